Source: an optimization exercise on an open RTL-to-GDS flow (aim: small area, a short achievable clock period and few clock cycles). Production flows keep margins and buffers that such runs may drop.
The RTL was checked by simulation tests, not by an equivalence proof against the original design.
The runs stand in the order in which they began. Some may have run side by side, so a run need not build on the results above it, and the first need not be the original design.
The series may have gaps, and a smaller design here may also do less where the tests do not look.
Power figures rest on the tool's default switching activity, not on a simulated workload.

$ cat flow/run.sh
#!/bin/bash
# synth_recipe.tcl (not shown) runs the flow's synth.tcl, then flattens the netlist and writes it again
# the make line also repeats each setting of config.mk as NAME=value (left out here)
make -C /OpenROAD-flow-scripts/flow DESIGN_CONFIG=/design/flow/config.mk WORK_HOME=/design/flow/orfs CLKGATE_MAP_FILE= SYNTH_SCRIPT=/design/flow/synth_recipe.tcl finish
$ cat flow/config.mk
export PLATFORM = sky130hd
export DESIGN_NAME = modular_exponentiation
export DESIGN_NICKNAME = modular_exponentiation
export VERILOG_FILES = /design/flow/design.v
export SDC_FILE = /design/flow/constraint.sdc
export NUM_CORES = 4
export LEC_CHECK = 0
export CAP_MARGIN = 20
export CORE_MARGIN = 2
export CORE_UTILIZATION = 40
export SLEW_MARGIN = 20
$ cat flow/constraint.sdc
create_clock -name core_clock -period 7.0 [get_ports {clk}]
set_input_delay 1.4000 -clock core_clock [delete_from_list [all_inputs] [get_ports {clk}]]
set_output_delay 1.4000 -clock core_clock [all_outputs]
set_load 0.01 [all_outputs]
$ cat flow/design.v
`timescale 1ns / 1ps
package mexp_pkg;
	localparam int unsigned FIELD_BITS = 32;
	typedef enum logic [1:0] {
		OP_MUL = 2'b01,
		OP_RED = 2'b10
	} mexp_op_t;
	typedef struct packed {
		logic     start;
		mexp_op_t op;
	} mexp_ctl_t;
	typedef struct packed {
		logic busy;
		logic done;
	} mexp_stat_t;
endpackage
`timescale 1ns / 1ps
module mexp_unit #(
	parameter int W = 32
) (
	input  logic                clk,
	input  logic                arst_n,
	input  mexp_pkg::mexp_ctl_t ctl,
	input  logic [W-1:0]        a_in,
	input  logic [W-1:0]        b_in,
	input  logic [W-1:0]        m_in,
	output mexp_pkg::mexp_stat_t stat,
	output logic [W-1:0]        result
);
	localparam int CW = $clog2(W + 1);
	typedef enum logic [2:0] {
		U_IDLE = 3'b001,
		U_MUL  = 3'b010,
		U_RED  = 3'b100
	} unit_state_t;
	unit_state_t  state_q;
	logic [W-1:0] a_q;
	logic [W-1:0] b_q;
	logic [W-1:0] m_q;
	logic [W-1:0] acc_q;
	logic [CW-1:0] cnt_q;
	logic [W:0]   red_t;
	logic [W:0]   red_diff;
	logic [W-1:0] red_next;
	logic [W-1:0] acc_plus;
	logic [W-1:0] a_dbl;
	function automatic logic [W-1:0] add_red(input logic [W-1:0] x, input logic [W-1:0] y,
		input logic [W-1:0] m);
		logic [W:0] s;
		s = {1'b0, x} + {1'b0, y};
		if (s >= {1'b0, m}) begin
			s = s - {1'b0, m};
		end
		add_red = s[W-1:0];
	endfunction
	assign acc_plus = add_red(acc_q, a_q, m_q);
	assign a_dbl    = add_red(a_q, a_q, m_q);
	assign red_t    = {acc_q, a_q[W-1]};
	assign red_diff = red_t - {1'b0, m_q};
	assign red_next = (red_t >= {1'b0, m_q}) ? red_diff[W-1:0] : red_t[W-1:0];
	assign stat.busy = (state_q != U_IDLE);
	assign stat.done = ((state_q == U_MUL) && (b_q == '0)) ||
		((state_q == U_RED) && (cnt_q == '0));
	assign result    = acc_q;
	always_ff @(posedge clk or negedge arst_n) begin
		if (!arst_n) begin
			state_q <= U_IDLE;
			cnt_q   <= '0;
		end else begin
			unique case (state_q)
				U_IDLE: begin
					if (ctl.start) begin
						if (ctl.op == mexp_pkg::OP_RED) begin
							state_q <= U_RED;
						end else begin
							state_q <= U_MUL;
						end
						cnt_q <= CW'(W);
					end
				end
				U_MUL: begin
					if (b_q == '0) begin
						state_q <= U_IDLE;
					end
				end
				U_RED: begin
					if (cnt_q == '0) begin
						state_q <= U_IDLE;
					end else begin
						cnt_q <= cnt_q - CW'(1);
					end
				end
				default: begin
					state_q <= U_IDLE;
				end
			endcase
		end
	end
	always_ff @(posedge clk) begin
		if (state_q == U_IDLE && ctl.start) begin
			a_q   <= a_in;
			b_q   <= b_in;
			m_q   <= m_in;
			acc_q <= '0;
		end else if (state_q == U_MUL && b_q != '0) begin
			if (b_q[0]) begin
				acc_q <= acc_plus;
			end
			a_q <= a_dbl;
			b_q <= b_q >> 1;
		end else if (state_q == U_RED && cnt_q != '0) begin
			acc_q <= red_next;
			a_q   <= a_q << 1;
		end
	end
endmodule
`timescale 1ns / 1ps
module modular_exponentiation #(
	parameter int OPERAND_BITS = 32
) (
	input  logic        clk,
	input  logic        arst_n,
	input  logic        s_tvalid,
	output logic        s_tready,
	input  logic [95:0] s_tdata,
	output logic        m_tvalid,
	input  logic        m_tready,
	output logic [31:0] m_tdata,
	output logic        m_tuser
);
	localparam int W = OPERAND_BITS;
	typedef enum logic [7:0] {
		S_IDLE = 8'b0000_0001,
		S_CHK  = 8'b0000_0010,
		S_RED  = 8'b0000_0100,
		S_BIT  = 8'b0000_1000,
		S_MUL  = 8'b0001_0000,
		S_SQ0  = 8'b0010_0000,
		S_SQR  = 8'b0100_0000,
		S_FIN  = 8'b1000_0000
	} seq_state_t;
	seq_state_t   state_q;
	logic [W-1:0] base_q;
	logic [W-1:0] exp_q;
	logic [W-1:0] mod_q;
	logic [W-1:0] acc_q;
	logic         err_q;
	logic                      out_valid_q;
	logic [mexp_pkg::FIELD_BITS-1:0]     out_data_q;
	logic                      out_err_q;
	mexp_pkg::mexp_ctl_t    u_ctl;
	mexp_pkg::mexp_stat_t   u_st;
	logic [W-1:0] u_a;
	logic [W-1:0] u_res;
	logic         in_beat;
	logic         out_free;
	assign in_beat  = s_tvalid && s_tready;
	assign s_tready = (state_q == S_IDLE);
	assign out_free = !out_valid_q || m_tready;
	always_comb begin
		u_ctl.start = 1'b0;
		u_ctl.op    = mexp_pkg::OP_MUL;
		unique case (state_q)
			S_CHK: begin
				if (mod_q != '0 && exp_q != '0) begin
					u_ctl.start = 1'b1;
					u_ctl.op    = mexp_pkg::OP_RED;
				end
			end
			S_BIT: begin
				u_ctl.start = exp_q[0];
			end
			S_SQ0: begin
				u_ctl.start = (exp_q[W-1:1] != '0);
			end
			default: begin
				u_ctl.start = 1'b0;
			end
		endcase
	end
	assign u_a = (state_q == S_BIT) ? acc_q : base_q;
	mexp_unit #(
		.W(W)
	) u_unit (
		.clk    (clk),
		.arst_n (arst_n),
		.ctl    (u_ctl),
		.a_in   (u_a),
		.b_in   (base_q),
		.m_in   (mod_q),
		.stat   (u_st),
		.result (u_res)
	);
	always_ff @(posedge clk or negedge arst_n) begin
		if (!arst_n) begin
			state_q <= S_IDLE;
		end else begin
			unique case (state_q)
				S_IDLE: begin
					if (in_beat) begin
						state_q <= S_CHK;
					end
				end
				S_CHK: begin
					if (mod_q == '0 || exp_q == '0) begin
						state_q <= S_FIN;
					end else begin
						state_q <= S_RED;
					end
				end
				S_RED: begin
					if (u_st.done) begin
						state_q <= S_BIT;
					end
				end
				S_BIT: begin
					if (exp_q[0]) begin
						state_q <= S_MUL;
					end else begin
						state_q <= S_SQ0;
					end
				end
				S_MUL: begin
					if (u_st.done) begin
						state_q <= S_SQ0;
					end
				end
				S_SQ0: begin
					if (exp_q[W-1:1] == '0) begin
						state_q <= S_FIN;
					end else begin
						state_q <= S_SQR;
					end
				end
				S_SQR: begin
					if (u_st.done) begin
						state_q <= S_BIT;
					end
				end
				S_FIN: begin
					if (out_free) begin
						state_q <= S_IDLE;
					end
				end
				default: begin
					state_q <= S_IDLE;
				end
			endcase
		end
	end
	always_ff @(posedge clk) begin
		if (in_beat) begin
			base_q <= W'(s_tdata[31:0]);
			exp_q  <= W'(s_tdata[63:32]);
			mod_q  <= W'(s_tdata[95:64]);
		end
		if (state_q == S_CHK) begin
			err_q <= (mod_q == '0);
			if (mod_q == '0) begin
				acc_q <= '0;
			end else if (exp_q == '0 || mod_q != W'(1)) begin
				acc_q <= W'(1);
			end else begin
				acc_q <= '0;
			end
		end
		if (state_q == S_RED && u_st.done) begin
			base_q <= u_res;
		end
		if (state_q == S_MUL && u_st.done) begin
			acc_q <= u_res;
		end
		if (state_q == S_SQ0) begin
			exp_q <= exp_q >> 1;
		end
		if (state_q == S_SQR && u_st.done) begin
			base_q <= u_res;
		end
	end
	always_ff @(posedge clk or negedge arst_n) begin
		if (!arst_n) begin
			out_valid_q <= 1'b0;
		end else if (state_q == S_FIN && out_free) begin
			out_valid_q <= 1'b1;
		end else if (m_tready) begin
			out_valid_q <= 1'b0;
		end
	end
	always_ff @(posedge clk) begin
		if (state_q == S_FIN && out_free) begin
			out_data_q <= mexp_pkg::FIELD_BITS'(acc_q);
			out_err_q  <= err_q;
		end
	end
	assign m_tvalid = out_valid_q;
	assign m_tdata  = out_data_q;
	assign m_tuser  = out_err_q;
endmodule
==> impl_metrics.yaml, run 1 <==
layout:
  fin_cells: 2929
  seqCellArea_um2: 8830
  drive_gt1_share_pct: 6.65
  areaGrowthSynthToFinish_pct: 15.5
  fillers: 4784
  multi_input_area_um2: 10900
  design_area_um2: 23500
  n_antenna_cell: 0
  final_nets: 2464
  final_util_pct: 46.8
routing:
  remaining_drc_errors: 0
  detail-route-antenna-nets: 0
  vias: 17200
  routedWlPerCell_um: 22.0
  wirelength_um: 64500
  vias_per_cell: 5.87
  first_pass_iters: 5
  drt-initial-drc-count: 1592
power_and_ir_drop:
  power_density_nw_per_um2: 493
  power.leakage_uw: 0.00920
  sw_frac_of_total_pct: 47.2
  p_clk_share_pct: 16.0
  ir_drop_mv: 0.275
  internal_power_uw: 6120
  pwr-share-seq_pct: 26.5
  power_frac_comb_pct: 57.5
  p_sw_uw: 5470
yosys:
  synthXorXnorAreaFrac_pct: 4.34
  synth.avg_cell_area_um2: 9.59
  muxShareOfSynthArea_pct: 4.40
  ys_seq_area_share_pct: 43.3
  synth_adder_area_share_pct: 8.38
  synth_area_leaders: "edfxtp_1, ha_1, nand2_1, a21oi_1, dfxtp_1"
  ys_seq_elements: 308
  synth_top_cell_area_share_pct: 37.9
  yosysWarnings: 2
  async_flop_share_pct: 5.84
  synthesis.instances: 2125
  synthFlopType: "edfxtp_1"
  syn_nets: 2359
  synth_largest_area_cell: "edfxtp_1"
  synth_cell_types: 87
  synth-compound-area-share_pct: 18.5
  synth_comb_area_leader: "compound AO/OA/AOI/OAI gates"
  synth_simple_gate_area_share_pct: 17.8
  synth-edff-count: 257
  syn_area_um2: 20400
critical_path:
  required_ns: 7.44
  reg2reg_slack_ns: 0.91
  crit_path_start_kind: "flip-flop"
  worst-setup-path-type: "reg2reg"
  cp_max_fo: 17
  r2r_cells: 20
  crit_arrival_ns: 6.53
  worst_setup_path_end_kind: "flip-flop"
timing:
  slew-limit-headroom_pct: 28.0
  finalClockSkew_ns: 0.0213
  fin_crit_sh_pct: 87.0
  setup_viol: 0
  finalHoldViolCount: 0
  fin_crit_ns: 6.09
  rsz0062_at_grt: "no"
  fmax_mhz: 164
  setup_tns_ns: 0
  worstMarginPinSlew_ns: 1.08
  final_max_slew_viol_count: 0
global_route:
  grt_pass1_wl_um: 97500
  grt_pass1_vias: 16500
  grt_max_degree: 62
  grt_util_met3_pct: 3.92
  gr-usage-all-layers_pct: 24.1
  overflow: 0
  top_usage_layer: "met2"
  use_met2_pct: 36.0
  grtUsageMet1_pct: 35.6
  antenna_found_initial: 0
clock_tree:
  h-tree-depth: 2
  cts_hold_buf: 0
  cts_resized: 0
  cts.sinks: 308
  cts_made_buffers: 37
  cts-root-buf: "clkbuf_16"
  clockBufferDepth: 3
  cts_setup_buffers: 0
  cts_tree: "built"
  clk_latency_ns: 0.57
  clk_pin_slew_ns: 0.06
place:
  placedInstanceArea_um2: 22400
  io_buffers: 134
  hpwl_um: 49500
  gp_congestion: 0.987
  dp.cells: 2863
die:
  die_w_um: 230
  core.rowCount: 82
  die_h_um: 230
  core_area_um2: 50300
  ios: 135
  start_util_pct: 40.5
  dieArea_um2: 52800
hold_path:
  min_path_type: "reg2reg"
  holdPathStages: 0
status:
  status: "no timing/DRC/antenna violations"
flow_run:
  cap_violations: 0
## synth_stat cells (31+ instances only)
cell type and n:
mux2_2 37, and2_1 40, a211oi_1 41, nand2_1 359
nand3_1 59, nor3_1 48, a21oi_1 141, a21o_1 49
ha_1 130, mux2i_1 48, dfxtp_1 33, nor2_1 100
nor4_1 31, inv_1 74, clkbuf_1 68, xnor2_1 72
edfxtp_1 257, o21ai_0 101
## worst max-delay path, cell delays in order (launching register included)
cell      delay (ns)
edfxtp_1        0.43
ha_1            0.26
fa_1            0.44
a211oi_1        0.30
nor3_1          0.14
o31ai_1         0.49
o21ai_2         0.20
a31oi_2         0.33
o21ai_0         0.20
a211oi_1        0.34
nor3_1          0.11
ha_1            0.35
a21o_1          0.17
a211oi_1        0.28
o211ai_1        0.19
a311o_1         0.30
a31oi_1         0.23
o21a_1          0.18
nand2_2         0.33
mux2_2          0.40
a221o_1         0.28
## final cells by class
type,instances,area share (%)
clock inverter,22,0.744
sequential,308,37.5
clock buffer,44,4.14
timing repair buffer,157,6.43
tap,672,3.57
inverter,75,1.20
multi-input combinational,1651,46.4
## worst paths after layout
| kind | startpoint | to |
|---|---|---|
| setup reg to reg | u_unit.a_q[0] | u_unit.acc_q[8] |
| setup / recovery | u_unit.a_q[0] | u_unit.acc_q[8] |
| hold reg to reg | err_q | out_err_q |
| max in group asynchronous | arst_n | state_q[4] |
| min in group asynchronous | arst_n | u_unit.cnt_q[4] |
| hold / removal | err_q | out_err_q |
## flip-flops by register name, summed over array words and instances, names as in the netlist, 3 cells and up
name,count
acc_q,32
base_q,32
exp_q,32
mod_q,32
out_data_q,32
u_unit.a_q,32
u_unit.acc_q,32
u_unit.b_q,32
u_unit.m_q,32
state_q,8
u_unit.cnt_q,6
u_unit.state_q,3
## layer usage
metal / vias up / routed length [µm]
li1: 8176 / -
met5: - / 0
met4: 0 / 1880
met2: 674 / 27400
met1: 8248 / 30100
met3: 101 / 5200
## kinds of logic (layout without fill, tap and decap cells)
| group | count (synthesis) | in the layout |
|---|---|---|
| AO/OA/AOI/OAI | 559 | 559 |
| XOR/XNOR | 101 | 101 |
| adder cells (fa/ha/maj) | 134 | 134 |
| buffers and inverters | 166 | 298 |
| flip-flops | 308 | 308 |
| multiplexers | 85 | 85 |
| AND/OR/NAND/NOR | 772 | 772 |
## cell usage in the layout, fill, tap and decap left out, drive strengths merged, types with 12 or more instances in the layout
cell type | synthesis | final
a211oi | 43 | 43
a21boi | 12 | 12
a21o | 49 | 49
a21oi | 142 | 142
a221o | 12 | 12
a31oi | 20 | 20
and2 | 40 | 40
and3 | 24 | 24
buf | 23 | 23
clkbuf | 68 | 44
clkdlybuf4s50 | 0 | 134
clkinv | 1 | 14
dfrtp | 16 | 16
dfxtp | 33 | 33
edfxtp | 257 | 257
ha | 130 | 130
inv | 74 | 77
mux2 | 37 | 37
mux2i | 48 | 48
nand2 | 360 | 360
nand2b | 21 | 21
nand3 | 59 | 59
nand4 | 22 | 22
nor2 | 101 | 101
nor2b | 20 | 20
nor3 | 49 | 49
nor4 | 31 | 31
o211ai | 29 | 29
o21a | 17 | 17
o21ai | 106 | 106
o221ai | 30 | 30
o31ai | 14 | 14
xnor2 | 72 | 72
xor2 | 29 | 29
## power by group through the flow
stage	Sequential (µW)	Combinational (µW)	Clock (µW)
after global placement	3080	6430	0
after global routing	3130	7230	1960
after detailed placement	3090	6500	0
final	3080	6660	1850
after CTS	3060	6520	1900
after floorplan	2880	4760	0
## metrics by stage
stage               setup slack (ns)  total power (µW)  hold WS [ns]
global route                   0.499             12300         0.456
floorplan                       1.95              7640         0.400
finish                         0.911             11600         0.432
global placement                1.08              9510         0.413
CTS                            0.913             11500         0.434
detailed placement             0.954              9590         0.421
Testbench counts, summed over its fixed seeds: cycles 287,643.
==> run 2, diff against run 1 <==
==> flow/design.v (replaced) <==
`timescale 1ns / 1ps
package mexp_pkg;
	localparam int unsigned FIELD_BITS = 32;
endpackage
`timescale 1ns / 1ps
module mexp_unit #(
	parameter int W = 32
) (
	input  logic         bit_i,
	input  logic [W-1:0] r_i,
	input  logic [W-1:0] a_i,
	input  logic [W-1:0] m_i,
	output logic [W-1:0] y_o
);
	localparam int X = W + 3;
	logic [X-1:0] r2, p, nm1, nm2;
	logic [X-1:0] s1, c1, s2, c2;
	logic [X-1:0] t, x1, x2;
	assign r2  = {2'b00, r_i, 1'b0};
	assign p   = bit_i ? {3'b000, a_i} : '0;
	assign nm1 = ~{3'b000, m_i};
	assign nm2 = ~{2'b00, m_i, 1'b0};
	assign s1 = r2 ^ p ^ nm1;
	assign c1 = {((r2 & p) | (r2 & nm1) | (p & nm1)), 1'b1};
	assign s2 = r2 ^ p ^ nm2;
	assign c2 = {((r2 & p) | (r2 & nm2) | (p & nm2)), 1'b1};
	assign t  = r2 + p;
	assign x1 = s1 + c1;
	assign x2 = s2 + c2;
	always_comb begin
		if (!x2[X-1]) begin
			y_o = x2[W-1:0];
		end else if (!x1[X-1]) begin
			y_o = x1[W-1:0];
		end else begin
			y_o = t[W-1:0];
		end
	end
endmodule
`timescale 1ns / 1ps
module modular_exponentiation #(
	parameter int OPERAND_BITS = 32
) (
	input  logic        clk,
	input  logic        arst_n,
	input  logic        s_tvalid,
	output logic        s_tready,
	input  logic [95:0] s_tdata,
	output logic        m_tvalid,
	input  logic        m_tready,
	output logic [31:0] m_tdata,
	output logic        m_tuser
);
	localparam int W = OPERAND_BITS;
	typedef enum logic [2:0] {
		S_IDLE = 3'd0,
		S_CHK  = 3'd1,
		S_SKIP = 3'd2,
		S_RUN  = 3'd3,
		S_DONE = 3'd4,
		S_OUT  = 3'd5
	} seq_state_t;
	seq_state_t   state_q;
	logic [W-1:0] mod_q;
	logic [W-1:0] acc_q;
	logic [W-1:0] r_q;
	logic         bit_q;
	logic         sq_q;
	logic [4:0]   cnt_q;
	logic [4:0]   eidx_q;
	logic         err_q;
	logic [W-1:0] in_b;
	logic [W-1:0] in_e;
	logic [W-1:0] step;
	logic         ebit;
	logic         last;
	assign in_b = s_tdata[31:0];
	assign in_e = s_tdata[63:32];
	assign ebit = in_e[eidx_q];
	assign last = (cnt_q == 5'd0);
	mexp_unit #(
		.W(W)
	) u_unit (
		.bit_i(bit_q),
		.r_i  (r_q),
		.a_i  (acc_q),
		.m_i  (mod_q),
		.y_o  (step)
	);
	always_ff @(posedge clk) begin
		mod_q <= s_tdata[95:64];
	end
	always_ff @(posedge clk or negedge arst_n) begin
		if (!arst_n) begin
			state_q <= S_IDLE;
		end else begin
			unique case (state_q)
				S_IDLE: begin
					if (s_tvalid) begin
						state_q <= S_CHK;
					end
				end
				S_CHK: begin
					if (mod_q == '0 || in_e == '0) begin
						state_q <= S_DONE;
					end else begin
						state_q <= S_SKIP;
					end
				end
				S_SKIP: begin
					if (ebit) begin
						state_q <= S_RUN;
					end
				end
				S_RUN: begin
					if (last && !(sq_q && ebit) && eidx_q == 5'd0) begin
						state_q <= S_DONE;
					end
				end
				S_DONE: begin
					state_q <= S_OUT;
				end
				S_OUT: begin
					if (m_tready) begin
						state_q <= s_tvalid ? S_CHK : S_IDLE;
					end
				end
				default: begin
					state_q <= S_IDLE;
				end
			endcase
		end
	end
	always_ff @(posedge clk) begin
		unique case (state_q)
			S_CHK: begin
				err_q  <= (mod_q == '0);
				acc_q  <= (mod_q == '0) ? W'(0) : W'(1);
				eidx_q <= 5'd31;
			end
			S_SKIP: begin
				r_q   <= '0;
				sq_q  <= 1'b0;
				cnt_q <= 5'd31;
				bit_q <= in_b[W-1];
				if (!ebit) begin
					eidx_q <= eidx_q - 5'd1;
				end
			end
			S_RUN: begin
				if (!last) begin
					r_q   <= step;
					cnt_q <= cnt_q - 5'd1;
					bit_q <= sq_q ? acc_q[cnt_q - 5'd1] : in_b[cnt_q - 5'd1];
				end else begin
					acc_q <= step;
					r_q   <= '0;
					cnt_q <= 5'd31;
					if (sq_q && ebit) begin
						sq_q  <= 1'b0;
						bit_q <= in_b[W-1];
					end else begin
						sq_q   <= 1'b1;
						bit_q  <= step[W-1];
						eidx_q <= eidx_q - 5'd1;
					end
				end
			end
			default: begin
			end
		endcase
	end
	assign s_tready = (state_q == S_DONE);
	assign m_tvalid = (state_q == S_OUT);
	assign m_tdata  = acc_q;
	assign m_tuser  = err_q;
endmodule
==> impl_metrics.yaml, run 2 <==
yosys:
  ys_seq_elements: 112
  synthFlopType: "edfxtp_1"
  yosysWarnings: 2
  syn_nets: 1605
  synth_simple_gate_area_share_pct: 15.6
  syn_area_um2: 12000
  async_flop_share_pct: 2.68
  synth_area_leaders: "edfxtp_1, fa_1, ha_1, dfxtp_1, inv_1"
  synth.avg_cell_area_um2: 8.94
  synthXorXnorAreaFrac_pct: 6.06
  synth-edff-count: 77
  synth_common_cells: "inv_1, nor2_1, a21oi_1"
  ys_seq_area_share_pct: 25.2
  yosysMostFrequentCell: "inv_1"
  synth_comb_area_leader: "adder cells"
  synth_adder_area_share_pct: 21.1
  synthesis.instances: 1342
  synth_cell_types: 78
  synth_top_cell_area_share_pct: 19.3
  muxShareOfSynthArea_pct: 6.20
  synth_largest_area_cell: "edfxtp_1"
  synth-compound-area-share_pct: 19.0
critical_path:
  cp_max_fo: 24
  worst_setup_path_end_kind: "flip-flop"
  crit_arrival_ns: 5.19
  r2r_start: "bit_q"
  worst-setup-path-type: "reg2reg"
  required_ns: 7.10
  crit_start: "bit_q"
  crit_path_start_kind: "flip-flop"
timing:
  fin_crit_ns: 5.10
  slew-limit-headroom_pct: 30.6
  final_max_slew_viol_count: 0
  worstMarginPinSlew_ns: 1.03
  rsz0062_at_grt: "no"
  setup_tns_ns: 0
  fin_crit_sh_pct: 72.8
  fmax_mhz: 196
  finalClockSkew_ns: 0.0122
  setup_viol: 0
  whs_ns: 0.648
  finalHoldViolCount: 0
layout:
  fillers: 2827
  drive_gt1_share_pct: 5.87
  mostFrequentLayoutCell: "inv_1"
  n_antenna_cell: 0
  areaGrowthSynthToFinish_pct: 17.2
  final_nets: 1724
  reg_top3: "acc_q (32), mod_q (32), r_q (32)"
  layout_common_cells: "inv_1, clkdlybuf4s50_1, nor2_1, a21oi_1, nand2_1"
  final_util_pct: 47.6
routing:
  wl_met3_um: 2980
  met2WireLength_um: 16700
  vias: 10500
  routedWlPerCell_um: 20.7
  drt-initial-drc-count: 1093
  remaining_drc_errors: 0
  vias_per_cell: 5.68
  detail-route-antenna-nets: 0
  wirelength_um: 38500
  wl_met1_um: 17700
  highest_layer: "met4"
  first_pass_iters: 5
clock_tree:
  cts.sinks: 112
  cts_setup_buffers: 0
  clockBufferDepth: 2
  cts-root-buf: "clkbuf_16"
  clk_pin_slew_ns: 0.08
  cts_tree: "built"
  cts_resized: 0
  cts_hold_buf: 0
  h-tree-depth: 3
  cts_made_buffers: 9
  clk_latency_ns: 0.38
hold_path:
  min_path_type: "reg2reg"
  hold_path_startpoint: "eidx_q[4]"
global_route:
  antenna_found_initial: 0
  gr-usage-all-layers_pct: 25.1
  overflow: 0
  grt_pass1_wl_um: 59300
  grt_max_degree: 48
  grt_pass1_vias: 10400
die:
  die_h_um: 177
  die_w_um: 177
  dieArea_um2: 31400
  start_util_pct: 40.6
  core_area_um2: 29600
  ios: 135
  core.rowCount: 63
place:
  gp_congestion: 0.932
  io_buffers: 134
  hpwl_um: 30500
status:
  status: "no timing/DRC/antenna violations"
flow_run:
  cap_violations: 0
run 2: changes by cell type after synthesis, moves of 40 or more:
cell      before  now
a21oi_1      141  101
clkbuf_1      68   20
edfxtp_1     257   77
fa_1           4   65
inv_1         74  169
nand2_1      359  100
o21ai_0      101   51
run 2: worst paths after layout:
kind	end	slack (ns)	cells after the start
setup / recovery	acc_q[10]	1.90	15
hold / removal	eidx_q[4]	0.65	2
setup reg to reg	acc_q[10]	1.90	15
hold reg to reg	eidx_q[4]	0.65	2
max in group asynchronous	state_q[2]	5.64	1
min in group asynchronous	state_q[0]	1.21	1
run 2: routing by layer:
metal | up-vias | global-route usage (%)
li1 | 5009 | -
met1 | 5087 | 35.9
met2 | 389 | 38.2
met3 | 50 | 4.62
met4 | 0 | 8.23
met5 | - | 0
run 2: logic make-up after synthesis:
group,count (synthesis)
fa+ha+maj,163
simple gates,387
mux,44
flops,112
xor+xnor,83
buf+inv,209
compound gates,344
run 2: layout make-up:
type	count	area, µm²	area share [%]
Clock buffer	9	225	1.60
Clock inverter	6	60.1	0.427
Inverter	169	634	4.51
Multi-Input combinational cell	1021	8180	58.2
Sequential cell	112	3030	21.5
Tap cell	390	488	3.47
Timing Repair Buffer	148	1450	10.3
run 2: through the flow:
stage / setup WS, ns / instance area (µm²) / cells
CTS: 1.99 / 14100 / 1854
detailed placement: 2.02 / 13800 / 1839
global placement: 2.03 / 13800 / 1839
finish: 1.90 / 14100 / 1855
floorplan: 2.59 / 12000 / 1342
global route: 1.70 / 14100 / 1855
run 2: worst max-delay path: stages (launching register included):
cell and delay (ns):
edfxtp_1 0.36, buf_4 0.25, nand2_1 0.17, fa_1 0.51, inv_1 0.05, ha_1 0.48
nand4_1 0.22, a211oi_1 0.27, o21a_1 0.20, o21ai_1 0.16, o21ba_2 0.31, o21ai_4 0.69
buf_4 0.37, mux2_2 0.37, o21ai_0 0.29, nor2_1 0.07
Testbench counts for the RTL of run 2, summed over its fixed seeds: cycles 282,571.
Power of run 2 is left out: the tool's default activity adds up to more than one toggle a clock period on the data nets, which glitch-free logic cannot reach.
==> run 3, diff against run 2 <==
--- a/flow/config.mk
+++ b/flow/config.mk
@@ -6,6 +6,9 @@
 export NUM_CORES = 4
 export LEC_CHECK = 0
+export ABC_CLOCK_PERIOD_IN_PS = 2500
 export CAP_MARGIN = 20
 export CORE_MARGIN = 2
 export CORE_UTILIZATION = 40
+export SETUP_SLACK_MARGIN = 3.5
 export SLEW_MARGIN = 20
+export TNS_END_PERCENT = 100
==> impl_metrics.yaml, run 3 <==
layout:
  drive_gt1_share_pct: 21.7
  seqCellArea_um2: 3030
  final_nets: 1794
  areaGrowthSynthToFinish_pct: 33.5
  reg_top3: "acc_q (32), mod_q (32), r_q (32)"
  multi_input_area_um2: 9360
  fin_cells: 1927
  fillers: 2657
  layout_common_cells: "inv_1, clkdlybuf4s50_1, nor2_1, nand2_1"
  mostFrequentLayoutCell: "inv_1"
yosys:
  synth.avg_cell_area_um2: 8.94
  async_flop_share_pct: 2.68
  ys_seq_elements: 112
  synth_adder_area_share_pct: 21.1
  synth-edff-count: 77
  muxShareOfSynthArea_pct: 6.20
  synth_largest_area_cell: "edfxtp_1"
  synthesis.instances: 1342
  synth_area_leaders: "edfxtp_1, fa_1, ha_1, dfxtp_1, inv_1"
  yosysMostFrequentCell: "inv_1"
  synth_simple_gate_area_share_pct: 15.6
  ys_seq_area_share_pct: 25.2
  synth_top_cell_area_share_pct: 19.3
  synthXorXnorAreaFrac_pct: 6.06
  syn_area_um2: 12000
  synth_cell_types: 78
  yosysWarnings: 2
  synthFlopType: "edfxtp_1"
  synth-compound-area-share_pct: 19.0
  synth_comb_area_leader: "adder cells"
  synth_common_cells: "inv_1, nor2_1, a21oi_1"
  syn_nets: 1605
timing:
  setup_viol: 0
  finalHoldViolCount: 0
  worstMarginPinSlew_ns: 1.10
  finalClockSkew_ns: 0.00963
  slew-limit-headroom_pct: 26.7
  fin_crit_sh_pct: 58.4
  fmax_mhz: 244
  setup_tns_ns: 0
  final_max_slew_viol_count: 0
  rsz0062_at_grt: "yes"
  fin_crit_ns: 4.09
critical_path:
  required_ns: 7.11
  critPathMaxStageDelay_ns: 0.59
  crit_arrival_ns: 4.20
  r2r_cells: 15
  cp_top_family: "compound AO/OA/AOI/OAI gates"
  crit_path_start_kind: "flip-flop"
  worst_setup_path_end_kind: "flip-flop"
  worstPathCellList: "buf_6, buf_12, and2_4, fa_1, ha_4, o211ai_1, o21ai_4, or2_2, a31oi_2, o221a_2, o221ai_1, xor2_1, a21oi_1, a21o_1, nor2_1"
  worst-setup-path-type: "reg2reg"
  crit_end: "r_q[17]"
  reg2reg_slack_ns: 2.91
  slowest_stage: "fa_1"
  path_buf_inv: 2
  r2r_start: "bit_q"
  worstReg2RegEnd: "r_q[17]"
  crit_start: "bit_q"
  worst-path-stages: 15
  cp_max_fo: 6
routing:
  routedWlPerCell_um: 22.4
  drt-initial-drc-count: 1172
  detail-route-antenna-nets: 0
  first_pass_iters: 5
  remaining_drc_errors: 0
  vias_per_cell: 5.83
  wirelength_um: 43200
  vias: 11200
die:
  dieArea_um2: 31400
  die_h_um: 177
  ios: 135
  die_w_um: 177
  core_area_um2: 29600
  core.rowCount: 63
  start_util_pct: 40.6
flow_run:
  cap_violations: 0
global_route:
  grt_pass1_vias: 11000
  antenna_found_initial: 1
  gr-usage-all-layers_pct: 27.1
  overflow: 0
  grt_pass1_wl_um: 63700
  grt_max_degree: 47
clock_tree:
  cts.sinks: 112
  cts-root-buf: "clkbuf_16"
  clk_latency_ns: 0.38
  clockBufferDepth: 2
  h-tree-depth: 3
  clk_pin_slew_ns: 0.08
  cts_tree: "built"
  cts_made_buffers: 9
hold_path:
  min_path_type: "reg2reg"
place:
  gp_congestion: 0.942
  dp.cells: 1838
  io_buffers: 134
  hpwl_um: 31900
status:
  status: "no timing/DRC/antenna violations"
run 3: stage by stage:
stage / area (µm²) / utilization (%) / hold slack (ns) / worst slack [ns]
after CTS: 15400 / 52.2 / 0.645 / 2.97
after global placement: 13900 / 47.1 / 0.612 / 2.20
after detailed placement: 13900 / 47.1 / 0.625 / 2.07
final: 16000 / 54.2 / 0.659 / 2.91
after global routing: 16000 / 54.2 / 0.690 / 2.85
after floorplan: 12200 / - / 0.577 / 3.45
run 3: per-layer routing:
| layer | global-route usage [%] | part of all wire (%) | up-vias |
|---|---|---|---|
| met5 | 0 | 0.025 | - |
| met4 | 8.64 | 2.8 | 2 |
| met3 | 6.36 | 9.1 | 69 |
| met2 | 41.4 | 45 | 531 |
| met1 | 37.8 | 43 | 5481 |
| li1 | - | - | 5158 |
run 3: logic make-up after synthesis:
logic type                 Yosys count
muxes                               44
and+or+nand+nor                    387
AOI/OAI and AO/OA                  344
buffers and inverters              209
adders and majority gates          163
xor gates and xnor gates            83
DFF                                112
run 3: cell type report:
class                   instances  share of cell area, %
diodes                          1                 0.0156
clock buffers                  12                   1.61
clock inverters                 4                  0.164
inverters                     169                   3.96
multi-input cells            1023                   58.4
flip-flops and latches        112                   18.9
well taps                     390                   3.05
repair buffers                216                   13.9
run 3: worst min-delay path, cell delays in order, from the launching register on:
cell      delay (ns)
edfxtp_1        0.42
nand2_1         0.07
nand3b_1        0.07
run 3: worst min path at each step:
stage	start	endpoint	slack, ns	cells past startpoint
2_1_floorplan	eidx_q[4]	eidx_q[4]	0.58	2
3_3_place_gp	eidx_q[4]	eidx_q[4]	0.61	2
3_5_place_dp	eidx_q[4]	eidx_q[4]	0.63	2
4_1_cts	eidx_q[4]	eidx_q[4]	0.64	2
5_1_grt	eidx_q[4]	eidx_q[4]	0.69	2
6_report	eidx_q[4]	eidx_q[4]	0.66	2
run 3: what timing repair did:
| action | CTS | global route |
|---|---|---|
| setup buffers | 47 | 15 |
| gates cloned | 7 | 3 |
| resized for setup | 160 | 87 |
| pin swaps | 28 | 41 |
| endpoints found under the setup margin | 91 | 67 |
| hold buffers | 0 | 0 |
Power of run 3 is left out for the same reason.
==> run 4, diff against run 3 <==
--- a/flow/config.mk
+++ b/flow/config.mk
@@ -10,5 +10,5 @@
 export CORE_MARGIN = 2
 export CORE_UTILIZATION = 40
-export SETUP_SLACK_MARGIN = 3.5
+export SETUP_SLACK_MARGIN = 2.5
 export SLEW_MARGIN = 20
 export TNS_END_PERCENT = 100
==> impl_metrics.yaml, run 4 <==
clock_tree:
  cts-root-buf: "clkbuf_16"
  h-tree-depth: 3
  clk_pin_slew_ns: 0.08
  cts.sinks: 112
  clk_latency_ns: 0.38
  cts_made_buffers: 9
  clockBufferDepth: 2
  cts_tree: "built"
yosys:
  yosysMostFrequentCell: "inv_1"
  synth_area_leaders: "edfxtp_1, fa_1, ha_1, dfxtp_1, inv_1"
  synth-edff-count: 77
  synth_cell_types: 78
  synthFlopType: "edfxtp_1"
  syn_nets: 1605
  ys_seq_elements: 112
  synth_top_cell_area_share_pct: 19.3
  async_flop_share_pct: 2.68
  yosysWarnings: 2
  synthesis.instances: 1342
  synth_largest_area_cell: "edfxtp_1"
  synth.avg_cell_area_um2: 8.94
  ys_seq_area_share_pct: 25.2
  syn_area_um2: 12000
  synth_common_cells: "inv_1, nor2_1, a21oi_1"
critical_path:
  cp_top_family: "compound AO/OA/AOI/OAI gates"
  cp_max_fo: 16
  required_ns: 7.09
  worstPathCellList: "buf_6, and2_1, inv_1, fa_1, inv_1, ha_1, nand2_1, o21ai_2, a31oi_1, o31ai_4, and4b_2, buf_4, o31ai_4, buf_12, buf_12, a21oi_1, nor2_1"
  critPathMaxStageDelay_ns: 0.48
  slowest_stage: "fa_1"
  path_buf_inv: 6
  worst-setup-path-type: "reg2reg"
  crit_path_start_kind: "flip-flop"
  worst_setup_path_end_kind: "flip-flop"
  crit_arrival_ns: 4.41
layout:
  design_area_um2: 14300
  final_util_pct: 48.4
  final_nets: 1736
  areaGrowthSynthToFinish_pct: 19.3
  drive_gt1_share_pct: 7.45
  layout_common_cells: "inv_1, clkdlybuf4s50_1, nor2_1, a21oi_1, nand2_1"
  fillers: 2804
  reg_top3: "acc_q (32), mod_q (32), r_q (32)"
  mostFrequentLayoutCell: "inv_1"
  n_antenna_cell: 0
routing:
  wl_met1_um: 17800
  wirelength_um: 39800
  drt-initial-drc-count: 956
  first_pass_iters: 6
  routedWlPerCell_um: 21.3
  vias_per_cell: 5.73
  remaining_drc_errors: 0
  vias: 10700
  detail-route-antenna-nets: 0
  highest_layer: "met4"
  wl_met3_um: 3470
  met2WireLength_um: 17300
timing:
  setup_tns_ns: 0
  finalClockSkew_ns: 0.0116
  slew-limit-headroom_pct: 39.9
  rsz0062_at_grt: "no"
  finalHoldViolCount: 0
  fin_crit_sh_pct: 61.8
  setup_viol: 0
  final_max_slew_viol_count: 0
  worstMarginPinSlew_ns: 0.899
  whs_ns: 0.651
  fin_crit_ns: 4.32
  fmax_mhz: 231
die:
  start_util_pct: 40.6
  die_w_um: 177
  core.rowCount: 63
  dieArea_um2: 31400
  core_area_um2: 29600
  die_h_um: 177
  ios: 135
place:
  hpwl_um: 30500
  io_buffers: 134
  placedInstanceArea_um2: 13800
  gp_congestion: 0.932
flow_run:
  cap_violations: 0
global_route:
  grt_max_degree: 48
  gr-usage-all-layers_pct: 25.8
  grt_pass1_vias: 10600
  antenna_found_initial: 0
  grt_pass1_wl_um: 60700
  overflow: 0
hold_path:
  min_path_type: "reg2reg"
status:
  status: "no timing/DRC/antenna violations"
[run 4: cell counts after synthesis]
No cell type changed its count.
[run 4: what timing repair did]
| action | in CTS | in global routing |
|---|---|---|
| cloned | 2 | 0 |
| setup buffers | 6 | 4 |
| hold buffers | 0 | 0 |
| setup endpoints to repair | 65 | 63 |
| resized for setup | 8 | 19 |
| pin swaps | 3 | 4 |
[run 4: cells by family after synthesis]
group           count (synthesis)  share of synthesized area, %
simple gates                  387                          15.6
compound gates                344                          19.0
buf+inv                       209                          6.84
fa+ha+maj                     163                          21.1
flops                         112                          25.2
xor+xnor                       83                          6.06
mux                            44                          6.20
[run 4: final timing paths]
kind / from / endpoint / slack, ns / depth (start not counted)
max: bit_q / acc_q[21] / 2.68 / 17
min: eidx_q[4] / eidx_q[4] / 0.65 / 2
max reg2reg: bit_q / acc_q[21] / 2.68 / 17
min reg2reg: eidx_q[4] / eidx_q[4] / 0.65 / 2
max in group asynchronous: arst_n / state_q[2] / 5.64 / 1
min in group asynchronous: arst_n / state_q[0] / 1.21 / 1
[run 4: worst register-to-register path, cell delays in order, from the launching register on]
cell      delay, ns
edfxtp_1       0.39
buf_6          0.22
and2_1         0.18
inv_1          0.08
fa_1           0.48
inv_1          0.04
ha_1           0.39
nand2_1        0.09
o21ai_2        0.25
a31oi_1        0.29
o31ai_4        0.39
and4b_2        0.35
buf_4          0.16
o31ai_4        0.07
buf_12         0.19
buf_12         0.13
a21oi_1        0.25
nor2_1         0.08
[run 4: final cells by class]
cell class                 instances  area, µm²  area share [%]
timing repair buffer             158       1570            11.0
sequential                       112       3030            21.2
tap                              390        488            3.41
inverter                         169        634            4.43
multi-input combinational       1023       8310            58.0
clock inverter                     6       60.1           0.420
clock buffer                       9        225            1.57
[run 4: routing by layer]
| layer | global-route usage [%] | up-vias |
|---|---|---|
| met2 | 39.1 | 483 |
| li1 | - | 5035 |
| met4 | 9.16 | 0 |
| met5 | 0 | - |
| met3 | 4.57 | 66 |
| met1 | 36.7 | 5112 |
[run 4: through the flow]
stage,setup slack [ns],instances
6_report,2.68,1867
5_1_grt,2.50,1867
4_1_cts,2.49,1862
3_5_place_dp,2.02,1839
3_3_place_gp,2.03,1839
2_1_floorplan,2.59,1342
Power of run 4 is left out for the same reason.
==> run 5, diff against run 4 <==
--- a/flow/design.v
+++ b/flow/design.v
@@ -133,4 +133,11 @@
 	end
 	always_ff @(posedge clk) begin
+		if (state_q == S_RUN && !last) begin
+			r_q <= step;
+		end else begin
+			r_q <= '0;
+		end
+	end
+	always_ff @(posedge clk) begin
 		unique case (state_q)
 			S_CHK: begin
@@ -140,5 +147,4 @@
 			end
 			S_SKIP: begin
-				r_q   <= '0;
 				sq_q  <= 1'b0;
 				cnt_q <= 5'd31;
@@ -150,10 +156,8 @@
 			S_RUN: begin
 				if (!last) begin
-					r_q   <= step;
 					cnt_q <= cnt_q - 5'd1;
 					bit_q <= sq_q ? acc_q[cnt_q - 5'd1] : in_b[cnt_q - 5'd1];
 				end else begin
 					acc_q <= step;
-					r_q   <= '0;
 					cnt_q <= 5'd31;
 					if (sq_q && ebit) begin
--- a/flow/config.mk
+++ b/flow/config.mk
@@ -6,5 +6,4 @@
 export NUM_CORES = 4
 export LEC_CHECK = 0
-export ABC_CLOCK_PERIOD_IN_PS = 2500
 export CAP_MARGIN = 20
 export CORE_MARGIN = 2
==> impl_metrics.yaml, run 5 <==
layout:
  mostFrequentLayoutCell: "inv_1"
  design_area_um2: 14000
  reg_top3: "acc_q (32), mod_q (32), r_q (32)"
  areaGrowthSynthToFinish_pct: 19.9
  final_nets: 1753
  layout_common_cells: "inv_1, nor2_1, clkdlybuf4s50_1, a21oi_1, nand2_1"
  fillers: 2792
  drive_gt1_share_pct: 6.69
  fin_cells: 1880
timing:
  final_max_slew_viol_count: 0
  finalClockSkew_ns: 0.0154
  finalHoldViolCount: 0
  slew-limit-headroom_pct: 25.2
  fin_crit_ns: 4.47
  worstMarginPinSlew_ns: 1.11
  setup_viol: 0
  fin_crit_sh_pct: 63.9
  rsz0062_at_grt: "yes"
  fmax_mhz: 224
  setup_tns_ns: 0
yosys:
  synth_cell_types: 70
  synth-edff-count: 45
  synth_comb_area_leader: "adder cells"
  synth.avg_cell_area_um2: 8.53
  muxShareOfSynthArea_pct: 5.93
  synth-compound-area-share_pct: 20.4
  synthesis.instances: 1368
  synth_adder_area_share_pct: 21.7
  synthFlopType: "dfxtp_1"
  ys_seq_elements: 112
  synthXorXnorAreaFrac_pct: 6.15
  synth_largest_area_cell: "edfxtp_1"
  syn_nets: 1631
  synth_area_leaders: "edfxtp_1, fa_1, dfxtp_1, ha_1, inv_1"
  synth_simple_gate_area_share_pct: 15.5
  ys_seq_area_share_pct: 23.2
  synth_common_cells: "inv_1, nor2_1, a21oi_1"
  synth_top_cell_area_share_pct: 11.6
  syn_area_um2: 11700
  yosysWarnings: 2
  async_flop_share_pct: 2.68
  yosysMostFrequentCell: "inv_1"
critical_path:
  worstPathCellList: "buf_4, buf_4, and2_1, fa_1, ha_1, a2111oi_0, o21ai_0, a41oi_4, buf_4, buf_4, nand3_1, o211ai_1, o21ai_0, nor2_1"
  crit_path_start_kind: "flip-flop"
  critPathMaxStageDelay_ns: 0.51
  worst-setup-path-type: "reg2reg"
  r2r_cells: 14
  crit_path_frequent_cell: "buf_4"
  worst_setup_path_end_kind: "flip-flop"
  required_ns: 7.23
  slowest_stage: "o21ai_0"
  crit_arrival_ns: 4.70
  cp_max_fo: 9
die:
  die_w_um: 175
  ios: 135
  dieArea_um2: 30600
  core_area_um2: 28700
  die_h_um: 175
  core.rowCount: 62
  start_util_pct: 40.7
routing:
  vias: 10700
  first_pass_iters: 5
  remaining_drc_errors: 0
  drt-initial-drc-count: 880
  routedWlPerCell_um: 20.7
  vias_per_cell: 5.71
  wirelength_um: 38900
  detail-route-antenna-nets: 0
clock_tree:
  clk_pin_slew_ns: 0.08
  cts_tree: "built"
  cts_hold_buf: 0
  h-tree-depth: 3
  cts.sinks: 112
  cts_made_buffers: 9
  cts-root-buf: "clkbuf_16"
  clk_latency_ns: 0.38
  clockBufferDepth: 2
global_route:
  antenna_found_initial: 0
  grt_pass1_vias: 10500
  grt_max_degree: 36
  grt_pass1_wl_um: 59100
  overflow: 0
  gr-usage-all-layers_pct: 25.3
place:
  hpwl_um: 30400
  io_buffers: 134
  gp_congestion: 0.948
  placedInstanceArea_um2: 13400
  dp.cells: 1845
hold_path:
  min_path_type: "reg2reg"
  holdPathStages: 2
flow_run:
  cap_violations: 0
status:
  status: "no timing/DRC/antenna violations"
run 5: changes by cell type after synthesis, moves of 9 or more:
cell	delta
o211ai_1	+11
clkbuf_1	+9
edfxtp_1	-32
dfxtp_1	+32
xnor2_1	+11
nor2_1	+24
a21oi_1	+16
o21ai_0	+9
xor2_1	-12
run 5: worst paths after layout:
| kind | slack [ns] | endpoint | start |
|---|---|---|---|
| min in group asynchronous | 1.21 | state_q[0] | arst_n |
| min | 0.66 | cnt_q[4] | cnt_q[4] |
| min reg2reg | 0.66 | cnt_q[4] | cnt_q[4] |
| max | 2.53 | acc_q[15] | bit_q |
| max in group asynchronous | 5.65 | state_q[2] | arst_n |
| max reg2reg | 2.53 | acc_q[15] | bit_q |
run 5: layout make-up:
cell class | count | area [µm²] | area share [%]
clock inverters | 7 | 70.1 | 0.501
well taps | 384 | 480 | 3.43
diodes | 1 | 2.50 | 0.0179
inverters | 166 | 623 | 4.45
multi-input cells | 1044 | 8330 | 59.5
flip-flops and latches | 112 | 2710 | 19.4
clock buffers | 9 | 225 | 1.61
repair buffers | 157 | 1550 | 11.1
run 5: logic make-up after synthesis:
kind of cell               count (synthesis)
adders and majority gates                163
AOI/OAI and AO/OA                        366
buffers and inverters                    214
DFF                                      112
and+or+nand+nor                          392
muxes                                     39
xor gates and xnor gates                  82
run 5: stage by stage:
step	setup WS, ns	util [%]	hold slack [ns]
after floorplan	3.09	-	0.594
after global placement	1.53	46.5	0.622
after detailed placement	1.36	46.5	0.626
after CTS	2.46	47.9	0.648
after global routing	2.43	48.7	0.723
final	2.53	48.7	0.660
run 5: worst max-delay path, delay by kind of cell (launching register included):
kind                     cells  cell delay (ns)
AO/OA/AOI/OAI                5             1.78
flip-flops                   1             0.41
buffers and inverters        4             0.80
adder cells (fa/ha/maj)      2             0.94
AND/OR/NAND/NOR              3             0.39
run 5: timing repair:
action	CTS	global route
gates resized for setup	5	31
setup endpoints to repair	65	60
gates cloned	1	1
pin swaps	1	9
setup buffers	7	9
run 5: per-layer routing:
metal	global-route usage [%]	routed length, µm	vias up
met3	3.85	2260	92
met2	42.7	18800	396
met5	0	0	-
met4	10.5	1570	0
li1	-	-	5074
met1	32.6	16300	5172
Testbench counts for the RTL of run 5, summed over its fixed seeds: cycles 282,571.
Power of run 5 is left out for the same reason.
==> run 6, diff against run 5 <==
--- a/flow/config.mk
+++ b/flow/config.mk
@@ -6,4 +6,5 @@
 export NUM_CORES = 4
 export LEC_CHECK = 0
+export ABC_AREA = 1
 export CAP_MARGIN = 20
 export CORE_MARGIN = 2
==> impl_metrics.yaml, run 6 <==
status:
  status: "no timing/DRC/antenna violations"
die:
  dieArea_um2: 34800
  ios: 135
  start_util_pct: 40.8
  die_h_um: 187
  core_area_um2: 32700
  die_w_um: 187
  core.rowCount: 66
clock_tree:
  clk_pin_slew_ns: 0.08
  h-tree-depth: 3
  cts_made_buffers: 9
  cts.sinks: 112
  clk_latency_ns: 0.39
  cts_hold_buf: 0
  cts-root-buf: "clkbuf_16"
  clockBufferDepth: 2
  cts_tree: "built"
  cts_resized: 0
layout:
  layout_common_cells: "nand2_1, inv_1, nor2_1, clkdlybuf4s50_1, a21oi_1"
  areaGrowthSynthToFinish_pct: 16.0
  reg_top3: "acc_q (32), mod_q (32), r_q (32)"
  drive_gt1_share_pct: 3.43
  mostFrequentLayoutCell: "nand2_1"
  n_antenna_cell: 0
  final_nets: 2414
global_route:
  grt_pass1_wl_um: 81000
  gr-usage-all-layers_pct: 31.3
  grt_max_degree: 43
  grt_pass1_vias: 13200
  overflow: 0
  antenna_found_initial: 2
timing:
  final_max_slew_viol_count: 0
  finalHoldViolCount: 0
  rsz0062_at_grt: "no"
  fin_crit_ns: 4.09
  finalClockSkew_ns: 0.0130
  setup_tns_ns: 0
  timing.final.ws_setup_ns: 2.91
  setup_viol: 0
  fin_crit_sh_pct: 58.4
  worstMarginPinSlew_ns: 1.07
  fmax_mhz: 245
  slew-limit-headroom_pct: 28.3
critical_path:
  r2r_cells: 20
  reg2reg_slack_ns: 2.91
  worst_setup_path_end_kind: "flip-flop"
  r2r_start: "bit_q"
  cp_max_fo: 15
  worst-setup-path-type: "reg2reg"
  required_ns: 7.13
  crit_path_start_kind: "flip-flop"
  worstReg2RegEnd: "acc_q[30]"
  crit_arrival_ns: 4.21
routing:
  wirelength_um: 55100
  drt-initial-drc-count: 1429
  first_pass_iters: 6
  remaining_drc_errors: 0
  vias: 14100
  vias_per_cell: 5.42
  routedWlPerCell_um: 21.2
  detail-route-antenna-nets: 0
place:
  pre_cts_slack_ns: 2.65
  io_buffers: 134
  gp_congestion: 0.990
  hpwl_um: 47400
flow_run:
  cap_violations: 0
yosys:
  synth.avg_cell_area_um2: 6.56
  synth_cell_types: 52
  synth_common_cells: "nand2_1, inv_1, nor2_1"
  synth_largest_area_cell: "nand2_1"
  synthFlopType: "dfxtp_1"
  synth_area_leaders: "nand2_1, edfxtp_1, fa_1, dfxtp_1, inv_1"
  synth-edff-count: 45
  synth_top_cell_area_share_pct: 14.9
  syn_nets: 2296
  syn_area_um2: 13300
  ys_seq_area_share_pct: 20.3
  yosysMostFrequentCell: "nand2_1"
  ys_seq_elements: 112
  yosysWarnings: 2
  synthesis.instances: 2033
  async_flop_share_pct: 2.68
hold_path:
  min_path_type: "reg2reg"
  holdPathStages: 2
  hold_path_startpoint: "state_q[0]"
  holdPathEnd: "state_q[0]"
run 6: worst max path at each step:
stage / from / to / slack, ns
2_1_floorplan: cnt_q[0] / acc_q[0] / 3.83
5_1_grt: bit_q / acc_q[31] / 2.62
3_5_place_dp: bit_q / acc_q[31] / 2.65
6_report: bit_q / acc_q[30] / 2.91
4_1_cts: bit_q / acc_q[31] / 2.62
3_3_place_gp: bit_q / acc_q[31] / 2.75
run 6: critical path, stage by stage, from the launching register on:
cell      delay (ns)
edfxtp_1        0.51
buf_12          0.17
buf_4           0.24
nand2_1         0.15
fa_1            0.51
inv_1           0.05
ha_1            0.19
nor2_1          0.49
o21ai_1         0.24
nand2_1         0.11
nand2_1         0.11
nand2_1         0.09
nand2_1         0.10
nand2_1         0.08
nand2_1         0.11
nand2_1         0.20
nand2_1         0.09
nand2_1         0.07
nand2_1         0.05
nand2_1         0.14
a21oi_1         0.11
run 6: repair_timing:
| action | 4_1_cts | 5_1_grt |
|---|---|---|
| setup endpoints to repair | 0 | 24 |
| setup buffers | 0 | 4 |
| endpoints found under the hold margin | 0 | 0 |
run 6: through the flow:
stage / cell area, µm² / cells / util, % / hold slack [ns]
6_report: 15500 / 2598 / 47.3 / 0.543
5_1_grt: 15500 / 2598 / 47.3 / 0.590
4_1_cts: 15400 / 2594 / 47.2 / 0.547
3_5_place_dp: 15100 / 2578 / 46.1 / 0.529
3_3_place_gp: 15100 / 2577 / 46.0 / 0.530
2_1_floorplan: 13300 / 2033 / - / 0.487
run 6: cells by family (layout without fill, tap and decap cells):
kind of cell	after synthesis	count (layout)	share of synthesized area, %
AND/OR/NAND/NOR	1008	1008	32.5
flip-flops	112	112	20.3
adder cells (fa/ha/maj)	163	163	19.0
buffers and inverters	377	500	11.2
XOR/XNOR	55	55	3.61
AO/OA/AOI/OAI	318	318	13.5
run 6: metal layers:
metal	vias to the layer above	routed length (µm)	global-route usage (%)	part of all wire [%]
met5	-	11	0	0.020
met4	2	2140	12.1	3.9
met3	80	5680	7.09	10
met2	620	21900	44.2	40
met1	6627	25300	45.9	46
li1	6760	-	-	-
run 6: area by class of cell:
cell class                      instances  area, µm²
Fill cell                            3527      17200
Multi-Input combinational cell       1544       9150
Sequential cell                       112       2710
Timing Repair Buffer                  142       1430
Inverter                              342       1280
Tap cell                              442        553
Clock buffer                           10        250
Clock inverter                          6       95.1
Power of run 6 is not shown: the default activity estimate is doubtful for this run.
==> run 7, diff against run 6 <==
==> flow/flow/run.sh (new file) <==
#!/bin/bash
# layout flow: the standard one, except that repair may resize cells to any footprint
# (the platform default limits resizing to cells of the same footprint)
bash standard.sh MATCH_CELL_FOOTPRINT=0 finish > standard.log 2>&1
==> flow/standard.sh (new file) <==
#!/bin/bash
# synth_recipe.tcl (not shown) runs the flow's synth.tcl, then flattens the netlist and writes it again
# the make line also repeats each setting of config.mk as NAME=value (left out here)
make -C /OpenROAD-flow-scripts/flow DESIGN_CONFIG=/design/flow/config.mk WORK_HOME=/design/flow/orfs CLKGATE_MAP_FILE= SYNTH_SCRIPT=/design/flow/synth_recipe.tcl "${@:-finish}"
--- a/flow/config.mk
+++ b/flow/config.mk
@@ -6,9 +6,8 @@
 export NUM_CORES = 4
 export LEC_CHECK = 0
-export ABC_AREA = 1
 export CAP_MARGIN = 20
 export CORE_MARGIN = 2
 export CORE_UTILIZATION = 40
-export SETUP_SLACK_MARGIN = 2.5
+export SETUP_SLACK_MARGIN = 3.5
 export SLEW_MARGIN = 20
 export TNS_END_PERCENT = 100
removed: flow/run.sh
==> impl_metrics.yaml, run 7 <==
yosys:
  syn_nets: 1631
  synth_area_leaders: "edfxtp_1, fa_1, dfxtp_1, ha_1, inv_1"
  synthFlopType: "dfxtp_1"
  syn_area_um2: 11700
  synth_top_cell_area_share_pct: 11.6
  yosysWarnings: 2
  synth_largest_area_cell: "edfxtp_1"
  ys_seq_elements: 112
  async_flop_share_pct: 2.68
  synthesis.instances: 1368
  ys_seq_area_share_pct: 23.2
  synth_common_cells: "inv_1, nor2_1, a21oi_1"
  synth-edff-count: 45
  yosysMostFrequentCell: "inv_1"
  synth.avg_cell_area_um2: 8.53
  synth_cell_types: 70
layout:
  layout_common_cells: "inv_1, nor2_1, clkdlybuf4s50_1, a21oi_1, nand2_1"
  drive_gt1_share_pct: 21.4
  fin_cells: 1947
  mostFrequentLayoutCell: "inv_1"
  n_antenna_cell: 0
  reg_top3: "acc_q (32), mod_q (32), r_q (32)"
  final_nets: 1821
  areaGrowthSynthToFinish_pct: 36.0
  fillers: 2586
flow_run:
  cap_violations: 0
routing:
  remaining_drc_errors: 0
  vias_per_cell: 5.73
  wirelength_um: 42300
  drt-initial-drc-count: 845
  detail-route-antenna-nets: 0
  routedWlPerCell_um: 21.7
  vias: 11200
  first_pass_iters: 6
die:
  start_util_pct: 40.7
  die_h_um: 175
  dieArea_um2: 30600
  die_w_um: 175
  core_area_um2: 28700
  core.rowCount: 62
  ios: 135
timing:
  rsz0062_at_grt: "yes"
  setup_viol: 0
  setup_tns_ns: 0
  fmax_mhz: 242
  fin_crit_sh_pct: 58.9
  slew-limit-headroom_pct: 31.6
  finalClockSkew_ns: 0.0160
  fin_crit_ns: 4.13
  finalHoldViolCount: 0
  final_max_slew_viol_count: 0
  worstMarginPinSlew_ns: 1.02
clock_tree:
  clk_pin_slew_ns: 0.08
  clk_latency_ns: 0.38
  cts-root-buf: "clkbuf_16"
  cts_made_buffers: 9
  cts_tree: "built"
  cts.sinks: 112
  h-tree-depth: 3
  clockBufferDepth: 2
global_route:
  grt_pass1_wl_um: 63300
  overflow: 0
  grt_max_degree: 36
  gr-usage-all-layers_pct: 27.3
  grt_pass1_vias: 11100
  antenna_found_initial: 0
place:
  io_buffers: 134
  gp_congestion: 0.918
  dp.cells: 1846
  hpwl_um: 30900
critical_path:
  cp_max_fo: 8
  crit_arrival_ns: 4.35
  worst_setup_path_end_kind: "flip-flop"
  worst-setup-path-type: "reg2reg"
  required_ns: 7.23
  crit_path_start_kind: "flip-flop"
status:
  status: "no timing/DRC/antenna violations"
hold_path:
  min_path_type: "reg2reg"
run 7: changes by cell type after synthesis, sizes merged, moves of 24 or more:
| cell | before | now |
|---|---|---|
| mux4 | 0 | 24 |
| nand3 | 131 | 23 |
| a21o | 11 | 37 |
| o21ai | 106 | 65 |
| xnor2 | 20 | 56 |
| nor2 | 241 | 140 |
| inv | 338 | 166 |
| nand2 | 540 | 101 |
run 7: per-layer routing:
metal | global-route usage, % | up-vias | part of all wire, %
met2 | 47.7 | 382 | 50
met1 | 34.3 | 5472 | 41
met5 | 0 | - | 0
met4 | 10.9 | 0 | 4.5
li1 | - | 5212 | -
met3 | 3.39 | 98 | 5.0
run 7: per-stage QoR:
| step | hold slack (ns) | cell area (µm²) | setup WS, ns | util (%) |
|---|---|---|---|---|
| floorplan | 0.594 | 11900 | 3.41 | - |
| global placement | 0.623 | 13600 | 2.08 | 47.4 |
| detailed placement | 0.633 | 13600 | 1.96 | 47.4 |
| CTS | 0.655 | 15100 | 2.92 | 52.6 |
| global route | 0.709 | 15900 | 2.79 | 55.3 |
| finish | 0.661 | 15900 | 2.87 | 55.3 |
run 7: cell type report:
| type | instances | area, µm² | share of cell area (%) |
|---|---|---|---|
| Multi-Input combinational cell | 1045 | 9410 | 59.3 |
| Sequential cell | 112 | 2710 | 17.1 |
| Timing Repair Buffer | 224 | 2380 | 15.0 |
| Inverter | 166 | 633 | 3.99 |
| Tap cell | 384 | 480 | 3.03 |
| Clock buffer | 10 | 229 | 1.44 |
| Clock inverter | 6 | 36.3 | 0.229 |
run 7: path summary, 6_finish.rpt:
check	to	cells after the start	from	slack, ns
hold reg to reg	cnt_q[4]	2	cnt_q[4]	0.66
max in group asynchronous	state_q[1]	1	arst_n	5.66
hold / removal	cnt_q[4]	2	cnt_q[4]	0.66
setup / recovery	acc_q[16]	19	bit_q	2.87
setup reg to reg	acc_q[16]	19	bit_q	2.87
min in group asynchronous	state_q[0]	1	arst_n	1.20
run 7: repair_timing:
item                       4_1_cts  5_1_grt
setup buffers                   49       28
gates resized for setup        160      121
pin swaps                       32       50
setup endpoints to repair       70       73
cloned                           7        1
hold buffers                     0        0
run 7: worst max-delay path, cell delays in order, from the launching register on:
cell and delay, ns:
edfxtp_1 0.37, buf_6 0.13, buf_6 0.12, and2_4 0.16, inv_4 0.04, fa_1 0.54
inv_2 0.05, ha_4 0.27, o211ai_1 0.12, a21oi_4 0.25, o41ai_4 0.08, buf_4 0.16
o31ai_4 0.24, a41o_4 0.30, a41oi_4 0.18, buf_12 0.23, buf_12 0.15, o211ai_1 0.35
o21ai_2 0.12, nor2_1 0.10
run 7: logic make-up (layout without fill, tap and decap cells):
| kind of cell | after synthesis | after routing | synth area share (%) |
|---|---|---|---|
| and+or+nand+nor | 392 | 394 | 15.5 |
| AOI/OAI and AO/OA | 366 | 367 | 20.4 |
| buffers and inverters | 214 | 406 | 7.14 |
| adders and majority gates | 163 | 163 | 21.7 |
| DFF | 112 | 112 | 23.2 |
| xor gates and xnor gates | 82 | 82 | 6.15 |
| muxes | 39 | 39 | 5.93 |
Power of run 7 is left out: the tool's default activity adds up to more than one toggle a clock period on the data nets, which glitch-free logic cannot reach.
==> run 8, diff against run 7 <==
--- a/flow/config.mk
+++ b/flow/config.mk
@@ -9,5 +9,5 @@
 export CORE_MARGIN = 2
 export CORE_UTILIZATION = 40
-export SETUP_SLACK_MARGIN = 3.5
+export SETUP_SLACK_MARGIN = 2.5
 export SLEW_MARGIN = 20
 export TNS_END_PERCENT = 100
==> impl_metrics.yaml, run 8 <==
layout:
  reg_top3: "acc_q (32), mod_q (32), r_q (32)"
  areaGrowthSynthToFinish_pct: 19.9
  mostFrequentLayoutCell: "inv_1"
  design_area_um2: 14000
  drive_gt1_share_pct: 6.69
  multi_input_area_um2: 8330
  final_nets: 1753
  fillers: 2792
  layout_common_cells: "inv_1, nor2_1, clkdlybuf4s50_1, a21oi_1, nand2_1"
  seqCellArea_um2: 2710
die:
  ios: 135
  dieArea_um2: 30600
  core.rowCount: 62
  die_w_um: 175
  die_h_um: 175
  start_util_pct: 40.7
  core_area_um2: 28700
timing:
  finalHoldViolCount: 0
  worstMarginPinSlew_ns: 1.11
  fin_crit_sh_pct: 63.9
  slew-limit-headroom_pct: 25.2
  finalClockSkew_ns: 0.0154
  final_max_slew_viol_count: 0
  setup_viol: 0
  fmax_mhz: 224
  rsz0062_at_grt: "yes"
  fin_crit_ns: 4.47
  setup_tns_ns: 0
hold_path:
  holdPathStages: 2
  holdPathEnd: "cnt_q[4]"
  min_path_type: "reg2reg"
  hold_path_startpoint: "cnt_q[4]"
critical_path:
  r2r_cells: 14
  reg2reg_slack_ns: 2.53
  r2r_start: "bit_q"
  crit_arrival_ns: 4.70
  crit_path_frequent_cell: "buf_4"
  cp_max_fo: 9
  worstPathCellList: "buf_4, buf_4, and2_1, fa_1, ha_1, a2111oi_0, o21ai_0, a41oi_4, buf_4, buf_4, nand3_1, o211ai_1, o21ai_0, nor2_1"
  worstReg2RegEnd: "acc_q[15]"
  cp_top_family: "compound AO/OA/AOI/OAI gates"
  required_ns: 7.23
  path_buf_inv: 4
  worst-setup-path-type: "reg2reg"
  critPathMaxStageDelay_ns: 0.51
  slowest_stage: "o21ai_0"
  worst_setup_path_end_kind: "flip-flop"
  crit_path_start_kind: "flip-flop"
routing:
  met2WireLength_um: 18800
  detail-route-antenna-nets: 0
  vias: 10700
  vias_per_cell: 5.71
  highest_layer: "met4"
  routedWlPerCell_um: 20.7
  first_pass_iters: 5
  wl_met1_um: 16300
  remaining_drc_errors: 0
  drt-initial-drc-count: 880
  wirelength_um: 38900
  wl_met3_um: 2260
global_route:
  overflow: 0
  gr-usage-all-layers_pct: 25.3
  grt_max_degree: 36
  antenna_found_initial: 0
  grt_pass1_vias: 10500
  grt_pass1_wl_um: 59100
clock_tree:
  cts_made_buffers: 9
  clk_pin_slew_ns: 0.08
  cts_hold_buf: 0
  cts-root-buf: "clkbuf_16"
  h-tree-depth: 3
  clk_latency_ns: 0.38
  cts_tree: "built"
  cts.sinks: 112
  clockBufferDepth: 2
yosys:
  synth_area_leaders: "edfxtp_1, fa_1, dfxtp_1, ha_1, inv_1"
  synth_top_cell_area_share_pct: 11.6
  ys_seq_area_share_pct: 23.2
  synth_cell_types: 70
  synthesis.instances: 1368
  ys_seq_elements: 112
  yosysWarnings: 2
  yosysMostFrequentCell: "inv_1"
  synthFlopType: "dfxtp_1"
  syn_area_um2: 11700
  synth-edff-count: 45
  async_flop_share_pct: 2.68
  synth_largest_area_cell: "edfxtp_1"
  synth_common_cells: "inv_1, nor2_1, a21oi_1"
  syn_nets: 1631
  synth.avg_cell_area_um2: 8.53
place:
  hpwl_um: 30400
  gp_congestion: 0.948
  placedInstanceArea_um2: 13400
  io_buffers: 134
flow_run:
  cap_violations: 0
status:
  status: "no timing/DRC/antenna violations"
-- run 8: cell families after synthesis --
kind of cell / after synthesis / synth area share (%)
buf+inv: 214 / 7.14
flops: 112 / 23.2
xor+xnor: 82 / 6.15
compound gates: 366 / 20.4
simple gates: 392 / 15.5
fa+ha+maj: 163 / 21.7
mux: 39 / 5.93
-- run 8: how the worst max path moves through the flow --
stage / startpoint / to / slack, ns / cells after the start
detailed placement: bit_q / bit_q / 1.36 / 15
floorplan: bit_q / acc_q[22] / 3.09 / 17
CTS: bit_q / bit_q / 2.46 / 15
global route: bit_q / bit_q / 2.43 / 15
finish: bit_q / acc_q[15] / 2.53 / 14
global placement: bit_q / acc_q[2] / 1.53 / 16
-- run 8: layout make-up --
type / count / area share [%]
multi-input cells: 1044 / 59.5
flip-flops and latches: 112 / 19.4
repair buffers: 157 / 11.1
inverters: 166 / 4.45
well taps: 384 / 3.43
clock buffers: 9 / 1.61
clock inverters: 7 / 0.501
diodes: 1 / 0.0179
-- run 8: worst register-to-register path: stages, from the launching register on --
cell,delay [ns]
edfxtp_1,0.41
buf_4,0.17
buf_4,0.16
and2_1,0.19
fa_1,0.45
ha_1,0.49
a2111oi_0,0.49
o21ai_0,0.51
a41oi_4,0.44
buf_4,0.27
buf_4,0.20
nand3_1,0.09
o211ai_1,0.15
o21ai_0,0.19
nor2_1,0.12
-- run 8: stage by stage --
step	worst slack (ns)	std cells	hold WS [ns]	utilization, %
2_1_floorplan	3.09	1368	0.594	-
3_3_place_gp	1.53	1845	0.622	46.5
3_5_place_dp	1.36	1845	0.626	46.5
4_1_cts	2.46	1869	0.648	47.9
5_1_grt	2.43	1879	0.723	48.7
6_report	2.53	1880	0.660	48.7
-- run 8: layer usage --
layer	track usage [%]	up-vias
met4	10.5	0
met1	32.6	5172
met2	42.7	396
met3	3.85	92
met5	0	-
li1	-	5074
-- run 8: what timing repair did --
| item | in CTS | in global routing |
|---|---|---|
| gates resized for setup | 5 | 31 |
| setup buffers | 7 | 9 |
| pin swaps | 1 | 9 |
| gates cloned | 1 | 1 |
| endpoints found under the setup margin | 65 | 60 |
Power of run 8 is left out for the same reason.
==> run 9, diff against run 8 <==
--- a/flow/design.v
+++ b/flow/design.v
@@ -58,4 +58,5 @@
 		S_SKIP = 3'd2,
 		S_RUN  = 3'd3,
+		S_FRST = 3'd6,
 		S_DONE = 3'd4,
 		S_OUT  = 3'd5
@@ -110,10 +111,17 @@
 				S_SKIP: begin
 					if (ebit) begin
-						state_q <= S_RUN;
+						state_q <= S_FRST;
 					end
 				end
+				S_FRST: begin
+					state_q <= S_RUN;
+				end
 				S_RUN: begin
-					if (last && !(sq_q && ebit) && eidx_q == 5'd0) begin
-						state_q <= S_DONE;
+					if (last) begin
+						if (!(sq_q && ebit) && eidx_q == 5'd0) begin
+							state_q <= S_DONE;
+						end else begin
+							state_q <= S_FRST;
+						end
 					end
 				end
@@ -133,6 +141,8 @@
 	end
 	always_ff @(posedge clk) begin
-		if (state_q == S_RUN && !last) begin
+		if (state_q == S_RUN) begin
 			r_q <= step;
+		end else if (state_q == S_FRST && (sq_q ? acc_q[W-1] : in_b[W-1])) begin
+			r_q <= acc_q;
 		end else begin
 			r_q <= '0;
@@ -148,9 +158,11 @@
 			S_SKIP: begin
 				sq_q  <= 1'b0;
-				cnt_q <= 5'd31;
-				bit_q <= in_b[W-1];
 				if (!ebit) begin
 					eidx_q <= eidx_q - 5'd1;
 				end
+			end
+			S_FRST: begin
+				cnt_q <= 5'd30;
+				bit_q <= sq_q ? acc_q[W-2] : in_b[W-2];
 			end
 			S_RUN: begin
@@ -160,11 +172,8 @@
 				end else begin
 					acc_q <= step;
-					cnt_q <= 5'd31;
 					if (sq_q && ebit) begin
 						sq_q  <= 1'b0;
-						bit_q <= in_b[W-1];
 					end else begin
 						sq_q   <= 1'b1;
-						bit_q  <= step[W-1];
 						eidx_q <= eidx_q - 5'd1;
 					end
==> flow/run.sh (new file) <==
#!/bin/bash
# synth_recipe.tcl (not shown) runs the flow's synth.tcl, then flattens the netlist and writes it again
# the make line also repeats each setting of config.mk as NAME=value (left out here)
make -C /OpenROAD-flow-scripts/flow DESIGN_CONFIG=/design/flow/config.mk WORK_HOME=/design/flow/orfs CLKGATE_MAP_FILE= SYNTH_SCRIPT=/design/flow/synth_recipe.tcl finish
removed: flow/flow/run.sh
removed: flow/standard.sh
==> impl_metrics.yaml, run 9 <==
flow_run:
  cap_violations: 0
critical_path:
  worst_setup_path_end_kind: "flip-flop"
  critPathMaxStageDelay_ns: 0.50
  worst-setup-path-type: "reg2reg"
  required_ns: 7.13
  cp_max_fo: 22
  worstPathCellList: "buf_4, buf_4, nand2_1, fa_1, inv_1, ha_1, a21o_1, a21oi_1, a31oi_1, a41oi_2, a211oi_2, buf_4, nor4bb_4, buf_6, nor3_1, a21o_1, and2_1"
  crit_arrival_ns: 4.43
  crit_path_frequent_cell: "buf_4"
  crit_path_start_kind: "flip-flop"
  slowest_stage: "fa_1"
global_route:
  grt_pass1_wl_um: 60700
  grt_util_met3_pct: 4.16
  use_met2_pct: 40.6
  overflow: 0
  gr-usage-all-layers_pct: 25.7
  antenna_found_initial: 0
  grt_pass1_vias: 10600
  top_usage_layer: "met2"
  grt_max_degree: 39
  grtUsageMet1_pct: 36.3
yosys:
  ys_seq_area_share_pct: 23.0
  ys_seq_elements: 112
  synth_simple_gate_area_share_pct: 14.6
  synth_adder_area_share_pct: 21.1
  synth-compound-area-share_pct: 22.2
  synth_cell_types: 81
  async_flop_share_pct: 2.68
  muxShareOfSynthArea_pct: 6.44
  yosysMostFrequentCell: "inv_1"
  syn_nets: 1583
  synthXorXnorAreaFrac_pct: 6.41
  synthesis.instances: 1323
  synth_largest_area_cell: "edfxtp_1"
  synthFlopType: "dfxtp_1"
  synth.avg_cell_area_um2: 8.88
  synth_common_cells: "inv_1, a21oi_1, nand2_1"
  synth_comb_area_leader: "compound AO/OA/AOI/OAI gates"
  syn_area_um2: 11800
  yosysWarnings: 2
  synth_area_leaders: "edfxtp_1, dfxtp_1, fa_1, ha_1, a21oi_1"
  synth_top_cell_area_share_pct: 11.5
  synth-edff-count: 45
timing:
  slew-limit-headroom_pct: 35.9
  final_max_slew_viol_count: 0
  setup_tns_ns: 0
  rsz0062_at_grt: "no"
  fmax_mhz: 232
  fin_crit_ns: 4.30
  finalClockSkew_ns: 0.0138
  fin_crit_sh_pct: 61.5
  setup_viol: 0
  worstMarginPinSlew_ns: 0.952
  finalHoldViolCount: 0
clock_tree:
  cts.sinks: 112
  cts-root-buf: "clkbuf_16"
  cts_hold_buf: 0
  clk_pin_slew_ns: 0.08
  cts_made_buffers: 9
  clk_latency_ns: 0.38
  cts_tree: "built"
  clockBufferDepth: 2
  h-tree-depth: 3
die:
  core_area_um2: 28800
  core.rowCount: 62
  die_w_um: 175
  ios: 135
  die_h_um: 175
  start_util_pct: 40.8
  dieArea_um2: 30800
routing:
  vias: 10600
  routedWlPerCell_um: 21.6
  drt-initial-drc-count: 881
  detail-route-antenna-nets: 0
  wirelength_um: 39600
  first_pass_iters: 5
  vias_per_cell: 5.78
  remaining_drc_errors: 0
layout:
  drive_gt1_share_pct: 6.98
  mostFrequentLayoutCell: "clkdlybuf4s50_1"
  reg_top3: "acc_q (32), mod_q (32), r_q (32)"
  areaGrowthSynthToFinish_pct: 19.0
  multi_input_area_um2: 8450
  final_nets: 1702
  seqCellArea_um2: 2710
  fillers: 2745
  n_antenna_cell: 0
  layout_common_cells: "clkdlybuf4s50_1, inv_1, a21oi_1, nand2_1, ha_1"
status:
  status: "no timing/DRC/antenna violations"
place:
  gp_congestion: 0.938
  hpwl_um: 30700
  io_buffers: 134
hold_path:
  min_path_type: "reg2reg"
-- run 9: cell count changes after synthesis, sizes merged, moves of 5 or more --
cell    delta
a21oi      -6
nor2      -58
nand2b     -5
inv       -35
a21o      +29
o21bai     -5
clkbuf     +5
o21ai      -7
and3       +9
mux2       +6
a211oi    +11
and2       +6
-- run 9: per-stage QoR --
step	setup WS [ns]	util [%]	instances	hold slack (ns)	cell area, µm²
4_1_cts	2.55	48.4	1828	0.534	13900
3_3_place_gp	1.80	46.8	1803	0.519	13500
5_1_grt	2.50	48.6	1831	0.555	14000
6_report	2.70	48.6	1831	0.533	14000
3_5_place_dp	1.67	46.8	1803	0.522	13500
2_1_floorplan	3.15	-	1323	0.470	11800
-- run 9: cell families after synthesis --
group / after synthesis
compound gates: 390
xor+xnor: 86
fa+ha+maj: 161
buf+inv: 180
flops: 112
mux: 46
simple gates: 348
-- run 9: routing by layer --
metal,up-vias,share of wire (%)
met5,-,0
met4,0,1.9
met3,44,7.6
met2,406,45
met1,5106,46
li1,5032,-
-- run 9: critical path, delay by kind of cell, from the launching register on --
kind | cells | cell delay [ns]
AOI/OAI and AO/OA | 6 | 1.16
buffers and inverters | 5 | 0.88
DFF | 1 | 0.39
adders and majority gates | 2 | 0.89
and+or+nand+nor | 4 | 0.73
-- run 9: final timing paths --
check / cells past startpoint / startpoint / slack, ns / to
max reg2reg: 17 / bit_q / 2.70 / acc_q[17]
min reg2reg: 1 / state_q[1] / 0.53 / state_q[2]
min: 1 / state_q[1] / 0.53 / state_q[2]
max: 17 / bit_q / 2.70 / acc_q[17]
max in group asynchronous: 1 / arst_n / 5.65 / state_q[2]
min in group asynchronous: 1 / arst_n / 1.20 / state_q[0]
-- run 9: repair_timing --
item	4_1_cts	5_1_grt
gates resized for setup	7	7
endpoints found under the setup margin	64	64
pin swaps	3	2
gates cloned	1	0
setup buffers	8	3
-- run 9: cell type report --
class / count / area share [%]
multi-input cells: 1032 / 60.4
flip-flops and latches: 112 / 19.4
repair buffers: 156 / 11.1
inverters: 131 / 3.52
well taps: 384 / 3.44
clock buffers: 10 / 1.64
clock inverters: 6 / 0.537
Testbench counts for the RTL of run 9, summed over its fixed seeds: cycles 282,571.
Power of run 9 is not shown: the default activity estimate is doubtful for this run.
==> run 10, diff against run 9 <==
--- a/flow/config.mk
+++ b/flow/config.mk
@@ -6,4 +6,5 @@
 export NUM_CORES = 4
 export LEC_CHECK = 0
+export ABC_AREA = 1
 export CAP_MARGIN = 20
 export CORE_MARGIN = 2
==> impl_metrics.yaml, run 10 <==
timing:
  fin_crit_ns: 4.18
  final_max_slew_viol_count: 0
  rsz0062_at_grt: "no"
  slew-limit-headroom_pct: 27.3
  timing.final.ws_setup_ns: 2.82
  worstMarginPinSlew_ns: 1.08
  setup_viol: 0
  whs_ns: 0.620
  setup_tns_ns: 0
  finalClockSkew_ns: 0.0138
  finalHoldViolCount: 0
  fin_crit_sh_pct: 59.8
  fmax_mhz: 239
critical_path:
  worstReg2RegEnd: "acc_q[23]"
  required_ns: 7.14
  reg2reg_slack_ns: 2.82
  r2r_start: "bit_q"
  crit_start: "bit_q"
  crit_path_start_kind: "flip-flop"
  slowest_stage: "clkinv_2"
  worst-setup-path-type: "reg2reg"
  cp_max_fo: 31
  crit_path_frequent_cell: "nand2_1"
  worst_setup_path_end_kind: "flip-flop"
  critPathMaxStageDelay_ns: 0.49
  r2r_cells: 18
  crit_arrival_ns: 4.33
  worstPathCellList: "buf_4, buf_6, buf_4, nand2_1, inv_1, fa_1, ha_1, nand2_1, nor2_1, nand4_1, nor2_1, nand3_1, nand3_2, clkinv_2, nand3_1, nand2_1, nand2_1, inv_1"
place:
  hpwl_um: 46700
  gp_congestion: 0.975
  pre_cts_slack_ns: 2.37
  io_buffers: 134
  dp.cells: 2726
routing:
  vias: 14600
  wirelength_um: 54900
  routedWlPerCell_um: 20.0
  remaining_drc_errors: 0
  vias_per_cell: 5.32
  drt-initial-drc-count: 1295
  detail-route-antenna-nets: 0
  first_pass_iters: 6
clock_tree:
  cts-root-buf: "clkbuf_16"
  h-tree-depth: 3
  cts_tree: "built"
  cts.sinks: 112
  cts_made_buffers: 9
  clk_pin_slew_ns: 0.09
  clk_latency_ns: 0.38
  clockBufferDepth: 2
  cts_hold_buf: 0
yosys:
  yosysWarnings: 2
  synth-compound-area-share_pct: 11.5
  synth_adder_area_share_pct: 18.2
  synth-edff-count: 45
  yosysMostFrequentCell: "nand2_1"
  synth_cell_types: 46
  synth_simple_gate_area_share_pct: 34.4
  syn_nets: 2433
  synth_largest_area_cell: "nand2_1"
  synthesis.instances: 2173
  syn_area_um2: 13600
  ys_seq_elements: 112
  synthXorXnorAreaFrac_pct: 3.15
  ys_seq_area_share_pct: 19.9
  synth_top_cell_area_share_pct: 18.8
  synth_comb_area_leader: "simple AND/OR/NAND/NOR gates"
  synth.avg_cell_area_um2: 6.27
  async_flop_share_pct: 2.68
  muxShareOfSynthArea_pct: 0.220
  synthFlopType: "dfxtp_1"
  synth_area_leaders: "nand2_1, inv_1, edfxtp_1, dfxtp_1, fa_1"
  synth_common_cells: "nand2_1, inv_1, nor2_1"
die:
  ios: 135
  start_util_pct: 40.6
  dieArea_um2: 35600
  die_w_um: 189
  core_area_um2: 33500
  die_h_um: 189
  core.rowCount: 67
hold_path:
  hold_path_startpoint: "acc_q[17]"
  min_path_type: "reg2reg"
  holdPathEnd: "r_q[17]"
  holdPathStages: 2
global_route:
  grt_max_degree: 42
  grt_pass1_vias: 14400
  overflow: 0
  gr-usage-all-layers_pct: 31.1
  grt_pass1_wl_um: 84200
  antenna_found_initial: 0
layout:
  fin_cells: 2746
  final_nets: 2553
  n_antenna_cell: 0
  mostFrequentLayoutCell: "nand2_1"
  layout_common_cells: "nand2_1, inv_1, nor2_1, nand3_1, clkdlybuf4s50_1"
  areaGrowthSynthToFinish_pct: 15.5
  reg_top3: "acc_q (32), mod_q (32), r_q (32)"
  drive_gt1_share_pct: 2.65
status:
  status: "no timing/DRC/antenna violations"
flow_run:
  cap_violations: 0
[run 10: cell count changes in the layout (fill, tap and decap cells not counted), sizes merged, moves of 32 or more]
| cell | change |
|---|---|
| nand2 | +589 |
| inv | +271 |
| nand3 | +147 |
| nor2 | +108 |
| a21o | -62 |
| o21ai | +51 |
| xnor2 | -40 |
| a211oi | -32 |
[run 10: cell families after synthesis]
family          count (synthesis)
flops                         112
buf+inv                       439
xor+xnor                       49
fa+ha+maj                     160
compound gates                285
mux                             3
simple gates                 1125
[run 10: layout make-up]
class | count | area [µm²]
Clock buffer | 9 | 225
Clock inverter | 7 | 91.3
Fill cell | 3626 | 17800
Inverter | 403 | 1520
Multi-Input combinational cell | 1622 | 9210
Sequential cell | 112 | 2710
Tap cell | 448 | 561
Timing Repair Buffer | 145 | 1430
[run 10: worst max-delay path: cells and delay by family, from the launching register on]
family | cells | cell delay [ns]
fa+ha+maj | 2 | 0.81
buf+inv | 6 | 1.11
flops | 1 | 0.39
simple gates | 10 | 1.59
[run 10: timing repair]
action                                  CTS  global route
resized for setup                         0             1
endpoints found under the setup margin   28            56
setup buffers                             1             3
[run 10: how the worst max path moves through the flow]
stage / to / slack, ns / depth (start not counted)
3_3_place_gp: acc_q[3] / 2.36 / 14
2_1_floorplan: acc_q[0] / 3.77 / 7
4_1_cts: acc_q[23] / 2.51 / 19
5_1_grt: acc_q[23] / 2.63 / 18
3_5_place_dp: acc_q[5] / 2.37 / 13
6_report: acc_q[23] / 2.82 / 18
[run 10: metal layers]
layer / part of all wire, % / up-vias / track usage (%)
li1: - / 7125 / -
met1: 47 / 6820 / 45.6
met2: 42 / 588 / 47.9
met3: 8.0 / 63 / 4.30
met4: 2.6 / 0 / 8.53
met5: 0 / - / 0
[run 10: per-stage QoR]
stage / instance area (µm²) / util (%)
after floorplan: 13600 / -
after global placement: 15400 / 45.9
after detailed placement: 15400 / 45.9
after CTS: 15700 / 46.9
after global routing: 15700 / 46.9
final: 15700 / 46.9
Power of run 10 is not shown: the default activity estimate is doubtful for this run.
==> run 11, diff against run 10 <==
--- a/flow/design.v
+++ b/flow/design.v
@@ -7,7 +7,6 @@
 	parameter int W = 32
 ) (
-	input  logic         bit_i,
 	input  logic [W-1:0] r_i,
-	input  logic [W-1:0] a_i,
+	input  logic [W-1:0] p_i,
 	input  logic [W-1:0] m_i,
 	output logic [W-1:0] y_o
@@ -18,5 +17,5 @@
 	logic [X-1:0] t, x1, x2;
 	assign r2  = {2'b00, r_i, 1'b0};
-	assign p   = bit_i ? {3'b000, a_i} : '0;
+	assign p   = {3'b000, p_i};
 	assign nm1 = ~{3'b000, m_i};
 	assign nm2 = ~{2'b00, m_i, 1'b0};
@@ -66,5 +65,5 @@
 	logic [W-1:0] acc_q;
 	logic [W-1:0] r_q;
-	logic         bit_q;
+	logic [W-1:0] p_q;
 	logic         sq_q;
 	logic [4:0]   cnt_q;
@@ -83,7 +82,6 @@
 		.W(W)
 	) u_unit (
-		.bit_i(bit_q),
 		.r_i  (r_q),
-		.a_i  (acc_q),
+		.p_i  (p_q),
 		.m_i  (mod_q),
 		.y_o  (step)
@@ -141,4 +139,7 @@
 	end
 	always_ff @(posedge clk) begin
+		p_q <= (sq_q ? acc_q[cnt_q - 5'd1] : in_b[cnt_q - 5'd1]) ? acc_q : '0;
+	end
+	always_ff @(posedge clk) begin
 		if (state_q == S_RUN) begin
 			r_q <= step;
@@ -158,4 +159,5 @@
 			S_SKIP: begin
 				sq_q  <= 1'b0;
+				cnt_q <= 5'd31;
 				if (!ebit) begin
 					eidx_q <= eidx_q - 5'd1;
@@ -163,12 +165,9 @@
 			end
 			S_FRST: begin
-				cnt_q <= 5'd30;
-				bit_q <= sq_q ? acc_q[W-2] : in_b[W-2];
+				cnt_q <= cnt_q - 5'd1;
 			end
 			S_RUN: begin
-				if (!last) begin
-					cnt_q <= cnt_q - 5'd1;
-					bit_q <= sq_q ? acc_q[cnt_q - 5'd1] : in_b[cnt_q - 5'd1];
-				end else begin
+				cnt_q <= cnt_q - 5'd1;
+				if (last) begin
 					acc_q <= step;
 					if (sq_q && ebit) begin
--- a/flow/config.mk
+++ b/flow/config.mk
@@ -6,5 +6,4 @@
 export NUM_CORES = 4
 export LEC_CHECK = 0
-export ABC_AREA = 1
 export CAP_MARGIN = 20
 export CORE_MARGIN = 2
==> impl_metrics.yaml, run 11 <==
yosys:
  synth_largest_area_cell: "dfxtp_1"
  synth_top_cell_area_share_pct: 14.4
  syn_nets: 1795
  ys_seq_area_share_pct: 24.9
  yosysWarnings: 2
  synthesis.instances: 1532
  async_flop_share_pct: 2.10
  syn_area_um2: 13300
  ys_seq_elements: 143
  yosysMostFrequentCell: "inv_1"
  synth-edff-count: 44
  synthFlopType: "dfxtp_1"
  synth_area_leaders: "dfxtp_1, edfxtp_1, fa_1, ha_1, inv_1"
  synth_common_cells: "inv_1, a21oi_1, nand2_1"
  synth.avg_cell_area_um2: 8.70
  synth_cell_types: 85
layout:
  layout_common_cells: "inv_1, clkdlybuf4s50_1, a21oi_1, nand2_1, ha_1"
  areaGrowthSynthToFinish_pct: 17.8
  n_antenna_cell: 0
  drive_gt1_share_pct: 6.19
  mostFrequentLayoutCell: "inv_1"
  final_nets: 1899
critical_path:
  crit_arrival_ns: 4.61
  crit_path_start_kind: "flip-flop"
  worst_setup_path_end_kind: "flip-flop"
  required_ns: 7.27
  cp_max_fo: 30
  worst-setup-path-type: "reg2reg"
die:
  dieArea_um2: 34800
  core.rowCount: 66
  die_w_um: 187
  ios: 135
  start_util_pct: 40.8
  die_h_um: 187
  core_area_um2: 32700
hold_path:
  min_path_type: "reg2reg"
timing:
  final_max_slew_viol_count: 0
  worstMarginPinSlew_ns: 1.09
  fin_crit_sh_pct: 62.0
  fmax_mhz: 231
  setup_tns_ns: 0
  rsz0062_at_grt: "no"
  slew-limit-headroom_pct: 27.6
  finalHoldViolCount: 0
  fin_crit_ns: 4.34
  finalClockSkew_ns: 0.0153
  setup_viol: 0
global_route:
  grt_pass1_wl_um: 72200
  antenna_found_initial: 0
  grt_pass1_vias: 12100
  grt_max_degree: 33
  overflow: 0
  gr-usage-all-layers_pct: 26.9
clock_tree:
  h-tree-depth: 4
  clk_pin_slew_ns: 0.07
  cts.sinks: 143
  clk_latency_ns: 0.44
  cts-root-buf: "clkbuf_16"
  cts_made_buffers: 17
  clockBufferDepth: 2
  cts_tree: "built"
routing:
  routedWlPerCell_um: 22.6
  detail-route-antenna-nets: 0
  drt-initial-drc-count: 1227
  vias: 12400
  first_pass_iters: 6
  wirelength_um: 47200
  vias_per_cell: 5.91
  remaining_drc_errors: 0
place:
  gp_congestion: 0.936
  io_buffers: 134
  hpwl_um: 37600
flow_run:
  cap_violations: 0
status:
  status: "no timing/DRC/antenna violations"
[run 11: cell count changes after synthesis, moves of 15 or more]
cell      change
a211oi_1     +16
a21o_1       +43
a31oi_1      +15
clkbuf_1     +26
dfxtp_1      +32
inv_1       -194
mux4_2       +30
nand2_1     -573
nand3_1     -127
nor2_1       -95
nor2b_1      +43
xnor2_1      +32
[run 11: per-stage QoR]
step	utilization (%)	std cells	setup slack (ns)	hold WS [ns]	area, µm²
2_1_floorplan	-	1532	3.41	0.541	13300
3_3_place_gp	46.1	2059	2.54	0.525	15100
3_5_place_dp	46.1	2059	2.48	0.539	15100
4_1_cts	47.9	2091	2.63	0.555	15700
5_1_grt	48.0	2091	2.54	0.575	15700
6_report	48.0	2091	2.66	0.560	15700
[run 11: path summary, 6_finish.rpt]
kind | end | start | depth (start not counted) | slack, ns
max | acc_q[20] | mod_q[2] | 12 | 2.66
min reg2reg | r_q[30] | acc_q[30] | 2 | 0.56
max in group asynchronous | state_q[0] | arst_n | 1 | 5.73
max reg2reg | acc_q[20] | mod_q[2] | 12 | 2.66
min | r_q[30] | acc_q[30] | 2 | 0.56
min in group asynchronous | state_q[1] | arst_n | 1 | 1.13
[run 11: what timing repair did]
action | CTS | global route
setup endpoints to repair | 3 | 20
pin swaps | 0 | 2
resized for setup | 1 | 7
setup buffers | 0 | 0
cloned | 0 | 0
hold buffers | 0 | 0
[run 11: kinds of logic after synthesis]
| logic type | Yosys count | share of synthesized area [%] |
|---|---|---|
| fa+ha+maj | 163 | 19.0 |
| buf+inv | 264 | 7.80 |
| simple gates | 407 | 15.1 |
| mux | 46 | 6.29 |
| flops | 143 | 24.9 |
| compound gates | 430 | 21.7 |
| xor+xnor | 79 | 5.19 |
[run 11: per-layer routing]
| layer | GRT usage [%] | wire [µm] | share of wire (%) | vias to the layer above |
|---|---|---|---|---|
| met3 | 3.65 | 3120 | 6.6 | 81 |
| met1 | 36.9 | 20700 | 44 | 6060 |
| met5 | 0 | 0 | 0 | - |
| li1 | - | - | - | 5678 |
| met2 | 44.4 | 22000 | 47 | 548 |
| met4 | 7.94 | 1310 | 2.8 | 0 |
[run 11: final cells by class]
class	count	area (µm²)
Tap cell	442	553
Inverter	201	754
Timing Repair Buffer	148	1450
Fill cell	3234	17000
Multi-Input combinational cell	1125	9020
Clock buffer	20	447
Sequential cell	143	3320
Clock inverter	12	156
[run 11: worst max-delay path: stages, from the launching register on]
cell and delay, ns:
dfxtp_1 0.43, inv_1 0.09, fa_1 0.48, ha_1 0.35, o211ai_1 0.19, a211oi_2 0.50, nor4_4 0.11, o41ai_4 0.52
a31o_4 0.28, a41oi_4 0.30, buf_6 0.31, or3b_1 0.42, a31oi_2 0.17
Testbench counts for the RTL of run 11, summed over its fixed seeds: cycles 282,571.
Power of run 11 is not shown: the default activity estimate is doubtful for this run.
==> run 12, diff against run 11 <==
--- a/flow/design.v
+++ b/flow/design.v
@@ -7,6 +7,7 @@
 	parameter int W = 32
 ) (
+	input  logic         bit_i,
 	input  logic [W-1:0] r_i,
-	input  logic [W-1:0] p_i,
+	input  logic [W-1:0] a_i,
 	input  logic [W-1:0] m_i,
 	output logic [W-1:0] y_o
@@ -17,5 +18,5 @@
 	logic [X-1:0] t, x1, x2;
 	assign r2  = {2'b00, r_i, 1'b0};
-	assign p   = {3'b000, p_i};
+	assign p   = bit_i ? {3'b000, a_i} : '0;
 	assign nm1 = ~{3'b000, m_i};
 	assign nm2 = ~{2'b00, m_i, 1'b0};
@@ -65,5 +66,5 @@
 	logic [W-1:0] acc_q;
 	logic [W-1:0] r_q;
-	logic [W-1:0] p_q;
+	logic         bit_q;
 	logic         sq_q;
 	logic [4:0]   cnt_q;
@@ -82,6 +83,7 @@
 		.W(W)
 	) u_unit (
+		.bit_i(bit_q),
 		.r_i  (r_q),
-		.p_i  (p_q),
+		.a_i  (acc_q),
 		.m_i  (mod_q),
 		.y_o  (step)
@@ -139,7 +141,4 @@
 	end
 	always_ff @(posedge clk) begin
-		p_q <= (sq_q ? acc_q[cnt_q - 5'd1] : in_b[cnt_q - 5'd1]) ? acc_q : '0;
-	end
-	always_ff @(posedge clk) begin
 		if (state_q == S_RUN) begin
 			r_q <= step;
@@ -159,5 +158,4 @@
 			S_SKIP: begin
 				sq_q  <= 1'b0;
-				cnt_q <= 5'd31;
 				if (!ebit) begin
 					eidx_q <= eidx_q - 5'd1;
@@ -165,9 +163,12 @@
 			end
 			S_FRST: begin
-				cnt_q <= cnt_q - 5'd1;
+				cnt_q <= 5'd30;
+				bit_q <= sq_q ? acc_q[W-2] : in_b[W-2];
 			end
 			S_RUN: begin
-				cnt_q <= cnt_q - 5'd1;
-				if (last) begin
+				if (!last) begin
+					cnt_q <= cnt_q - 5'd1;
+					bit_q <= sq_q ? acc_q[cnt_q - 5'd1] : in_b[cnt_q - 5'd1];
+				end else begin
 					acc_q <= step;
 					if (sq_q && ebit) begin
--- a/flow/config.mk
+++ b/flow/config.mk
@@ -8,5 +8,5 @@
 export CAP_MARGIN = 20
 export CORE_MARGIN = 2
-export CORE_UTILIZATION = 40
+export CORE_UTILIZATION = 60
 export SETUP_SLACK_MARGIN = 2.5
 export SLEW_MARGIN = 20
==> impl_metrics.yaml, run 12 <==
status:
  status: "no timing/DRC/antenna violations"
clock_tree:
  cts-root-buf: "clkbuf_16"
  cts_hold_buf: 0
  cts.sinks: 112
  clk_latency_ns: 0.37
  clk_pin_slew_ns: 0.08
  clockBufferDepth: 2
  h-tree-depth: 3
  cts_tree: "built"
  cts_made_buffers: 9
timing:
  setup_tns_ns: 0
  worstMarginPinSlew_ns: 1.07
  rsz0062_at_grt: "yes"
  slew-limit-headroom_pct: 28.0
  finalClockSkew_ns: 0.0115
  finalHoldViolCount: 0
  whs_ns: 0.530
  fin_crit_ns: 4.34
  setup_viol: 0
  fmax_mhz: 230
  fin_crit_sh_pct: 62.0
  final_max_slew_viol_count: 0
layout:
  reg_top3: "acc_q (32), mod_q (32), r_q (32)"
  fillers: 1581
  seqCellArea_um2: 2710
  n_antenna_cell: 0
  drive_gt1_share_pct: 6.72
  areaGrowthSynthToFinish_pct: 17.2
  fin_cells: 1709
  layout_common_cells: "clkdlybuf4s50_1, inv_1, a21oi_1, nand2_1, ha_1"
  mostFrequentLayoutCell: "clkdlybuf4s50_1"
  multi_input_area_um2: 8450
  final_nets: 1699
critical_path:
  crit_arrival_ns: 4.60
  required_ns: 7.26
  crit_path_start_kind: "flip-flop"
  r2r_start: "bit_q"
  worst-setup-path-type: "reg2reg"
  critPathMaxStageDelay_ns: 0.51
  r2r_cells: 15
  worstReg2RegEnd: "r_q[30]"
  worstPathCellList: "buf_4, nand2_1, fa_1, inv_1, ha_1, a21o_1, a21oi_1, a31oi_1, a41oi_2, a211oi_2, nor4bb_4, buf_6, o21ai_0, o31a_1, a21o_1"
  crit_path_frequent_cell: "a21o_1"
  worst_setup_path_end_kind: "flip-flop"
  cp_max_fo: 15
  slowest_stage: "fa_1"
  reg2reg_slack_ns: 2.66
  cp_top_family: "compound AO/OA/AOI/OAI gates"
  path_buf_inv: 3
die:
  dieArea_um2: 20700
  core_area_um2: 19300
  die_h_um: 144
  die_w_um: 144
  core.rowCount: 51
  start_util_pct: 60.8
  ios: 135
yosys:
  synth_largest_area_cell: "edfxtp_1"
  synth_area_leaders: "edfxtp_1, dfxtp_1, fa_1, ha_1, a21oi_1"
  ys_seq_area_share_pct: 23.0
  synth_cell_types: 81
  syn_area_um2: 11800
  yosysWarnings: 2
  synthFlopType: "dfxtp_1"
  yosysMostFrequentCell: "inv_1"
  ys_seq_elements: 112
  synth_top_cell_area_share_pct: 11.5
  syn_nets: 1583
  synth-edff-count: 45
  async_flop_share_pct: 2.68
  synth_common_cells: "inv_1, a21oi_1, nand2_1"
  synthesis.instances: 1323
  synth.avg_cell_area_um2: 8.88
place:
  io_buffers: 134
  gp_congestion: 0.989
  dp.cells: 1683
  hpwl_um: 28500
global_route:
  grt_pass1_wl_um: 56500
  grt_pass1_vias: 10400
  antenna_found_initial: 0
  gr-usage-all-layers_pct: 36.2
  grt_max_degree: 36
  overflow: 0
routing:
  wirelength_um: 37000
  first_pass_iters: 6
  routedWlPerCell_um: 21.6
  vias_per_cell: 6.29
  vias: 10800
  detail-route-antenna-nets: 0
  drt-initial-drc-count: 875
  remaining_drc_errors: 0
hold_path:
  min_path_type: "reg2reg"
  holdPathEnd: "state_q[2]"
  holdPathStages: 1
  hold_path_startpoint: "state_q[1]"
flow_run:
  cap_violations: 0
[run 12: cell count changes after synthesis, sizes merged, moves of 10 or more]
cell and change:
a211oi +15, a21o +19, and2 +22, and3 +10, dfxtp -32, inv -70, nand3 -17, nor2b -36
o21ai -29
[run 12: cell families after synthesis]
family	share of synthesized area, %
AO/OA/AOI/OAI	22.2
AND/OR/NAND/NOR	14.6
multiplexers	6.44
adder cells (fa/ha/maj)	21.1
XOR/XNOR	6.41
buffers and inverters	6.10
flip-flops	23.0
[run 12: worst register-to-register path, cell delays in order (launching register included)]
cell	delay [ns]
edfxtp_1	0.46
buf_4	0.30
nand2_1	0.18
fa_1	0.51
inv_1	0.04
ha_1	0.40
a21o_1	0.22
a21oi_1	0.19
a31oi_1	0.19
a41oi_2	0.31
a211oi_2	0.16
nor4bb_4	0.42
buf_6	0.25
o21ai_0	0.12
o31a_1	0.34
a21o_1	0.15
[run 12: through the flow]
stage          setup WS [ns]  utilization (%)  cell area, µm²
2_1_floorplan           3.15                -           11800
3_3_place_gp            1.98             68.8           13300
3_5_place_dp            1.83             68.8           13300
4_1_cts                 2.59             70.6           13600
5_1_grt                 2.39             71.2           13800
6_report                2.66             71.2           13800
[run 12: how the worst max path moves through the flow]
stage               startpoint        end  slack (ns)  depth (start not counted)
floorplan                bit_q  acc_q[17]        3.15                         16
CTS                      bit_q   acc_q[9]        2.59                         14
detailed placement       bit_q  acc_q[25]        1.83                         14
finish                   bit_q    r_q[30]        2.66                         15
global placement         bit_q   acc_q[9]        1.98                         13
global route             bit_q  acc_q[31]        2.39                         14
[run 12: area by class of cell]
type,count,share of cell area (%)
Multi-Input combinational cell,1032,61.3
Tap cell,265,2.41
Inverter,131,3.57
Clock inverter,5,0.263
Clock buffer,11,1.69
Timing Repair Buffer,153,11.1
Sequential cell,112,19.7
[run 12: metal layers]
layer | GRT usage (%) | vias to the layer above | part of all wire, %
li1 | - | 5026 | -
met1 | 47.0 | 5118 | 40
met2 | 57.9 | 510 | 46
met3 | 9.03 | 94 | 9.8
met4 | 14.1 | 2 | 3.9
met5 | 3.26 | - | 0.23
[run 12: repair_timing]
item | 4_1_cts | 5_1_grt
pin swaps | 3 | 2
endpoints found under the setup margin | 64 | 38
resized for setup | 2 | 10
cloned | 1 | 0
setup buffers | 5 | 3
Testbench counts for the RTL of run 12, summed over its fixed seeds: cycles 282,571.
Power of run 12 is not shown: the default activity estimate is doubtful for this run.
==> run 13, diff against run 12 <==
--- a/flow/design.v
+++ b/flow/design.v
@@ -7,7 +7,6 @@
 	parameter int W = 32
 ) (
-	input  logic         bit_i,
 	input  logic [W-1:0] r_i,
-	input  logic [W-1:0] a_i,
+	input  logic [W-1:0] p_i,
 	input  logic [W-1:0] m_i,
 	output logic [W-1:0] y_o
@@ -18,5 +17,5 @@
 	logic [X-1:0] t, x1, x2;
 	assign r2  = {2'b00, r_i, 1'b0};
-	assign p   = bit_i ? {3'b000, a_i} : '0;
+	assign p   = {3'b000, p_i};
 	assign nm1 = ~{3'b000, m_i};
 	assign nm2 = ~{2'b00, m_i, 1'b0};
@@ -66,9 +65,12 @@
 	logic [W-1:0] acc_q;
 	logic [W-1:0] r_q;
-	logic         bit_q;
+	logic [W-1:0] p_q;
 	logic         sq_q;
 	logic [4:0]   cnt_q;
 	logic [4:0]   eidx_q;
 	logic         err_q;
+	logic         spec_q;
+	logic         init_q;
+	logic [W-1:0] mul;
 	logic [W-1:0] in_b;
 	logic [W-1:0] in_e;
@@ -83,7 +85,6 @@
 		.W(W)
 	) u_unit (
-		.bit_i(bit_q),
 		.r_i  (r_q),
-		.a_i  (acc_q),
+		.p_i  (p_q),
 		.m_i  (mod_q),
 		.y_o  (step)
@@ -140,9 +141,13 @@
 		end
 	end
+	assign mul = init_q ? W'(1) : acc_q;
+	always_ff @(posedge clk) begin
+		p_q <= (sq_q ? acc_q[cnt_q - 5'd1] : in_b[cnt_q - 5'd1]) ? mul : '0;
+	end
 	always_ff @(posedge clk) begin
 		if (state_q == S_RUN) begin
 			r_q <= step;
 		end else if (state_q == S_FRST && (sq_q ? acc_q[W-1] : in_b[W-1])) begin
-			r_q <= acc_q;
+			r_q <= mul;
 		end else begin
 			r_q <= '0;
@@ -153,9 +158,11 @@
 			S_CHK: begin
 				err_q  <= (mod_q == '0);
-				acc_q  <= (mod_q == '0) ? W'(0) : W'(1);
+				spec_q <= (mod_q == '0) || (in_e == '0);
 				eidx_q <= 5'd31;
 			end
 			S_SKIP: begin
-				sq_q  <= 1'b0;
+				sq_q   <= 1'b0;
+				init_q <= 1'b1;
+				cnt_q <= 5'd31;
 				if (!ebit) begin
 					eidx_q <= eidx_q - 5'd1;
@@ -163,13 +170,11 @@
 			end
 			S_FRST: begin
-				cnt_q <= 5'd30;
-				bit_q <= sq_q ? acc_q[W-2] : in_b[W-2];
+				cnt_q <= cnt_q - 5'd1;
 			end
 			S_RUN: begin
-				if (!last) begin
-					cnt_q <= cnt_q - 5'd1;
-					bit_q <= sq_q ? acc_q[cnt_q - 5'd1] : in_b[cnt_q - 5'd1];
-				end else begin
-					acc_q <= step;
+				cnt_q <= cnt_q - 5'd1;
+				if (last) begin
+					acc_q  <= step;
+					init_q <= 1'b0;
 					if (sq_q && ebit) begin
 						sq_q  <= 1'b0;
@@ -186,5 +191,5 @@
 	assign s_tready = (state_q == S_DONE);
 	assign m_tvalid = (state_q == S_OUT);
-	assign m_tdata  = acc_q;
+	assign m_tdata  = spec_q ? {{(W - 1){1'b0}}, !err_q} : acc_q;
 	assign m_tuser  = err_q;
 endmodule
--- a/flow/config.mk
+++ b/flow/config.mk
@@ -8,5 +8,5 @@
 export CAP_MARGIN = 20
 export CORE_MARGIN = 2
-export CORE_UTILIZATION = 60
+export CORE_UTILIZATION = 40
 export SETUP_SLACK_MARGIN = 2.5
 export SLEW_MARGIN = 20
==> impl_metrics.yaml, run 13 <==
status:
  status: "no timing/DRC/antenna violations"
routing:
  vias: 11200
  drt-initial-drc-count: 867
  detail-route-antenna-nets: 0
  remaining_drc_errors: 0
  wirelength_um: 42100
  first_pass_iters: 5
  vias_per_cell: 5.51
  routedWlPerCell_um: 20.6
die:
  core_area_um2: 32500
  die_w_um: 185
  start_util_pct: 40.6
  ios: 135
  core.rowCount: 66
  die_h_um: 185
  dieArea_um2: 34400
place:
  hpwl_um: 33700
  io_buffers: 134
  dp.cells: 2007
  gp_congestion: 0.941
  pre_cts_slack_ns: 2.46
yosys:
  ys_seq_elements: 145
  synth_comb_area_leader: "compound AO/OA/AOI/OAI gates"
  synth_common_cells: "inv_1, a21oi_1, ha_1"
  muxShareOfSynthArea_pct: 7.19
  synth_simple_gate_area_share_pct: 14.7
  synth_top_cell_area_share_pct: 14.6
  synth-compound-area-share_pct: 20.1
  synthFlopType: "dfxtp_1"
  ys_seq_area_share_pct: 25.7
  synth_adder_area_share_pct: 19.2
  syn_area_um2: 13200
  yosysWarnings: 2
  synth_area_leaders: "dfxtp_1, edfxtp_1, fa_1, ha_1, inv_1"
  synthXorXnorAreaFrac_pct: 5.72
  yosysMostFrequentCell: "inv_1"
  synth_cell_types: 81
  synth.avg_cell_area_um2: 8.98
  synth_largest_area_cell: "dfxtp_1"
  synthesis.instances: 1467
  async_flop_share_pct: 2.07
  syn_nets: 1730
  synth-edff-count: 46
layout:
  final_nets: 1847
  fin_cells: 2039
  n_antenna_cell: 0
  areaGrowthSynthToFinish_pct: 17.5
  layout_common_cells: "inv_1, clkdlybuf4s50_1, a21oi_1, ha_1, dfxtp_1"
  drive_gt1_share_pct: 7.14
  multi_input_area_um2: 8820
  fillers: 3102
  mostFrequentLayoutCell: "inv_1"
  seqCellArea_um2: 3380
critical_path:
  cp_max_fo: 6
  worst_setup_path_end_kind: "flip-flop"
  crit_path_start_kind: "flip-flop"
  crit_arrival_ns: 4.66
  worst-setup-path-type: "reg2reg"
  required_ns: 7.37
timing:
  worstMarginPinSlew_ns: 1.08
  fin_crit_sh_pct: 61.3
  setup_viol: 0
  timing.final.ws_setup_ns: 2.71
  finalClockSkew_ns: 0.0158
  fmax_mhz: 233
  slew-limit-headroom_pct: 28.1
  rsz0062_at_grt: "no"
  setup_tns_ns: 0
  finalHoldViolCount: 0
  fin_crit_ns: 4.29
  final_max_slew_viol_count: 0
global_route:
  antenna_found_initial: 2
  grt_pass1_vias: 11200
  grt_max_degree: 41
  overflow: 0
  gr-usage-all-layers_pct: 25.4
  grt_pass1_wl_um: 64800
clock_tree:
  h-tree-depth: 4
  cts_made_buffers: 17
  clockBufferDepth: 2
  cts_tree: "built"
  clk_latency_ns: 0.47
  cts_hold_buf: 0
  cts.sinks: 145
  cts-root-buf: "clkbuf_16"
  cts_setup_buffers: 0
  clk_pin_slew_ns: 0.08
hold_path:
  min_path_type: "reg2reg"
flow_run:
  cap_violations: 0
[run 13: changes by cell type in the layout (fill, tap and decap cells not counted), sizes merged, moves of 7 or more]
| cell | previous run | this run |
|---|---|---|
| o211ai | 20 | 9 |
| dfxtp | 64 | 96 |
| nor2b | 7 | 46 |
| a21o | 66 | 46 |
| buf | 19 | 12 |
| a22o | 3 | 23 |
| mux2i | 16 | 26 |
| o21ai | 58 | 78 |
| inv | 134 | 205 |
| a211oi | 34 | 21 |
| nor2 | 82 | 94 |
| and2 | 30 | 39 |
[run 13: final timing paths]
check	endpoint	slack (ns)	start	cells past startpoint
worst min-delay path	r_q[29]	0.53	acc_q[29]	2
min in group asynchronous	state_q[0]	1.12	arst_n	1
max in group asynchronous	state_q[2]	5.73	arst_n	1
worst max register to register	r_q[29]	2.71	mod_q[11]	13
worst min register to register	r_q[29]	0.53	acc_q[29]	2
worst max-delay path	r_q[29]	2.71	mod_q[11]	13
[run 13: cell type report]
type	instances	area share, %
Clock buffer	17	2.75
Clock inverter	15	0.792
Tap cell	442	3.57
Multi-Input combinational cell	1077	57.0
Sequential cell	145	21.8
Inverter	197	4.78
Timing Repair Buffer	146	9.25
[run 13: kinds of logic (layout without fill, tap and decap cells)]
group / count (synthesis) / count (layout)
flip-flops: 145 / 145
buffers and inverters: 245 / 375
XOR/XNOR: 86 / 86
AND/OR/NAND/NOR: 386 / 386
adder cells (fa/ha/maj): 163 / 163
AO/OA/AOI/OAI: 384 / 384
multiplexers: 58 / 58
[run 13: critical path, stage by stage (launching register included)]
cell,delay (ns)
dfxtp_1,0.43
fa_1,0.57
inv_1,0.05
ha_1,0.36
nand2_1,0.09
nor2_1,0.05
a211oi_1,0.55
o31ai_1,0.18
a2111oi_1,0.98
nor3_1,0.18
nor2_1,0.16
xnor2_1,0.22
nor2_1,0.12
o31ai_1,0.24
[run 13: repair_timing]
item                       4_1_cts  5_1_grt
setup endpoints to repair        6       11
gates resized for setup          2        2
pin swaps                        0        0
[run 13: per-stage QoR]
stage               utilization [%]  hold WS, ns  instance area, µm²
global route                   47.7        0.558               15500
global placement               46.0        0.513               14900
CTS                            47.7        0.528               15500
detailed placement             46.0        0.510               14900
floorplan                         -        0.468               13200
finish                         47.7        0.526               15500
[run 13: per-layer routing]
metal	vias up	GRT usage (%)	part of all wire (%)
li1	5386	-	-
met1	5417	35.5	46
met2	384	40.3	45
met3	43	4.76	6.8
met4	2	6.22	1.7
met5	-	0	0.033
Testbench counts for the RTL of run 13, summed over its fixed seeds: cycles 282,571.
Power of run 13 is not shown: the default activity estimate is doubtful for this run.
==> run 14, diff against run 13 <==
==> flow/flow/run.sh (new file) <==
#!/bin/bash
# layout flow: the standard one, except that repair may resize cells to any footprint
# (the platform default limits resizing to cells of the same footprint)
bash standard.sh MATCH_CELL_FOOTPRINT=0 finish > standard.log 2>&1
==> flow/standard.sh (new file) <==
#!/bin/bash
# synth_recipe.tcl (not shown) runs the flow's synth.tcl, then flattens the netlist and writes it again
# the make line also repeats each setting of config.mk as NAME=value (left out here)
make -C /OpenROAD-flow-scripts/flow DESIGN_CONFIG=/design/flow/config.mk WORK_HOME=/design/flow/orfs CLKGATE_MAP_FILE= SYNTH_SCRIPT=/design/flow/synth_recipe.tcl "${@:-finish}"
removed: flow/run.sh
==> impl_metrics.yaml, run 14 <==
clock_tree:
  clockBufferDepth: 2
  cts_hold_buf: 0
  cts.sinks: 145
  clk_pin_slew_ns: 0.08
  clk_latency_ns: 0.47
  h-tree-depth: 4
  cts-root-buf: "clkbuf_16"
  cts_made_buffers: 17
  cts_tree: "built"
  cts_setup_buffers: 0
yosys:
  yosysWarnings: 2
  synth_cell_types: 81
  ys_seq_area_share_pct: 25.7
  synth-edff-count: 46
  yosysMostFrequentCell: "inv_1"
  ys_seq_elements: 145
  synth_top_cell_area_share_pct: 14.6
  synth_largest_area_cell: "dfxtp_1"
  synth.avg_cell_area_um2: 8.98
  synthesis.instances: 1467
  syn_area_um2: 13200
  synthFlopType: "dfxtp_1"
  async_flop_share_pct: 2.07
  synth_area_leaders: "dfxtp_1, edfxtp_1, fa_1, ha_1, inv_1"
  syn_nets: 1730
  synth_common_cells: "inv_1, a21oi_1, ha_1"
critical_path:
  required_ns: 7.37
  cp_max_fo: 6
  r2r_cells: 13
  crit_arrival_ns: 4.66
  worst_setup_path_end_kind: "flip-flop"
  worst-setup-path-type: "reg2reg"
  crit_path_start_kind: "flip-flop"
routing:
  wirelength_um: 42100
  drt-initial-drc-count: 867
  vias: 11200
  remaining_drc_errors: 0
  detail-route-antenna-nets: 0
  first_pass_iters: 5
  routedWlPerCell_um: 20.6
  vias_per_cell: 5.51
global_route:
  grt_max_degree: 41
  grt_pass1_wl_um: 64800
  grt_pass1_vias: 11200
  overflow: 0
  gr-usage-all-layers_pct: 25.4
  antenna_found_initial: 2
timing:
  setup_tns_ns: 0
  finalClockSkew_ns: 0.0158
  worstMarginPinSlew_ns: 1.08
  timing.final.ws_setup_ns: 2.71
  fin_crit_sh_pct: 61.3
  final_max_slew_viol_count: 0
  rsz0062_at_grt: "no"
  slew-limit-headroom_pct: 28.1
  setup_viol: 0
  finalHoldViolCount: 0
  fmax_mhz: 233
  fin_crit_ns: 4.29
layout:
  seqCellArea_um2: 3380
  drive_gt1_share_pct: 7.14
  final_util_pct: 47.7
  mostFrequentLayoutCell: "inv_1"
  final_nets: 1847
  n_antenna_cell: 0
  areaGrowthSynthToFinish_pct: 17.5
  layout_common_cells: "inv_1, clkdlybuf4s50_1, a21oi_1, ha_1, dfxtp_1"
  multi_input_area_um2: 8820
  design_area_um2: 15500
  fillers: 3102
die:
  core_area_um2: 32500
  die_h_um: 185
  core.rowCount: 66
  ios: 135
  start_util_pct: 40.6
  dieArea_um2: 34400
  die_w_um: 185
hold_path:
  holdPathStages: 2
  min_path_type: "reg2reg"
place:
  io_buffers: 134
  placedInstanceArea_um2: 14900
  pre_cts_slack_ns: 2.46
  hpwl_um: 33700
  gp_congestion: 0.941
flow_run:
  cap_violations: 0
status:
  status: "no timing/DRC/antenna violations"
[run 14: final cells by class]
| class | instances | share of cell area, % |
|---|---|---|
| clock inverters | 15 | 0.792 |
| multi-input cells | 1077 | 57.0 |
| repair buffers | 146 | 9.25 |
| clock buffers | 17 | 2.75 |
| inverters | 197 | 4.78 |
| well taps | 442 | 3.57 |
| flip-flops and latches | 145 | 21.8 |
[run 14: layer usage]
metal  GRT usage (%)  up-vias  routed length [µm]
met2            40.3      384               19100
li1                -     5386                   -
met5               0        -                  14
met4            6.22        2                 694
met1            35.5     5417               19400
met3            4.76       43                2850
[run 14: worst paths after layout]
kind / from / slack (ns) / endpoint
hold reg to reg: acc_q[29] / 0.53 / r_q[29]
max in group asynchronous: arst_n / 5.73 / state_q[2]
hold / removal: acc_q[29] / 0.53 / r_q[29]
setup / recovery: mod_q[11] / 2.71 / r_q[29]
setup reg to reg: mod_q[11] / 2.71 / r_q[29]
min in group asynchronous: arst_n / 1.12 / state_q[0]
[run 14: worst max-delay path: stages (launching register included)]
cell and delay [ns]:
dfxtp_1 0.43, fa_1 0.57, inv_1 0.05, ha_1 0.36
nand2_1 0.09, nor2_1 0.05, a211oi_1 0.55, o31ai_1 0.18
a2111oi_1 0.98, nor3_1 0.18, nor2_1 0.16, xnor2_1 0.22
nor2_1 0.12, o31ai_1 0.24
[run 14: cells by family after synthesis]
group | count (synthesis) | share of synthesized area, %
AOI/OAI and AO/OA | 384 | 20.1
xor gates and xnor gates | 86 | 5.72
buffers and inverters | 245 | 7.50
muxes | 58 | 7.19
DFF | 145 | 25.7
adders and majority gates | 163 | 19.2
and+or+nand+nor | 386 | 14.7
[run 14: repair_timing]
action,4_1_cts,5_1_grt
gates resized for setup,2,2
setup endpoints to repair,6,11
pin swaps,0,0
[run 14: through the flow]
stage | instances | hold slack, ns
CTS | 2039 | 0.528
detailed placement | 2007 | 0.510
global route | 2039 | 0.558
finish | 2039 | 0.526
floorplan | 1467 | 0.468
global placement | 2007 | 0.513
Power of run 14 is not shown: the default activity estimate is doubtful for this run.
==> run 15, diff against run 14 <==
--- a/flow/design.v
+++ b/flow/design.v
@@ -7,6 +7,7 @@
 	parameter int W = 32
 ) (
+	input  logic         bit_i,
 	input  logic [W-1:0] r_i,
-	input  logic [W-1:0] p_i,
+	input  logic [W-1:0] a_i,
 	input  logic [W-1:0] m_i,
 	output logic [W-1:0] y_o
@@ -17,5 +18,5 @@
 	logic [X-1:0] t, x1, x2;
 	assign r2  = {2'b00, r_i, 1'b0};
-	assign p   = {3'b000, p_i};
+	assign p   = bit_i ? {3'b000, a_i} : '0;
 	assign nm1 = ~{3'b000, m_i};
 	assign nm2 = ~{2'b00, m_i, 1'b0};
@@ -65,12 +66,9 @@
 	logic [W-1:0] acc_q;
 	logic [W-1:0] r_q;
-	logic [W-1:0] p_q;
+	logic         bit_q;
 	logic         sq_q;
 	logic [4:0]   cnt_q;
 	logic [4:0]   eidx_q;
 	logic         err_q;
-	logic         spec_q;
-	logic         init_q;
-	logic [W-1:0] mul;
 	logic [W-1:0] in_b;
 	logic [W-1:0] in_e;
@@ -85,6 +83,7 @@
 		.W(W)
 	) u_unit (
+		.bit_i(bit_q),
 		.r_i  (r_q),
-		.p_i  (p_q),
+		.a_i  (acc_q),
 		.m_i  (mod_q),
 		.y_o  (step)
@@ -141,13 +140,9 @@
 		end
 	end
-	assign mul = init_q ? W'(1) : acc_q;
-	always_ff @(posedge clk) begin
-		p_q <= (sq_q ? acc_q[cnt_q - 5'd1] : in_b[cnt_q - 5'd1]) ? mul : '0;
-	end
 	always_ff @(posedge clk) begin
 		if (state_q == S_RUN) begin
 			r_q <= step;
 		end else if (state_q == S_FRST && (sq_q ? acc_q[W-1] : in_b[W-1])) begin
-			r_q <= mul;
+			r_q <= acc_q;
 		end else begin
 			r_q <= '0;
@@ -158,11 +153,9 @@
 			S_CHK: begin
 				err_q  <= (mod_q == '0);
-				spec_q <= (mod_q == '0) || (in_e == '0);
+				acc_q  <= (mod_q == '0) ? W'(0) : W'(1);
 				eidx_q <= 5'd31;
 			end
 			S_SKIP: begin
-				sq_q   <= 1'b0;
-				init_q <= 1'b1;
-				cnt_q <= 5'd31;
+				sq_q  <= 1'b0;
 				if (!ebit) begin
 					eidx_q <= eidx_q - 5'd1;
@@ -170,11 +163,13 @@
 			end
 			S_FRST: begin
-				cnt_q <= cnt_q - 5'd1;
+				cnt_q <= 5'd30;
+				bit_q <= sq_q ? acc_q[W-2] : in_b[W-2];
 			end
 			S_RUN: begin
-				cnt_q <= cnt_q - 5'd1;
-				if (last) begin
-					acc_q  <= step;
-					init_q <= 1'b0;
+				if (!last) begin
+					cnt_q <= cnt_q - 5'd1;
+					bit_q <= sq_q ? acc_q[cnt_q - 5'd1] : in_b[cnt_q - 5'd1];
+				end else begin
+					acc_q <= step;
 					if (sq_q && ebit) begin
 						sq_q  <= 1'b0;
@@ -191,5 +186,5 @@
 	assign s_tready = (state_q == S_DONE);
 	assign m_tvalid = (state_q == S_OUT);
-	assign m_tdata  = spec_q ? {{(W - 1){1'b0}}, !err_q} : acc_q;
+	assign m_tdata  = acc_q;
 	assign m_tuser  = err_q;
 endmodule
==> flow/run.sh (new file) <==
#!/bin/bash
# synth_recipe.tcl (not shown) runs the flow's synth.tcl, then flattens the netlist and writes it again
# the make line also repeats each setting of config.mk as NAME=value (left out here)
make -C /OpenROAD-flow-scripts/flow DESIGN_CONFIG=/design/flow/config.mk WORK_HOME=/design/flow/orfs CLKGATE_MAP_FILE= SYNTH_SCRIPT=/design/flow/synth_recipe.tcl finish
--- a/flow/config.mk
+++ b/flow/config.mk
@@ -9,5 +9,5 @@
 export CORE_MARGIN = 2
 export CORE_UTILIZATION = 40
-export SETUP_SLACK_MARGIN = 2.5
+export SETUP_SLACK_MARGIN = 2.0
 export SLEW_MARGIN = 20
 export TNS_END_PERCENT = 100
removed: flow/flow/run.sh
removed: flow/standard.sh
==> impl_metrics.yaml, run 15 <==
die:
  start_util_pct: 40.8
  core_area_um2: 28800
  core.rowCount: 62
  die_h_um: 175
  dieArea_um2: 30800
  die_w_um: 175
  ios: 135
yosys:
  synth_comb_area_leader: "compound AO/OA/AOI/OAI gates"
  synth_adder_area_share_pct: 21.1
  async_flop_share_pct: 2.68
  synth-compound-area-share_pct: 22.2
  syn_nets: 1583
  synth_top_cell_area_share_pct: 11.5
  yosysMostFrequentCell: "inv_1"
  synth_cell_types: 81
  synth_common_cells: "inv_1, a21oi_1, nand2_1"
  synthFlopType: "dfxtp_1"
  synth_area_leaders: "edfxtp_1, dfxtp_1, fa_1, ha_1, a21oi_1"
  synth-edff-count: 45
  synth_largest_area_cell: "edfxtp_1"
  synthXorXnorAreaFrac_pct: 6.41
  ys_seq_area_share_pct: 23.0
  ys_seq_elements: 112
  yosysWarnings: 2
  muxShareOfSynthArea_pct: 6.44
  synth_simple_gate_area_share_pct: 14.6
  synth.avg_cell_area_um2: 8.88
  synthesis.instances: 1323
  syn_area_um2: 11800
critical_path:
  reg2reg_slack_ns: 2.22
  crit_path_start_kind: "flip-flop"
  worst_setup_path_end_kind: "flip-flop"
  crit_arrival_ns: 4.94
  required_ns: 7.16
  critPathMaxStageDelay_ns: 0.47
  worst-setup-path-type: "reg2reg"
  cp_max_fo: 22
  worstPathCellList: "buf_4, and2_1, inv_1, fa_1, inv_1, ha_1, o211ai_1, a21boi_1, o2111ai_1, a211oi_1, o211ai_1, nor4bb_4, buf_4, nand2_1, o21ai_0"
  slowest_stage: "fa_1"
global_route:
  gr-usage-all-layers_pct: 25.2
  antenna_found_initial: 1
  overflow: 0
  grt_pass1_vias: 10500
  grt_max_degree: 39
  grt_pass1_wl_um: 59800
timing:
  worstMarginPinSlew_ns: 0.865
  finalClockSkew_ns: 0.0128
  setup_tns_ns: 0
  final_max_slew_viol_count: 0
  finalHoldViolCount: 0
  fmax_mhz: 209
  setup_viol: 0
  slew-limit-headroom_pct: 41.8
  fin_crit_ns: 4.78
  rsz0062_at_grt: "no"
  fin_crit_sh_pct: 68.2
layout:
  layout_common_cells: "clkdlybuf4s50_1, inv_1, a21oi_1, nand2_1, ha_1"
  drive_gt1_share_pct: 5.91
  fillers: 2759
  seqCellArea_um2: 2710
  mostFrequentLayoutCell: "clkdlybuf4s50_1"
  areaGrowthSynthToFinish_pct: 17.7
  multi_input_area_um2: 8380
  n_antenna_cell: 0
  reg_top3: "acc_q (32), mod_q (32), r_q (32)"
  final_nets: 1694
hold_path:
  min_path_type: "reg2reg"
routing:
  drt-initial-drc-count: 849
  vias: 10500
  vias_per_cell: 5.78
  detail-route-antenna-nets: 0
  wirelength_um: 38800
  first_pass_iters: 5
  routedWlPerCell_um: 21.3
  remaining_drc_errors: 0
clock_tree:
  clk_latency_ns: 0.38
  cts.sinks: 112
  cts_made_buffers: 9
  cts-root-buf: "clkbuf_16"
  h-tree-depth: 3
  cts_tree: "built"
  clk_pin_slew_ns: 0.08
  clockBufferDepth: 2
  cts_hold_buf: 0
place:
  gp_congestion: 0.938
  io_buffers: 134
  hpwl_um: 30700
flow_run:
  cap_violations: 0
status:
  status: "no timing/DRC/antenna violations"
## run 15: changes by cell type after synthesis, sizes merged, moves of 13 or more
cell,change
inv,-65
nor2b,-39
dfxtp,-32
a21o,+20
a22o,-20
o21ai,-20
a211oi,+13
## run 15: path summary, 6_finish.rpt
| path | startpoint | to | cells past startpoint |
|---|---|---|---|
| max | bit_q | acc_q[12] | 15 |
| min | state_q[1] | state_q[2] | 1 |
| max reg2reg | bit_q | acc_q[12] | 15 |
| min reg2reg | state_q[1] | state_q[2] | 1 |
| max in group asynchronous | arst_n | state_q[2] | 1 |
| min in group asynchronous | arst_n | state_q[0] | 1 |
## run 15: kinds of logic (layout without fill, tap and decap cells)
logic type               count (synthesis)  in the layout
AO/OA/AOI/OAI                          390            390
AND/OR/NAND/NOR                        348            348
buffers and inverters                  180            296
adder cells (fa/ha/maj)                161            161
flip-flops                             112            112
XOR/XNOR                                86             86
multiplexers                            46             46
## run 15: cell type report
class	instances	share of cell area (%)
clock inverters	6	0.543
clock buffers	10	1.66
inverters	131	3.56
repair buffers	149	10.6
multi-input cells	1031	60.6
flip-flops and latches	112	19.6
well taps	384	3.47
## run 15: per-stage QoR
stage	setup slack, ns	hold WS (ns)	cell area, µm²	util (%)	instances
2_1_floorplan	3.15	0.470	11800	-	1323
3_5_place_dp	1.67	0.522	13500	46.8	1803
5_1_grt	2.04	0.555	13800	48.1	1823
4_1_cts	2.01	0.534	13800	47.9	1820
3_3_place_gp	1.80	0.519	13500	46.8	1803
6_report	2.22	0.531	13800	48.1	1823
## run 15: metal layers
| layer | track usage [%] | share of wire [%] |
|---|---|---|
| met4 | 5.35 | 1.2 |
| met2 | 40.5 | 45 |
| met5 | 0 | 0 |
| met1 | 35.9 | 47 |
| met3 | 3.98 | 7.0 |
## run 15: critical path: cells and delay by family (launching register included)
kind,cells,cell delay [ns]
DFF,1,0.33
buffers and inverters,4,0.70
adders and majority gates,2,0.69
AOI/OAI and AO/OA,6,1.96
and+or+nand+nor,3,0.86
## run 15: timing repair
| action | CTS | global route |
|---|---|---|
| endpoints found under the setup margin | 46 | 53 |
| resized for setup | 1 | 1 |
| pin swaps | 0 | 1 |
| setup buffers | 1 | 3 |
Testbench counts for the RTL of run 15, summed over its fixed seeds: cycles 282,571.
Power of run 15 is not shown: the default activity estimate is doubtful for this run.
==> run 16, diff against run 15 <==
--- a/flow/config.mk
+++ b/flow/config.mk
@@ -9,5 +9,5 @@
 export CORE_MARGIN = 2
 export CORE_UTILIZATION = 40
-export SETUP_SLACK_MARGIN = 2.0
+export SETUP_SLACK_MARGIN = 3.0
 export SLEW_MARGIN = 20
 export TNS_END_PERCENT = 100
==> impl_metrics.yaml, run 16 <==
timing:
  fin_crit_sh_pct: 57.2
  fin_crit_ns: 4.01
  finalHoldViolCount: 0
  setup_tns_ns: 0
  rsz0062_at_grt: "yes"
  setup_viol: 0
  worstMarginPinSlew_ns: 0.918
  slew-limit-headroom_pct: 38.3
  fmax_mhz: 250
  timing.final.ws_setup_ns: 2.99
  finalClockSkew_ns: 0.0149
  final_max_slew_viol_count: 0
place:
  io_buffers: 134
  hpwl_um: 30700
  gp_congestion: 0.938
  pre_cts_slack_ns: 1.67
yosys:
  synth.avg_cell_area_um2: 8.88
  synth-edff-count: 45
  synth_adder_area_share_pct: 21.1
  ys_seq_area_share_pct: 23.0
  yosysMostFrequentCell: "inv_1"
  syn_area_um2: 11800
  synth_top_cell_area_share_pct: 11.5
  synthFlopType: "dfxtp_1"
  synth_area_leaders: "edfxtp_1, dfxtp_1, fa_1, ha_1, a21oi_1"
  async_flop_share_pct: 2.68
  synthesis.instances: 1323
  yosysWarnings: 2
  ys_seq_elements: 112
  muxShareOfSynthArea_pct: 6.44
  synth_cell_types: 81
  syn_nets: 1583
  synth_largest_area_cell: "edfxtp_1"
  synth_comb_area_leader: "compound AO/OA/AOI/OAI gates"
  synthXorXnorAreaFrac_pct: 6.41
  synth_simple_gate_area_share_pct: 14.6
  synth_common_cells: "inv_1, a21oi_1, nand2_1"
  synth-compound-area-share_pct: 22.2
global_route:
  top_usage_layer: "met2"
  grt_pass1_wl_um: 62600
  grtUsageMet1_pct: 37.0
  grt_max_degree: 36
  overflow: 0
  grt_util_met3_pct: 4.33
  use_met2_pct: 42.9
  grt_pass1_vias: 10800
  gr-usage-all-layers_pct: 26.6
  antenna_found_initial: 1
layout:
  reg_top3: "acc_q (32), mod_q (32), r_q (32)"
  final_nets: 1745
  n_antenna_cell: 0
  fillers: 2631
  areaGrowthSynthToFinish_pct: 28.9
  layout_common_cells: "clkdlybuf4s50_1, inv_1, a21oi_1, nand2_1, nor2_1"
  mostFrequentLayoutCell: "clkdlybuf4s50_1"
  drive_gt1_share_pct: 17.1
status:
  status: "no timing/DRC/antenna violations"
routing:
  detail-route-antenna-nets: 0
  wirelength_um: 41700
  drt-initial-drc-count: 970
  first_pass_iters: 5
  remaining_drc_errors: 0
  routedWlPerCell_um: 22.3
  vias_per_cell: 5.89
  vias: 11000
die:
  core.rowCount: 62
  die_h_um: 175
  ios: 135
  die_w_um: 175
  core_area_um2: 28800
  dieArea_um2: 30800
  start_util_pct: 40.8
critical_path:
  r2r_start: "bit_q"
  critPathMaxStageDelay_ns: 0.46
  required_ns: 7.12
  worst_setup_path_end_kind: "flip-flop"
  worst-setup-path-type: "reg2reg"
  r2r_cells: 18
  worstPathCellList: "buf_6, and2_4, inv_1, fa_1, inv_1, ha_4, a211o_1, a31o_4, nand3_4, a31oi_4, a211oi_4, o31ai_4, buf_6, buf_6, clkbuf_16, a31o_1, a21o_1, and2_1"
  slowest_stage: "edfxtp_1"
  crit_path_start_kind: "flip-flop"
  crit_start: "bit_q"
  cp_top_family: "compound AO/OA/AOI/OAI gates"
  cp_max_fo: 9
  worst-path-stages: 18
  crit_path_frequent_cell: "buf_6"
  path_buf_inv: 6
  crit_arrival_ns: 4.13
clock_tree:
  cts_hold_buf: 0
  cts.sinks: 112
  cts_tree: "built"
  clockBufferDepth: 2
  clk_latency_ns: 0.38
  cts-root-buf: "clkbuf_16"
  cts_made_buffers: 9
  h-tree-depth: 3
  clk_pin_slew_ns: 0.08
hold_path:
  holdPathStages: 1
  hold_path_startpoint: "state_q[1]"
  min_path_type: "reg2reg"
flow_run:
  cap_violations: 0
==> run 16: what timing repair did <==
action | 4_1_cts | 5_1_grt
endpoints found under the hold margin | 0 | 0
cloned | 4 | 2
gates resized for setup | 53 | 127
setup buffers | 29 | 20
setup endpoints to repair | 64 | 64
pin swaps | 17 | 48
==> run 16: final timing paths <==
check	slack [ns]	end
min	0.53	state_q[2]
max in group asynchronous	5.64	state_q[2]
min reg2reg	0.53	state_q[2]
max	2.99	acc_q[17]
max reg2reg	2.99	acc_q[17]
min in group asynchronous	1.21	state_q[0]
==> run 16: stage by stage <==
step	area [µm²]	instances	hold slack, ns	util (%)
final	15100	1874	0.527	52.6
after global routing	15100	1874	0.555	52.6
after detailed placement	13500	1803	0.522	46.8
after floorplan	11800	1323	0.470	-
after CTS	14400	1852	0.534	50.1
after global placement	13500	1803	0.519	46.8
==> run 16: per-layer routing <==
metal | up-vias | share of wire (%) | wire [µm]
li1 | 5117 | - | -
met5 | - | 0 | 0
met4 | 0 | 2.6 | 1090
met2 | 468 | 45 | 18800
met1 | 5385 | 45 | 18900
met3 | 62 | 7.3 | 3030
==> run 16: kinds of logic after synthesis <==
kind of cell / Yosys count
AOI/OAI and AO/OA: 390
xor gates and xnor gates: 86
adders and majority gates: 161
buffers and inverters: 180
DFF: 112
muxes: 46
and+or+nand+nor: 348
==> run 16: layout make-up <==
type                            count  area, µm²  area share, %
Clock buffer                       10        229           1.51
Clock inverter                      6       75.1          0.496
Inverter                          131        492           3.25
Multi-Input combinational cell   1032       9130           60.3
Sequential cell                   112       2710           17.9
Tap cell                          384        480           3.17
Timing Repair Buffer              199       2030           13.4
Power of run 16 is not shown: the default activity estimate is doubtful for this run.
==> run 17, diff against run 16 <==
==> flow/flow/run.sh (new file) <==
#!/bin/bash
# layout flow: the standard one, except that the port buffers (every input and output port still
# gets one) are the platform's smallest plain buffer instead of the delay buffer buffer_ports picks
bash standard.sh "BUFFER_PORTS_ARGS=-buffer_cell sky130_fd_sc_hd__buf_1" finish > standard.log 2>&1
==> flow/standard.sh (new file) <==
#!/bin/bash
# synth_recipe.tcl (not shown) runs the flow's synth.tcl, then flattens the netlist and writes it again
# the make line also repeats each setting of config.mk as NAME=value (left out here)
make -C /OpenROAD-flow-scripts/flow DESIGN_CONFIG=/design/flow/config.mk WORK_HOME=/design/flow/orfs CLKGATE_MAP_FILE= SYNTH_SCRIPT=/design/flow/synth_recipe.tcl "${@:-finish}"
--- a/flow/config.mk
+++ b/flow/config.mk
@@ -9,5 +9,5 @@
 export CORE_MARGIN = 2
 export CORE_UTILIZATION = 40
-export SETUP_SLACK_MARGIN = 3.0
+export SETUP_SLACK_MARGIN = 2.5
 export SLEW_MARGIN = 20
 export TNS_END_PERCENT = 100
removed: flow/run.sh
==> impl_metrics.yaml, run 17 <==
routing:
  drt-initial-drc-count: 836
  vias_per_cell: 5.80
  detail-route-antenna-nets: 0
  remaining_drc_errors: 0
  wirelength_um: 37800
  routedWlPerCell_um: 20.6
  first_pass_iters: 5
  vias: 10600
critical_path:
  worst_setup_path_end_kind: "flip-flop"
  required_ns: 7.22
  reg2reg_slack_ns: 2.60
  worst-setup-path-type: "reg2reg"
  crit_path_start_kind: "flip-flop"
  cp_max_fo: 15
  crit_arrival_ns: 4.62
die:
  core_area_um2: 28800
  core.rowCount: 62
  dieArea_um2: 30800
  die_h_um: 175
  start_util_pct: 40.8
  die_w_um: 175
  ios: 135
layout:
  n_antenna_cell: 0
  reg_top3: "acc_q (32), mod_q (32), r_q (32)"
  drive_gt1_share_pct: 6.91
  final_nets: 1703
  fillers: 2866
  layout_common_cells: "buf_1, inv_1, a21oi_1, nand2_1, ha_1"
  mostFrequentLayoutCell: "buf_1"
  areaGrowthSynthToFinish_pct: 11.0
yosys:
  synth_top_cell_area_share_pct: 11.5
  yosysWarnings: 2
  synth_common_cells: "inv_1, a21oi_1, nand2_1"
  synth_cell_types: 81
  synthesis.instances: 1323
  synth_area_leaders: "edfxtp_1, dfxtp_1, fa_1, ha_1, a21oi_1"
  ys_seq_elements: 112
  ys_seq_area_share_pct: 23.0
  synth-edff-count: 45
  syn_area_um2: 11800
  async_flop_share_pct: 2.68
  synth_largest_area_cell: "edfxtp_1"
  syn_nets: 1583
  synthFlopType: "dfxtp_1"
  yosysMostFrequentCell: "inv_1"
  synth.avg_cell_area_um2: 8.88
global_route:
  grt_pass1_vias: 10300
  antenna_found_initial: 0
  overflow: 0
  gr-usage-all-layers_pct: 24.7
  grt_pass1_wl_um: 58600
  grt_max_degree: 41
place:
  hpwl_um: 29900
  gp_congestion: 0.976
  io_buffers: 134
clock_tree:
  h-tree-depth: 3
  clockBufferDepth: 2
  clk_latency_ns: 0.38
  cts_made_buffers: 9
  clk_pin_slew_ns: 0.09
  cts_tree: "built"
  cts.sinks: 112
  cts-root-buf: "clkbuf_16"
timing:
  fin_crit_ns: 4.40
  fmax_mhz: 227
  worstMarginPinSlew_ns: 1.04
  setup_tns_ns: 0
  finalHoldViolCount: 0
  rsz0062_at_grt: "yes"
  slew-limit-headroom_pct: 30.0
  fin_crit_sh_pct: 62.8
  finalClockSkew_ns: 0.0193
  setup_viol: 0
  final_max_slew_viol_count: 0
hold_path:
  min_path_type: "reg2reg"
status:
  status: "no timing/DRC/antenna violations"
flow_run:
  cap_violations: 0
## run 17: cell count changes in the layout (fill, tap and decap cells not counted), sizes merged, moves of 2 or more
| cell | delta |
|---|---|
| clkdlybuf4s50 | -134 |
| buf | +96 |
| clkbuf | -2 |
| inv | +2 |
## run 17: through the flow
step                setup WS [ns]  util [%]  hold WS, ns  cells  cell area, µm²
finish                       2.60      45.3        0.524   1832           13000
global route                 2.42      45.3        0.559   1832           13000
CTS                          2.56      45.1        0.527   1828           13000
detailed placement           1.65      43.9        0.514   1805           12600
global placement             1.73      43.9        0.509   1805           12600
floorplan                    3.15         -        0.470   1323           11800
## run 17: metal layers
layer  GRT usage [%]  vias to the layer above  wire (µm)
met2            39.7                      390      17100
li1                -                     5020          -
met3            3.90                       35       2590
met5               0                        -          0
met4            6.18                        0        593
met1            34.7                     5172      17500
## run 17: cell type report
type,instances,area [µm²],area share (%)
clock buffer,10,229,1.76
clock inverter,6,51.3,0.393
inverter,131,492,3.77
multi-input combinational,1031,8400,64.4
sequential,112,2710,20.8
tap,384,480,3.68
timing repair buffer,158,691,5.29
## run 17: logic make-up after synthesis
family,share of synthesized area (%)
AO/OA/AOI/OAI,22.2
AND/OR/NAND/NOR,14.6
buffers and inverters,6.10
adder cells (fa/ha/maj),21.1
flip-flops,23.0
XOR/XNOR,6.41
multiplexers,6.44
## run 17: worst max-delay path: stages, from the launching register on
cell and delay, ns:
edfxtp_1 0.45, buf_4 0.30, nand2_1 0.16, fa_1 0.50, inv_1 0.04, ha_1 0.44
a21oi_1 0.16, nand4b_1 0.25, a31oi_2 0.33, a41oi_1 0.21, a211oi_2 0.34, nand4bb_1 0.20
buf_4 0.27, nand2_1 0.18, or2_2 0.34, o21ai_0 0.07
## run 17: repair_timing
item / CTS / global route
setup buffers: 7 / 4
pin swaps: 2 / 4
hold buffers: 0 / 0
resized for setup: 1 / 11
setup endpoints to repair: 64 / 60
## run 17: final timing paths
check,startpoint,end,depth (start not counted)
max,bit_q,acc_q[25],15
min,state_q[1],state_q[2],1
max reg2reg,bit_q,acc_q[25],15
min reg2reg,state_q[1],state_q[2],1
max in group asynchronous,arst_n,state_q[1],1
min in group asynchronous,arst_n,state_q[0],1
Power of run 17 is not shown: the default activity estimate is doubtful for this run.
==> run 18, diff against run 17 <==
--- a/flow/config.mk
+++ b/flow/config.mk
@@ -9,5 +9,5 @@
 export CORE_MARGIN = 2
 export CORE_UTILIZATION = 40
-export SETUP_SLACK_MARGIN = 2.5
+export SETUP_SLACK_MARGIN = 3.0
 export SLEW_MARGIN = 20
 export TNS_END_PERCENT = 100
==> impl_metrics.yaml, run 18 <==
status:
  status: "no timing/DRC/antenna violations"
timing:
  final_max_slew_viol_count: 0
  fmax_mhz: 242
  timing.final.ws_setup_ns: 2.86
  rsz0062_at_grt: "yes"
  fin_crit_ns: 4.14
  fin_crit_sh_pct: 59.1
  finalClockSkew_ns: 0.0192
  setup_viol: 0
  worstMarginPinSlew_ns: 1.05
  slew-limit-headroom_pct: 29.4
  finalHoldViolCount: 0
  setup_tns_ns: 0
layout:
  drive_gt1_share_pct: 18.0
  mostFrequentLayoutCell: "buf_1"
  final_nets: 1747
  n_antenna_cell: 0
  areaGrowthSynthToFinish_pct: 22.4
  reg_top3: "acc_q (32), mod_q (32), r_q (32)"
  layout_common_cells: "buf_1, inv_1, nand2_1, a21oi_1, nor2_1"
  fillers: 2731
clock_tree:
  cts_made_buffers: 9
  cts_hold_buf: 0
  clockBufferDepth: 2
  h-tree-depth: 3
  clk_latency_ns: 0.38
  cts_tree: "built"
  clk_pin_slew_ns: 0.09
  cts.sinks: 112
  cts-root-buf: "clkbuf_16"
yosys:
  synth-edff-count: 45
  yosysMostFrequentCell: "inv_1"
  ys_seq_area_share_pct: 23.0
  synthesis.instances: 1323
  async_flop_share_pct: 2.68
  syn_nets: 1583
  synthFlopType: "dfxtp_1"
  synth.avg_cell_area_um2: 8.88
  synth_common_cells: "inv_1, a21oi_1, nand2_1"
  yosysWarnings: 2
  synth_area_leaders: "edfxtp_1, dfxtp_1, fa_1, ha_1, a21oi_1"
  synth_top_cell_area_share_pct: 11.5
  ys_seq_elements: 112
  syn_area_um2: 11800
  synth_cell_types: 81
  synth_largest_area_cell: "edfxtp_1"
global_route:
  grt_pass1_wl_um: 61100
  grt_max_degree: 36
  grt_pass1_vias: 10800
  gr-usage-all-layers_pct: 25.8
  overflow: 0
  antenna_found_initial: 0
place:
  pre_cts_slack_ns: 1.65
  gp_congestion: 0.976
  hpwl_um: 29900
  io_buffers: 134
routing:
  wirelength_um: 40600
  remaining_drc_errors: 0
  first_pass_iters: 7
  detail-route-antenna-nets: 0
  vias_per_cell: 5.86
  routedWlPerCell_um: 21.6
  drt-initial-drc-count: 892
  vias: 11000
critical_path:
  worst-setup-path-type: "reg2reg"
  slowest_stage: "edfxtp_1"
  cp_max_fo: 7
  crit_arrival_ns: 4.27
  r2r_cells: 15
  required_ns: 7.13
  crit_path_start_kind: "flip-flop"
  worstReg2RegEnd: "acc_q[17]"
  worst_setup_path_end_kind: "flip-flop"
  worstPathCellList: "buf_6, buf_6, and2_1, fa_1, ha_4, and3_4, a21boi_4, o2111ai_4, a211oi_4, o211ai_1, nor4bb_4, buf_6, buf_6, a21o_1, and2_1"
  critPathMaxStageDelay_ns: 0.51
  crit_path_frequent_cell: "buf_6"
  r2r_start: "bit_q"
  reg2reg_slack_ns: 2.86
die:
  dieArea_um2: 30800
  ios: 135
  core.rowCount: 62
  die_h_um: 175
  start_util_pct: 40.8
  die_w_um: 175
  core_area_um2: 28800
hold_path:
  hold_path_startpoint: "state_q[1]"
  holdPathStages: 1
  holdPathEnd: "state_q[2]"
  min_path_type: "reg2reg"
flow_run:
  cap_violations: 0
==> run 18: cell counts after synthesis <==
Identical to the previous run, type by type.
==> run 18: worst max-delay path, delay by kind of cell, from the launching register on <==
kind / cells / cell delay [ns]
and+or+nand+nor: 4 / 0.73
buffers and inverters: 4 / 0.62
adders and majority gates: 2 / 0.81
AOI/OAI and AO/OA: 5 / 1.23
DFF: 1 / 0.51
==> run 18: kinds of logic after synthesis <==
group | count (synthesis) | synth area share (%)
adder cells (fa/ha/maj) | 161 | 21.1
flip-flops | 112 | 23.0
AND/OR/NAND/NOR | 348 | 14.6
XOR/XNOR | 86 | 6.41
AO/OA/AOI/OAI | 390 | 22.2
buffers and inverters | 180 | 6.10
multiplexers | 46 | 6.44
==> run 18: through the flow <==
step	cell area [µm²]	hold slack, ns	util, %	std cells
after detailed placement	12600	0.514	43.9	1805
after CTS	13600	0.527	47.2	1853
after global placement	12600	0.509	43.9	1805
after global routing	14400	0.559	50.0	1876
final	14400	0.524	50.0	1876
after floorplan	11800	0.470	-	1323
==> run 18: layout make-up <==
cell class	instances	area (µm²)	area share, %
clock buffers	10	229	1.59
clock inverters	6	51.3	0.357
inverters	131	497	3.45
multi-input cells	1031	9160	63.6
flip-flops and latches	112	2710	18.8
well taps	384	480	3.34
repair buffers	202	1260	8.79
==> run 18: worst max path at each step <==
| stage | startpoint | endpoint | slack, ns | cells after the start |
|---|---|---|---|---|
| finish | bit_q | acc_q[17] | 2.86 | 15 |
| global placement | bit_q | acc_q[17] | 1.73 | 15 |
| floorplan | bit_q | acc_q[17] | 3.15 | 16 |
| detailed placement | bit_q | acc_q[17] | 1.65 | 15 |
| CTS | bit_q | acc_q[17] | 2.97 | 15 |
| global route | bit_q | acc_q[0] | 2.81 | 16 |
==> run 18: routing by layer <==
layer	GRT usage, %	wire length [µm]	up-vias
met1	35.4	17600	5305
met3	5.02	3430	94
met2	40.9	18100	487
met5	0	0	-
li1	-	-	5116
met4	8.02	1420	0
==> run 18: timing repair <==
item                       4_1_cts  5_1_grt
resized for setup               72      136
pin swaps                       19       38
setup buffers                   28       20
setup endpoints to repair       64       64
gates cloned                     4        3
Power of run 18 is not shown: the default activity estimate is doubtful for this run.
==> run 19, diff against run 18 <==
--- a/flow/design.v
+++ b/flow/design.v
@@ -22,10 +22,10 @@
 	assign nm2 = ~{2'b00, m_i, 1'b0};
 	assign s1 = r2 ^ p ^ nm1;
-	assign c1 = {((r2 & p) | (r2 & nm1) | (p & nm1)), 1'b1};
+	assign c1 = {((r2[X-2:0] & p[X-2:0]) | (r2[X-2:0] & nm1[X-2:0]) | (p[X-2:0] & nm1[X-2:0])), 1'b1};
 	assign s2 = r2 ^ p ^ nm2;
-	assign c2 = {((r2 & p) | (r2 & nm2) | (p & nm2)), 1'b1};
-	assign t  = r2 + p;
-	assign x1 = s1 + c1;
-	assign x2 = s2 + c2;
+	assign c2 = {((r2[X-2:0] & p[X-2:0]) | (r2[X-2:0] & nm2[X-2:0]) | (p[X-2:0] & nm2[X-2:0])), 1'b1};
+	mexp_add u_t  (.a(r2), .b(p),  .ci(1'b0), .y(t));
+	mexp_add u_x1 (.a(s1), .b(c1), .ci(1'b0), .y(x1));
+	mexp_add u_x2 (.a(s2), .b(c2), .ci(1'b0), .y(x2));
 	always_comb begin
 		if (!x2[X-1]) begin
@@ -38,4 +38,321 @@
 	end
 endmodule
+module mexp_add (
+	input  logic [34:0] a,
+	input  logic [34:0] b,
+	input  logic        ci,
+	output logic [34:0] y
+);
+	logic [34:0] p, g0;
+	assign p = a ^ b;
+	assign g0 = {a[34:1] & b[34:1], (a[0] & b[0]) | (ci & (a[0] | b[0]))};
+	logic g1_1;
+	assign g1_1 = g0[1] | (p[1] & g0[0]);
+	logic g1_3;
+	assign g1_3 = g0[3] | (p[3] & g0[2]);
+	logic p1_3;
+	assign p1_3 = p[3] & p[2];
+	logic g1_5;
+	assign g1_5 = g0[5] | (p[5] & g0[4]);
+	logic p1_5;
+	assign p1_5 = p[5] & p[4];
+	logic g1_7;
+	assign g1_7 = g0[7] | (p[7] & g0[6]);
+	logic p1_7;
+	assign p1_7 = p[7] & p[6];
+	logic g1_9;
+	assign g1_9 = g0[9] | (p[9] & g0[8]);
+	logic p1_9;
+	assign p1_9 = p[9] & p[8];
+	logic g1_11;
+	assign g1_11 = g0[11] | (p[11] & g0[10]);
+	logic p1_11;
+	assign p1_11 = p[11] & p[10];
+	logic g1_13;
+	assign g1_13 = g0[13] | (p[13] & g0[12]);
+	logic p1_13;
+	assign p1_13 = p[13] & p[12];
+	logic g1_15;
+	assign g1_15 = g0[15] | (p[15] & g0[14]);
+	logic p1_15;
+	assign p1_15 = p[15] & p[14];
+	logic g1_17;
+	assign g1_17 = g0[17] | (p[17] & g0[16]);
+	logic p1_17;
+	assign p1_17 = p[17] & p[16];
+	logic g1_19;
+	assign g1_19 = g0[19] | (p[19] & g0[18]);
+	logic p1_19;
+	assign p1_19 = p[19] & p[18];
+	logic g1_21;
+	assign g1_21 = g0[21] | (p[21] & g0[20]);
+	logic p1_21;
+	assign p1_21 = p[21] & p[20];
+	logic g1_23;
+	assign g1_23 = g0[23] | (p[23] & g0[22]);
+	logic p1_23;
+	assign p1_23 = p[23] & p[22];
+	logic g1_25;
+	assign g1_25 = g0[25] | (p[25] & g0[24]);
+	logic p1_25;
+	assign p1_25 = p[25] & p[24];
+	logic g1_27;
+	assign g1_27 = g0[27] | (p[27] & g0[26]);
+	logic p1_27;
+	assign p1_27 = p[27] & p[26];
+	logic g1_29;
+	assign g1_29 = g0[29] | (p[29] & g0[28]);
+	logic p1_29;
+	assign p1_29 = p[29] & p[28];
+	logic g1_31;
+	assign g1_31 = g0[31] | (p[31] & g0[30]);
+	logic p1_31;
+	assign p1_31 = p[31] & p[30];
+	logic g1_33;
+	assign g1_33 = g0[33] | (p[33] & g0[32]);
+	logic p1_33;
+	assign p1_33 = p[33] & p[32];
+	logic g2_2;
+	assign g2_2 = g0[2] | (p[2] & g1_1);
+	logic g2_3;
+	assign g2_3 = g1_3 | (p1_3 & g1_1);
+	logic g2_6;
+	assign g2_6 = g0[6] | (p[6] & g1_5);
+	logic p2_6;
+	assign p2_6 = p[6] & p1_5;
+	logic g2_7;
+	assign g2_7 = g1_7 | (p1_7 & g1_5);
+	logic p2_7;
+	assign p2_7 = p1_7 & p1_5;
+	logic g2_10;
+	assign g2_10 = g0[10] | (p[10] & g1_9);
+	logic p2_10;
+	assign p2_10 = p[10] & p1_9;
+	logic g2_11;
+	assign g2_11 = g1_11 | (p1_11 & g1_9);
+	logic p2_11;
+	assign p2_11 = p1_11 & p1_9;
+	logic g2_14;
+	assign g2_14 = g0[14] | (p[14] & g1_13);
+	logic p2_14;
+	assign p2_14 = p[14] & p1_13;
+	logic g2_15;
+	assign g2_15 = g1_15 | (p1_15 & g1_13);
+	logic p2_15;
+	assign p2_15 = p1_15 & p1_13;
+	logic g2_18;
+	assign g2_18 = g0[18] | (p[18] & g1_17);
+	logic p2_18;
+	assign p2_18 = p[18] & p1_17;
+	logic g2_19;
+	assign g2_19 = g1_19 | (p1_19 & g1_17);
+	logic p2_19;
+	assign p2_19 = p1_19 & p1_17;
+	logic g2_22;
+	assign g2_22 = g0[22] | (p[22] & g1_21);
+	logic p2_22;
+	assign p2_22 = p[22] & p1_21;
+	logic g2_23;
+	assign g2_23 = g1_23 | (p1_23 & g1_21);
+	logic p2_23;
+	assign p2_23 = p1_23 & p1_21;
+	logic g2_26;
+	assign g2_26 = g0[26] | (p[26] & g1_25);
+	logic p2_26;
+	assign p2_26 = p[26] & p1_25;
+	logic g2_27;
+	assign g2_27 = g1_27 | (p1_27 & g1_25);
+	logic p2_27;
+	assign p2_27 = p1_27 & p1_25;
+	logic g2_30;
+	assign g2_30 = g0[30] | (p[30] & g1_29);
+	logic p2_30;
+	assign p2_30 = p[30] & p1_29;
+	logic g2_31;
+	assign g2_31 = g1_31 | (p1_31 & g1_29);
+	logic p2_31;
+	assign p2_31 = p1_31 & p1_29;
+	logic g2_34;
+	assign g2_34 = g0[34] | (p[34] & g1_33);
+	logic p2_34;
+	assign p2_34 = p[34] & p1_33;
+	logic g3_4;
+	assign g3_4 = g0[4] | (p[4] & g2_3);
+	logic g3_5;
+	assign g3_5 = g1_5 | (p1_5 & g2_3);
+	logic g3_6;
+	assign g3_6 = g2_6 | (p2_6 & g2_3);
+	logic g3_7;
+	assign g3_7 = g2_7 | (p2_7 & g2_3);
+	logic g3_12;
+	assign g3_12 = g0[12] | (p[12] & g2_11);
+	logic p3_12;
+	assign p3_12 = p[12] & p2_11;
+	logic g3_13;
+	assign g3_13 = g1_13 | (p1_13 & g2_11);
+	logic p3_13;
+	assign p3_13 = p1_13 & p2_11;
+	logic g3_14;
+	assign g3_14 = g2_14 | (p2_14 & g2_11);
+	logic p3_14;
+	assign p3_14 = p2_14 & p2_11;
+	logic g3_15;
+	assign g3_15 = g2_15 | (p2_15 & g2_11);
+	logic p3_15;
+	assign p3_15 = p2_15 & p2_11;
+	logic g3_20;
+	assign g3_20 = g0[20] | (p[20] & g2_19);
+	logic p3_20;
+	assign p3_20 = p[20] & p2_19;
+	logic g3_21;
+	assign g3_21 = g1_21 | (p1_21 & g2_19);
+	logic p3_21;
+	assign p3_21 = p1_21 & p2_19;
+	logic g3_22;
+	assign g3_22 = g2_22 | (p2_22 & g2_19);
+	logic p3_22;
+	assign p3_22 = p2_22 & p2_19;
+	logic g3_23;
+	assign g3_23 = g2_23 | (p2_23 & g2_19);
+	logic p3_23;
+	assign p3_23 = p2_23 & p2_19;
+	logic g3_28;
+	assign g3_28 = g0[28] | (p[28] & g2_27);
+	logic p3_28;
+	assign p3_28 = p[28] & p2_27;
+	logic g3_29;
+	assign g3_29 = g1_29 | (p1_29 & g2_27);
+	logic p3_29;
+	assign p3_29 = p1_29 & p2_27;
+	logic g3_30;
+	assign g3_30 = g2_30 | (p2_30 & g2_27);
+	logic p3_30;
+	assign p3_30 = p2_30 & p2_27;
+	logic g3_31;
+	assign g3_31 = g2_31 | (p2_31 & g2_27);
+	logic p3_31;
+	assign p3_31 = p2_31 & p2_27;
+	logic g4_8;
+	assign g4_8 = g0[8] | (p[8] & g3_7);
+	logic g4_9;
+	assign g4_9 = g1_9 | (p1_9 & g3_7);
+	logic g4_10;
+	assign g4_10 = g2_10 | (p2_10 & g3_7);
+	logic g4_11;
+	assign g4_11 = g2_11 | (p2_11 & g3_7);
+	logic g4_12;
+	assign g4_12 = g3_12 | (p3_12 & g3_7);
+	logic g4_13;
+	assign g4_13 = g3_13 | (p3_13 & g3_7);
+	logic g4_14;
+	assign g4_14 = g3_14 | (p3_14 & g3_7);
+	logic g4_15;
+	assign g4_15 = g3_15 | (p3_15 & g3_7);
+	logic g4_24;
+	assign g4_24 = g0[24] | (p[24] & g3_23);
+	logic p4_24;
+	assign p4_24 = p[24] & p3_23;
+	logic g4_25;
+	assign g4_25 = g1_25 | (p1_25 & g3_23);
+	logic p4_25;
+	assign p4_25 = p1_25 & p3_23;
+	logic g4_26;
+	assign g4_26 = g2_26 | (p2_26 & g3_23);
+	logic p4_26;
+	assign p4_26 = p2_26 & p3_23;
+	logic g4_27;
+	assign g4_27 = g2_27 | (p2_27 & g3_23);
+	logic p4_27;
+	assign p4_27 = p2_27 & p3_23;
+	logic g4_28;
+	assign g4_28 = g3_28 | (p3_28 & g3_23);
+	logic p4_28;
+	assign p4_28 = p3_28 & p3_23;
+	logic g4_29;
+	assign g4_29 = g3_29 | (p3_29 & g3_23);
+	logic p4_29;
+	assign p4_29 = p3_29 & p3_23;
+	logic g4_30;
+	assign g4_30 = g3_30 | (p3_30 & g3_23);
+	logic p4_30;
+	assign p4_30 = p3_30 & p3_23;
+	logic g4_31;
+	assign g4_31 = g3_31 | (p3_31 & g3_23);
+	logic p4_31;
+	assign p4_31 = p3_31 & p3_23;
+	logic g5_16;
+	assign g5_16 = g0[16] | (p[16] & g4_15);
+	logic g5_17;
+	assign g5_17 = g1_17 | (p1_17 & g4_15);
+	logic g5_18;
+	assign g5_18 = g2_18 | (p2_18 & g4_15);
+	logic g5_19;
+	assign g5_19 = g2_19 | (p2_19 & g4_15);
+	logic g5_20;
+	assign g5_20 = g3_20 | (p3_20 & g4_15);
+	logic g5_21;
+	assign g5_21 = g3_21 | (p3_21 & g4_15);
+	logic g5_22;
+	assign g5_22 = g3_22 | (p3_22 & g4_15);
+	logic g5_23;
+	assign g5_23 = g3_23 | (p3_23 & g4_15);
+	logic g5_24;
+	assign g5_24 = g4_24 | (p4_24 & g4_15);
+	logic g5_25;
+	assign g5_25 = g4_25 | (p4_25 & g4_15);
+	logic g5_26;
+	assign g5_26 = g4_26 | (p4_26 & g4_15);
+	logic g5_27;
+	assign g5_27 = g4_27 | (p4_27 & g4_15);
+	logic g5_28;
+	assign g5_28 = g4_28 | (p4_28 & g4_15);
+	logic g5_29;
+	assign g5_29 = g4_29 | (p4_29 & g4_15);
+	logic g5_30;
+	assign g5_30 = g4_30 | (p4_30 & g4_15);
+	logic g5_31;
+	assign g5_31 = g4_31 | (p4_31 & g4_15);
+	logic g6_32;
+	assign g6_32 = g0[32] | (p[32] & g5_31);
+	logic g6_33;
+	assign g6_33 = g1_33 | (p1_33 & g5_31);
+	logic g6_34;
+	assign g6_34 = g2_34 | (p2_34 & g5_31);
+	assign y[0] = p[0] ^ ci;
+	assign y[1] = p[1] ^ g0[0];
+	assign y[2] = p[2] ^ g1_1;
+	assign y[3] = p[3] ^ g2_2;
+	assign y[4] = p[4] ^ g2_3;
+	assign y[5] = p[5] ^ g3_4;
+	assign y[6] = p[6] ^ g3_5;
+	assign y[7] = p[7] ^ g3_6;
+	assign y[8] = p[8] ^ g3_7;
+	assign y[9] = p[9] ^ g4_8;
+	assign y[10] = p[10] ^ g4_9;
+	assign y[11] = p[11] ^ g4_10;
+	assign y[12] = p[12] ^ g4_11;
+	assign y[13] = p[13] ^ g4_12;
+	assign y[14] = p[14] ^ g4_13;
+	assign y[15] = p[15] ^ g4_14;
+	assign y[16] = p[16] ^ g4_15;
+	assign y[17] = p[17] ^ g5_16;
+	assign y[18] = p[18] ^ g5_17;
+	assign y[19] = p[19] ^ g5_18;
+	assign y[20] = p[20] ^ g5_19;
+	assign y[21] = p[21] ^ g5_20;
+	assign y[22] = p[22] ^ g5_21;
+	assign y[23] = p[23] ^ g5_22;
+	assign y[24] = p[24] ^ g5_23;
+	assign y[25] = p[25] ^ g5_24;
+	assign y[26] = p[26] ^ g5_25;
+	assign y[27] = p[27] ^ g5_26;
+	assign y[28] = p[28] ^ g5_27;
+	assign y[29] = p[29] ^ g5_28;
+	assign y[30] = p[30] ^ g5_29;
+	assign y[31] = p[31] ^ g5_30;
+	assign y[32] = p[32] ^ g5_31;
+	assign y[33] = p[33] ^ g6_32;
+	assign y[34] = p[34] ^ g6_33;
+endmodule
 `timescale 1ns / 1ps
 module modular_exponentiation #(
--- a/flow/config.mk
+++ b/flow/config.mk
@@ -9,5 +9,5 @@
 export CORE_MARGIN = 2
 export CORE_UTILIZATION = 40
-export SETUP_SLACK_MARGIN = 3.0
+export SETUP_SLACK_MARGIN = 2.5
 export SLEW_MARGIN = 20
 export TNS_END_PERCENT = 100
==> impl_metrics.yaml, run 19 <==
status:
  status: "no timing/DRC/antenna violations"
global_route:
  gr-usage-all-layers_pct: 23.2
  antenna_found_initial: 0
  overflow: 0
  grt_pass1_vias: 8814
  grt_pass1_wl_um: 50100
  grt_max_degree: 39
die:
  core_area_um2: 26200
  die_h_um: 168
  core.rowCount: 59
  die_w_um: 168
  start_util_pct: 40.9
  ios: 135
  dieArea_um2: 28100
yosys:
  synth.avg_cell_area_um2: 9.41
  syn_nets: 1404
  synthesis.instances: 1138
  synthFlopType: "dfxtp_1"
  yosysWarnings: 2
  syn_area_um2: 10700
  synth_common_cells: "inv_1, ha_1, nand2_1"
  yosysMostFrequentCell: "inv_1"
  ys_seq_area_share_pct: 25.3
  async_flop_share_pct: 2.68
  synth-edff-count: 45
  synth_largest_area_cell: "fa_1"
  synth_area_leaders: "fa_1, edfxtp_1, dfxtp_1, ha_1, mux4_2"
  ys_seq_elements: 112
  synth_cell_types: 69
  synth_top_cell_area_share_pct: 13.5
power_and_ir_drop:
  power.leakage_uw: 0.00552
  power_density_nw_per_um2: 490
  p_sw_uw: 2990
  power_frac_comb_pct: 72.0
  sw_frac_of_total_pct: 50.5
  ir_drop_mv: 0.185
  internal_power_uw: 2930
  pwr-share-seq_pct: 18.9
  p_clk_share_pct: 9.1
timing:
  finalHoldViolCount: 0
  worstMarginPinSlew_ns: 1.11
  rsz0062_at_grt: "yes"
  fin_crit_sh_pct: 62.3
  setup_viol: 0
  fin_crit_ns: 4.36
  finalClockSkew_ns: 0.00898
  setup_tns_ns: 0
  slew-limit-headroom_pct: 26.1
  timing.final.ws_setup_ns: 2.64
  whs_ns: 0.543
  fmax_mhz: 229
  final_max_slew_viol_count: 0
clock_tree:
  clockBufferDepth: 2
  cts_tree: "built"
  cts_made_buffers: 9
  clk_latency_ns: 0.37
  h-tree-depth: 3
  cts-root-buf: "clkbuf_16"
  clk_pin_slew_ns: 0.09
  cts_hold_buf: 0
  cts.sinks: 112
layout:
  final_nets: 1534
  areaGrowthSynthToFinish_pct: 12.8
  n_antenna_cell: 0
  reg_top3: "acc_q (32), mod_q (32), r_q (32)"
  layout_common_cells: "inv_1, buf_1, ha_1, nand2_1, a21oi_1"
  fillers: 2531
  mostFrequentLayoutCell: "inv_1"
  drive_gt1_share_pct: 8.09
place:
  hpwl_um: 25400
  pre_cts_slack_ns: 1.56
  io_buffers: 134
  gp_congestion: 0.889
routing:
  vias_per_cell: 5.49
  remaining_drc_errors: 0
  drt-initial-drc-count: 595
  detail-route-antenna-nets: 0
  wirelength_um: 32000
  routedWlPerCell_um: 19.9
  vias: 8820
  first_pass_iters: 5
critical_path:
  worstPathCellList: "buf_12, buf_4, nand2_1, fa_1, inv_1, ha_1, a21o_1, a21o_1, a221o_1, a221oi_4, a21oi_4, a31o_4, buf_6, nor2_2, mux2i_1, o21a_1"
  worst-setup-path-type: "reg2reg"
  crit_path_start_kind: "flip-flop"
  reg2reg_slack_ns: 2.64
  crit_arrival_ns: 4.50
  cp_max_fo: 19
  worst_setup_path_end_kind: "flip-flop"
  crit_path_frequent_cell: "a21o_1"
  slowest_stage: "fa_1"
  critPathMaxStageDelay_ns: 0.50
  required_ns: 7.14
flow_run:
  cap_violations: 0
hold_path:
  min_path_type: "reg2reg"
## run 19: cells by family (layout without fill, tap and decap cells)
kind of cell | after synthesis | after routing | synth area share (%)
AOI/OAI and AO/OA | 282 | 283 | 17.4
and+or+nand+nor | 273 | 273 | 12.2
buffers and inverters | 182 | 316 | 6.60
adders and majority gates | 167 | 167 | 24.5
DFF | 112 | 112 | 25.3
xor gates and xnor gates | 81 | 81 | 6.69
muxes | 41 | 41 | 7.25
## run 19: cell type report
cell class / instances / area, µm² / area share, %
multi-input cells: 845 / 7450 / 61.7
flip-flops and latches: 112 / 2710 / 22.4
repair buffers: 151 / 654 / 5.42
inverters: 149 / 559 / 4.63
well taps: 335 / 419 / 3.47
clock buffers: 9 / 225 / 1.86
clock inverters: 7 / 62.6 / 0.518
## run 19: path summary, 6_finish.rpt
path,to,start,depth (start not counted)
max,acc_q[0],bit_q,16
min,r_q[23],acc_q[23],1
max reg2reg,acc_q[0],bit_q,16
min reg2reg,r_q[23],acc_q[23],1
max in group asynchronous,state_q[1],arst_n,1
min in group asynchronous,state_q[0],arst_n,1
## run 19: what timing repair did
action	in CTS	in global routing
setup endpoints to repair	64	61
gates resized for setup	7	17
cloned	1	0
pin swaps	2	2
setup buffers	8	1
## run 19: power by group through the flow
stage                     Clock, µW  Combinational [µW]  Sequential, µW
after CTS                       548                4180            1120
after floorplan                   0                3110            1020
after detailed placement          0                4000            1150
after global placement            0                3960            1150
after global routing            570                4720            1150
final                           538                4260            1120
## run 19: per-layer routing
metal	up-vias	GRT usage (%)	wire length [µm]
met3	49	2.88	1570
met4	0	7.49	888
li1	4269	-	-
met5	-	0	0
met2	254	38.5	14900
met1	4248	31.7	14600
## run 19: critical path: cells and delay by family, from the launching register on
kind	cells	cell delay, ns
buffers and inverters	4	0.60
and+or+nand+nor	2	0.29
AOI/OAI and AO/OA	7	1.80
adders and majority gates	2	0.85
DFF	1	0.44
muxes	1	0.12
## run 19: through the flow
step | power [µW] | cell area, µm² | util (%) | std cells
after CTS | 5850 | 12000 | 45.7 | 1607
final | 5920 | 12100 | 46.1 | 1608
after global routing | 6430 | 12100 | 46.1 | 1608
after global placement | 5110 | 11600 | 44.2 | 1582
after detailed placement | 5150 | 11600 | 44.2 | 1582
after floorplan | 4130 | 10700 | - | 1138
Testbench counts for the RTL of run 19, summed over its fixed seeds: cycles 282,571.
==> run 20, diff against run 19 <==
==> flow/design.v: back to that of run 9 <==
--- a/flow/config.mk
+++ b/flow/config.mk
@@ -8,6 +8,6 @@
 export CAP_MARGIN = 20
 export CORE_MARGIN = 2
-export CORE_UTILIZATION = 40
-export SETUP_SLACK_MARGIN = 2.5
+export CORE_UTILIZATION = 55
+export SETUP_SLACK_MARGIN = 2.75
 export SLEW_MARGIN = 20
 export TNS_END_PERCENT = 100
==> impl_metrics.yaml, run 20 <==
global_route:
  gr-usage-all-layers_pct: 34.0
  grt_pass1_vias: 10300
  grt_pass1_wl_um: 57600
  grtUsageMet1_pct: 45.8
  use_met2_pct: 55.8
  overflow: 0
  antenna_found_initial: 0
  top_usage_layer: "met2"
  grt_util_met3_pct: 5.42
  grt_max_degree: 36
clock_tree:
  clockBufferDepth: 2
  cts_hold_buf: 0
  cts-root-buf: "clkbuf_16"
  clk_pin_slew_ns: 0.09
  cts_made_buffers: 9
  cts_tree: "built"
  cts.sinks: 112
  clk_latency_ns: 0.38
  h-tree-depth: 3
yosys:
  yosysMostFrequentCell: "inv_1"
  yosysWarnings: 2
  synth_top_cell_area_share_pct: 11.5
  synth_area_leaders: "edfxtp_1, dfxtp_1, fa_1, ha_1, a21oi_1"
  synth_largest_area_cell: "edfxtp_1"
  syn_nets: 1583
  ys_seq_elements: 112
  synth_comb_area_leader: "compound AO/OA/AOI/OAI gates"
  synth.avg_cell_area_um2: 8.88
  ys_seq_area_share_pct: 23.0
  syn_area_um2: 11800
  synth-edff-count: 45
  synthesis.instances: 1323
  synth_adder_area_share_pct: 21.1
  async_flop_share_pct: 2.68
  synthFlopType: "dfxtp_1"
  synth_cell_types: 81
  synth_simple_gate_area_share_pct: 14.6
  synth_common_cells: "inv_1, a21oi_1, nand2_1"
  synthXorXnorAreaFrac_pct: 6.41
  synth-compound-area-share_pct: 22.2
  muxShareOfSynthArea_pct: 6.44
layout:
  reg_top3: "acc_q (32), mod_q (32), r_q (32)"
  final_nets: 1714
  fin_cells: 1734
  drive_gt1_share_pct: 9.87
  layout_common_cells: "buf_1, inv_1, a21oi_1, nand2_1, ha_1"
  areaGrowthSynthToFinish_pct: 12.6
  mostFrequentLayoutCell: "buf_1"
  n_antenna_cell: 0
timing:
  finalClockSkew_ns: 0.0121
  final_max_slew_viol_count: 0
  setup_tns_ns: 0
  slew-limit-headroom_pct: 31.2
  fin_crit_ns: 4.17
  fin_crit_sh_pct: 59.6
  setup_viol: 0
  rsz0062_at_grt: "yes"
  fmax_mhz: 240
  worstMarginPinSlew_ns: 1.02
  finalHoldViolCount: 0
place:
  io_buffers: 134
  dp.cells: 1695
  hpwl_um: 29800
  gp_congestion: 0.965
critical_path:
  path_buf_inv: 2
  slowest_stage: "edfxtp_1"
  crit_path_start_kind: "flip-flop"
  worst-setup-path-type: "reg2reg"
  cp_max_fo: 14
  crit_arrival_ns: 4.33
  reg2reg_slack_ns: 2.83
  critPathMaxStageDelay_ns: 0.45
  r2r_start: "bit_q"
  worst_setup_path_end_kind: "flip-flop"
  crit_start: "bit_q"
  cp_top_family: "compound AO/OA/AOI/OAI gates"
  worstPathCellList: "buf_4, buf_8, and2_1, fa_1, ha_2, nand4_2, nor2_1, nor2_1, o211ai_1, a21oi_2, o21ai_2, a31oi_1, xnor2_1, a211oi_1, a211oi_1"
  required_ns: 7.16
routing:
  detail-route-antenna-nets: 0
  first_pass_iters: 5
  drt-initial-drc-count: 778
  remaining_drc_errors: 0
  routedWlPerCell_um: 22.1
  vias_per_cell: 6.19
  vias: 10700
  wirelength_um: 38400
hold_path:
  hold_path_startpoint: "state_q[1]"
  min_path_type: "reg2reg"
die:
  ios: 135
  start_util_pct: 55.9
  core.rowCount: 53
  core_area_um2: 21000
  die_h_um: 150
  dieArea_um2: 22600
  die_w_um: 150
flow_run:
  cap_violations: 0
status:
  status: "no timing/DRC/antenna violations"
==> run 20: cell types whose count changed in the layout (fill, tap and decap cells not counted), moves of 15 or more <==
| cell | change |
|---|---|
| xnor2_1 | +16 |
| nor2_1 | +19 |
| a21oi_1 | +24 |
| inv_1 | -19 |
| o21ai_0 | +15 |
| buf_4 | +17 |
==> run 20: final timing paths <==
path	to	depth (start not counted)
worst max-delay path	acc_q[31]	15
worst min-delay path	state_q[2]	1
worst max register to register	acc_q[31]	15
worst min register to register	state_q[2]	1
max in group asynchronous	state_q[0]	1
min in group asynchronous	state_q[1]	1
==> run 20: kinds of logic (layout without fill, tap and decap cells) <==
logic type,Yosys count,count (layout)
compound gates,390,390
simple gates,348,348
buf+inv,180,316
fa+ha+maj,161,161
flops,112,112
xor+xnor,86,86
mux,46,46
==> run 20: area by class of cell <==
type | instances | area [µm²]
Fill cell | 1865 | 7790
Multi-Input combinational cell | 1031 | 8580
Clock inverter | 7 | 73.8
Sequential cell | 112 | 2710
Clock buffer | 9 | 225
Timing Repair Buffer | 169 | 806
Inverter | 131 | 492
Tap cell | 275 | 344
==> run 20: timing repair <==
action,CTS,global route
pin swaps,3,10
setup buffers,14,9
setup endpoints to repair,64,62
resized for setup,9,45
==> run 20: routing by layer <==
layer  vias up  routed length [µm]
met5         -                   0
met4         0                1040
met3        53                2880
met2       440               17900
met1      5194               16600
li1       5043                   -
==> run 20: through the flow <==
step / hold WS [ns] / area (µm²) / utilization [%] / worst slack (ns)
2_1_floorplan: 0.470 / 11800 / - / 3.15
3_3_place_gp: 0.511 / 12500 / 59.5 / 1.44
3_5_place_dp: 0.509 / 12500 / 59.6 / 1.34
4_1_cts: 0.520 / 13000 / 61.7 / 2.76
5_1_grt: 0.537 / 13200 / 62.9 / 2.71
6_report: 0.518 / 13200 / 62.9 / 2.83
Testbench counts for the RTL of run 20, summed over its fixed seeds: cycles 282,571.
Power of run 20 is not shown: the default activity estimate is doubtful for this run.
==> run 21, diff against run 20 <==
--- a/flow/design.v
+++ b/flow/design.v
@@ -22,10 +22,10 @@
 	assign nm2 = ~{2'b00, m_i, 1'b0};
 	assign s1 = r2 ^ p ^ nm1;
-	assign c1 = {((r2 & p) | (r2 & nm1) | (p & nm1)), 1'b1};
+	assign c1 = {((r2[X-2:0] & p[X-2:0]) | (r2[X-2:0] & nm1[X-2:0]) | (p[X-2:0] & nm1[X-2:0])), 1'b1};
 	assign s2 = r2 ^ p ^ nm2;
-	assign c2 = {((r2 & p) | (r2 & nm2) | (p & nm2)), 1'b1};
-	assign t  = r2 + p;
-	assign x1 = s1 + c1;
-	assign x2 = s2 + c2;
+	assign c2 = {((r2[X-2:0] & p[X-2:0]) | (r2[X-2:0] & nm2[X-2:0]) | (p[X-2:0] & nm2[X-2:0])), 1'b1};
+	mexp_add u_t  (.a(r2), .b(p),  .ci(1'b0), .y(t));
+	mexp_add u_x1 (.a(s1), .b(c1), .ci(1'b0), .y(x1));
+	mexp_add u_x2 (.a(s2), .b(c2), .ci(1'b0), .y(x2));
 	always_comb begin
 		if (!x2[X-1]) begin
@@ -38,4 +38,333 @@
 	end
 endmodule
+module mexp_add (
+	input  logic [34:0] a,
+	input  logic [34:0] b,
+	input  logic        ci,
+	output logic [34:0] y
+);
+	logic [34:0] p, g0;
+	assign p = a ^ b;
+	assign g0 = {a[34:1] & b[34:1], (a[0] & b[0]) | (ci & (a[0] | b[0]))};
+	logic g1_1;
+	assign g1_1 = g0[1] | (p[1] & g0[0]);
+	logic g1_3;
+	assign g1_3 = g0[3] | (p[3] & g0[2]);
+	logic p1_3;
+	assign p1_3 = p[3] & p[2];
+	logic g1_5;
+	assign g1_5 = g0[5] | (p[5] & g0[4]);
+	logic p1_5;
+	assign p1_5 = p[5] & p[4];
+	logic g1_7;
+	assign g1_7 = g0[7] | (p[7] & g0[6]);
+	logic p1_7;
+	assign p1_7 = p[7] & p[6];
+	logic g1_9;
+	assign g1_9 = g0[9] | (p[9] & g0[8]);
+	logic p1_9;
+	assign p1_9 = p[9] & p[8];
+	logic g1_11;
+	assign g1_11 = g0[11] | (p[11] & g0[10]);
+	logic p1_11;
+	assign p1_11 = p[11] & p[10];
+	logic g1_13;
+	assign g1_13 = g0[13] | (p[13] & g0[12]);
+	logic p1_13;
+	assign p1_13 = p[13] & p[12];
+	logic g1_15;
+	assign g1_15 = g0[15] | (p[15] & g0[14]);
+	logic p1_15;
+	assign p1_15 = p[15] & p[14];
+	logic g1_17;
+	assign g1_17 = g0[17] | (p[17] & g0[16]);
+	logic p1_17;
+	assign p1_17 = p[17] & p[16];
+	logic g1_19;
+	assign g1_19 = g0[19] | (p[19] & g0[18]);
+	logic p1_19;
+	assign p1_19 = p[19] & p[18];
+	logic g1_21;
+	assign g1_21 = g0[21] | (p[21] & g0[20]);
+	logic p1_21;
+	assign p1_21 = p[21] & p[20];
+	logic g1_23;
+	assign g1_23 = g0[23] | (p[23] & g0[22]);
+	logic p1_23;
+	assign p1_23 = p[23] & p[22];
+	logic g1_25;
+	assign g1_25 = g0[25] | (p[25] & g0[24]);
+	logic p1_25;
+	assign p1_25 = p[25] & p[24];
+	logic g1_27;
+	assign g1_27 = g0[27] | (p[27] & g0[26]);
+	logic p1_27;
+	assign p1_27 = p[27] & p[26];
+	logic g1_29;
+	assign g1_29 = g0[29] | (p[29] & g0[28]);
+	logic p1_29;
+	assign p1_29 = p[29] & p[28];
+	logic g1_31;
+	assign g1_31 = g0[31] | (p[31] & g0[30]);
+	logic p1_31;
+	assign p1_31 = p[31] & p[30];
+	logic g1_33;
+	assign g1_33 = g0[33] | (p[33] & g0[32]);
+	logic p1_33;
+	assign p1_33 = p[33] & p[32];
+	logic g2_3;
+	assign g2_3 = g1_3 | (p1_3 & g1_1);
+	logic g2_5;
+	assign g2_5 = g1_5 | (p1_5 & g1_3);
+	logic p2_5;
+	assign p2_5 = p1_5 & p1_3;
+	logic g2_7;
+	assign g2_7 = g1_7 | (p1_7 & g1_5);
+	logic p2_7;
+	assign p2_7 = p1_7 & p1_5;
+	logic g2_9;
+	assign g2_9 = g1_9 | (p1_9 & g1_7);
+	logic p2_9;
+	assign p2_9 = p1_9 & p1_7;
+	logic g2_11;
+	assign g2_11 = g1_11 | (p1_11 & g1_9);
+	logic p2_11;
+	assign p2_11 = p1_11 & p1_9;
+	logic g2_13;
+	assign g2_13 = g1_13 | (p1_13 & g1_11);
+	logic p2_13;
+	assign p2_13 = p1_13 & p1_11;
+	logic g2_15;
+	assign g2_15 = g1_15 | (p1_15 & g1_13);
+	logic p2_15;
+	assign p2_15 = p1_15 & p1_13;
+	logic g2_17;
+	assign g2_17 = g1_17 | (p1_17 & g1_15);
+	logic p2_17;
+	assign p2_17 = p1_17 & p1_15;
+	logic g2_19;
+	assign g2_19 = g1_19 | (p1_19 & g1_17);
+	logic p2_19;
+	assign p2_19 = p1_19 & p1_17;
+	logic g2_21;
+	assign g2_21 = g1_21 | (p1_21 & g1_19);
+	logic p2_21;
+	assign p2_21 = p1_21 & p1_19;
+	logic g2_23;
+	assign g2_23 = g1_23 | (p1_23 & g1_21);
+	logic p2_23;
+	assign p2_23 = p1_23 & p1_21;
+	logic g2_25;
+	assign g2_25 = g1_25 | (p1_25 & g1_23);
+	logic p2_25;
+	assign p2_25 = p1_25 & p1_23;
+	logic g2_27;
+	assign g2_27 = g1_27 | (p1_27 & g1_25);
+	logic p2_27;
+	assign p2_27 = p1_27 & p1_25;
+	logic g2_29;
+	assign g2_29 = g1_29 | (p1_29 & g1_27);
+	logic p2_29;
+	assign p2_29 = p1_29 & p1_27;
+	logic g2_31;
+	assign g2_31 = g1_31 | (p1_31 & g1_29);
+	logic p2_31;
+	assign p2_31 = p1_31 & p1_29;
+	logic g2_33;
+	assign g2_33 = g1_33 | (p1_33 & g1_31);
+	logic p2_33;
+	assign p2_33 = p1_33 & p1_31;
+	logic g3_5;
+	assign g3_5 = g2_5 | (p2_5 & g1_1);
+	logic g3_7;
+	assign g3_7 = g2_7 | (p2_7 & g2_3);
+	logic g3_9;
+	assign g3_9 = g2_9 | (p2_9 & g2_5);
+	logic p3_9;
+	assign p3_9 = p2_9 & p2_5;
+	logic g3_11;
+	assign g3_11 = g2_11 | (p2_11 & g2_7);
+	logic p3_11;
+	assign p3_11 = p2_11 & p2_7;
+	logic g3_13;
+	assign g3_13 = g2_13 | (p2_13 & g2_9);
+	logic p3_13;
+	assign p3_13 = p2_13 & p2_9;
+	logic g3_15;
+	assign g3_15 = g2_15 | (p2_15 & g2_11);
+	logic p3_15;
+	assign p3_15 = p2_15 & p2_11;
+	logic g3_17;
+	assign g3_17 = g2_17 | (p2_17 & g2_13);
+	logic p3_17;
+	assign p3_17 = p2_17 & p2_13;
+	logic g3_19;
+	assign g3_19 = g2_19 | (p2_19 & g2_15);
+	logic p3_19;
+	assign p3_19 = p2_19 & p2_15;
+	logic g3_21;
+	assign g3_21 = g2_21 | (p2_21 & g2_17);
+	logic p3_21;
+	assign p3_21 = p2_21 & p2_17;
+	logic g3_23;
+	assign g3_23 = g2_23 | (p2_23 & g2_19);
+	logic p3_23;
+	assign p3_23 = p2_23 & p2_19;
+	logic g3_25;
+	assign g3_25 = g2_25 | (p2_25 & g2_21);
+	logic p3_25;
+	assign p3_25 = p2_25 & p2_21;
+	logic g3_27;
+	assign g3_27 = g2_27 | (p2_27 & g2_23);
+	logic p3_27;
+	assign p3_27 = p2_27 & p2_23;
+	logic g3_29;
+	assign g3_29 = g2_29 | (p2_29 & g2_25);
+	logic p3_29;
+	assign p3_29 = p2_29 & p2_25;
+	logic g3_31;
+	assign g3_31 = g2_31 | (p2_31 & g2_27);
+	logic p3_31;
+	assign p3_31 = p2_31 & p2_27;
+	logic g3_33;
+	assign g3_33 = g2_33 | (p2_33 & g2_29);
+	logic p3_33;
+	assign p3_33 = p2_33 & p2_29;
+	logic g4_9;
+	assign g4_9 = g3_9 | (p3_9 & g1_1);
+	logic g4_11;
+	assign g4_11 = g3_11 | (p3_11 & g2_3);
+	logic g4_13;
+	assign g4_13 = g3_13 | (p3_13 & g3_5);
+	logic g4_15;
+	assign g4_15 = g3_15 | (p3_15 & g3_7);
+	logic g4_17;
+	assign g4_17 = g3_17 | (p3_17 & g3_9);
+	logic p4_17;
+	assign p4_17 = p3_17 & p3_9;
+	logic g4_19;
+	assign g4_19 = g3_19 | (p3_19 & g3_11);
+	logic p4_19;
+	assign p4_19 = p3_19 & p3_11;
+	logic g4_21;
+	assign g4_21 = g3_21 | (p3_21 & g3_13);
+	logic p4_21;
+	assign p4_21 = p3_21 & p3_13;
+	logic g4_23;
+	assign g4_23 = g3_23 | (p3_23 & g3_15);
+	logic p4_23;
+	assign p4_23 = p3_23 & p3_15;
+	logic g4_25;
+	assign g4_25 = g3_25 | (p3_25 & g3_17);
+	logic p4_25;
+	assign p4_25 = p3_25 & p3_17;
+	logic g4_27;
+	assign g4_27 = g3_27 | (p3_27 & g3_19);
+	logic p4_27;
+	assign p4_27 = p3_27 & p3_19;
+	logic g4_29;
+	assign g4_29 = g3_29 | (p3_29 & g3_21);
+	logic p4_29;
+	assign p4_29 = p3_29 & p3_21;
+	logic g4_31;
+	assign g4_31 = g3_31 | (p3_31 & g3_23);
+	logic p4_31;
+	assign p4_31 = p3_31 & p3_23;
+	logic g4_33;
+	assign g4_33 = g3_33 | (p3_33 & g3_25);
+	logic p4_33;
+	assign p4_33 = p3_33 & p3_25;
+	logic g5_17;
+	assign g5_17 = g4_17 | (p4_17 & g1_1);
+	logic g5_19;
+	assign g5_19 = g4_19 | (p4_19 & g2_3);
+	logic g5_21;
+	assign g5_21 = g4_21 | (p4_21 & g3_5);
+	logic g5_23;
+	assign g5_23 = g4_23 | (p4_23 & g3_7);
+	logic g5_25;
+	assign g5_25 = g4_25 | (p4_25 & g4_9);
+	logic g5_27;
+	assign g5_27 = g4_27 | (p4_27 & g4_11);
+	logic g5_29;
+	assign g5_29 = g4_29 | (p4_29 & g4_13);
+	logic g5_31;
+	assign g5_31 = g4_31 | (p4_31 & g4_15);
+	logic g5_33;
+	assign g5_33 = g4_33 | (p4_33 & g4_17);
+	logic p5_33;
+	assign p5_33 = p4_33 & p4_17;
+	logic g6_33;
+	assign g6_33 = g5_33 | (p5_33 & g1_1);
+	logic g7_2;
+	assign g7_2 = g0[2] | (p[2] & g1_1);
+	logic g7_4;
+	assign g7_4 = g0[4] | (p[4] & g2_3);
+	logic g7_6;
+	assign g7_6 = g0[6] | (p[6] & g3_5);
+	logic g7_8;
+	assign g7_8 = g0[8] | (p[8] & g3_7);
+	logic g7_10;
+	assign g7_10 = g0[10] | (p[10] & g4_9);
+	logic g7_12;
+	assign g7_12 = g0[12] | (p[12] & g4_11);
+	logic g7_14;
+	assign g7_14 = g0[14] | (p[14] & g4_13);
+	logic g7_16;
+	assign g7_16 = g0[16] | (p[16] & g4_15);
+	logic g7_18;
+	assign g7_18 = g0[18] | (p[18] & g5_17);
+	logic g7_20;
+	assign g7_20 = g0[20] | (p[20] & g5_19);
+	logic g7_22;
+	assign g7_22 = g0[22] | (p[22] & g5_21);
+	logic g7_24;
+	assign g7_24 = g0[24] | (p[24] & g5_23);
+	logic g7_26;
+	assign g7_26 = g0[26] | (p[26] & g5_25);
+	logic g7_28;
+	assign g7_28 = g0[28] | (p[28] & g5_27);
+	logic g7_30;
+	assign g7_30 = g0[30] | (p[30] & g5_29);
+	logic g7_32;
+	assign g7_32 = g0[32] | (p[32] & g5_31);
+	logic g7_34;
+	assign g7_34 = g0[34] | (p[34] & g6_33);
+	assign y[0] = p[0] ^ ci;
+	assign y[1] = p[1] ^ g0[0];
+	assign y[2] = p[2] ^ g1_1;
+	assign y[3] = p[3] ^ g7_2;
+	assign y[4] = p[4] ^ g2_3;
+	assign y[5] = p[5] ^ g7_4;
+	assign y[6] = p[6] ^ g3_5;
+	assign y[7] = p[7] ^ g7_6;
+	assign y[8] = p[8] ^ g3_7;
+	assign y[9] = p[9] ^ g7_8;
+	assign y[10] = p[10] ^ g4_9;
+	assign y[11] = p[11] ^ g7_10;
+	assign y[12] = p[12] ^ g4_11;
+	assign y[13] = p[13] ^ g7_12;
+	assign y[14] = p[14] ^ g4_13;
+	assign y[15] = p[15] ^ g7_14;
+	assign y[16] = p[16] ^ g4_15;
+	assign y[17] = p[17] ^ g7_16;
+	assign y[18] = p[18] ^ g5_17;
+	assign y[19] = p[19] ^ g7_18;
+	assign y[20] = p[20] ^ g5_19;
+	assign y[21] = p[21] ^ g7_20;
+	assign y[22] = p[22] ^ g5_21;
+	assign y[23] = p[23] ^ g7_22;
+	assign y[24] = p[24] ^ g5_23;
+	assign y[25] = p[25] ^ g7_24;
+	assign y[26] = p[26] ^ g5_25;
+	assign y[27] = p[27] ^ g7_26;
+	assign y[28] = p[28] ^ g5_27;
+	assign y[29] = p[29] ^ g7_28;
+	assign y[30] = p[30] ^ g5_29;
+	assign y[31] = p[31] ^ g7_30;
+	assign y[32] = p[32] ^ g5_31;
+	assign y[33] = p[33] ^ g7_32;
+	assign y[34] = p[34] ^ g6_33;
+endmodule
 `timescale 1ns / 1ps
 module modular_exponentiation #(
--- a/flow/config.mk
+++ b/flow/config.mk
@@ -8,6 +8,6 @@
 export CAP_MARGIN = 20
 export CORE_MARGIN = 2
-export CORE_UTILIZATION = 55
-export SETUP_SLACK_MARGIN = 2.75
+export CORE_UTILIZATION = 40
+export SETUP_SLACK_MARGIN = 2.5
 export SLEW_MARGIN = 20
 export TNS_END_PERCENT = 100
==> impl_metrics.yaml, run 21 <==
routing:
  wl_met3_um: 1290
  drt-initial-drc-count: 572
  wl_met1_um: 14200
  detail-route-antenna-nets: 0
  remaining_drc_errors: 0
  routedWlPerCell_um: 19.5
  vias_per_cell: 5.45
  wirelength_um: 31900
  first_pass_iters: 5
  vias: 8878
  highest_layer: "met4"
  met2WireLength_um: 15400
yosys:
  syn_area_um2: 11100
  synth.avg_cell_area_um2: 9.84
  yosysMostFrequentCell: "inv_1"
  synthesis.instances: 1127
  synth_area_leaders: "fa_1, edfxtp_1, dfxtp_1, ha_1, mux4_2"
  yosysWarnings: 2
  syn_nets: 1413
  ys_seq_area_share_pct: 24.4
  synth_largest_area_cell: "fa_1"
  synth_top_cell_area_share_pct: 17.5
  ys_seq_elements: 112
  synthFlopType: "dfxtp_1"
  async_flop_share_pct: 2.68
  synth_cell_types: 65
  synth-edff-count: 45
  synth_common_cells: "inv_1, fa_1, ha_1"
clock_tree:
  clk_latency_ns: 0.38
  cts_hold_buf: 0
  cts.sinks: 112
  clockBufferDepth: 2
  cts_tree: "built"
  clk_pin_slew_ns: 0.09
  h-tree-depth: 3
  cts_made_buffers: 9
  cts-root-buf: "clkbuf_16"
die:
  core_area_um2: 27100
  core.rowCount: 60
  start_util_pct: 40.9
  die_h_um: 170
  dieArea_um2: 29100
  die_w_um: 170
  ios: 135
critical_path:
  r2r_cells: 15
  worst_setup_path_end_kind: "flip-flop"
  crit_end: "acc_q[30]"
  worstReg2RegEnd: "acc_q[30]"
  required_ns: 7.21
  worst-setup-path-type: "reg2reg"
  crit_path_start_kind: "flip-flop"
  cp_max_fo: 6
  reg2reg_slack_ns: 2.62
  crit_arrival_ns: 4.59
  crit_start: "bit_q"
  r2r_start: "bit_q"
global_route:
  grt_max_degree: 46
  grt_pass1_vias: 8762
  antenna_found_initial: 0
  overflow: 0
  gr-usage-all-layers_pct: 22.4
  grt_pass1_wl_um: 48900
layout:
  n_antenna_cell: 0
  final_nets: 1539
  reg_top3: "acc_q (32), mod_q (32), r_q (32)"
  areaGrowthSynthToFinish_pct: 13.8
  fin_cells: 1630
  mostFrequentLayoutCell: "inv_1"
  drive_gt1_share_pct: 9.94
  fillers: 2588
  layout_common_cells: "inv_1, buf_1, fa_1, ha_1, nand2_1"
place:
  gp_congestion: 0.919
  dp.cells: 1603
  hpwl_um: 24800
  io_buffers: 134
hold_path:
  min_path_type: "reg2reg"
timing:
  setup_tns_ns: 0
  worstMarginPinSlew_ns: 1.11
  fin_crit_ns: 4.38
  slew-limit-headroom_pct: 25.8
  setup_viol: 0
  finalClockSkew_ns: 0.0141
  rsz0062_at_grt: "yes"
  fin_crit_sh_pct: 62.6
  final_max_slew_viol_count: 0
  finalHoldViolCount: 0
  fmax_mhz: 228
flow_run:
  cap_violations: 0
power_and_ir_drop:
  power.leakage_uw: 0.00540
  ir_drop_mv: 0.203
  power_density_nw_per_um2: 456
status:
  status: "no timing/DRC/antenna violations"
run 21: cell types whose count changed in the layout (fill, tap and decap cells not counted), moves of 11 or more:
cell      delta
nor2_1      -45
inv_1       +35
a211oi_1    -19
and3_1      -14
nor3_1      -15
fa_1        +34
nand2_1     -11
a21oi_1     -47
xnor2_1     -15
buf_4       -16
o21ai_0     -13
a21o_1      -27
run 21: critical path: stages, from the launching register on:
cell and delay [ns]:
edfxtp_1 0.42, buf_6 0.17, buf_12 0.14, and2_4 0.14, ha_1 0.26, a21o_1 0.21, maj3_2 0.33, a31oi_2 0.27
a41oi_2 0.23, a221oi_4 0.41, a31o_1 0.27, o31ai_1 0.17, a31oi_1 0.28, fa_1 0.46, mux2_1 0.31, o21ai_1 0.14
run 21: logic make-up (layout without fill, tap and decap cells):
family	after synthesis	after routing	synth area share, %
AND/OR/NAND/NOR	241	241	10.6
buffers and inverters	206	337	7.20
flip-flops	112	112	24.4
adder cells (fa/ha/maj)	190	190	27.9
AO/OA/AOI/OAI	249	249	15.1
multiplexers	61	61	9.32
XOR/XNOR	68	68	5.37
run 21: report_power, final:
part	switching (µW)	total (µW)	internal [µW]
clock	274	593	319
combinational	2310	4090	1780
sequential	208	1070	861
total	2800	5750	2960
run 21: per-layer routing:
layer  vias to the layer above  track usage [%]
met5                         -                0
met1                      4405             30.2
met3                        48             2.33
met2                       234             37.8
met4                         0             7.13
li1                       4191                -
run 21: area by class of cell:
class                      count  area, µm²  area share (%)
tap                          372        465            3.69
sequential                   112       2710            21.5
multi-input combinational    809       7780            61.7
timing repair buffer         153        701            5.56
clock buffer                   9        225            1.79
inverter                     168        631            5.00
clock inverter                 7        100           0.794
run 21: worst min-delay path by stage:
stage                          from      end  cells past startpoint
after floorplan           acc_q[17]  r_q[17]                      2
after global placement     acc_q[4]   r_q[4]                      2
after detailed placement  acc_q[10]  r_q[10]                      2
after CTS                  acc_q[6]   r_q[6]                      2
after global routing      acc_q[10]  r_q[10]                      2
final                      acc_q[6]   r_q[6]                      2
run 21: timing repair:
action                     CTS  global route
pin swaps                    0            17
setup endpoints to repair   64            62
setup buffers                3             6
gates cloned                 0             2
gates resized for setup      8            32
run 21: through the flow:
| step | setup WS, ns | hold WS [ns] | instance area [µm²] | utilization, % | total power (µW) |
|---|---|---|---|---|---|
| 2_1_floorplan | 2.78 | 0.552 | 11100 | - | 3950 |
| 3_3_place_gp | 1.92 | 0.548 | 12000 | 44.2 | 4900 |
| 3_5_place_dp | 1.82 | 0.544 | 12000 | 44.2 | 4950 |
| 4_1_cts | 2.48 | 0.569 | 12400 | 45.6 | 5610 |
| 5_1_grt | 2.40 | 0.602 | 12600 | 46.5 | 6250 |
| 6_report | 2.62 | 0.557 | 12600 | 46.5 | 5750 |
Testbench counts for the RTL of run 21, summed over its fixed seeds: cycles 282,571.
==> run 22, diff against run 21 <==
==> flow/design.v: back to that of run 19 <==
--- a/flow/config.mk
+++ b/flow/config.mk
@@ -8,6 +8,6 @@
 export CAP_MARGIN = 20
 export CORE_MARGIN = 2
-export CORE_UTILIZATION = 40
-export SETUP_SLACK_MARGIN = 2.5
+export CORE_UTILIZATION = 55
+export SETUP_SLACK_MARGIN = 2.75
 export SLEW_MARGIN = 20
 export TNS_END_PERCENT = 100
==> impl_metrics.yaml, run 22 <==
die:
  core_area_um2: 19300
  ios: 135
  die_w_um: 144
  die_h_um: 144
  core.rowCount: 51
  dieArea_um2: 20600
  start_util_pct: 55.6
timing:
  timing.final.ws_setup_ns: 2.79
  finalHoldViolCount: 0
  fin_crit_sh_pct: 60.2
  rsz0062_at_grt: "yes"
  final_max_slew_viol_count: 0
  fin_crit_ns: 4.21
  setup_viol: 0
  slew-limit-headroom_pct: 33.6
  setup_tns_ns: 0
  finalClockSkew_ns: 0.0102
  worstMarginPinSlew_ns: 0.993
  fmax_mhz: 237
layout:
  mostFrequentLayoutCell: "inv_1"
  final_nets: 1561
  layout_common_cells: "inv_1, buf_1, nand2_1, ha_1, fa_1"
  drive_gt1_share_pct: 13.4
  reg_top3: "acc_q (32), mod_q (32), r_q (32)"
  n_antenna_cell: 0
  areaGrowthSynthToFinish_pct: 17.9
  final_util_pct: 65.5
clock_tree:
  clockBufferDepth: 2
  h-tree-depth: 3
  cts_made_buffers: 9
  cts.sinks: 112
  cts-root-buf: "clkbuf_16"
  clk_latency_ns: 0.37
  clk_pin_slew_ns: 0.08
  cts_tree: "built"
routing:
  drt-initial-drc-count: 544
  first_pass_iters: 5
  remaining_drc_errors: 0
  routedWlPerCell_um: 19.8
  vias_per_cell: 5.80
  vias: 9078
  detail-route-antenna-nets: 0
  wirelength_um: 30900
critical_path:
  cp_max_fo: 8
  crit_arrival_ns: 4.44
  worst_setup_path_end_kind: "flip-flop"
  crit_path_start_kind: "flip-flop"
  required_ns: 7.23
  crit_start: "bit_q"
  worst-setup-path-type: "reg2reg"
  r2r_start: "bit_q"
yosys:
  async_flop_share_pct: 2.68
  synth-edff-count: 45
  yosysMostFrequentCell: "inv_1"
  synth_cell_types: 69
  yosysWarnings: 2
  synth_top_cell_area_share_pct: 13.5
  synth_common_cells: "inv_1, ha_1, nand2_1"
  synth_area_leaders: "fa_1, edfxtp_1, dfxtp_1, ha_1, mux4_2"
  synthesis.instances: 1138
  ys_seq_elements: 112
  synth.avg_cell_area_um2: 9.41
  ys_seq_area_share_pct: 25.3
  syn_nets: 1404
  synth_largest_area_cell: "fa_1"
  synthFlopType: "dfxtp_1"
  syn_area_um2: 10700
global_route:
  overflow: 0
  grt_pass1_wl_um: 45700
  antenna_found_initial: 0
  grt_max_degree: 39
  grt_pass1_vias: 8368
  gr-usage-all-layers_pct: 29.4
hold_path:
  min_path_type: "reg2reg"
  hold_path_startpoint: "acc_q[24]"
place:
  gp_congestion: 0.904
  pre_cts_slack_ns: 1.35
  hpwl_um: 22800
  io_buffers: 134
flow_run:
  cap_violations: 0
status:
  status: "no timing/DRC/antenna violations"
[run 22: final cells by class]
cell class	count	area, µm²
clock buffers	10	239
flip-flops and latches	112	2710
clock inverters	6	66.3
multi-input cells	845	7720
repair buffers	178	1010
fillers	1663	6640
inverters	149	559
well taps	265	332
[run 22: critical path: stages (launching register included)]
cell      delay (ns)
edfxtp_1        0.44
buf_12          0.18
buf_12          0.14
and2_4          0.15
fa_1            0.54
ha_4            0.23
a21o_1          0.15
a21o_1          0.18
a21o_1          0.20
a221o_1         0.36
a221oi_2        0.32
a21oi_2         0.11
buf_4           0.15
a31oi_4         0.19
buf_12          0.16
buf_12          0.13
nor2_2          0.03
o311a_1         0.31
nor2_1          0.09
[run 22: final timing paths]
| kind | to | slack (ns) | cells after the start |
|---|---|---|---|
| worst max-delay path | acc_q[1] | 2.79 | 18 |
| worst min register to register | r_q[24] | 0.54 | 1 |
| max in group asynchronous | state_q[0] | 6.04 | 1 |
| worst max register to register | acc_q[1] | 2.79 | 18 |
| min in group asynchronous | state_q[1] | 0.82 | 1 |
| worst min-delay path | r_q[24] | 0.54 | 1 |
[run 22: what timing repair did]
action	in CTS	in global routing
endpoints found under the setup margin	64	64
pin swaps	6	26
hold buffers	0	0
setup buffers	10	20
gates cloned	1	4
resized for setup	26	74
[run 22: layer usage]
layer,vias to the layer above,track usage (%),wire length [µm]
met1,4407,41.6,13800
met2,313,46.7,14300
li1,4306,-,-
met3,52,4.27,2090
met4,0,9.60,818
met5,-,0,0
[run 22: per-stage QoR]
step	hold WS (ns)	area (µm²)	instances
global placement	0.515	11500	1514
floorplan	0.541	10700	1138
CTS	0.538	12000	1541
finish	0.538	12600	1565
detailed placement	0.519	11500	1514
global route	0.557	12600	1565
[run 22: kinds of logic after synthesis]
family	count (synthesis)	synth area share, %
AOI/OAI and AO/OA	282	17.4
xor gates and xnor gates	81	6.69
adders and majority gates	167	24.5
buffers and inverters	182	6.60
DFF	112	25.3
muxes	41	7.25
and+or+nand+nor	273	12.2
Testbench counts for the RTL of run 22, summed over its fixed seeds: cycles 282,571.
Power of run 22 is not shown: the default activity estimate is doubtful for this run.
==> run 23, diff against run 22 <==
--- a/flow/design.v
+++ b/flow/design.v
@@ -113,245 +113,149 @@
 	logic p1_33;
 	assign p1_33 = p[33] & p[32];
-	logic g2_2;
-	assign g2_2 = g0[2] | (p[2] & g1_1);
 	logic g2_3;
 	assign g2_3 = g1_3 | (p1_3 & g1_1);
-	logic g2_6;
-	assign g2_6 = g0[6] | (p[6] & g1_5);
-	logic p2_6;
-	assign p2_6 = p[6] & p1_5;
 	logic g2_7;
 	assign g2_7 = g1_7 | (p1_7 & g1_5);
 	logic p2_7;
 	assign p2_7 = p1_7 & p1_5;
-	logic g2_10;
-	assign g2_10 = g0[10] | (p[10] & g1_9);
-	logic p2_10;
-	assign p2_10 = p[10] & p1_9;
 	logic g2_11;
 	assign g2_11 = g1_11 | (p1_11 & g1_9);
 	logic p2_11;
 	assign p2_11 = p1_11 & p1_9;
-	logic g2_14;
-	assign g2_14 = g0[14] | (p[14] & g1_13);
-	logic p2_14;
-	assign p2_14 = p[14] & p1_13;
 	logic g2_15;
 	assign g2_15 = g1_15 | (p1_15 & g1_13);
 	logic p2_15;
 	assign p2_15 = p1_15 & p1_13;
-	logic g2_18;
-	assign g2_18 = g0[18] | (p[18] & g1_17);
-	logic p2_18;
-	assign p2_18 = p[18] & p1_17;
 	logic g2_19;
 	assign g2_19 = g1_19 | (p1_19 & g1_17);
 	logic p2_19;
 	assign p2_19 = p1_19 & p1_17;
-	logic g2_22;
-	assign g2_22 = g0[22] | (p[22] & g1_21);
-	logic p2_22;
-	assign p2_22 = p[22] & p1_21;
 	logic g2_23;
 	assign g2_23 = g1_23 | (p1_23 & g1_21);
 	logic p2_23;
 	assign p2_23 = p1_23 & p1_21;
-	logic g2_26;
-	assign g2_26 = g0[26] | (p[26] & g1_25);
-	logic p2_26;
-	assign p2_26 = p[26] & p1_25;
 	logic g2_27;
 	assign g2_27 = g1_27 | (p1_27 & g1_25);
 	logic p2_27;
 	assign p2_27 = p1_27 & p1_25;
-	logic g2_30;
-	assign g2_30 = g0[30] | (p[30] & g1_29);
-	logic p2_30;
-	assign p2_30 = p[30] & p1_29;
 	logic g2_31;
 	assign g2_31 = g1_31 | (p1_31 & g1_29);
 	logic p2_31;
 	assign p2_31 = p1_31 & p1_29;
-	logic g2_34;
-	assign g2_34 = g0[34] | (p[34] & g1_33);
-	logic p2_34;
-	assign p2_34 = p[34] & p1_33;
-	logic g3_4;
-	assign g3_4 = g0[4] | (p[4] & g2_3);
-	logic g3_5;
-	assign g3_5 = g1_5 | (p1_5 & g2_3);
-	logic g3_6;
-	assign g3_6 = g2_6 | (p2_6 & g2_3);
 	logic g3_7;
 	assign g3_7 = g2_7 | (p2_7 & g2_3);
-	logic g3_12;
-	assign g3_12 = g0[12] | (p[12] & g2_11);
-	logic p3_12;
-	assign p3_12 = p[12] & p2_11;
-	logic g3_13;
-	assign g3_13 = g1_13 | (p1_13 & g2_11);
-	logic p3_13;
-	assign p3_13 = p1_13 & p2_11;
-	logic g3_14;
-	assign g3_14 = g2_14 | (p2_14 & g2_11);
-	logic p3_14;
-	assign p3_14 = p2_14 & p2_11;
 	logic g3_15;
 	assign g3_15 = g2_15 | (p2_15 & g2_11);
 	logic p3_15;
 	assign p3_15 = p2_15 & p2_11;
-	logic g3_20;
-	assign g3_20 = g0[20] | (p[20] & g2_19);
-	logic p3_20;
-	assign p3_20 = p[20] & p2_19;
-	logic g3_21;
-	assign g3_21 = g1_21 | (p1_21 & g2_19);
-	logic p3_21;
-	assign p3_21 = p1_21 & p2_19;
-	logic g3_22;
-	assign g3_22 = g2_22 | (p2_22 & g2_19);
-	logic p3_22;
-	assign p3_22 = p2_22 & p2_19;
 	logic g3_23;
 	assign g3_23 = g2_23 | (p2_23 & g2_19);
 	logic p3_23;
 	assign p3_23 = p2_23 & p2_19;
-	logic g3_28;
-	assign g3_28 = g0[28] | (p[28] & g2_27);
-	logic p3_28;
-	assign p3_28 = p[28] & p2_27;
-	logic g3_29;
-	assign g3_29 = g1_29 | (p1_29 & g2_27);
-	logic p3_29;
-	assign p3_29 = p1_29 & p2_27;
-	logic g3_30;
-	assign g3_30 = g2_30 | (p2_30 & g2_27);
-	logic p3_30;
-	assign p3_30 = p2_30 & p2_27;
 	logic g3_31;
 	assign g3_31 = g2_31 | (p2_31 & g2_27);
 	logic p3_31;
 	assign p3_31 = p2_31 & p2_27;
-	logic g4_8;
-	assign g4_8 = g0[8] | (p[8] & g3_7);
-	logic g4_9;
-	assign g4_9 = g1_9 | (p1_9 & g3_7);
-	logic g4_10;
-	assign g4_10 = g2_10 | (p2_10 & g3_7);
-	logic g4_11;
-	assign g4_11 = g2_11 | (p2_11 & g3_7);
-	logic g4_12;
-	assign g4_12 = g3_12 | (p3_12 & g3_7);
-	logic g4_13;
-	assign g4_13 = g3_13 | (p3_13 & g3_7);
-	logic g4_14;
-	assign g4_14 = g3_14 | (p3_14 & g3_7);
 	logic g4_15;
 	assign g4_15 = g3_15 | (p3_15 & g3_7);
-	logic g4_24;
-	assign g4_24 = g0[24] | (p[24] & g3_23);
-	logic p4_24;
-	assign p4_24 = p[24] & p3_23;
-	logic g4_25;
-	assign g4_25 = g1_25 | (p1_25 & g3_23);
-	logic p4_25;
-	assign p4_25 = p1_25 & p3_23;
-	logic g4_26;
-	assign g4_26 = g2_26 | (p2_26 & g3_23);
-	logic p4_26;
-	assign p4_26 = p2_26 & p3_23;
-	logic g4_27;
-	assign g4_27 = g2_27 | (p2_27 & g3_23);
-	logic p4_27;
-	assign p4_27 = p2_27 & p3_23;
-	logic g4_28;
-	assign g4_28 = g3_28 | (p3_28 & g3_23);
-	logic p4_28;
-	assign p4_28 = p3_28 & p3_23;
-	logic g4_29;
-	assign g4_29 = g3_29 | (p3_29 & g3_23);
-	logic p4_29;
-	assign p4_29 = p3_29 & p3_23;
-	logic g4_30;
-	assign g4_30 = g3_30 | (p3_30 & g3_23);
-	logic p4_30;
-	assign p4_30 = p3_30 & p3_23;
 	logic g4_31;
 	assign g4_31 = g3_31 | (p3_31 & g3_23);
 	logic p4_31;
 	assign p4_31 = p3_31 & p3_23;
-	logic g5_16;
-	assign g5_16 = g0[16] | (p[16] & g4_15);
-	logic g5_17;
-	assign g5_17 = g1_17 | (p1_17 & g4_15);
-	logic g5_18;
-	assign g5_18 = g2_18 | (p2_18 & g4_15);
-	logic g5_19;
-	assign g5_19 = g2_19 | (p2_19 & g4_15);
-	logic g5_20;
-	assign g5_20 = g3_20 | (p3_20 & g4_15);
-	logic g5_21;
-	assign g5_21 = g3_21 | (p3_21 & g4_15);
-	logic g5_22;
-	assign g5_22 = g3_22 | (p3_22 & g4_15);
-	logic g5_23;
-	assign g5_23 = g3_23 | (p3_23 & g4_15);
-	logic g5_24;
-	assign g5_24 = g4_24 | (p4_24 & g4_15);
-	logic g5_25;
-	assign g5_25 = g4_25 | (p4_25 & g4_15);
-	logic g5_26;
-	assign g5_26 = g4_26 | (p4_26 & g4_15);
-	logic g5_27;
-	assign g5_27 = g4_27 | (p4_27 & g4_15);
-	logic g5_28;
-	assign g5_28 = g4_28 | (p4_28 & g4_15);
-	logic g5_29;
-	assign g5_29 = g4_29 | (p4_29 & g4_15);
-	logic g5_30;
-	assign g5_30 = g4_30 | (p4_30 & g4_15);
 	logic g5_31;
 	assign g5_31 = g4_31 | (p4_31 & g4_15);
-	logic g6_32;
-	assign g6_32 = g0[32] | (p[32] & g5_31);
-	logic g6_33;
-	assign g6_33 = g1_33 | (p1_33 & g5_31);
-	logic g6_34;
-	assign g6_34 = g2_34 | (p2_34 & g5_31);
+	logic g9_23;
+	assign g9_23 = g3_23 | (p3_23 & g4_15);
+	logic g10_11;
+	assign g10_11 = g2_11 | (p2_11 & g3_7);
+	logic g10_19;
+	assign g10_19 = g2_19 | (p2_19 & g4_15);
+	logic g10_27;
+	assign g10_27 = g2_27 | (p2_27 & g9_23);
+	logic g11_5;
+	assign g11_5 = g1_5 | (p1_5 & g2_3);
+	logic g11_9;
+	assign g11_9 = g1_9 | (p1_9 & g3_7);
+	logic g11_13;
+	assign g11_13 = g1_13 | (p1_13 & g10_11);
+	logic g11_17;
+	assign g11_17 = g1_17 | (p1_17 & g4_15);
+	logic g11_21;
+	assign g11_21 = g1_21 | (p1_21 & g10_19);
+	logic g11_25;
+	assign g11_25 = g1_25 | (p1_25 & g9_23);
+	logic g11_29;
+	assign g11_29 = g1_29 | (p1_29 & g10_27);
+	logic g11_33;
+	assign g11_33 = g1_33 | (p1_33 & g5_31);
+	logic g12_2;
+	assign g12_2 = g0[2] | (p[2] & g1_1);
+	logic g12_4;
+	assign g12_4 = g0[4] | (p[4] & g2_3);
+	logic g12_6;
+	assign g12_6 = g0[6] | (p[6] & g11_5);
+	logic g12_8;
+	assign g12_8 = g0[8] | (p[8] & g3_7);
+	logic g12_10;
+	assign g12_10 = g0[10] | (p[10] & g11_9);
+	logic g12_12;
+	assign g12_12 = g0[12] | (p[12] & g10_11);
+	logic g12_14;
+	assign g12_14 = g0[14] | (p[14] & g11_13);
+	logic g12_16;
+	assign g12_16 = g0[16] | (p[16] & g4_15);
+	logic g12_18;
+	assign g12_18 = g0[18] | (p[18] & g11_17);
+	logic g12_20;
+	assign g12_20 = g0[20] | (p[20] & g10_19);
+	logic g12_22;
+	assign g12_22 = g0[22] | (p[22] & g11_21);
+	logic g12_24;
+	assign g12_24 = g0[24] | (p[24] & g9_23);
+	logic g12_26;
+	assign g12_26 = g0[26] | (p[26] & g11_25);
+	logic g12_28;
+	assign g12_28 = g0[28] | (p[28] & g10_27);
+	logic g12_30;
+	assign g12_30 = g0[30] | (p[30] & g11_29);
+	logic g12_32;
+	assign g12_32 = g0[32] | (p[32] & g5_31);
+	logic g12_34;
+	assign g12_34 = g0[34] | (p[34] & g11_33);
 	assign y[0] = p[0] ^ ci;
 	assign y[1] = p[1] ^ g0[0];
 	assign y[2] = p[2] ^ g1_1;
-	assign y[3] = p[3] ^ g2_2;
+	assign y[3] = p[3] ^ g12_2;
 	assign y[4] = p[4] ^ g2_3;
-	assign y[5] = p[5] ^ g3_4;
-	assign y[6] = p[6] ^ g3_5;
-	assign y[7] = p[7] ^ g3_6;
+	assign y[5] = p[5] ^ g12_4;
+	assign y[6] = p[6] ^ g11_5;
+	assign y[7] = p[7] ^ g12_6;
 	assign y[8] = p[8] ^ g3_7;
-	assign y[9] = p[9] ^ g4_8;
-	assign y[10] = p[10] ^ g4_9;
-	assign y[11] = p[11] ^ g4_10;
-	assign y[12] = p[12] ^ g4_11;
-	assign y[13] = p[13] ^ g4_12;
-	assign y[14] = p[14] ^ g4_13;
-	assign y[15] = p[15] ^ g4_14;
+	assign y[9] = p[9] ^ g12_8;
+	assign y[10] = p[10] ^ g11_9;
+	assign y[11] = p[11] ^ g12_10;
+	assign y[12] = p[12] ^ g10_11;
+	assign y[13] = p[13] ^ g12_12;
+	assign y[14] = p[14] ^ g11_13;
+	assign y[15] = p[15] ^ g12_14;
 	assign y[16] = p[16] ^ g4_15;
-	assign y[17] = p[17] ^ g5_16;
-	assign y[18] = p[18] ^ g5_17;
-	assign y[19] = p[19] ^ g5_18;
-	assign y[20] = p[20] ^ g5_19;
-	assign y[21] = p[21] ^ g5_20;
-	assign y[22] = p[22] ^ g5_21;
-	assign y[23] = p[23] ^ g5_22;
-	assign y[24] = p[24] ^ g5_23;
-	assign y[25] = p[25] ^ g5_24;
-	assign y[26] = p[26] ^ g5_25;
-	assign y[27] = p[27] ^ g5_26;
-	assign y[28] = p[28] ^ g5_27;
-	assign y[29] = p[29] ^ g5_28;
-	assign y[30] = p[30] ^ g5_29;
-	assign y[31] = p[31] ^ g5_30;
+	assign y[17] = p[17] ^ g12_16;
+	assign y[18] = p[18] ^ g11_17;
+	assign y[19] = p[19] ^ g12_18;
+	assign y[20] = p[20] ^ g10_19;
+	assign y[21] = p[21] ^ g12_20;
+	assign y[22] = p[22] ^ g11_21;
+	assign y[23] = p[23] ^ g12_22;
+	assign y[24] = p[24] ^ g9_23;
+	assign y[25] = p[25] ^ g12_24;
+	assign y[26] = p[26] ^ g11_25;
+	assign y[27] = p[27] ^ g12_26;
+	assign y[28] = p[28] ^ g10_27;
+	assign y[29] = p[29] ^ g12_28;
+	assign y[30] = p[30] ^ g11_29;
+	assign y[31] = p[31] ^ g12_30;
 	assign y[32] = p[32] ^ g5_31;
-	assign y[33] = p[33] ^ g6_32;
-	assign y[34] = p[34] ^ g6_33;
+	assign y[33] = p[33] ^ g12_32;
+	assign y[34] = p[34] ^ g11_33;
 endmodule
 `timescale 1ns / 1ps
--- a/flow/config.mk
+++ b/flow/config.mk
@@ -8,6 +8,6 @@
 export CAP_MARGIN = 20
 export CORE_MARGIN = 2
-export CORE_UTILIZATION = 55
-export SETUP_SLACK_MARGIN = 2.75
+export CORE_UTILIZATION = 40
+export SETUP_SLACK_MARGIN = 2.5
 export SLEW_MARGIN = 20
 export TNS_END_PERCENT = 100
==> impl_metrics.yaml, run 23 <==
die:
  ios: 135
  core.rowCount: 61
  die_w_um: 171
  start_util_pct: 40.4
  die_h_um: 171
  dieArea_um2: 29200
  core_area_um2: 27600
clock_tree:
  cts-root-buf: "clkbuf_16"
  cts_hold_buf: 0
  cts_tree: "built"
  clk_latency_ns: 0.37
  clockBufferDepth: 2
  clk_pin_slew_ns: 0.08
  cts_made_buffers: 9
  cts.sinks: 112
  h-tree-depth: 3
layout:
  fillers: 2687
  final_util_pct: 46.5
  mostFrequentLayoutCell: "inv_1"
  layout_common_cells: "inv_1, buf_1, fa_1, nand2_1, ha_1"
  n_antenna_cell: 0
  areaGrowthSynthToFinish_pct: 15.2
  reg_top3: "acc_q (32), mod_q (32), r_q (32)"
  final_nets: 1558
  drive_gt1_share_pct: 12.1
place:
  gp_congestion: 0.889
  io_buffers: 134
  hpwl_um: 24200
power_and_ir_drop:
  power.leakage_uw: 0.00581
  ir_drop_mv: 0.242
  power_density_nw_per_um2: 455
timing:
  rsz0062_at_grt: "yes"
  final_max_slew_viol_count: 0
  fmax_mhz: 227
  finalClockSkew_ns: 0.0122
  fin_crit_ns: 4.40
  setup_viol: 0
  fin_crit_sh_pct: 62.8
  finalHoldViolCount: 0
  slew-limit-headroom_pct: 43.6
  setup_tns_ns: 0
  worstMarginPinSlew_ns: 0.846
status:
  status: "no timing/DRC/antenna violations"
critical_path:
  reg2reg_slack_ns: 2.60
  worst_setup_path_end_kind: "flip-flop"
  required_ns: 7.10
  r2r_cells: 16
  crit_start: "bit_q"
  worst-setup-path-type: "reg2reg"
  crit_path_start_kind: "flip-flop"
  crit_arrival_ns: 4.49
  crit_end: "acc_q[30]"
  cp_max_fo: 5
  worstReg2RegEnd: "acc_q[30]"
  r2r_start: "bit_q"
global_route:
  overflow: 0
  grt_pass1_wl_um: 48300
  gr-usage-all-layers_pct: 21.9
  grt_pass1_vias: 8843
  grt_max_degree: 66
  antenna_found_initial: 0
yosys:
  async_flop_share_pct: 2.68
  synth_area_leaders: "fa_1, edfxtp_1, dfxtp_1, ha_1, mux4_2"
  synthXorXnorAreaFrac_pct: 5.23
  synth-edff-count: 45
  syn_area_um2: 11200
  syn_nets: 1422
  synthFlopType: "dfxtp_1"
  synth-compound-area-share_pct: 10.8
  synth_simple_gate_area_share_pct: 11.4
  synth_top_cell_area_share_pct: 18.1
  synthesis.instances: 1130
  synth_largest_area_cell: "fa_1"
  synth_cell_types: 73
  synth_common_cells: "inv_1, fa_1, nand2_1"
  synth_comb_area_leader: "adder cells"
  ys_seq_elements: 112
  muxShareOfSynthArea_pct: 12.1
  yosysMostFrequentCell: "inv_1"
  synth.avg_cell_area_um2: 9.87
  yosysWarnings: 2
  ys_seq_area_share_pct: 24.3
  synth_adder_area_share_pct: 28.4
routing:
  wl_met3_um: 1720
  routedWlPerCell_um: 18.9
  vias_per_cell: 5.26
  wirelength_um: 31100
  first_pass_iters: 5
  vias: 8680
  detail-route-antenna-nets: 0
  met2WireLength_um: 14400
  highest_layer: "met4"
  drt-initial-drc-count: 604
  remaining_drc_errors: 0
  wl_met1_um: 14300
hold_path:
  min_path_type: "reg2reg"
flow_run:
  cap_violations: 0
## run 23: cell types whose count changed in the layout (fill, tap and decap cells not counted), moves of 9 or more
cell	previous run	this run
a21o_1	63	45
a21oi_1	70	36
a21oi_2	15	2
and2_1	19	10
fa_1	72	100
inv_1	148	178
mux2i_1	8	45
o211ai_1	14	2
o21ai_1	12	24
xor2_1	38	22
## run 23: where the power goes
part / switching [µW] / internal [µW] / total [µW] / leakage (µW)
registers: 195 / 856 / 1050 / 0.000973
clock network: 269 / 254 / 524 / 0.000143
logic: 2370 / 1900 / 4270 / 0.00469
total: 2830 / 3010 / 5840 / 0.00581
## run 23: metal layers
layer  vias to the layer above  track usage [%]
met5                         -                0
met1                      4254             30.6
li1                       4113                -
met2                       271             35.8
met3                        42             3.05
met4                         0             5.82
## run 23: per-stage QoR
stage / instance area (µm²) / hold WS, ns / setup WS [ns] / power (µW) / cells
detailed placement: 12000 / 0.533 / 1.96 / 4970 / 1615
global placement: 12000 / 0.532 / 2.08 / 4920 / 1615
global route: 12800 / 0.583 / 2.44 / 6370 / 1649
floorplan: 11200 / 0.541 / 2.55 / 4010 / 1130
CTS: 12600 / 0.553 / 2.49 / 5670 / 1636
finish: 12800 / 0.546 / 2.60 / 5840 / 1649
## run 23: timing repair
action,CTS,global route
setup buffers,3,12
gates resized for setup,29,45
setup endpoints to repair,46,49
cloned,2,1
pin swaps,6,31
## run 23: how the worst min path moves through the flow
stage               startpoint  cells after the start  slack (ns)  endpoint
finish               acc_q[11]                      2        0.55   r_q[11]
global route         acc_q[14]                      2        0.58   r_q[14]
CTS                  acc_q[12]                      2        0.55   r_q[12]
detailed placement   acc_q[12]                      2        0.53   r_q[12]
global placement     acc_q[12]                      2        0.53   r_q[12]
floorplan            acc_q[11]                      2        0.54   r_q[11]
## run 23: kinds of logic after synthesis
family	after synthesis
compound gates	186
xor+xnor	64
fa+ha+maj	193
buf+inv	216
flops	112
mux	93
simple gates	266
## run 23: critical path, cell delays in order, from the launching register on
cell and delay [ns]:
edfxtp_1 0.42, buf_12 0.17, buf_12 0.14, and2_1 0.18
ha_1 0.35, a21o_1 0.19, a31oi_1 0.34, o31ai_4 0.19
a31oi_4 0.21, nor4b_4 0.09, o41ai_4 0.35, o21ai_1 0.12
o41a_1 0.41, fa_1 0.45, mux2_2 0.28, mux2i_2 0.17
nor2_1 0.06
## run 23: area by class of cell
cell class,count,area [µm²],share of cell area [%]
Sequential cell,112,2710,21.1
Clock inverter,6,41.3,0.321
Clock buffer,10,239,1.86
Timing Repair Buffer,161,805,6.26
Inverter,180,676,5.26
Multi-Input combinational cell,802,7910,61.5
Tap cell,378,473,3.68
Testbench counts for the RTL of run 23, summed over its fixed seeds: cycles 282,571.
==> run 24, diff against run 23 <==
==> flow/design.v: back to that of run 19 <==
--- a/flow/config.mk
+++ b/flow/config.mk
@@ -9,5 +9,5 @@
 export CORE_MARGIN = 2
 export CORE_UTILIZATION = 40
-export SETUP_SLACK_MARGIN = 2.5
+export SETUP_SLACK_MARGIN = 2.25
 export SLEW_MARGIN = 20
 export TNS_END_PERCENT = 100
==> impl_metrics.yaml, run 24 <==
yosys:
  yosysMostFrequentCell: "inv_1"
  synth_largest_area_cell: "fa_1"
  synth_area_leaders: "fa_1, edfxtp_1, dfxtp_1, ha_1, mux4_2"
  synthFlopType: "dfxtp_1"
  async_flop_share_pct: 2.68
  synthesis.instances: 1138
  synth.avg_cell_area_um2: 9.41
  syn_area_um2: 10700
  ys_seq_area_share_pct: 25.3
  ys_seq_elements: 112
  yosysWarnings: 2
  synth-edff-count: 45
  synth_top_cell_area_share_pct: 13.5
  synth_cell_types: 69
  syn_nets: 1404
  synth_common_cells: "inv_1, ha_1, nand2_1"
routing:
  wirelength_um: 31900
  vias: 8823
  detail-route-antenna-nets: 0
  vias_per_cell: 5.49
  remaining_drc_errors: 0
  first_pass_iters: 4
  routedWlPerCell_um: 19.9
  drt-initial-drc-count: 596
global_route:
  antenna_found_initial: 0
  grt_pass1_vias: 8794
  overflow: 0
  grt_max_degree: 39
  grt_pass1_wl_um: 50100
  gr-usage-all-layers_pct: 23.2
clock_tree:
  clk_pin_slew_ns: 0.09
  clockBufferDepth: 2
  h-tree-depth: 3
  cts-root-buf: "clkbuf_16"
  clk_latency_ns: 0.38
  cts.sinks: 112
  cts_made_buffers: 9
  cts_tree: "built"
power_and_ir_drop:
  power_frac_comb_pct: 71.8
  sw_frac_of_total_pct: 50.3
  p_sw_uw: 2950
  power.leakage_uw: 0.00551
  ir_drop_mv: 0.191
  pwr-share-seq_pct: 19.1
  p_clk_share_pct: 9.2
  power_density_nw_per_um2: 489
  internal_power_uw: 2910
timing:
  finalHoldViolCount: 0
  slew-limit-headroom_pct: 26.4
  fin_crit_ns: 4.54
  rsz0062_at_grt: "yes"
  fmax_mhz: 220
  final_max_slew_viol_count: 0
  worstMarginPinSlew_ns: 1.10
  setup_tns_ns: 0
  finalClockSkew_ns: 0.00887
  setup_viol: 0
  fin_crit_sh_pct: 64.8
place:
  gp_congestion: 0.889
  io_buffers: 134
  placedInstanceArea_um2: 11600
  hpwl_um: 25400
critical_path:
  crit_path_frequent_cell: "a21o_1"
  worstPathCellList: "buf_6, and2_1, fa_1, ha_1, a21o_1, a21o_1, a21o_1, a221o_1, a221oi_2, a21oi_2, a31o_2, buf_6, nor2_2, mux2i_1, o21a_1"
  r2r_cells: 15
  reg2reg_slack_ns: 2.46
  crit_path_start_kind: "flip-flop"
  slowest_stage: "edfxtp_1"
  critPathMaxStageDelay_ns: 0.44
  cp_max_fo: 19
  required_ns: 7.14
  worst_setup_path_end_kind: "flip-flop"
  crit_arrival_ns: 4.68
  worst-setup-path-type: "reg2reg"
  worstReg2RegEnd: "acc_q[0]"
  r2r_start: "bit_q"
die:
  ios: 135
  die_h_um: 168
  die_w_um: 168
  start_util_pct: 40.9
  dieArea_um2: 28100
  core_area_um2: 26200
  core.rowCount: 59
layout:
  final_util_pct: 45.8
  layout_common_cells: "inv_1, buf_1, ha_1, nand2_1, a21oi_1"
  design_area_um2: 12000
  n_antenna_cell: 0
  areaGrowthSynthToFinish_pct: 12.1
  mostFrequentLayoutCell: "inv_1"
  reg_top3: "acc_q (32), mod_q (32), r_q (32)"
  drive_gt1_share_pct: 7.54
  final_nets: 1534
hold_path:
  holdPathStages: 1
  min_path_type: "reg2reg"
  holdPathEnd: "r_q[23]"
  hold_path_startpoint: "acc_q[23]"
status:
  status: "no timing/DRC/antenna violations"
flow_run:
  cap_violations: 0
## run 24: cell count changes in the layout (fill, tap and decap cells not counted), moves of 10 or more
cell and delta:
o21ai_1 -18, fa_1 -28, a21o_1 +18, nand2_2 -10, a211oi_1 +15, xor2_1 +17, and2_1 +12, o211ai_1 +12
inv_1 -29, mux2i_1 -36, a21oi_1 +47, o21ai_0 +11
## run 24: per-layer routing
metal | wire length [µm] | GRT usage [%] | share of wire (%)
met5 | 0 | 0 | 0
met4 | 853 | 7.22 | 2.7
met3 | 1340 | 2.88 | 4.2
met2 | 15000 | 38.6 | 47
met1 | 14700 | 31.6 | 46
## run 24: kinds of logic (layout without fill, tap and decap cells)
group	Yosys count	in the layout	share of synthesized area, %
flops	112	112	25.3
buf+inv	182	316	6.60
fa+ha+maj	167	167	24.5
xor+xnor	81	81	6.69
simple gates	273	273	12.2
compound gates	282	283	17.4
mux	41	41	7.25
## run 24: cell type report
cell class | count | area, µm²
fill | 2540 | 14200
multi-input combinational | 845 | 7370
sequential | 112 | 2710
timing repair buffer | 151 | 654
inverter | 149 | 559
tap | 335 | 419
clock buffer | 9 | 225
clock inverter | 7 | 62.6
## run 24: power by group through the flow
stage / Clock, µW / Sequential [µW] / Combinational [µW]
final: 537 / 1120 / 4210
after global routing: 570 / 1150 / 4660
after CTS: 548 / 1120 / 4140
after detailed placement: 0 / 1150 / 4000
after global placement: 0 / 1150 / 3960
after floorplan: 0 / 1020 / 3110
## run 24: timing repair
| item | 4_1_cts | 5_1_grt |
|---|---|---|
| resized for setup | 2 | 8 |
| cloned | 1 | 0 |
| setup buffers | 6 | 3 |
| pin swaps | 1 | 1 |
| setup endpoints to repair | 64 | 44 |
| hold buffers | 0 | 0 |
| endpoints found under the hold margin | 0 | 0 |
## run 24: per-stage QoR
step | instances | total power [µW] | hold slack (ns) | worst slack (ns)
after floorplan | 1138 | 4130 | 0.541 | 2.97
after global placement | 1582 | 5110 | 0.504 | 1.71
after detailed placement | 1582 | 5150 | 0.529 | 1.56
after CTS | 1605 | 5810 | 0.548 | 2.26
after global routing | 1608 | 6380 | 0.579 | 2.23
final | 1608 | 5870 | 0.546 | 2.46
## run 24: worst max-delay path by stage
stage | start | endpoint | slack (ns) | cells after the start
after floorplan | bit_q | acc_q[2] | 2.97 | 19
after global placement | bit_q | acc_q[16] | 1.71 | 15
after detailed placement | bit_q | acc_q[21] | 1.56 | 15
after CTS | bit_q | acc_q[0] | 2.26 | 17
after global routing | bit_q | acc_q[1] | 2.23 | 16
final | bit_q | acc_q[0] | 2.46 | 15
## run 24: worst max-delay path: cells and delay by family, from the launching register on
family          cells  cell delay [ns]
flops               1             0.44
buf+inv             2             0.45
fa+ha+maj           2             0.81
compound gates      8             2.08
simple gates        2             0.39
mux                 1             0.12
Testbench counts for the RTL of run 24, summed over its fixed seeds: cycles 282,571.
==> run 25, diff against run 24 <==
--- a/flow/config.mk
+++ b/flow/config.mk
@@ -8,6 +8,6 @@
 export CAP_MARGIN = 20
 export CORE_MARGIN = 2
-export CORE_UTILIZATION = 40
-export SETUP_SLACK_MARGIN = 2.25
+export CORE_UTILIZATION = 55
+export SETUP_SLACK_MARGIN = 2.5
 export SLEW_MARGIN = 20
 export TNS_END_PERCENT = 100
==> impl_metrics.yaml, run 25 <==
timing:
  worstMarginPinSlew_ns: 0.968
  finalHoldViolCount: 0
  slew-limit-headroom_pct: 35.2
  rsz0062_at_grt: "no"
  fmax_mhz: 233
  fin_crit_sh_pct: 61.2
  fin_crit_ns: 4.29
  final_max_slew_viol_count: 0
  setup_viol: 0
  setup_tns_ns: 0
  finalClockSkew_ns: 0.0107
critical_path:
  cp_max_fo: 18
  worst-setup-path-type: "reg2reg"
  crit_arrival_ns: 4.55
  worstPathCellList: "buf_12, buf_6, and2_2, fa_1, ha_1, a21o_1, a21o_1, a21o_1, a221o_1, a221oi_4, a21oi_2, a31o_4, buf_4, buf_12, a21oi_1, a21oi_1, a21o_1"
  crit_path_frequent_cell: "a21o_1"
  worst_setup_path_end_kind: "flip-flop"
  slowest_stage: "fa_1"
  cp_top_family: "compound AO/OA/AOI/OAI gates"
  critPathMaxStageDelay_ns: 0.48
  crit_path_start_kind: "flip-flop"
  path_buf_inv: 4
  required_ns: 7.27
routing:
  drt-initial-drc-count: 506
  vias: 8801
  wirelength_um: 29600
  routedWlPerCell_um: 19.2
  vias_per_cell: 5.70
  remaining_drc_errors: 0
  first_pass_iters: 5
  detail-route-antenna-nets: 0
clock_tree:
  cts_made_buffers: 9
  clockBufferDepth: 2
  cts_tree: "built"
  h-tree-depth: 3
  clk_latency_ns: 0.37
  cts-root-buf: "clkbuf_16"
  cts.sinks: 112
  cts_hold_buf: 0
  clk_pin_slew_ns: 0.08
global_route:
  grt_pass1_wl_um: 45400
  antenna_found_initial: 0
  grt_max_degree: 39
  grt_pass1_vias: 8316
  overflow: 0
  gr-usage-all-layers_pct: 29.3
yosys:
  synth_cell_types: 69
  synth-edff-count: 45
  synth_common_cells: "inv_1, ha_1, nand2_1"
  synthesis.instances: 1138
  ys_seq_elements: 112
  synth_top_cell_area_share_pct: 13.5
  synthFlopType: "dfxtp_1"
  syn_nets: 1404
  synth.avg_cell_area_um2: 9.41
  synth_largest_area_cell: "fa_1"
  yosysMostFrequentCell: "inv_1"
  synth_area_leaders: "fa_1, edfxtp_1, dfxtp_1, ha_1, mux4_2"
  yosysWarnings: 2
  ys_seq_area_share_pct: 25.3
  syn_area_um2: 10700
  async_flop_share_pct: 2.68
die:
  core_area_um2: 19300
  die_w_um: 144
  die_h_um: 144
  start_util_pct: 55.6
  ios: 135
  dieArea_um2: 20600
  core.rowCount: 51
place:
  dp.cells: 1514
  hpwl_um: 22800
  io_buffers: 134
  gp_congestion: 0.904
flow_run:
  cap_violations: 0
layout:
  mostFrequentLayoutCell: "inv_1"
  fin_cells: 1543
  final_nets: 1539
  drive_gt1_share_pct: 8.69
  final_util_pct: 62.7
  reg_top3: "acc_q (32), mod_q (32), r_q (32)"
  n_antenna_cell: 0
  fillers: 1705
  multi_input_area_um2: 7480
  areaGrowthSynthToFinish_pct: 12.9
  layout_common_cells: "inv_1, buf_1, ha_1, nand2_1, a21oi_1"
  seqCellArea_um2: 2710
hold_path:
  min_path_type: "reg2reg"
status:
  status: "no timing/DRC/antenna violations"
==> run 25: cell types whose count changed in the layout (fill, tap and decap cells not counted), sizes merged <==
cell,previous run,this run
clkbuf,9,10
clkinvlp,3,1
inv,152,151
bufinv,0,1
clkinv,1,2
buf,151,156
==> run 25: routing by layer <==
| metal | global-route usage [%] | wire (µm) |
|---|---|---|
| met5 | 0 | 0 |
| met4 | 9.60 | 736 |
| met3 | 5.20 | 2040 |
| met2 | 46.3 | 13500 |
| met1 | 41.0 | 13300 |
==> run 25: final timing paths <==
| kind | depth (start not counted) | slack, ns | endpoint | from |
|---|---|---|---|---|
| max | 17 | 2.71 | r_q[29] | bit_q |
| min | 1 | 0.53 | r_q[24] | acc_q[24] |
| max reg2reg | 17 | 2.71 | r_q[29] | bit_q |
| min reg2reg | 1 | 0.53 | r_q[24] | acc_q[24] |
| max in group asynchronous | 1 | 6.04 | state_q[0] | arst_n |
| min in group asynchronous | 1 | 0.82 | state_q[1] | arst_n |
==> run 25: cell families after synthesis <==
kind of cell             Yosys count  share of synthesized area (%)
AO/OA/AOI/OAI                    282                           17.4
AND/OR/NAND/NOR                  273                           12.2
buffers and inverters            182                           6.60
adder cells (fa/ha/maj)          167                           24.5
flip-flops                       112                           25.3
XOR/XNOR                          81                           6.69
multiplexers                      41                           7.25
==> run 25: worst register-to-register path: stages (launching register included) <==
cell and delay, ns:
edfxtp_1 0.41, buf_12 0.17, buf_6 0.18, and2_2 0.22, fa_1 0.48, ha_1 0.23
a21o_1 0.18, a21o_1 0.18, a21o_1 0.20, a221o_1 0.41, a221oi_4 0.33, a21oi_2 0.15
a31o_4 0.27, buf_4 0.18, buf_12 0.14, a21oi_1 0.18, a21oi_1 0.12, a21o_1 0.16
==> run 25: stage by stage <==
step / setup slack (ns) / cell area, µm² / hold WS, ns
after floorplan: 2.97 / 10700 / 0.541
after CTS: 2.55 / 11900 / 0.538
final: 2.71 / 12100 / 0.533
after global placement: 1.40 / 11500 / 0.515
after detailed placement: 1.35 / 11500 / 0.519
after global routing: 2.49 / 12100 / 0.557
==> run 25: repair_timing <==
action / CTS / global route
setup endpoints to repair: 64 / 62
pin swaps: 2 / 2
gates cloned: 1 / 0
gates resized for setup: 9 / 22
setup buffers: 7 / 5
==> run 25: layout make-up <==
| class | count | area share [%] |
|---|---|---|
| Clock inverter | 6 | 0.548 |
| Multi-Input combinational cell | 845 | 61.9 |
| Clock buffer | 10 | 1.98 |
| Tap cell | 265 | 2.74 |
| Sequential cell | 112 | 22.4 |
| Timing Repair Buffer | 156 | 5.83 |
| Inverter | 149 | 4.63 |
Power of run 25 is not shown: the default activity estimate is doubtful for this run.
==> run 26, diff against run 25 <==
--- a/flow/config.mk
+++ b/flow/config.mk
@@ -8,6 +8,6 @@
 export CAP_MARGIN = 20
 export CORE_MARGIN = 2
-export CORE_UTILIZATION = 55
-export SETUP_SLACK_MARGIN = 2.5
+export CORE_UTILIZATION = 40
+export SETUP_SLACK_MARGIN = 2.6
 export SLEW_MARGIN = 20
 export TNS_END_PERCENT = 100
==> impl_metrics.yaml, run 26 <==
status:
  status: "no timing/DRC/antenna violations"
yosys:
  synth_adder_area_share_pct: 24.5
  synth_comb_area_leader: "adder cells"
  syn_nets: 1404
  muxShareOfSynthArea_pct: 7.25
  synth-compound-area-share_pct: 17.4
  async_flop_share_pct: 2.68
  synthXorXnorAreaFrac_pct: 6.69
  synth.avg_cell_area_um2: 9.41
  synth_largest_area_cell: "fa_1"
  ys_seq_area_share_pct: 25.3
  synth_top_cell_area_share_pct: 13.5
  yosysWarnings: 2
  synth_cell_types: 69
  synth_area_leaders: "fa_1, edfxtp_1, dfxtp_1, ha_1, mux4_2"
  syn_area_um2: 10700
  synth_simple_gate_area_share_pct: 12.2
  ys_seq_elements: 112
  synth_common_cells: "inv_1, ha_1, nand2_1"
  synthesis.instances: 1138
  synth-edff-count: 45
  synthFlopType: "dfxtp_1"
  yosysMostFrequentCell: "inv_1"
routing:
  first_pass_iters: 5
  vias_per_cell: 5.48
  wirelength_um: 32000
  detail-route-antenna-nets: 0
  routedWlPerCell_um: 19.9
  drt-initial-drc-count: 587
  vias: 8834
  remaining_drc_errors: 0
global_route:
  overflow: 0
  gr-usage-all-layers_pct: 23.2
  grt_max_degree: 39
  grt_pass1_wl_um: 50100
  grt_pass1_vias: 8818
  antenna_found_initial: 0
clock_tree:
  clockBufferDepth: 2
  clk_pin_slew_ns: 0.09
  cts_hold_buf: 0
  clk_latency_ns: 0.37
  cts_made_buffers: 9
  cts-root-buf: "clkbuf_16"
  cts.sinks: 112
  cts_tree: "built"
  h-tree-depth: 3
timing:
  fin_crit_ns: 4.25
  fin_crit_sh_pct: 60.7
  finalClockSkew_ns: 0.00894
  rsz0062_at_grt: "yes"
  setup_tns_ns: 0
  setup_viol: 0
  slew-limit-headroom_pct: 23.7
  finalHoldViolCount: 0
  final_max_slew_viol_count: 0
  fmax_mhz: 235
  worstMarginPinSlew_ns: 1.14
critical_path:
  slowest_stage: "fa_1"
  path_buf_inv: 3
  worst_setup_path_end_kind: "flip-flop"
  cp_top_family: "compound AO/OA/AOI/OAI gates"
  crit_arrival_ns: 4.37
  cp_max_fo: 12
  worstPathCellList: "buf_8, and2_4, fa_1, ha_2, a21o_1, a21o_1, a21o_1, a221o_1, a221oi_2, a21oi_2, a31o_4, buf_4, buf_4, nand4_1, o21ai_0"
  worst-setup-path-type: "reg2reg"
  critPathMaxStageDelay_ns: 0.49
  required_ns: 7.12
  crit_path_frequent_cell: "a21o_1"
  crit_path_start_kind: "flip-flop"
power_and_ir_drop:
  ir_drop_mv: 0.190
  power_density_nw_per_um2: 491
  power.leakage_uw: 0.00554
place:
  hpwl_um: 25400
  dp.cells: 1582
  gp_congestion: 0.889
  io_buffers: 134
hold_path:
  min_path_type: "reg2reg"
layout:
  final_nets: 1537
  reg_top3: "acc_q (32), mod_q (32), r_q (32)"
  areaGrowthSynthToFinish_pct: 13.2
  mostFrequentLayoutCell: "inv_1"
  drive_gt1_share_pct: 8.54
  layout_common_cells: "inv_1, buf_1, ha_1, nand2_1, a21oi_1"
  n_antenna_cell: 0
  fin_cells: 1611
die:
  ios: 135
  start_util_pct: 40.9
  core.rowCount: 59
  dieArea_um2: 28100
  die_h_um: 168
  die_w_um: 168
  core_area_um2: 26200
flow_run:
  cap_violations: 0
run 26: cell counts after synthesis:
No cell type changed its count.
run 26: layout make-up:
type / count / area, µm²
timing repair buffer: 154 / 681
multi-input combinational: 845 / 7470
fill: 2526 / 14100
clock buffer: 9 / 225
sequential: 112 / 2710
clock inverter: 7 / 62.6
tap: 335 / 419
inverter: 149 / 559
run 26: power by group:
group / internal, µW / switching, µW
Clock: 250 / 288
Combinational: 1820 / 2470
Sequential: 886 / 234
run 26: timing repair:
item / CTS / global route
cloned: 1 / 0
pin swaps: 3 / 6
setup buffers: 9 / 3
endpoints found under the setup margin: 64 / 58
resized for setup: 11 / 20
run 26: routing by layer:
| metal | up-vias | track usage, % | part of all wire, % |
|---|---|---|---|
| met5 | - | 0 | 0 |
| met4 | 0 | 7.71 | 2.8 |
| met3 | 47 | 2.88 | 4.4 |
| met2 | 229 | 38.4 | 47 |
| met1 | 4284 | 31.5 | 46 |
| li1 | 4274 | - | - |
run 26: cell families after synthesis:
group / Yosys count
flip-flops: 112
XOR/XNOR: 81
multiplexers: 41
buffers and inverters: 182
AO/OA/AOI/OAI: 282
adder cells (fa/ha/maj): 167
AND/OR/NAND/NOR: 273
run 26: final timing paths:
kind | startpoint | to | slack [ns] | cells past startpoint
worst max-delay path | bit_q | acc_q[28] | 2.75 | 15
worst min-delay path | acc_q[23] | r_q[23] | 0.54 | 1
worst max register to register | bit_q | acc_q[28] | 2.75 | 15
worst min register to register | acc_q[23] | r_q[23] | 0.54 | 1
max in group asynchronous | arst_n | state_q[1] | 6.01 | 1
min in group asynchronous | arst_n | state_q[0] | 0.82 | 1
run 26: stage by stage:
step                setup slack (ns)  util, %  total power, µW  instance area [µm²]  hold slack, ns
finish                          2.75     46.2             5950                12100           0.542
floorplan                       2.97        -             4130                10700           0.541
detailed placement              1.56     44.2             5150                11600           0.529
global route                    2.55     46.2             6460                12100           0.578
global placement                1.71     44.2             5110                11600           0.504
CTS                             2.60     45.8             5860                12000           0.548
run 26: worst reg2reg max path, cell delays in order (launching register included):
cell and delay, ns:
edfxtp_1 0.48, buf_8 0.20, and2_4 0.17, fa_1 0.49, ha_2 0.30, a21o_1 0.17
a21o_1 0.19, a21o_1 0.21, a221o_1 0.42, a221oi_2 0.34, a21oi_2 0.15, a31o_4 0.25
buf_4 0.19, buf_4 0.15, nand4_1 0.18, o21ai_0 0.12
==> run 27, diff against run 26 <==
--- a/flow/config.mk
+++ b/flow/config.mk
@@ -8,5 +8,5 @@
 export CAP_MARGIN = 20
 export CORE_MARGIN = 2
-export CORE_UTILIZATION = 40
+export CORE_UTILIZATION = 55
 export SETUP_SLACK_MARGIN = 2.6
 export SLEW_MARGIN = 20
==> impl_metrics.yaml, run 27 <==
layout:
  n_antenna_cell: 0
  layout_common_cells: "inv_1, buf_1, nand2_1, ha_1, a21oi_1"
  reg_top3: "acc_q (32), mod_q (32), r_q (32)"
  fillers: 1700
  mostFrequentLayoutCell: "inv_1"
  areaGrowthSynthToFinish_pct: 15.4
  fin_cells: 1558
  final_util_pct: 64.1
  drive_gt1_share_pct: 10.8
  final_nets: 1554
critical_path:
  r2r_start: "bit_q"
  worst-setup-path-type: "reg2reg"
  crit_arrival_ns: 4.39
  r2r_cells: 19
  reg2reg_slack_ns: 2.71
  crit_path_start_kind: "flip-flop"
  worst_setup_path_end_kind: "flip-flop"
  required_ns: 7.10
  worstPathCellList: "buf_12, buf_12, and2_4, fa_1, ha_4, nand4_1, o21bai_1, nor4b_4, buf_4, a2111oi_4, a221oi_2, a21oi_2, buf_4, a31oi_4, buf_6, clkbuf_16, nand3_2, o311a_1, nor2_1"
  slowest_stage: "fa_1"
  worstReg2RegEnd: "acc_q[1]"
  critPathMaxStageDelay_ns: 0.55
  cp_max_fo: 8
die:
  core.rowCount: 51
  ios: 135
  dieArea_um2: 20600
  start_util_pct: 55.6
  die_h_um: 144
  core_area_um2: 19300
  die_w_um: 144
clock_tree:
  cts_made_buffers: 9
  clockBufferDepth: 2
  cts_hold_buf: 0
  cts_tree: "built"
  clk_latency_ns: 0.37
  h-tree-depth: 3
  cts.sinks: 112
  cts-root-buf: "clkbuf_16"
  clk_pin_slew_ns: 0.08
place:
  dp.cells: 1514
  hpwl_um: 22800
  gp_congestion: 0.904
  io_buffers: 134
hold_path:
  min_path_type: "reg2reg"
  hold_path_startpoint: "acc_q[24]"
  holdPathEnd: "r_q[24]"
  holdPathStages: 1
yosys:
  syn_area_um2: 10700
  syn_nets: 1404
  synth_common_cells: "inv_1, ha_1, nand2_1"
  ys_seq_elements: 112
  synth-edff-count: 45
  synthesis.instances: 1138
  synth_adder_area_share_pct: 24.5
  synthFlopType: "dfxtp_1"
  synth.avg_cell_area_um2: 9.41
  yosysWarnings: 2
  ys_seq_area_share_pct: 25.3
  synth-compound-area-share_pct: 17.4
  yosysMostFrequentCell: "inv_1"
  async_flop_share_pct: 2.68
  synth_top_cell_area_share_pct: 13.5
  muxShareOfSynthArea_pct: 7.25
  synth_area_leaders: "fa_1, edfxtp_1, dfxtp_1, ha_1, mux4_2"
  synth_simple_gate_area_share_pct: 12.2
  synth_comb_area_leader: "adder cells"
  synth_largest_area_cell: "fa_1"
  synth_cell_types: 69
  synthXorXnorAreaFrac_pct: 6.69
timing:
  final_max_slew_viol_count: 0
  fin_crit_ns: 4.29
  fin_crit_sh_pct: 61.3
  rsz0062_at_grt: "no"
  setup_tns_ns: 0
  fmax_mhz: 233
  finalHoldViolCount: 0
  finalClockSkew_ns: 0.0120
  whs_ns: 0.536
  worstMarginPinSlew_ns: 0.976
  setup_viol: 0
  slew-limit-headroom_pct: 34.7
global_route:
  gr-usage-all-layers_pct: 29.3
  antenna_found_initial: 0
  grt_pass1_wl_um: 45500
  overflow: 0
  grt_max_degree: 39
  grt_pass1_vias: 8340
flow_run:
  cap_violations: 0
routing:
  vias_per_cell: 5.73
  first_pass_iters: 7
  detail-route-antenna-nets: 0
  routedWlPerCell_um: 19.5
  drt-initial-drc-count: 570
  wirelength_um: 30400
  vias: 8924
  remaining_drc_errors: 0
status:
  status: "no timing/DRC/antenna violations"
==> run 27: worst max-delay path, delay by kind of cell, from the launching register on <==
kind / cells / cell delay (ns)
AOI/OAI and AO/OA: 6 / 1.19
adders and majority gates: 2 / 0.87
buffers and inverters: 6 / 0.97
DFF: 1 / 0.44
and+or+nand+nor: 5 / 0.52
==> run 27: metrics by stage <==
stage	instance area, µm²	setup slack [ns]
after floorplan	10700	2.97
after global placement	11500	1.40
after detailed placement	11500	1.35
after CTS	12000	2.63
after global routing	12400	2.53
final	12400	2.71
==> run 27: worst max-delay path by stage <==
stage	from	end	slack [ns]
2_1_floorplan	bit_q	acc_q[2]	2.97
3_3_place_gp	bit_q	acc_q[11]	1.40
3_5_place_dp	bit_q	acc_q[11]	1.35
4_1_cts	bit_q	acc_q[1]	2.63
5_1_grt	bit_q	acc_q[1]	2.53
6_report	bit_q	acc_q[1]	2.71
==> run 27: layout make-up <==
type	count	area (µm²)	share of cell area [%]
Sequential cell	112	2710	21.9
Inverter	149	559	4.52
Tap cell	265	332	2.68
Multi-Input combinational cell	845	7570	61.3
Clock inverter	6	66.3	0.536
Clock buffer	10	239	1.93
Timing Repair Buffer	171	886	7.17
==> run 27: layer usage <==
layer	global-route usage (%)	part of all wire [%]	up-vias
met3	5.20	7.6	48
met2	46.5	46	290
li1	-	-	4293
met4	9.60	2.5	0
met5	0	0	-
met1	40.9	44	4293
==> run 27: cell families (layout without fill, tap and decap cells) <==
group | count (synthesis) | count (layout)
simple gates | 273 | 273
fa+ha+maj | 167 | 167
buf+inv | 182 | 336
flops | 112 | 112
xor+xnor | 81 | 81
compound gates | 282 | 283
mux | 41 | 41
==> run 27: timing repair <==
action / 4_1_cts / 5_1_grt
pin swaps: 3 / 14
gates resized for setup: 10 / 46
setup buffers: 12 / 12
cloned: 1 / 3
setup endpoints to repair: 64 / 63
Power of run 27 is not shown: the default activity estimate is doubtful for this run.
==> run 28, diff against run 27 <==
--- a/flow/config.mk
+++ b/flow/config.mk
@@ -8,6 +8,6 @@
 export CAP_MARGIN = 20
 export CORE_MARGIN = 2
-export CORE_UTILIZATION = 55
-export SETUP_SLACK_MARGIN = 2.6
+export CORE_UTILIZATION = 40
+export SETUP_SLACK_MARGIN = 2.7
 export SLEW_MARGIN = 20
 export TNS_END_PERCENT = 100
==> impl_metrics.yaml, run 28 <==
timing:
  fin_crit_sh_pct: 59.2
  rsz0062_at_grt: "yes"
  finalClockSkew_ns: 0.00776
  finalHoldViolCount: 0
  slew-limit-headroom_pct: 24.0
  fin_crit_ns: 4.14
  setup_viol: 0
  worstMarginPinSlew_ns: 1.14
  final_max_slew_viol_count: 0
  fmax_mhz: 241
  setup_tns_ns: 0
yosys:
  async_flop_share_pct: 2.68
  ys_seq_elements: 112
  synth.avg_cell_area_um2: 9.41
  synth_cell_types: 69
  synth_top_cell_area_share_pct: 13.5
  synthXorXnorAreaFrac_pct: 6.69
  syn_area_um2: 10700
  synth_common_cells: "inv_1, ha_1, nand2_1"
  synth-compound-area-share_pct: 17.4
  muxShareOfSynthArea_pct: 7.25
  synth_area_leaders: "fa_1, edfxtp_1, dfxtp_1, ha_1, mux4_2"
  synthesis.instances: 1138
  syn_nets: 1404
  synth_simple_gate_area_share_pct: 12.2
  ys_seq_area_share_pct: 25.3
  synthFlopType: "dfxtp_1"
  synth_adder_area_share_pct: 24.5
  synth_comb_area_leader: "adder cells"
  yosysWarnings: 2
  synth_largest_area_cell: "fa_1"
  yosysMostFrequentCell: "inv_1"
  synth-edff-count: 45
global_route:
  grt_pass1_vias: 8843
  top_usage_layer: "met2"
  grt_max_degree: 39
  grt_pass1_wl_um: 50100
  grt_util_met3_pct: 2.88
  gr-usage-all-layers_pct: 23.2
  overflow: 0
  grtUsageMet1_pct: 31.5
  use_met2_pct: 38.5
  antenna_found_initial: 0
critical_path:
  cp_max_fo: 19
  worst-setup-path-type: "reg2reg"
  required_ns: 7.14
  path_buf_inv: 2
  crit_path_start_kind: "flip-flop"
  crit_path_frequent_cell: "a21o_1"
  crit_arrival_ns: 4.28
  critPathMaxStageDelay_ns: 0.49
  worstPathCellList: "buf_8, and2_4, fa_1, ha_2, a21o_1, a21o_1, a21o_1, a221o_1, a221oi_2, a21oi_2, a31o_4, buf_12, nor2_4, mux2i_1, o21a_1"
  worst_setup_path_end_kind: "flip-flop"
  cp_top_family: "compound AO/OA/AOI/OAI gates"
  r2r_start: "bit_q"
  slowest_stage: "fa_1"
  crit_start: "bit_q"
routing:
  routedWlPerCell_um: 19.8
  wirelength_um: 31900
  detail-route-antenna-nets: 0
  drt-initial-drc-count: 573
  remaining_drc_errors: 0
  first_pass_iters: 5
  vias_per_cell: 5.51
  vias: 8869
hold_path:
  min_path_type: "reg2reg"
  hold_path_startpoint: "acc_q[23]"
die:
  die_w_um: 168
  dieArea_um2: 28100
  core_area_um2: 26200
  ios: 135
  start_util_pct: 40.9
  core.rowCount: 59
  die_h_um: 168
place:
  io_buffers: 134
  hpwl_um: 25400
  gp_congestion: 0.889
layout:
  drive_gt1_share_pct: 9.11
  n_antenna_cell: 0
  final_nets: 1535
  mostFrequentLayoutCell: "inv_1"
  reg_top3: "acc_q (32), mod_q (32), r_q (32)"
  areaGrowthSynthToFinish_pct: 13.7
  layout_common_cells: "inv_1, buf_1, ha_1, nand2_1, a21oi_1"
clock_tree:
  clk_pin_slew_ns: 0.08
  cts.sinks: 112
  cts_made_buffers: 9
  clockBufferDepth: 2
  clk_latency_ns: 0.38
  h-tree-depth: 3
  cts-root-buf: "clkbuf_16"
  cts_tree: "built"
  cts_hold_buf: 0
status:
  status: "no timing/DRC/antenna violations"
flow_run:
  cap_violations: 0
run 28: cell counts after synthesis:
No cell type changed its count.
run 28: worst paths after layout:
| kind | end | slack [ns] | depth (start not counted) |
|---|---|---|---|
| worst min register to register | r_q[23] | 0.54 | 1 |
| worst max-delay path | acc_q[0] | 2.86 | 15 |
| min in group asynchronous | state_q[0] | 0.82 | 1 |
| worst max register to register | acc_q[0] | 2.86 | 15 |
| max in group asynchronous | state_q[1] | 6.02 | 1 |
| worst min-delay path | r_q[23] | 0.54 | 1 |
run 28: what timing repair did:
action | 4_1_cts | 5_1_grt
resized for setup | 12 | 35
pin swaps | 4 | 7
cloned | 1 | 0
setup buffers | 10 | 0
endpoints found under the setup margin | 64 | 63
run 28: metal layers:
layer  share of wire (%)  wire length, µm
met5                   0                0
met3                 4.8             1550
met4                 3.0              946
met2                  47            14900
met1                  45            14500
run 28: layout make-up:
class	instances	area, µm²
multi-input cells	845	7510
well taps	335	419
repair buffers	152	694
clock inverters	7	62.6
clock buffers	9	225
fillers	2517	14000
flip-flops and latches	112	2710
inverters	149	559
run 28: cells by family after synthesis:
logic type                 Yosys count
and+or+nand+nor                    273
AOI/OAI and AO/OA                  282
xor gates and xnor gates            81
buffers and inverters              182
adders and majority gates          167
DFF                                112
muxes                               41
run 28: through the flow:
step                      area (µm²)  utilization (%)  setup slack [ns]  std cells  hold slack, ns
final                          12200             46.5              2.86       1609           0.543
after global routing           12200             46.5              2.67       1609           0.578
after CTS                      12000             45.9              2.69       1609           0.548
after detailed placement       11600             44.2              1.56       1582           0.529
after global placement         11600             44.2              1.71       1582           0.504
after floorplan                10700                -              2.97       1138           0.541
Power of run 28 is not shown: the default activity estimate is doubtful for this run.
==> run 29, diff against run 28 <==
--- a/flow/config.mk
+++ b/flow/config.mk
@@ -9,5 +9,5 @@
 export CORE_MARGIN = 2
 export CORE_UTILIZATION = 40
-export SETUP_SLACK_MARGIN = 2.7
+export SETUP_SLACK_MARGIN = 2.8
 export SLEW_MARGIN = 20
 export TNS_END_PERCENT = 100
==> impl_metrics.yaml, run 29 <==
status:
  status: "no timing/DRC/antenna violations"
critical_path:
  required_ns: 7.12
  crit_arrival_ns: 4.31
  crit_start: "bit_q"
  cp_max_fo: 12
  r2r_start: "bit_q"
  reg2reg_slack_ns: 2.81
  r2r_cells: 14
  crit_path_start_kind: "flip-flop"
  worst_setup_path_end_kind: "flip-flop"
  worstReg2RegEnd: "acc_q[30]"
  worst-setup-path-type: "reg2reg"
  crit_end: "acc_q[30]"
die:
  ios: 135
  start_util_pct: 40.9
  core.rowCount: 59
  dieArea_um2: 28100
  core_area_um2: 26200
  die_h_um: 168
  die_w_um: 168
routing:
  first_pass_iters: 5
  routedWlPerCell_um: 20.3
  vias_per_cell: 5.56
  drt-initial-drc-count: 612
  remaining_drc_errors: 0
  wirelength_um: 33000
  vias: 9014
  detail-route-antenna-nets: 0
clock_tree:
  cts_tree: "built"
  cts-root-buf: "clkbuf_16"
  cts_made_buffers: 9
  clk_pin_slew_ns: 0.09
  clk_latency_ns: 0.38
  clockBufferDepth: 2
  cts.sinks: 112
  h-tree-depth: 3
timing:
  timing.final.ws_setup_ns: 2.81
  worstMarginPinSlew_ns: 1.10
  finalClockSkew_ns: 0.00899
  setup_tns_ns: 0
  fin_crit_sh_pct: 59.9
  fin_crit_ns: 4.19
  slew-limit-headroom_pct: 26.3
  final_max_slew_viol_count: 0
  rsz0062_at_grt: "yes"
  finalHoldViolCount: 0
  setup_viol: 0
  fmax_mhz: 239
yosys:
  ys_seq_elements: 112
  synth_cell_types: 69
  async_flop_share_pct: 2.68
  syn_area_um2: 10700
  ys_seq_area_share_pct: 25.3
  synth_area_leaders: "fa_1, edfxtp_1, dfxtp_1, ha_1, mux4_2"
  synthesis.instances: 1138
  yosysMostFrequentCell: "inv_1"
  synthFlopType: "dfxtp_1"
  synth-edff-count: 45
  synth_top_cell_area_share_pct: 13.5
  synth.avg_cell_area_um2: 9.41
  synth_common_cells: "inv_1, ha_1, nand2_1"
  synth_largest_area_cell: "fa_1"
  syn_nets: 1404
  yosysWarnings: 2
global_route:
  grt_pass1_vias: 8829
  overflow: 0
  grt_util_met3_pct: 2.88
  grt_max_degree: 39
  gr-usage-all-layers_pct: 23.2
  antenna_found_initial: 0
  grtUsageMet1_pct: 31.5
  top_usage_layer: "met2"
  grt_pass1_wl_um: 50100
  use_met2_pct: 38.6
hold_path:
  min_path_type: "reg2reg"
flow_run:
  cap_violations: 0
place:
  io_buffers: 134
  gp_congestion: 0.889
  pre_cts_slack_ns: 1.56
  hpwl_um: 25400
  placedInstanceArea_um2: 11600
layout:
  mostFrequentLayoutCell: "inv_1"
  final_nets: 1547
  drive_gt1_share_pct: 11.7
  design_area_um2: 12500
  layout_common_cells: "inv_1, buf_1, nand2_1, ha_1, a21oi_1"
  n_antenna_cell: 0
  areaGrowthSynthToFinish_pct: 16.5
  fillers: 2490
  reg_top3: "acc_q (32), mod_q (32), r_q (32)"
[run 29: cell counts after synthesis]
Identical to the previous run, type by type.
[run 29: cell families (layout without fill, tap and decap cells)]
kind of cell             count (synthesis)  after routing  synth area share, %
flip-flops                             112            112                 25.3
AND/OR/NAND/NOR                        273            273                 12.2
adder cells (fa/ha/maj)                167            167                 24.5
multiplexers                            41             41                 7.25
XOR/XNOR                                81             81                 6.69
AO/OA/AOI/OAI                          282            283                 17.4
buffers and inverters                  182            329                 6.60
[run 29: stage by stage]
step           util [%]  hold WS (ns)  cells
2_1_floorplan         -         0.541   1138
3_5_place_dp       44.2         0.529   1582
6_report           47.6         0.541   1621
3_3_place_gp       44.2         0.504   1582
4_1_cts            46.0         0.548   1609
5_1_grt            47.6         0.578   1621
[run 29: worst max-delay path, cell delays in order (launching register included)]
cell      delay (ns)
edfxtp_1        0.49
buf_12          0.19
and2_2          0.22
fa_1            0.47
ha_1            0.23
a21o_1          0.18
a21o_1          0.19
a21o_1          0.21
a221o_1         0.39
a221oi_2        0.34
a21oi_2         0.16
a31o_4          0.32
buf_12          0.16
a311oi_4        0.28
nor3_1          0.09
[run 29: routing by layer]
layer  wire length (µm)  up-vias
met5                  0        -
met2              15600      278
li1                   -     4288
met1              14900     4400
met4                936        0
met3               1610       48
[run 29: worst min-delay path by stage]
stage / start / end / slack (ns) / cells after the start
finish: acc_q[23] / r_q[23] / 0.54 / 1
floorplan: acc_q[18] / r_q[18] / 0.54 / 2
detailed placement: acc_q[23] / r_q[23] / 0.53 / 1
CTS: acc_q[16] / r_q[16] / 0.55 / 1
global placement: acc_q[16] / r_q[16] / 0.50 / 1
global route: acc_q[16] / r_q[16] / 0.58 / 1
[run 29: cell type report]
| cell class | count | area (µm²) | area share, % |
|---|---|---|---|
| clock buffer | 9 | 225 | 1.81 |
| clock inverter | 7 | 62.6 | 0.502 |
| inverter | 149 | 559 | 4.48 |
| multi-input combinational | 845 | 7670 | 61.5 |
| sequential | 112 | 2710 | 21.7 |
| tap | 335 | 419 | 3.36 |
| timing repair buffer | 164 | 835 | 6.69 |
[run 29: timing repair]
action / CTS / global route
endpoints found under the setup margin: 64 / 64
setup buffers: 10 / 10
gates cloned: 1 / 2
pin swaps: 4 / 13
hold buffers: 0 / 0
gates resized for setup: 18 / 63
Power of run 29 is not shown: the default activity estimate is doubtful for this run.
==> run 30, diff against run 29 <==
--- a/flow/config.mk
+++ b/flow/config.mk
@@ -9,5 +9,5 @@
 export CORE_MARGIN = 2
 export CORE_UTILIZATION = 40
-export SETUP_SLACK_MARGIN = 2.8
+export SETUP_SLACK_MARGIN = 2.9
 export SLEW_MARGIN = 20
 export TNS_END_PERCENT = 100
==> impl_metrics.yaml, run 30 <==
status:
  status: "no timing/DRC/antenna violations"
die:
  die_h_um: 168
  ios: 135
  dieArea_um2: 28100
  core.rowCount: 59
  core_area_um2: 26200
  start_util_pct: 40.9
  die_w_um: 168
clock_tree:
  cts_hold_buf: 0
  clk_pin_slew_ns: 0.09
  cts_tree: "built"
  h-tree-depth: 3
  clk_latency_ns: 0.38
  clockBufferDepth: 2
  cts-root-buf: "clkbuf_16"
  cts_made_buffers: 9
  cts.sinks: 112
layout:
  layout_common_cells: "inv_1, buf_1, nand2_1, ha_1, fa_1"
  fillers: 2433
  mostFrequentLayoutCell: "inv_1"
  final_nets: 1564
  areaGrowthSynthToFinish_pct: 21.4
  drive_gt1_share_pct: 15.9
  n_antenna_cell: 0
  reg_top3: "acc_q (32), mod_q (32), r_q (32)"
yosys:
  synth-edff-count: 45
  synthesis.instances: 1138
  ys_seq_area_share_pct: 25.3
  yosysMostFrequentCell: "inv_1"
  synthFlopType: "dfxtp_1"
  synth_common_cells: "inv_1, ha_1, nand2_1"
  synth_area_leaders: "fa_1, edfxtp_1, dfxtp_1, ha_1, mux4_2"
  ys_seq_elements: 112
  synth.avg_cell_area_um2: 9.41
  syn_area_um2: 10700
  syn_nets: 1404
  synth_cell_types: 69
  yosysWarnings: 2
  synth_largest_area_cell: "fa_1"
  synth_top_cell_area_share_pct: 13.5
  async_flop_share_pct: 2.68
critical_path:
  worst-setup-path-type: "reg2reg"
  reg2reg_slack_ns: 2.76
  required_ns: 7.12
  worstReg2RegEnd: "acc_q[1]"
  r2r_cells: 18
  cp_max_fo: 7
  r2r_start: "bit_q"
  worst_setup_path_end_kind: "flip-flop"
  crit_arrival_ns: 4.36
  crit_path_start_kind: "flip-flop"
global_route:
  grt_pass1_vias: 8837
  gr-usage-all-layers_pct: 23.2
  antenna_found_initial: 0
  overflow: 0
  grt_max_degree: 39
  grt_pass1_wl_um: 50300
hold_path:
  holdPathEnd: "r_q[23]"
  min_path_type: "reg2reg"
  holdPathStages: 1
  hold_path_startpoint: "acc_q[23]"
timing:
  worstMarginPinSlew_ns: 1.11
  finalClockSkew_ns: 0.00748
  fin_crit_ns: 4.24
  fin_crit_sh_pct: 60.5
  setup_tns_ns: 0
  slew-limit-headroom_pct: 25.8
  finalHoldViolCount: 0
  fmax_mhz: 236
  setup_viol: 0
  rsz0062_at_grt: "yes"
  final_max_slew_viol_count: 0
routing:
  drt-initial-drc-count: 656
  detail-route-antenna-nets: 0
  remaining_drc_errors: 0
  wirelength_um: 33600
  first_pass_iters: 5
  vias_per_cell: 5.57
  routedWlPerCell_um: 20.5
  vias: 9124
place:
  hpwl_um: 25400
  io_buffers: 134
  gp_congestion: 0.889
flow_run:
  cap_violations: 0
-- run 30: logic make-up after synthesis --
logic type	Yosys count	synth area share, %
AOI/OAI and AO/OA	282	17.4
and+or+nand+nor	273	12.2
buffers and inverters	182	6.60
muxes	41	7.25
adders and majority gates	167	24.5
xor gates and xnor gates	81	6.69
DFF	112	25.3
-- run 30: metal layers --
layer  vias to the layer above  GRT usage, %  wire [µm]  share of wire [%]
li1                       4331             -          -                  -
met1                      4446          31.7      15200                 45
met2                       289          39.0      15900                 47
met3                        58          2.91       1630                4.9
met4                         0          6.69        934                2.8
met5                         -             0          0                  0
-- run 30: final cells by class --
cell class	instances	area, µm²	area share, %
multi-input cells	845	7980	61.3
inverters	149	562	4.32
flip-flops and latches	112	2710	20.8
clock buffers	9	225	1.73
repair buffers	181	1060	8.12
clock inverters	7	62.6	0.481
well taps	335	419	3.22
-- run 30: worst max-delay path, cell delays in order, from the launching register on --
cell and delay, ns:
edfxtp_1 0.49, buf_6 0.18, clkbuf_16 0.14, and2_4 0.17, fa_2 0.50, ha_4 0.30
nand4_1 0.21, buf_4 0.21, inv_1 0.06, a211oi_2 0.09, a2111oi_4 0.37, a221oi_2 0.08
a21oi_2 0.28, a31oi_4 0.21, buf_6 0.18, clkbuf_16 0.17, nand3_1 0.08, o311a_1 0.18
nor2_1 0.04
-- run 30: worst max path at each step --
stage,from,end,slack [ns],cells past startpoint
finish,bit_q,acc_q[1],2.76,18
global route,bit_q,acc_q[30],2.64,16
CTS,bit_q,acc_q[0],2.88,15
detailed placement,bit_q,acc_q[21],1.56,15
global placement,bit_q,acc_q[16],1.71,15
floorplan,bit_q,acc_q[2],2.97,19
-- run 30: what timing repair did --
| action | CTS | global route |
|---|---|---|
| pin swaps | 10 | 44 |
| setup buffers | 12 | 22 |
| setup endpoints to repair | 64 | 64 |
| gates resized for setup | 36 | 113 |
| gates cloned | 1 | 5 |
-- run 30: per-stage QoR --
| stage | hold WS (ns) | cell area (µm²) | std cells | setup slack (ns) | utilization (%) |
|---|---|---|---|---|---|
| 6_report | 0.545 | 13000 | 1638 | 2.76 | 49.6 |
| 5_1_grt | 0.579 | 13000 | 1638 | 2.64 | 49.6 |
| 4_1_cts | 0.548 | 12200 | 1611 | 2.88 | 46.5 |
| 3_5_place_dp | 0.529 | 11600 | 1582 | 1.56 | 44.2 |
| 3_3_place_gp | 0.504 | 11600 | 1582 | 1.71 | 44.2 |
| 2_1_floorplan | 0.541 | 10700 | 1138 | 2.97 | - |
Power of run 30 is not shown: the default activity estimate is doubtful for this run.
==> run 31, diff against run 30 <==
--- a/flow/design.v
+++ b/flow/design.v
@@ -375,5 +375,4 @@
 		S_SKIP = 3'd2,
 		S_RUN  = 3'd3,
-		S_FRST = 3'd6,
 		S_DONE = 3'd4,
 		S_OUT  = 3'd5
@@ -428,17 +427,10 @@
 				S_SKIP: begin
 					if (ebit) begin
-						state_q <= S_FRST;
+						state_q <= S_RUN;
 					end
 				end
-				S_FRST: begin
-					state_q <= S_RUN;
-				end
 				S_RUN: begin
-					if (last) begin
-						if (!(sq_q && ebit) && eidx_q == 5'd0) begin
-							state_q <= S_DONE;
-						end else begin
-							state_q <= S_FRST;
-						end
+					if (last && !(sq_q && ebit) && eidx_q == 5'd0) begin
+						state_q <= S_DONE;
 					end
 				end
@@ -458,8 +450,6 @@
 	end
 	always_ff @(posedge clk) begin
-		if (state_q == S_RUN) begin
+		if (state_q == S_RUN && !last) begin
 			r_q <= step;
-		end else if (state_q == S_FRST && (sq_q ? acc_q[W-1] : in_b[W-1])) begin
-			r_q <= acc_q;
 		end else begin
 			r_q <= '0;
@@ -475,12 +465,10 @@
 			S_SKIP: begin
 				sq_q  <= 1'b0;
+				cnt_q <= 5'd31;
+				bit_q <= in_b[W-1];
 				if (!ebit) begin
 					eidx_q <= eidx_q - 5'd1;
 				end
 			end
-			S_FRST: begin
-				cnt_q <= 5'd30;
-				bit_q <= sq_q ? acc_q[W-2] : in_b[W-2];
-			end
 			S_RUN: begin
 				if (!last) begin
@@ -489,8 +477,11 @@
 				end else begin
 					acc_q <= step;
+					cnt_q <= 5'd31;
 					if (sq_q && ebit) begin
 						sq_q  <= 1'b0;
+						bit_q <= in_b[W-1];
 					end else begin
 						sq_q   <= 1'b1;
+						bit_q  <= step[W-1];
 						eidx_q <= eidx_q - 5'd1;
 					end
--- a/flow/config.mk
+++ b/flow/config.mk
@@ -9,5 +9,5 @@
 export CORE_MARGIN = 2
 export CORE_UTILIZATION = 40
-export SETUP_SLACK_MARGIN = 2.9
+export SETUP_SLACK_MARGIN = 2.7
 export SLEW_MARGIN = 20
 export TNS_END_PERCENT = 100
==> impl_metrics.yaml, run 31 <==
hold_path:
  holdPathEnd: "state_q[1]"
  holdPathStages: 1
  min_path_type: "reg2reg"
  hold_path_startpoint: "state_q[2]"
global_route:
  grtUsageMet1_pct: 32.2
  overflow: 0
  grt_max_degree: 32
  grt_pass1_vias: 9090
  use_met2_pct: 37.3
  antenna_found_initial: 1
  gr-usage-all-layers_pct: 23.4
  top_usage_layer: "met2"
  grt_util_met3_pct: 4.21
  grt_pass1_wl_um: 51300
clock_tree:
  cts-root-buf: "clkbuf_16"
  cts_tree: "built"
  cts_hold_buf: 0
  cts.sinks: 112
  clockBufferDepth: 2
  clk_latency_ns: 0.37
  cts_made_buffers: 9
  clk_pin_slew_ns: 0.09
  h-tree-depth: 3
routing:
  vias_per_cell: 5.66
  wirelength_um: 34000
  drt-initial-drc-count: 613
  remaining_drc_errors: 0
  vias: 9398
  detail-route-antenna-nets: 0
  first_pass_iters: 5
  routedWlPerCell_um: 20.5
place:
  gp_congestion: 0.921
  placedInstanceArea_um2: 11900
  hpwl_um: 26500
  io_buffers: 134
  dp.cells: 1631
timing:
  fin_crit_ns: 4.32
  setup_tns_ns: 0
  final_max_slew_viol_count: 0
  finalClockSkew_ns: 0.0104
  rsz0062_at_grt: "yes"
  fmax_mhz: 232
  worstMarginPinSlew_ns: 1.11
  fin_crit_sh_pct: 61.7
  slew-limit-headroom_pct: 26.1
  finalHoldViolCount: 0
  setup_viol: 0
die:
  start_util_pct: 40.9
  die_w_um: 170
  ios: 135
  core.rowCount: 60
  die_h_um: 170
  core_area_um2: 27000
  dieArea_um2: 29000
layout:
  final_nets: 1580
  n_antenna_cell: 0
  design_area_um2: 12600
  fillers: 2671
  fin_cells: 1659
  mostFrequentLayoutCell: "inv_1"
  final_util_pct: 46.7
  layout_common_cells: "inv_1, buf_1, ha_1, nor2_1, fa_1"
  areaGrowthSynthToFinish_pct: 14.3
  reg_top3: "acc_q (32), mod_q (32), r_q (32)"
  drive_gt1_share_pct: 9.71
critical_path:
  r2r_start: "bit_q"
  worst_setup_path_end_kind: "flip-flop"
  crit_arrival_ns: 4.54
  critPathMaxStageDelay_ns: 0.49
  slowest_stage: "or4_1"
  required_ns: 7.23
  crit_path_frequent_cell: "a21oi_4"
  cp_max_fo: 18
  crit_path_start_kind: "flip-flop"
  reg2reg_slack_ns: 2.68
  worstReg2RegEnd: "acc_q[30]"
  worst-setup-path-type: "reg2reg"
  r2r_cells: 13
  worstPathCellList: "bufbuf_16, and2_1, ha_1, fa_1, a211o_1, a21oi_4, o211ai_1, o211ai_2, a21oi_4, o21a_4, or4_1, a31o_1, a21oi_2"
yosys:
  synth-compound-area-share_pct: 15.1
  muxShareOfSynthArea_pct: 9.57
  synth-edff-count: 45
  synth_top_cell_area_share_pct: 13.0
  yosysWarnings: 2
  synth_comb_area_leader: "adder cells"
  synth_simple_gate_area_share_pct: 14.8
  synth_area_leaders: "fa_1, edfxtp_1, dfxtp_1, ha_1, inv_1"
  ys_seq_area_share_pct: 24.5
  synth_adder_area_share_pct: 23.8
  async_flop_share_pct: 2.68
  synth_cell_types: 77
  synth_largest_area_cell: "fa_1"
  ys_seq_elements: 112
  synthFlopType: "dfxtp_1"
  yosysMostFrequentCell: "inv_1"
  syn_nets: 1446
  syn_area_um2: 11000
  synth_common_cells: "inv_1, ha_1, nor2_1"
  synth.avg_cell_area_um2: 9.37
  synthesis.instances: 1179
  synthXorXnorAreaFrac_pct: 5.54
status:
  status: "no timing/DRC/antenna violations"
flow_run:
  cap_violations: 0
## run 31: cell types whose count changed in the layout (fill, tap and decap cells not counted), moves of 12 or more
cell and change:
a21o_1 -38, a21oi_1 -12, and2_1 +14, buf_4 -16
mux2i_1 +31, nand2_1 -18, nor2_1 +28, nor3_1 +18
## run 31: cell families (layout without fill, tap and decap cells)
family / Yosys count / in the layout
AND/OR/NAND/NOR: 327 / 327
flip-flops: 112 / 112
buffers and inverters: 186 / 325
multiplexers: 75 / 75
AO/OA/AOI/OAI: 243 / 243
XOR/XNOR: 69 / 69
adder cells (fa/ha/maj): 167 / 167
## run 31: critical path, delay by kind of cell, from the launching register on
family | cells | cell delay (ns)
AOI/OAI and AO/OA | 8 | 1.97
adders and majority gates | 2 | 0.73
buffers and inverters | 1 | 0.34
DFF | 1 | 0.46
and+or+nand+nor | 2 | 0.65
## run 31: worst max-delay path by stage
stage	from	end	slack [ns]	cells after the start
2_1_floorplan	bit_q	acc_q[17]	2.92	16
3_3_place_gp	bit_q	acc_q[8]	2.00	14
3_5_place_dp	bit_q	acc_q[8]	1.95	14
4_1_cts	bit_q	acc_q[30]	2.68	13
5_1_grt	bit_q	acc_q[30]	2.57	15
6_report	bit_q	acc_q[30]	2.68	13
## run 31: through the flow
step	hold slack (ns)	setup WS [ns]
2_1_floorplan	0.503	2.92
3_3_place_gp	0.582	2.00
3_5_place_dp	0.598	1.95
4_1_cts	0.612	2.68
5_1_grt	0.618	2.57
6_report	0.614	2.68
## run 31: layout make-up
type                       count  area, µm²  area share (%)
inverter                     155        582            4.61
clock buffer                   9        225            1.78
tap                          341        427            3.38
clock inverter                 7       85.1           0.674
multi-input combinational    881       7870            62.3
timing repair buffer         154        739            5.85
sequential                   112       2710            21.4
## run 31: layer usage
layer / vias up / part of all wire, %
met1: 4561 / 45
met3: 54 / 6.9
met4: 0 / 2.8
li1: 4442 / -
met2: 341 / 45
met5: - / 0
## run 31: timing repair
item,CTS,global route
setup endpoints to repair,65,41
hold endpoints to repair,0,0
gates cloned,1,0
setup buffers,7,4
resized for setup,18,46
pin swaps,4,5
Testbench counts for the RTL of run 31, summed over its fixed seeds: cycles 282,571.
Power of run 31 is not shown: the default activity estimate is doubtful for this run.
==> run 32, diff against run 31 <==
--- a/flow/design.v
+++ b/flow/design.v
@@ -375,4 +375,5 @@
 		S_SKIP = 3'd2,
 		S_RUN  = 3'd3,
+		S_FRST = 3'd6,
 		S_DONE = 3'd4,
 		S_OUT  = 3'd5
@@ -427,10 +428,17 @@
 				S_SKIP: begin
 					if (ebit) begin
-						state_q <= S_RUN;
+						state_q <= S_FRST;
 					end
 				end
+				S_FRST: begin
+					state_q <= S_RUN;
+				end
 				S_RUN: begin
-					if (last && !(sq_q && ebit) && eidx_q == 5'd0) begin
-						state_q <= S_DONE;
+					if (last) begin
+						if (!(sq_q && ebit) && eidx_q == 5'd0) begin
+							state_q <= S_DONE;
+						end else begin
+							state_q <= S_FRST;
+						end
 					end
 				end
@@ -450,6 +458,8 @@
 	end
 	always_ff @(posedge clk) begin
-		if (state_q == S_RUN && !last) begin
+		if (state_q == S_RUN) begin
 			r_q <= step;
+		end else if (state_q == S_FRST && (sq_q ? acc_q[W-1] : in_b[W-1])) begin
+			r_q <= acc_q;
 		end else begin
 			r_q <= '0;
@@ -465,10 +475,12 @@
 			S_SKIP: begin
 				sq_q  <= 1'b0;
-				cnt_q <= 5'd31;
-				bit_q <= in_b[W-1];
 				if (!ebit) begin
 					eidx_q <= eidx_q - 5'd1;
 				end
 			end
+			S_FRST: begin
+				cnt_q <= 5'd30;
+				bit_q <= sq_q ? acc_q[W-2] : in_b[W-2];
+			end
 			S_RUN: begin
 				if (!last) begin
@@ -477,11 +489,8 @@
 				end else begin
 					acc_q <= step;
-					cnt_q <= 5'd31;
 					if (sq_q && ebit) begin
 						sq_q  <= 1'b0;
-						bit_q <= in_b[W-1];
 					end else begin
 						sq_q   <= 1'b1;
-						bit_q  <= step[W-1];
 						eidx_q <= eidx_q - 5'd1;
 					end
--- a/flow/config.mk
+++ b/flow/config.mk
@@ -8,5 +8,5 @@
 export CAP_MARGIN = 20
 export CORE_MARGIN = 2
-export CORE_UTILIZATION = 40
+export CORE_UTILIZATION = 45
 export SETUP_SLACK_MARGIN = 2.7
 export SLEW_MARGIN = 20
==> impl_metrics.yaml, run 32 <==
routing:
  remaining_drc_errors: 0
  drt-initial-drc-count: 767
  detail-route-antenna-nets: 0
  first_pass_iters: 6
  routedWlPerCell_um: 19.6
  vias: 8969
  wirelength_um: 31300
  vias_per_cell: 5.62
timing:
  finalHoldViolCount: 0
  rsz0062_at_grt: "yes"
  slew-limit-headroom_pct: 23.2
  finalClockSkew_ns: 0.00891
  fin_crit_ns: 4.19
  setup_tns_ns: 0
  final_max_slew_viol_count: 0
  whs_ns: 0.555
  timing.final.ws_setup_ns: 2.81
  fmax_mhz: 238
  worstMarginPinSlew_ns: 1.15
  fin_crit_sh_pct: 59.9
  setup_viol: 0
yosys:
  yosysMostFrequentCell: "inv_1"
  synth_largest_area_cell: "fa_1"
  synth-edff-count: 45
  ys_seq_area_share_pct: 25.3
  ys_seq_elements: 112
  synth_cell_types: 69
  synth_top_cell_area_share_pct: 13.5
  syn_area_um2: 10700
  synthesis.instances: 1138
  synth_common_cells: "inv_1, ha_1, nand2_1"
  syn_nets: 1404
  synthFlopType: "dfxtp_1"
  yosysWarnings: 2
  synth_area_leaders: "fa_1, edfxtp_1, dfxtp_1, ha_1, mux4_2"
  async_flop_share_pct: 2.68
  synth.avg_cell_area_um2: 9.41
layout:
  final_nets: 1538
  design_area_um2: 12200
  n_antenna_cell: 0
  layout_common_cells: "inv_1, buf_1, ha_1, nand2_1, a21oi_1"
  reg_top3: "acc_q (32), mod_q (32), r_q (32)"
  fillers: 2199
  drive_gt1_share_pct: 9.01
  areaGrowthSynthToFinish_pct: 14.1
  mostFrequentLayoutCell: "inv_1"
die:
  core_area_um2: 23400
  die_w_um: 158
  core.rowCount: 56
  die_h_um: 158
  dieArea_um2: 25100
  start_util_pct: 45.8
  ios: 135
critical_path:
  critPathMaxStageDelay_ns: 0.44
  worst-setup-path-type: "reg2reg"
  cp_max_fo: 18
  worst_setup_path_end_kind: "flip-flop"
  slowest_stage: "edfxtp_1"
  worstPathCellList: "buf_12, and2_4, fa_1, ha_1, a21o_1, a21o_1, a21o_1, a221o_1, a221oi_4, a21oi_4, a31o_4, buf_4, a311oi_2, nor3_1"
  cp_top_family: "compound AO/OA/AOI/OAI gates"
  crit_arrival_ns: 4.29
  crit_path_frequent_cell: "a21o_1"
  path_buf_inv: 2
  crit_path_start_kind: "flip-flop"
  required_ns: 7.10
global_route:
  gr-usage-all-layers_pct: 25.1
  grt_max_degree: 39
  antenna_found_initial: 0
  grt_pass1_vias: 8715
  overflow: 0
  grt_pass1_wl_um: 47400
status:
  status: "no timing/DRC/antenna violations"
clock_tree:
  h-tree-depth: 3
  cts_made_buffers: 9
  cts_hold_buf: 0
  clk_latency_ns: 0.37
  cts-root-buf: "clkbuf_16"
  clockBufferDepth: 2
  clk_pin_slew_ns: 0.08
  cts_tree: "built"
  cts.sinks: 112
place:
  pre_cts_slack_ns: 1.78
  hpwl_um: 24100
  gp_congestion: 0.857
  placedInstanceArea_um2: 11600
  io_buffers: 134
hold_path:
  min_path_type: "reg2reg"
flow_run:
  cap_violations: 0
-- run 32: cell count changes after synthesis, sizes merged, moves of 11 or more --
| cell | before | now |
|---|---|---|
| nor3 | 32 | 15 |
| and2 | 34 | 22 |
| xor2 | 28 | 39 |
| nor2 | 85 | 63 |
| nand2 | 70 | 92 |
| a21o | 26 | 63 |
| mux2i | 46 | 9 |
| a21oi | 67 | 86 |
-- run 32: kinds of logic (layout without fill, tap and decap cells) --
family | Yosys count | count (layout) | share of synthesized area (%)
adders and majority gates | 167 | 167 | 24.5
buffers and inverters | 182 | 320 | 6.60
xor gates and xnor gates | 81 | 81 | 6.69
and+or+nand+nor | 273 | 273 | 12.2
DFF | 112 | 112 | 25.3
muxes | 41 | 41 | 7.25
AOI/OAI and AO/OA | 282 | 283 | 17.4
-- run 32: worst paths after layout --
| check | from | to | slack [ns] | depth (start not counted) |
|---|---|---|---|---|
| min reg2reg | acc_q[23] | r_q[23] | 0.56 | 1 |
| max reg2reg | bit_q | acc_q[30] | 2.81 | 14 |
| max | bit_q | acc_q[30] | 2.81 | 14 |
| min in group asynchronous | arst_n | state_q[0] | 0.83 | 1 |
| max in group asynchronous | arst_n | state_q[2] | 6.00 | 1 |
| min | acc_q[23] | r_q[23] | 0.56 | 1 |
-- run 32: metal layers --
layer | track usage, % | wire (µm)
met3 | 3.46 | 1840
met2 | 42.2 | 14600
met4 | 6.39 | 679
met1 | 34.3 | 14200
met5 | 0 | 0
-- run 32: final cells by class --
cell class | count | area [µm²] | share of cell area [%]
sequential | 112 | 2710 | 22.2
inverter | 149 | 559 | 4.58
timing repair buffer | 155 | 706 | 5.77
clock buffer | 12 | 267 | 2.18
multi-input combinational | 845 | 7530 | 61.6
clock inverter | 4 | 56.3 | 0.461
tap | 319 | 399 | 3.27
-- run 32: metrics by stage --
| stage | cells | util (%) |
|---|---|---|
| 3_5_place_dp | 1566 | 49.4 |
| 6_report | 1596 | 52.2 |
| 4_1_cts | 1588 | 51.2 |
| 2_1_floorplan | 1138 | - |
| 3_3_place_gp | 1566 | 49.4 |
| 5_1_grt | 1596 | 52.2 |
-- run 32: what timing repair did --
item / in CTS / in global routing
cloned: 1 / 1
gates resized for setup: 15 / 29
setup buffers: 5 / 7
pin swaps: 4 / 10
endpoints found under the setup margin: 64 / 64
Testbench counts for the RTL of run 32, summed over its fixed seeds: cycles 282,571.
Power of run 32 is not shown: the default activity estimate is doubtful for this run.

[what the ideal ports hide]
The results above use ideal ports. As a check the final layouts listed here were re-extracted and re-timed, cells and wires unchanged.
Step 1 sets driving cells, clkbuf_16 on the clock port and buf_2 on the other inputs (assumed; they add their load-dependent delay and slew).
Step 2 also shifts input and output timing later by t, the mid clock arrival at the registers, as if the neighbouring blocks saw the same clock.
Slacks: ideal ports / drivers / drivers and shift; pairs: ideal ports / drivers.
run	t (ns)	setup slack, ns	slew at the worst register clock pin (ns)
run 1	0.618	0.911 / 0.911 / 0.911	0.07 / 0.07
run 2	0.418	1.904 / 1.904 / 1.904	0.08 / 0.08
run 3	0.422	2.910 / 2.910 / 2.910	0.08 / 0.08
run 4	0.420	2.677 / 2.677 / 2.677	0.08 / 0.08
run 5	0.419	2.528 / 2.528 / 2.528	0.08 / 0.08
run 6	0.427	2.915 / 2.915 / 2.915	0.09 / 0.09
run 7	0.424	2.875 / 2.875 / 2.875	0.09 / 0.09
run 8	0.419	2.528 / 2.528 / 2.528	0.08 / 0.08
run 9	0.418	2.695 / 2.695 / 2.695	0.09 / 0.09
run 10	0.421	2.815 / 2.815 / 2.815	0.09 / 0.09
run 11	0.489	2.662 / 2.662 / 2.558	0.07 / 0.07
run 12	0.412	2.660 / 2.660 / 2.660	0.08 / 0.08
run 13	0.508	2.710 / 2.710 / 2.710	0.08 / 0.08
run 14	0.508	2.710 / 2.710 / 2.710	0.08 / 0.08
run 15	0.416	2.224 / 2.224 / 2.224	0.09 / 0.09
run 16	0.419	2.993 / 2.993 / 2.993	0.09 / 0.09
run 17	0.416	2.601 / 2.601 / 2.601	0.09 / 0.09
run 18	0.421	2.862 / 2.862 / 2.862	0.09 / 0.09
run 19	0.416	2.641 / 2.641 / 2.641	0.09 / 0.09
run 20	0.422	2.830 / 2.830 / 2.830	0.09 / 0.09
run 21	0.414	2.621 / 2.621 / 2.621	0.09 / 0.09
run 22	0.412	2.786 / 2.786 / 2.786	0.08 / 0.08
run 23	0.413	2.602 / 2.602 / 2.602	0.08 / 0.08
run 24	0.418	2.464 / 2.464 / 2.464	0.09 / 0.09
run 25	0.411	2.713 / 2.713 / 2.713	0.08 / 0.08
run 26	0.417	2.749 / 2.749 / 2.749	0.09 / 0.09
run 27	0.417	2.707 / 2.707 / 2.707	0.08 / 0.08
run 28	0.419	2.857 / 2.857 / 2.857	0.08 / 0.08
run 29	0.419	2.810 / 2.810 / 2.810	0.09 / 0.09
run 30	0.423	2.765 / 2.765 / 2.765	0.09 / 0.09
run 31	0.416	2.682 / 2.682 / 2.682	0.09 / 0.09
run 32	0.407	2.806 / 2.806 / 2.806	0.08 / 0.08
After both steps every run listed still meets setup and hold. For run 11, which loses most, drivers alone change the setup slack by 0.000 ns; drivers and shift together by -0.104 ns.
